This design comes from an exercise in tuning for small area on the open sky130 flow, not from production work.
RTL that was checked went through simulation tests only; none was proved equivalent to the original.
Runs are listed by start time; runs that overlapped did not see each other's results, and the first one shown may already differ from the original design.
Not every run is shown, and edits may drop behaviour that the tests do not exercise.
Function not checked in runs 3 to 5: the RTL went through the layout flow alone.
Power figures rest on the tool's default switching activity, not on a simulated workload.

==> flow/design.v <==
package sad_disparity_row_pkg;
    localparam int H_ACTIVE_DEF = 640;
    localparam int V_ACTIVE_DEF = 480;
    localparam int H_TOTAL      = 800;
    localparam int V_TOTAL      = 525;
    localparam int PIX_W        = 8;
    localparam int MAXD_DEF     = 16;
    localparam int WIN_DEF      = 5;
    typedef logic [PIX_W-1:0] pix_t;
    function automatic int clog2(input int v);
        int r;
        r = 0;
        for (int i = 0; i < 31; i++) begin
            if ((1 << r) < v) begin
                r++;
            end
        end
        clog2 = r;
    endfunction
    function automatic logic [PIX_W-1:0] abs_diff(input logic [PIX_W-1:0] x, input logic [PIX_W-1:0] y);
        abs_diff = (x > y) ? (x - y) : (y - x);
    endfunction
endpackage
module sad_argmin
#(
    parameter int MAXD = 16,
    parameter int SW = 11,
    localparam int DW = sad_disparity_row_pkg::clog2(MAXD)
) (
    input  logic          clk,
    input  logic          rst_n,
    input  logic [MAXD-1:0][SW-1:0] sad_i,
    output logic [SW-1:0] min_o,
    output logic [DW-1:0] idx_o
);
    localparam int LV = DW;
    localparam int HW = MAXD / 2;
    logic [LV-1:0][HW-1:0][SW-1:0] val_d;
    logic [LV-1:0][HW-1:0][SW-1:0] val_q;
    logic [LV-1:0][HW-1:0][DW-1:0] idx_d;
    logic [LV-1:0][HW-1:0][DW-1:0] idx_q;
    always_comb begin
        for (int l = 0; l < LV; l++) begin
            for (int i = 0; i < HW; i++) begin
                val_d[l][i] = '0;
                idx_d[l][i] = '0;
            end
        end
        for (int i = 0; i < HW; i++) begin
            if (sad_i[2*i+1] < sad_i[2*i]) begin
                val_d[0][i] = sad_i[2*i+1];
                idx_d[0][i] = DW'(2*i+1);
            end else begin
                val_d[0][i] = sad_i[2*i];
                idx_d[0][i] = DW'(2*i);
            end
        end
        for (int l = 1; l < LV; l++) begin
            for (int i = 0; i < (MAXD >> (l + 1)); i++) begin
                if (val_q[l-1][2*i+1] < val_q[l-1][2*i]) begin
                    val_d[l][i] = val_q[l-1][2*i+1];
                    idx_d[l][i] = idx_q[l-1][2*i+1];
                end else begin
                    val_d[l][i] = val_q[l-1][2*i];
                    idx_d[l][i] = idx_q[l-1][2*i];
                end
            end
        end
    end
    always_ff @(posedge clk or negedge rst_n) begin
        if (!rst_n) begin
            for (int l = 0; l < LV; l++) begin
                for (int i = 0; i < HW; i++) begin
                    val_q[l][i] <= '0;
                    idx_q[l][i] <= '0;
                end
            end
        end else begin
            val_q <= val_d;
            idx_q <= idx_d;
        end
    end
    assign min_o = val_q[LV-1][0];
    assign idx_o = idx_q[LV-1][0];
endmodule
module sad_disparity_row
#(
    parameter int H_ACTIVE = sad_disparity_row_pkg::H_ACTIVE_DEF,
    parameter int V_ACTIVE = sad_disparity_row_pkg::V_ACTIVE_DEF,
    parameter int MAXD = sad_disparity_row_pkg::MAXD_DEF,
    parameter int WIN = sad_disparity_row_pkg::WIN_DEF,
    localparam int DW = sad_disparity_row_pkg::clog2(MAXD),
    localparam int CW = sad_disparity_row_pkg::PIX_W + sad_disparity_row_pkg::clog2(WIN)
) (
    input  logic          clk,
    input  logic          rst_n,
    input  logic [31:0]   ix,
    input  logic [31:0]   iy,
    input  logic [7:0]    a,
    input  logic [7:0]    b,
    output logic [31:0]   ox,
    output logic [31:0]   oy,
    output logic [DW-1:0] disp,
    output logic          disp_valid,
    output logic [CW-1:0] cost
);
    localparam int LAT = 2 + DW;
    localparam int VALID_X = MAXD + WIN - 2;
    logic active;
    logic row_start;
    logic vld_in;
    logic row_ok_d, row_ok_q;
    logic [MAXD-1:0][7:0] bx;
    logic [MAXD-2:0][7:0] r_d;
    logic [MAXD-2:0][7:0] r_q;
    logic [MAXD-1:0][7:0] c_d;
    logic [MAXD-1:0][7:0] c_q;
    logic act1_d, act1_q;
    logic start1_d, start1_q;
    logic [MAXD-1:0][WIN-1:0][7:0] hist_d;
    logic [MAXD-1:0][WIN-1:0][7:0] hist_q;
    logic [MAXD-1:0][CW-1:0] sum_d;
    logic [MAXD-1:0][CW-1:0] sum_q;
    logic [LAT-1:0][31:0] ix_p_d;
    logic [LAT-1:0][31:0] ix_p_q;
    logic [LAT-1:0][31:0] iy_p_d;
    logic [LAT-1:0][31:0] iy_p_q;
    logic [LAT-1:0] v_p_d, v_p_q;
    logic [CW-1:0] min_sad;
    logic [DW-1:0] min_idx;
    assign active = (ix < 32'(H_ACTIVE)) && (iy < 32'(V_ACTIVE));
    assign row_start = active && (ix == 32'd0);
    assign vld_in = active && row_ok_q && (ix >= 32'(VALID_X));
    assign row_ok_d = row_ok_q | row_start;
    assign act1_d = active;
    assign start1_d = row_start;
    always_comb begin
        bx[0] = b;
        for (int d = 1; d < MAXD; d++) begin
            bx[d] = row_start ? '0 : r_q[d-1];
        end
        r_d = r_q;
        if (active) begin
            for (int d = 0; d < MAXD - 1; d++) begin
                r_d[d] = bx[d];
            end
        end
        for (int d = 0; d < MAXD; d++) begin
            c_d[d] = sad_disparity_row_pkg::abs_diff(a, bx[d]);
        end
    end
    always_comb begin
        hist_d = hist_q;
        sum_d = sum_q;
        if (act1_q) begin
            for (int d = 0; d < MAXD; d++) begin
                if (start1_q) begin
                    sum_d[d] = CW'(c_q[d]);
                    for (int w = 0; w < WIN; w++) begin
                        hist_d[d][w] = '0;
                    end
                end else begin
                    sum_d[d] = sum_q[d] + CW'(c_q[d])
                             - CW'(hist_q[d][WIN-1]);
                    for (int w = 1; w < WIN; w++) begin
                        hist_d[d][w] = hist_q[d][w-1];
                    end
                end
                hist_d[d][0] = c_q[d];
            end
        end
    end
    always_comb begin
        ix_p_d[0] = ix;
        iy_p_d[0] = iy;
        for (int i = 1; i < LAT; i++) begin
            ix_p_d[i] = ix_p_q[i-1];
            iy_p_d[i] = iy_p_q[i-1];
        end
        v_p_d = {v_p_q[LAT-2:0], vld_in};
    end
    always_ff @(posedge clk or negedge rst_n) begin
        if (!rst_n) begin
            row_ok_q <= 1'b0;
            act1_q <= 1'b0;
            start1_q <= 1'b0;
            v_p_q <= '0;
            for (int d = 0; d < MAXD - 1; d++) begin
                r_q[d] <= '0;
            end
            for (int d = 0; d < MAXD; d++) begin
                c_q[d] <= '0;
                sum_q[d] <= '0;
                for (int w = 0; w < WIN; w++) begin
                    hist_q[d][w] <= '0;
                end
            end
            for (int i = 0; i < LAT; i++) begin
                ix_p_q[i] <= '0;
                iy_p_q[i] <= '0;
            end
        end else begin
            row_ok_q <= row_ok_d;
            act1_q <= act1_d;
            start1_q <= start1_d;
            v_p_q <= v_p_d;
            r_q <= r_d;
            c_q <= c_d;
            sum_q <= sum_d;
            hist_q <= hist_d;
            ix_p_q <= ix_p_d;
            iy_p_q <= iy_p_d;
        end
    end
    sad_argmin #(
        .MAXD (MAXD),
        .SW   (CW)
    ) u_argmin (
        .clk   (clk),
        .rst_n (rst_n),
        .sad_i (sum_q),
        .min_o (min_sad),
        .idx_o (min_idx)
    );
    assign ox = ix_p_q[LAT-1];
    assign oy = iy_p_q[LAT-1];
    assign disp_valid = v_p_q[LAT-1];
    assign disp = disp_valid ? min_idx : '0;
    assign cost = disp_valid ? min_sad : '0;
endmodule
==> flow/run.sh <==
#!/bin/bash
# synth_recipe.tcl (not shown) runs the flow's synth.tcl, then flattens the netlist and writes it again
# the make line also repeats each setting of config.mk as NAME=value (left out here)
make -C /OpenROAD-flow-scripts/flow DESIGN_CONFIG=/design/flow/config.mk WORK_HOME=/design/flow/orfs CLKGATE_MAP_FILE= SYNTH_SCRIPT=/design/flow/synth_recipe.tcl finish
==> flow/config.mk <==
export PLATFORM = sky130hd
export DESIGN_NAME = sad_disparity_row
export DESIGN_NICKNAME = sad_disparity_row
export VERILOG_FILES = /design/flow/design.v
export SDC_FILE = /design/flow/constraint.sdc
export NUM_CORES = 4
export LEC_CHECK = 0
export CAP_MARGIN = 20
export CORE_MARGIN = 2
export CORE_UTILIZATION = 40
export SLEW_MARGIN = 20
==> flow/constraint.sdc <==
create_clock -name core_clock -period 6.0 [get_ports {clk}]
set_input_delay 1.2000 -clock core_clock [delete_from_list [all_inputs] [get_ports {clk}]]
set_output_delay 1.2000 -clock core_clock [all_outputs]
set_load 0.01 [all_outputs]
==> results of run 1 <==
## worst max-delay path, cell delays in order
cell and delay [ns]:
clkdlybuf4s50_1 0.43, nor4_1 0.46, nand4_1 0.38, nor2_1 0.35, nand3_4 0.10, nand4b_4 0.18, buf_12 0.22, nand2_1 0.21
inv_1 0.06, ha_1 0.37, a211oi_1 0.26, nor2_1 0.12, o32ai_4 0.53, mux2_2 0.41, nand2_1 0.07, nand3_1 0.09
xor2_1 0.15
## cells by family after synthesis
family | share of synthesized area [%]
DFF | 49.96
other | 0.004529
muxes | 5.077
buffers and inverters | 5.432
and+or+nand+nor | 10.79
adders and majority gates | 12.65
AOI/OAI and AO/OA | 14.21
xor gates and xnor gates | 1.883
## worst max path at each step
stage                       from       to  cells after the start
after floorplan           ix[31]  c_q[77]                     18
after global placement    iy[27]  c_q[93]                     17
after detailed placement  iy[27]  c_q[93]                     17
after CTS                 iy[27]  c_q[93]                     17
after global routing      iy[27]  c_q[93]                     17
final                     iy[27]  c_q[93]                     17
## metrics by stage
stage	hold WS, ns	power (W)	utilization [%]	setup slack, ns	instance area, um2
after detailed placement	0.3347	0.01494	42.41	0.2084	87550
after CTS	0.3132	0.02696	45.55	1.076	94040
after global placement	0.3311	0.01486	42.41	0.2457	87550
after floorplan	0.3312	0.01382	-	1.244	82800
final	0.3007	0.02656	45.56	0.9737	94050
after global routing	0.3286	0.02785	45.55	0.7322	94040
## synth_stat cells, types with 13 or more instances
library cell | count | share of area (%)
clkbuf_1 | 277 | 1.3
nand2_2 | 46 | 0.35
o31ai_1 | 30 | 0.27
a31oi_1 | 25 | 0.19
mux2i_1 | 204 | 2.5
nor4_1 | 18 | 0.14
a21oi_1 | 250 | 1.5
a21o_1 | 151 | 1.4
nor2_1 | 214 | 0.97
dfrtp_1 | 1653 | 50
ha_1 | 581 | 8.8
o22ai_1 | 39 | 0.29
and4_1 | 26 | 0.28
a21boi_0 | 15 | 0.14
buf_2 | 22 | 0.13
nand2_1 | 404 | 1.8
or4_1 | 14 | 0.13
o21a_1 | 61 | 0.55
xor2_1 | 115 | 1.2
a31o_2 | 511 | 5.4
xnor2_1 | 63 | 0.67
o21bai_1 | 26 | 0.24
a211oi_1 | 22 | 0.20
buf_1 | 33 | 0.15
and2_1 | 47 | 0.36
nand2b_1 | 55 | 0.42
mux2_2 | 192 | 2.6
o211ai_1 | 13 | 0.12
o21ai_0 | 326 | 2.0
fa_1 | 160 | 3.9
nand4_1 | 34 | 0.26
o21ai_1 | 74 | 0.45
nor2b_1 | 598 | 4.5
inv_1 | 820 | 3.7
nor3_1 | 61 | 0.37
a221oi_1 | 46 | 0.49
nand3_1 | 107 | 0.65
## cell type report
cell class	count	area share, %
repair buffers	278	2.887
flip-flops and latches	1653	43.99
well taps	2704	3.597
clock inverters	88	1.436
clock buffers	250	5.465
inverters	830	3.321
multi-input cells	4660	39.29
diodes	4	0.01064
## power groups by stage
stage	Combinational, W	Sequential, W	Clock (W)
2_1_floorplan	0.00211	0.0117	0
3_3_place_gp	0.00298	0.0119	0
3_5_place_dp	0.00306	0.0119	0
4_1_cts	0.00308	0.0117	0.0122
5_1_grt	0.00348	0.0117	0.0127
6_report	0.00305	0.0117	0.0118
## registers in the layout, indices dropped and copies added (netlist names)
| name | flops |
|---|---|
| u_argmin.idx_q | 31 |
| c_q | 128 |
| r_q | 120 |
| ix_p_q | 192 |
| iy_p_q | 192 |
| start1_q | 1 |
| v_p_q | 6 |
| sum_q | 176 |
| act1_q | 1 |
| hist_q | 640 |
| u_argmin.val_q | 165 |
| row_ok_q | 1 |
## routing by layer
layer	vias up	track usage (%)	wire, um
met5	-	0	0
met4	0	5.202	4957
met3	275	2.534	6677
met2	801	28.92	87540
met1	26690	26.72	93810
li1	25770	-	-
==> metrics.md, run 1 <==
| Metric | Value |
|---|---|
| Crit path DAT | 5.74 ns |
| Final Max Tran Viols | 0 |
| Reg2Reg Depth | 11 |
| CTS resizes | 0 |
| Clk network pwr share | 44.6% |
| Seq cells post-synth | 1,653 |
| Yosys warning count | 2 |
| Commonest non-fill, non-tap cell in the layout | dfrtp_1 |
| Minimum clock period | 5.026 ns |
| FP Rows | 167 |
| Commonest non-fill, non-tap cells in the layout | dfrtp_1, inv_1, nor2b_1, ha_1, a31o_2 |
| Clock root cell | clkbuf_16 |
| Syn-to-layout area delta | 13.58% |
| Via count | 53,540 |
| Clk buf depth | 3 |
| Core box area | 0.2064 mm2 |
| Initial antenna violation count | 11 |
| Crit Path Max Fanout | 85 |
| First-pass GRT wire length | 308,500 um |
| Power density over the cells | 282.4 mW/mm2 |
| Max-cap violation count | 0 |
| Dpl cells | 10,130 |
| R2r setup slk | 2.46 ns |
| Multi-input gate area | 0.03695 mm2 |
| DR WL/cell | 18.44 um |
| Final ANT Viol Nets | 0 |
| Most used DFF post-synth | dfrtp_1 |
| Reg power frac | 43.9% |
| Ports | 162 |
| Fillers | 18,970 |
| Vias in the first global route | 54,120 |
| Share of cells above drive strength 1 | 15.84% |
| Sw Share | 25.86% |
| CTS Buf Count | 182 |
| GRT overflow | 0 |
| Switch Pwr | 0.006868 W |
| IO Port Bufs | 161 |
| DR iter-0 viols | 3,669 |
| Status | timing/DRC/antenna clean |
| Int Power | 0.01969 W |
| CP Launch Type | input pin |
| GRT Resource Usage Total | 18.46% |
| Post-Syn Area | 0.08280 mm2 |
| Setup bufs post-CTS | 0 |
| Period utilization | 83.77% |
| Clk sinks | 1,653 |
| Largest net degree at the start of global routing | 250 |
| Slew Limit Headroom | 23.47% |
| H-Tree Level Count | 4 |
| Sequential share of the synthesized area | 49.96% |
| CTS tree | done |
| Max Freq | 0.1990 GHz |
| DR pass1 iterations | 6 |
| Starting Density | 40.11% |
| Clock Latency Late Sink | 0.85 ns |
| Final hold vios | 0 |
| Final nets | 8,428 |
| Combinational power share | 11.5% |
| RSZ-0062 raised after global routing | no |
| Synth Instances | 7,485 |
| Crit Path Class | input pin to register |
| Final wirelength | 193,000 um |
| Measured slew at the worst slew-check pin | 1.148 ns |
| Hpwl dp | 132,900 um |
| RR Startpoint | c_q[114] |
| EDFF count, synth | 0 |
| Crit. End Element | register |
| Die Ht | 459.0 um |
| Register area | 0.04137 mm2 |
| Final setup viols | 0 |
| Die span in x | 459.0 um |
| CTS hold repair buffers | 0 |
| DRC | 0 |
| Worst hold path class | input pin to asynchronous set/reset pin |
| Post-synth cell types | 67 |
| Synthesized net count | 8,308 |
| RD Place Congestion | 0.8734 |
| Max Clock Skew | 0.05521 ns |
| Clock transition at the registers of the reported paths | 0.06 ns |
| Post-route non-filler standard cell count | 10,470 |
| Total negative slack | 0 ns |
| Via density per instance | 5.115 |
| Syn Area/Cell | 11.06 um2 |
| Ys async rst share | 100.0% |
| Reg2reg end | sum_q[164] |
| Crit path required time | 6.72 ns |
| Full die area | 0.2107 mm2 |
| Peak supply drop | 0.0002116 V |
| Leak | 46.59 nW |
==> run 2, diff against run 1 <==
==> flow/design.v (replaced) <==
package sad_disparity_row_pkg;
    localparam int H_ACTIVE_DEF = 640;
    localparam int V_ACTIVE_DEF = 480;
    localparam int PIX_W        = 8;
    localparam int MAXD_DEF     = 16;
    localparam int WIN_DEF      = 5;
    function automatic logic [PIX_W-1:0] abs_diff(input logic [PIX_W-1:0] x, input logic [PIX_W-1:0] y);
        abs_diff = (x > y) ? (x - y) : (y - x);
    endfunction
endpackage
module sad_argmin (
    input  logic [15:0][10:0] sad_i,
    output logic [10:0]       min_o,
    output logic [3:0]        idx_o
);
    logic [7:0][10:0] v1;
    logic [7:0][0:0]  i1;
    logic [3:0][10:0] v2;
    logic [3:0][1:0]  i2;
    logic [1:0][10:0] v3;
    logic [1:0][2:0]  i3;
    always_comb begin
        for (int i = 0; i < 8; i++) begin
            if (sad_i[2*i+1] < sad_i[2*i]) begin
                v1[i] = sad_i[2*i+1];
                i1[i] = 1'b1;
            end else begin
                v1[i] = sad_i[2*i];
                i1[i] = 1'b0;
            end
        end
        for (int i = 0; i < 4; i++) begin
            if (v1[2*i+1] < v1[2*i]) begin
                v2[i] = v1[2*i+1];
                i2[i] = {1'b1, i1[2*i+1]};
            end else begin
                v2[i] = v1[2*i];
                i2[i] = {1'b0, i1[2*i]};
            end
        end
        for (int i = 0; i < 2; i++) begin
            if (v2[2*i+1] < v2[2*i]) begin
                v3[i] = v2[2*i+1];
                i3[i] = {1'b1, i2[2*i+1]};
            end else begin
                v3[i] = v2[2*i];
                i3[i] = {1'b0, i2[2*i]};
            end
        end
        if (v3[1] < v3[0]) begin
            min_o = v3[1];
            idx_o = {1'b1, i3[1]};
        end else begin
            min_o = v3[0];
            idx_o = {1'b0, i3[0]};
        end
    end
endmodule
module sad_disparity_row (
    input  logic        clk,
    input  logic        rst_n,
    input  logic [31:0] ix,
    input  logic [31:0] iy,
    input  logic [7:0]  a,
    input  logic [7:0]  b,
    output logic [31:0] ox,
    output logic [31:0] oy,
    output logic [3:0]  disp,
    output logic        disp_valid,
    output logic [10:0] cost
);
    localparam int MAXD = 16;
    localparam int WIN  = 5;
    localparam int BH   = MAXD + WIN;    
    localparam int AH   = WIN + 1;       
    logic active, row_start, vld_in;
    logic row_ok_q;
    logic [BH-1:0][7:0] bh_q;
    logic [AH-1:0][7:0] ah_q;
    logic act1_q, start1_q;
    logic [MAXD-1:0][10:0] sum_q;
    logic [10:0] min_sad;
    logic [3:0]  min_idx;
    logic [3:0][10:0] cost_p_q;
    logic [3:0][3:0]  disp_p_q;
    logic [5:0][31:0] ix_p_q;
    logic [5:0][31:0] iy_p_q;
    logic [5:0] v_p_q;
    logic [5:0] rv_p_q;
    assign active = (ix < 32'd640) && (iy < 32'd480);
    assign row_start = active && (ix == 32'd0);
    assign vld_in = active && row_ok_q && (ix >= 32'd19);
    always_ff @(posedge clk) begin
        if (active) begin
            bh_q[0] <= b;
            ah_q[0] <= a;
            for (int i = 1; i < BH; i++) begin
                bh_q[i] <= row_start ? 8'd0 : bh_q[i-1];
            end
            for (int i = 1; i < AH; i++) begin
                ah_q[i] <= row_start ? 8'd0 : ah_q[i-1];
            end
        end
        act1_q <= active;
        start1_q <= row_start;
    end
    always_ff @(posedge clk) begin
        if (act1_q) begin
            for (int d = 0; d < MAXD; d++) begin
                sum_q[d] <= (start1_q ? 11'd0 : sum_q[d])
                          + 11'(sad_disparity_row_pkg::abs_diff(ah_q[0], bh_q[d]))
                          - 11'(sad_disparity_row_pkg::abs_diff(ah_q[AH-1], bh_q[d+WIN]));
            end
        end
    end
    sad_argmin u_argmin (
        .sad_i (sum_q),
        .min_o (min_sad),
        .idx_o (min_idx)
    );
    always_ff @(posedge clk) begin
        cost_p_q[0] <= min_sad;
        disp_p_q[0] <= min_idx;
        for (int i = 1; i < 4; i++) begin
            cost_p_q[i] <= cost_p_q[i-1];
            disp_p_q[i] <= disp_p_q[i-1];
        end
        ix_p_q[0] <= ix;
        iy_p_q[0] <= iy;
        for (int i = 1; i < 6; i++) begin
            ix_p_q[i] <= ix_p_q[i-1];
            iy_p_q[i] <= iy_p_q[i-1];
        end
    end
    always_ff @(posedge clk or negedge rst_n) begin
        if (!rst_n) begin
            row_ok_q <= 1'b0;
            v_p_q <= '0;
            rv_p_q <= '0;
        end else begin
            row_ok_q <= row_ok_q | row_start;
            v_p_q <= {v_p_q[4:0], vld_in};
            rv_p_q <= {rv_p_q[4:0], 1'b1};
        end
    end
    assign ox = rv_p_q[5] ? ix_p_q[5] : 32'd0;
    assign oy = rv_p_q[5] ? iy_p_q[5] : 32'd0;
    assign disp_valid = v_p_q[5];
    assign disp = v_p_q[5] ? disp_p_q[3] : 4'd0;
    assign cost = v_p_q[5] ? cost_p_q[3] : 11'd0;
endmodule
==> run 2 against run 1 <==
  * The layout now fails its checks (negative setup slack)
  * Final area shrank 26%
  * Routed wire length is 12% lower
  * First-iteration DRC count shrank 23%
  * Area after synthesis is 31% lower
  * Sequential share of layout area down 14 points
  * Synthesized cell count decreased by 25%
  * Maximum frequency down 35%
  * Critical path depth grew 24
  * Flip-flop and latch count down 802
  * Setup slack got worse by 2.7 ns
  * Clock skew decreased by 0.016 ns
  * Register-to-register slack got worse by 4.2 ns
==> metrics.md, run 2 <==
| Metric | Value |
|---|---|
| Status | failed layout checks |
| Layout Check Failures | negative setup slack |
| Yosys warning count | 2 |
| Hold path depth | 0 |
| Die Ht | 382.4 um |
| Multiplexer share of the synthesized area | 4.789% |
| IO Port Bufs | 161 |
| Top-area cell type share of the netlist area | 20.56% |
| Hpwl dp | 130,100 um |
| Crit path required time | 6.58 ns |
| Critical path depth | 41 |
| Crit Path Class | register to register |
| GRT Resource Usage Total | 22.75% |
| RD Place Congestion | 0.9498 |
| Via density per instance | 5.074 |
| Worst Hold End | iy_p_q[87] |
| Top-count cell post-synth | inv_1 |
| Clk sinks | 851 |
| DR iter-0 viols | 2,843 |
| Post-synthesis xor/xnor area fraction | 5.430% |
| Post-Route Utilization | 49.40% |
| EDFF count, synth | 392 |
| Post-synth top area cell | edfxtp_1 |
| Period utilization | 129.4% |
| Post-synth cell types | 78 |
| Commonest non-fill, non-tap cells in the layout | inv_1, ha_1, buf_4, dfxtp_1, edfxtp_1 |
| Max incr delay on CP | 0.44 ns |
| CP Buf/Inv Count | 4 |
| GRT overflow | 0 |
| CP delay by family, top | compound AO/OA/AOI/OAI gates |
| CTS Buf Count | 95 |
| FP Rows | 138 |
| CP Launch Type | register |
| DR pass1 iterations | 5 |
| Commonest non-fill, non-tap cell in the layout | inv_1 |
| Clock root cell | clkbuf_16 |
| First-pass GRT wire length | 252,700 um |
| Final hold vios | 0 |
| Die span in x | 382.4 um |
| Ports | 162 |
| CTS tree | done |
| Via count | 42,440 |
| Final Max Tran Viols | 0 |
| Hold Startpoint | iy_p_q[55] |
| Core box area | 0.1418 mm2 |
| Ys async rst share | 1.528% |
| Initial antenna violation count | 3 |
| Post-route setup slack | -1.761 ns |
| Syn Area/Cell | 10.21 um2 |
| CTS hold repair buffers | 0 |
| Largest net degree at the start of global routing | 73 |
| Crit Path Max Fanout | 7 |
| RSZ-0062 raised after global routing | yes |
| Seq cells post-synth | 851 |
| RR Startpoint | sum_q[68] |
| Max Clock Skew | 0.03966 ns |
| Final setup viols | 15 |
| Reg2reg end | disp_p_q[0] |
| Measured slew at the worst slew-check pin | 0.9721 ns |
| Full die area | 0.1462 mm2 |
| Top Registers | ix_p_q: 192 flops, iy_p_q: 192 flops, sum_q: 176 flops |
| Clock transition at the registers of the reported paths | 0.06 ns |
| Simple-gate share of the synthesized area | 9.256% |
| Max-cap violation count | 0 |
| Post-Syn Area | 0.05726 mm2 |
| Starting Density | 40.40% |
| Clock Latency Late Sink | 0.71 ns |
| Crit. End Element | register |
| Worst hold path class | register to register |
| Top cells by count, synth | inv_1, ha_1, dfxtp_1 |
| Minimum clock period | 7.761 ns |
| Compound-Gate Fraction of Synth Area | 12.95% |
| Synthesized net count | 6,683 |
| Sequential share of the synthesized area | 36.72% |
| Largest cells by area after synthesis | edfxtp_1, ha_1, dfxtp_1 |
| Crit path DAT | 8.35 ns |
| R2r setup slk | -1.76 ns |
| CP max-delay cell | a2111o_1 |
| H-Tree Level Count | 3 |
| Synth Instances | 5,608 |
| Largest family of logic cells by synthesized area | adder cells |
| Vias in the first global route | 42,230 |
| Final wirelength | 169,400 um |
| Slew Limit Headroom | 35.12% |
| Reg2Reg Depth | 41 |
| Max Freq | 0.1288 GHz |
| DR WL/cell | 20.26 um |
| Cell mode on critical path | a21oi_2 |
| DRC | 0 |
| Final nets | 7,471 |
| Syn-to-layout area delta | 22.28% |
| Most used DFF post-synth | dfxtp_1 |
| Final ANT Viol Nets | 0 |
| Clk buf depth | 3 |
| Share of cells above drive strength 1 | 16.05% |
| Adder-cell share of the synthesized area | 24.23% |
==> run 2: changes by cell type after synthesis, moves of 94 or more <==
| cell | previous run | this run |
|---|---|---|
| dfrtp_1 | 1653 | 13 |
| a31o_2 | 511 | 4 |
| dfxtp_1 | 0 | 446 |
| nor2b_1 | 598 | 164 |
| edfxtp_1 | 0 | 392 |
| nand2_1 | 404 | 71 |
| ha_1 | 581 | 801 |
| xnor2_1 | 63 | 252 |
| clkbuf_1 | 277 | 104 |
| nand2b_1 | 55 | 207 |
| a21oi_1 | 250 | 394 |
| mux2_2 | 192 | 65 |
| o21ai_0 | 326 | 221 |
| nand3_1 | 107 | 13 |
==> run 2: kinds of logic (layout without fill, tap and decap cells) <==
logic type	count (synthesis)	after routing
AO/OA/AOI/OAI	1151	1151
buffers and inverters	1004	1869
adder cells (fa/ha/maj)	994	994
AND/OR/NAND/NOR	988	988
flip-flops	851	851
XOR/XNOR	355	355
multiplexers	264	264
other	1	2
==> run 2: cell type report <==
type	count	area, um2
inverters	873	3288
repair buffers	822	6987
clock inverters	45	528.0
clock buffers	129	2638
multi-input cells	3753	33180
diodes	1	2.502
well taps	1890	2365
fillers	12940	71740
flip-flops and latches	851	21030
==> run 2: per-layer routing <==
metal / wire [um] / share of wire, % / vias to the layer above / GRT usage, %
li1: - / - / 20730 / -
met1: 75620 / 45 / 20350 / 30.36
met2: 78510 / 46 / 1113 / 37.88
met3: 10100 / 6.0 / 249 / 3.549
met4: 5183 / 3.1 / 0 / 6.875
met5: 0 / 0 / - / 0
==> run 2: worst max path at each step <==
stage	to	start	slack, ns
after detailed placement	cost_p_q[10]	sum_q[68]	-2.11
after global placement	disp_p_q[0]	sum_q[79]	-1.99
after floorplan	disp_p_q[0]	sum_q[79]	-1.37
after global routing	disp_p_q[0]	sum_q[68]	-2.08
after CTS	disp_p_q[0]	sum_q[68]	-1.64
final	disp_p_q[0]	sum_q[68]	-1.76
==> run 2: what timing repair did <==
action                     4_1_cts  5_1_grt
pin swaps                       28       46
setup endpoints to repair       18       44
gates cloned                     0        0
resized for setup               61      131
setup buffers                   25       16
==> run 2: through the flow <==
step	hold WS (ns)	cells	setup slack [ns]	setup TNS, ns	cell area [um2]
after detailed placement	0.3121	8148	-2.115	-30.63	65880
after CTS	0.3188	8347	-1.638	-23.51	69520
after floorplan	0.3096	5608	-1.372	-17.19	57470
after global routing	0.3248	8363	-2.080	-30.35	70020
final	0.3204	8364	-1.761	-25.36	70020
after global placement	0.3096	8148	-1.988	-28.57	65880
Power of run 2 is not shown: the default activity estimate is doubtful for this run.
==> run 3, diff against run 2 <==
==> flow/design.v (replaced) <==
package sad_disparity_row_pkg;
    localparam int H_ACTIVE_DEF = 640;
    localparam int V_ACTIVE_DEF = 480;
    localparam int MAXD_DEF     = 16;
    localparam int WIN_DEF      = 5;
    function automatic logic lt11(input logic [10:0] x, input logic [10:0] y);
        logic r;
        r = 1'b0;
        for (int i = 0; i < 11; i++) begin
            r = (x[i] ^ y[i]) ? y[i] : r;
        end
        lt11 = r;
    endfunction
endpackage
module sad_argmin (
    input  logic             clk,
    input  logic [15:0][10:0] sad_i,
    output logic [10:0]      min_o,
    output logic [3:0]       idx_o
);
    logic [7:0][10:0] v1;
    logic [7:0]       i1;
    logic [3:0][10:0] v2_d, v2_q;
    logic [3:0][1:0]  i2_d, i2_q;
    logic [1:0][10:0] v3;
    logic [1:0][2:0]  i3;
    logic [10:0] min_d;
    logic [3:0]  idx_d;
    always_comb begin
        for (int i = 0; i < 8; i++) begin
            i1[i] = sad_disparity_row_pkg::lt11(sad_i[2*i+1], sad_i[2*i]);
            v1[i] = i1[i] ? sad_i[2*i+1] : sad_i[2*i];
        end
        for (int i = 0; i < 4; i++) begin
            if (sad_disparity_row_pkg::lt11(v1[2*i+1], v1[2*i])) begin
                v2_d[i] = v1[2*i+1];
                i2_d[i] = {1'b1, i1[2*i+1]};
            end else begin
                v2_d[i] = v1[2*i];
                i2_d[i] = {1'b0, i1[2*i]};
            end
        end
        for (int i = 0; i < 2; i++) begin
            if (sad_disparity_row_pkg::lt11(v2_q[2*i+1], v2_q[2*i])) begin
                v3[i] = v2_q[2*i+1];
                i3[i] = {1'b1, i2_q[2*i+1]};
            end else begin
                v3[i] = v2_q[2*i];
                i3[i] = {1'b0, i2_q[2*i]};
            end
        end
        if (sad_disparity_row_pkg::lt11(v3[1], v3[0])) begin
            min_d = v3[1];
            idx_d = {1'b1, i3[1]};
        end else begin
            min_d = v3[0];
            idx_d = {1'b0, i3[0]};
        end
    end
    always_ff @(posedge clk) begin
        v2_q <= v2_d;
        i2_q <= i2_d;
        min_o <= min_d;
        idx_o <= idx_d;
    end
endmodule
module sad_disparity_row (
    input  logic        clk,
    input  logic        rst_n,
    input  logic [31:0] ix,
    input  logic [31:0] iy,
    input  logic [7:0]  a,
    input  logic [7:0]  b,
    output logic [31:0] ox,
    output logic [31:0] oy,
    output logic [3:0]  disp,
    output logic        disp_valid,
    output logic [10:0] cost
);
    localparam int MAXD = 16;
    localparam int WIN  = 5;
    localparam int BH   = MAXD + WIN;    
    localparam int AH   = WIN + 1;       
    logic active, row_start, vld_in;
    logic shift_en, hold_en;
    logic row_ok_q;
    logic [BH-1:0][7:0] bh_q;
    logic [AH-1:0][7:0] nah_q;           
    logic act1_q, start1_q;
    logic [MAXD-1:0][10:0] sum_q;
    logic [MAXD-1:0][10:0] sum_d;
    logic [10:0] min_sad;
    logic [3:0]  min_idx;
    logic [1:0][10:0] cost_p_q;
    logic [1:0][3:0]  disp_p_q;
    logic [5:0][31:0] ix_p_q;
    logic [5:0][31:0] iy_p_q;
    logic [5:0] v_p_q;
    logic [5:0] rv_p_q;
    assign active = (ix < 32'd640) && (iy < 32'd480);
    assign row_start = active && (ix == 32'd0);
    assign vld_in = active && row_ok_q && (ix >= 32'd19);
    assign shift_en = active & ~row_start;
    assign hold_en = ~active;
    always_ff @(posedge clk) begin
        bh_q[0] <= active ? b : bh_q[0];
        nah_q[0] <= active ? ~a : nah_q[0];
        for (int i = 1; i < BH; i++) begin
            bh_q[i] <= ({8{shift_en}} & bh_q[i-1]) | ({8{hold_en}} & bh_q[i]);
        end
        for (int i = 1; i < AH; i++) begin
            nah_q[i] <= ({8{shift_en}} & nah_q[i-1]) | ({8{hold_en}} & nah_q[i])
                      | {8{row_start}};
        end
        act1_q <= active;
        start1_q <= row_start;
    end
    always_comb begin
        for (int d = 0; d < MAXD; d++) begin
            logic [8:0] c1, c2;
            logic [7:0] t1, t2, u1, v2;
            logic [10:0] s, ps, pc;
            c1[0] = 1'b0;
            c2[0] = 1'b0;
            for (int i = 0; i < 8; i++) begin
                t1[i] = nah_q[0][i] ^ bh_q[d][i] ^ c1[i];
                c1[i+1] = (nah_q[0][i] & bh_q[d][i]) | (c1[i] & (nah_q[0][i] ^ bh_q[d][i]));
                t2[i] = nah_q[AH-1][i] ^ bh_q[d+WIN][i] ^ c2[i];
                c2[i+1] = (nah_q[AH-1][i] & bh_q[d+WIN][i]) | (c2[i] & (nah_q[AH-1][i] ^ bh_q[d+WIN][i]));
            end
            u1 = t1 ^ {8{~c1[8]}};
            v2 = t2 ^ {8{c2[8]}};
            s = start1_q ? 11'd0 : sum_q[d];
            for (int i = 0; i < 8; i++) begin
                ps[i] = s[i] ^ u1[i] ^ v2[i];
                pc[i] = (s[i] & u1[i]) | (s[i] & v2[i]) | (u1[i] & v2[i]);
            end
            ps[10:8] = ~s[10:8];
            pc[10:8] = s[10:8];
            sum_d[d] = ps + {pc[9:0], c1[8]} + {10'd0, ~c2[8]};
        end
    end
    always_ff @(posedge clk) begin
        if (act1_q) begin
            sum_q <= sum_d;
        end
    end
    sad_argmin u_argmin (
        .clk   (clk),
        .sad_i (sum_q),
        .min_o (min_sad),
        .idx_o (min_idx)
    );
    always_ff @(posedge clk) begin
        cost_p_q[0] <= min_sad;
        disp_p_q[0] <= min_idx;
        cost_p_q[1] <= cost_p_q[0];
        disp_p_q[1] <= disp_p_q[0];
        ix_p_q[0] <= ix;
        iy_p_q[0] <= iy;
        for (int i = 1; i < 6; i++) begin
            ix_p_q[i] <= ix_p_q[i-1];
            iy_p_q[i] <= iy_p_q[i-1];
        end
    end
    always_ff @(posedge clk or negedge rst_n) begin
        if (!rst_n) begin
            row_ok_q <= 1'b0;
            v_p_q <= '0;
            rv_p_q <= '0;
        end else begin
            row_ok_q <= row_ok_q | row_start;
            v_p_q <= {v_p_q[4:0], vld_in};
            rv_p_q <= {rv_p_q[4:0], 1'b1};
        end
    end
    assign ox = rv_p_q[5] ? ix_p_q[5] : 32'd0;
    assign oy = rv_p_q[5] ? iy_p_q[5] : 32'd0;
    assign disp_valid = v_p_q[5];
    assign disp = v_p_q[5] ? disp_p_q[1] : 4'd0;
    assign cost = v_p_q[5] ? cost_p_q[1] : 11'd0;
endmodule
==> run 3 against run 2 <==
  * The layout still fails its checks (negative setup slack)
  * Critical path depth decreased by 11
  * Sequential share of layout area increased by 4.3 points
  * Register-to-register slack improved by 1.5 ns
  * Flip-flop and latch count increased by 37
  * Clock skew increased by 0.036 ns
  * Setup slack improved by 1.5 ns
  * Hold slack got worse by 0.0056 ns
  * Area after synthesis decreased by 18%
  * Synthesized cell count decreased by 24%
  * Critical endpoint is now sum_q[109]
  * Largest cell class unchanged
  * Highest routed layer unchanged
==> metrics.md, run 3 <==
| Metric | Value |
|---|---|
| Top Registers | ix_p_q: 192 flops, iy_p_q: 192 flops, sum_q: 176 flops |
| Final setup viols | 34 |
| Post-route setup slack | -0.2394 ns |
| Pre-CTS WS | -0.2727 ns |
| EDFF count, synth | 192 |
| Final Max Tran Viols | 0 |
| Seq cells post-synth | 888 |
| Post-synth cell types | 108 |
| Crit. End Element | register |
| CP Launch Type | register |
| Register area | 0.01978 mm2 |
| Initial antenna violation count | 4 |
| DR iter-0 viols | 1,780 |
| DR WL met2 | 54,390 um |
| GRT Resource Usage Total | 19.47% |
| Max-cap violation count | 0 |
| Dpl cells | 5,998 |
| Max incr delay on CP | 0.50 ns |
| Worst setup path start | nah_q[0] |
| CTS hold repair buffers | 0 |
| Met3 routed WL | 5915 um |
| RSZ-0062 raised after global routing | yes |
| Crit path required time | 6.43 ns |
| Largest net degree at the start of global routing | 110 |
| Commonest non-fill, non-tap cell in the layout | dfxtp_1 |
| Via density per instance | 4.867 |
| Final nets | 5,335 |
| Post-Route Utilization | 49.57% |
| Via count | 30,630 |
| Vias in the first global route | 30,920 |
| Top-area cell type share of the netlist area | 29.18% |
| Worst Hold End | cost_p_q[15] |
| Post-route non-filler standard cell count | 6,293 |
| Synthesized net count | 4,894 |
| RD Place Congestion | 0.8827 |
| CP max-delay cell | fa_1 |
| Crit Path Max Fanout | 5 |
| Period utilization | 104.0% |
| Hold Startpoint | cost_p_q[4] |
| Placed cell areas | 0.05186 mm2 |
| Layout Cell Area excl Fill | 0.05761 mm2 |
| Top Layer Used | met4 |
| Core box area | 0.1162 mm2 |
| Slew Limit Headroom | 27.72% |
| Max Freq | 0.1603 GHz |
| Worst hold path class | register to register |
| CTS Buf Count | 96 |
| Sequential share of the synthesized area | 42.17% |
| Crit path DAT | 6.67 ns |
| Multi-input gate area | 0.02551 mm2 |
| Hpwl dp | 89,500 um |
| Post-Syn Area | 0.04686 mm2 |
| Post-synth top area cell | dfxtp_1 |
| Crit Path Class | register to register |
| Largest cells by area after synthesis | dfxtp_1, fa_1, edfxtp_1 |
| Starting Density | 40.33% |
| Clk buf depth | 3 |
| DR pass1 iterations | 13 |
| Final ANT Viol Nets | 0 |
| Syn-to-layout area delta | 22.93% |
| Met1 Routed Length | 53,730 um |
| Status | failed layout checks |
| Final hold vios | 0 |
| Clock root cell | clkbuf_16 |
| Hold path depth | 0 |
| RR Startpoint | nah_q[0] |
| CTS tree | done |
| Clock transition at the registers of the reported paths | 0.07 ns |
| DRC | 0 |
| R2r setup slk | -0.24 ns |
| Die Ht | 346.3 um |
| Minimum clock period | 6.239 ns |
| Die span in x | 346.3 um |
| Commonest non-fill, non-tap cells in the layout | dfxtp_1, inv_1, buf_4, fa_1, nand2b_1 |
| Ports | 162 |
| Full die area | 0.1199 mm2 |
| Measured slew at the worst slew-check pin | 1.084 ns |
| Top-count cell post-synth | inv_1 |
| Share of cells above drive strength 1 | 21.82% |
| Most used DFF post-synth | dfxtp_1 |
| Syn Area/Cell | 11.05 um2 |
| Final wirelength | 117,800 um |
| Top cells by count, synth | inv_1, dfxtp_1, fa_1 |
| FP Rows | 125 |
| First-pass GRT wire length | 180,600 um |
| H-Tree Level Count | 3 |
| Reg2Reg Depth | 30 |
| GRT overflow | 0 |
| Clk sinks | 888 |
| Synth Instances | 4,242 |
| Ys async rst share | 1.464% |
| Max Clock Skew | 0.07524 ns |
| Fillers | 10,260 |
| Layout Check Failures | negative setup slack |
| IO Port Bufs | 161 |
| Yosys warning count | 2 |
| DR WL/cell | 18.71 um |
| Cell mode on critical path | fa_2 |
| Clock Latency Late Sink | 0.72 ns |
| Reg2reg end | sum_q[109] |
[run 3: changes by cell type after synthesis, sizes merged, moves of 140 or more]
| cell | delta |
|---|---|
| edfxtp | -200 |
| nor2 | -162 |
| ha | -614 |
| a21oi | -233 |
| fa | +191 |
| inv | -145 |
| a21o | -140 |
| dfxtp | +237 |
[run 3: critical path, delay by kind of cell (launching register included)]
kind / cells / cell delay [ns]
flip-flops: 1 / 0.38
adder cells (fa/ha/maj): 11 / 3.66
AO/OA/AOI/OAI: 7 / 0.90
XOR/XNOR: 2 / 0.24
AND/OR/NAND/NOR: 2 / 0.23
buffers and inverters: 8 / 0.55
[run 3: layer usage]
metal	up-vias	GRT usage, %
met5	-	0
met4	0	6.363
met3	187	3.148
met2	709	31.49
met1	14980	26.60
li1	14750	-
[run 3: final cells by class]
cell class / count / share of cell area [%]
multi-input cells: 2501 / 44.29
inverters: 727 / 4.765
clock buffers: 136 / 4.926
well taps: 1524 / 3.310
flip-flops and latches: 888 / 34.34
diodes: 3 / 0.01303
repair buffers: 469 / 7.333
clock inverters: 45 / 1.027
[run 3: how the worst max path moves through the flow]
stage	end	slack (ns)
floorplan	sum_q[32]	-0.18
global placement	sum_q[120]	-0.19
detailed placement	sum_q[10]	-0.27
CTS	sum_q[153]	-0.18
global route	sum_q[76]	-0.48
finish	sum_q[109]	-0.24
[run 3: repair_timing]
item | 4_1_cts | 5_1_grt
setup buffers | 70 | 69
gates cloned | 1 | 0
setup endpoints to repair | 48 | 74
resized for setup | 131 | 271
pin swaps | 131 | 198
[run 3: kinds of logic (layout without fill, tap and decap cells)]
group / count (synthesis) / in the layout / synth area share [%]
mux: 130 / 130 / 2.865
fa+ha+maj: 602 / 602 / 22.06
other cells: 1 / 4 / 0.008002
flops: 888 / 888 / 42.17
compound gates: 721 / 721 / 10.66
simple gates: 647 / 647 / 7.700
xor+xnor: 400 / 400 / 7.476
buf+inv: 853 / 1377 / 7.054
[run 3: stage by stage]
stage	setup TNS (ns)	hold slack, ns
after CTS	-2.361	0.3046
final	-3.036	0.3148
after floorplan	-2.265	0.3096
after global placement	-2.512	0.3096
after global routing	-14.28	0.3156
after detailed placement	-4.978	0.3121
Power of run 3 is not shown: the default activity estimate is doubtful for this run.
==> run 4, diff against run 3 <==
--- a/flow/config.mk
+++ b/flow/config.mk
@@ -9,3 +9,4 @@
 export CORE_MARGIN = 2
-export CORE_UTILIZATION = 40
+export CORE_UTILIZATION = 60
+export PLACE_DENSITY = 0.7
 export SLEW_MARGIN = 20
==> run 4 against run 3 <==
  * The layout still fails its checks (negative setup slack)
  * Clock-buffer cell count fell by 12
  * Largest cell class unchanged
  * Area after synthesis did not move
  * Routed wire length down 1.8%
  * Hold slack got worse by 0.019 ns
  * Synthesized cell count unchanged
==> metrics.md, run 4 <==
| Metric | Value |
|---|---|
| R2r setup slk | -0.32 ns |
| Clock Latency Late Sink | 0.67 ns |
| Met1 Routed Length | 49,950 um |
| CP Launch Type | register |
| Dpl cells | 5,503 |
| Top-count cell post-synth | inv_1 |
| IO Port Bufs | 161 |
| Post-Syn Area | 0.04686 mm2 |
| Layout Cell Area excl Fill | 0.05661 mm2 |
| Ys async rst share | 1.464% |
| Crit path required time | 6.37 ns |
| Worst hold path class | register to register |
| Largest cells by area after synthesis | dfxtp_1, fa_1, edfxtp_1 |
| Top Layer Used | met4 |
| Crit Path Max Fanout | 8 |
| Post-route setup slack | -0.3250 ns |
| Measured slew at the worst slew-check pin | 1.034 ns |
| Clk sinks | 888 |
| Full die area | 0.08036 mm2 |
| RD Place Congestion | 0.9459 |
| Crit path DAT | 6.70 ns |
| Post-synthesis xor/xnor area fraction | 7.476% |
| Multiplexer share of the synthesized area | 2.865% |
| RSZ-0062 raised after global routing | yes |
| Synth Instances | 4,242 |
| Hpwl dp | 85,560 um |
| Top-area cell type share of the netlist area | 29.18% |
| Die span in x | 283.5 um |
| Initial antenna violation count | 3 |
| Compound-Gate Fraction of Synth Area | 10.66% |
| Top cells by count, synth | inv_1, dfxtp_1, fa_1 |
| FP Rows | 102 |
| Cell mode on critical path | fa_2 |
| Minimum clock period | 6.325 ns |
| Worst Hold End | iy_p_q[113] |
| Post-synth top area cell | dfxtp_1 |
| Commonest non-fill, non-tap cells in the layout | dfxtp_1, inv_1, buf_4, fa_1, nand2b_1 |
| DR pass1 iterations | 7 |
| Clock root cell | clkbuf_16 |
| CTS tree | done |
| H-Tree Level Count | 3 |
| DR WL met2 | 54,770 um |
| Final wirelength | 115,700 um |
| Core box area | 0.07734 mm2 |
| Ports | 162 |
| Clock transition at the registers of the reported paths | 0.06 ns |
| Largest family of logic cells by synthesized area | adder cells |
| Final nets | 5,329 |
| Period utilization | 105.4% |
| Final ANT Viol Nets | 0 |
| Fillers | 5,442 |
| Max-cap violation count | 0 |
| CTS Buf Count | 90 |
| Simple-gate share of the synthesized area | 7.700% |
| Largest net degree at the start of global routing | 167 |
| DRC | 0 |
| Seq cells post-synth | 888 |
| Die Ht | 283.5 um |
| Hold path depth | 0 |
| Vias in the first global route | 31,500 |
| Placed cell areas | 0.05114 mm2 |
| Commonest non-fill, non-tap cell in the layout | dfxtp_1 |
| Synthesized net count | 4,894 |
| Share of cells above drive strength 1 | 20.80% |
| Via density per instance | 5.378 |
| Final setup viols | 29 |
| Max Clock Skew | 0.04630 ns |
| Slew Limit Headroom | 30.93% |
| Layout Check Failures | negative setup slack |
| Syn Area/Cell | 11.05 um2 |
| Max incr delay on CP | 0.50 ns |
| Final hold vios | 0 |
| First-pass GRT wire length | 178,400 um |
| Pre-CTS WS | -0.2214 ns |
| Crit Path Class | register to register |
| Starting Density | 60.59% |
| Final Max Tran Viols | 0 |
| GRT Resource Usage Total | 28.59% |
| Via count | 31,150 |
| Yosys warning count | 2 |
| Max Freq | 0.1581 GHz |
| Syn-to-layout area delta | 20.79% |
| RR Startpoint | nah_q[0] |
| Crit. End Element | register |
| Post-Route Utilization | 73.19% |
| Reg2reg end | sum_q[87] |
| Hold Startpoint | iy_p_q[81] |
| Top Registers | ix_p_q: 192 flops, iy_p_q: 192 flops, sum_q: 176 flops |
| Adder-cell share of the synthesized area | 22.06% |
| Post-route non-filler standard cell count | 5,792 |
| DR WL/cell | 19.97 um |
| Reg2Reg Depth | 30 |
| Sequential share of the synthesized area | 42.17% |
| EDFF count, synth | 192 |
| DR iter-0 viols | 2,087 |
| Clk buf depth | 3 |
| CP max-delay cell | fa_1 |
| Post-synth cell types | 108 |
| GRT overflow | 0 |
| Most used DFF post-synth | dfxtp_1 |
| Met3 routed WL | 7121 um |
| Status | failed layout checks |
run 4: cell counts after synthesis:
Identical to the previous run, type by type.
run 4: per-stage QoR:
| stage | hold WS (ns) | setup TNS [ns] |
|---|---|---|
| 6_report | 0.2956 | -3.391 |
| 5_1_grt | 0.2947 | -14.46 |
| 4_1_cts | 0.2959 | -1.858 |
| 3_5_place_dp | 0.3121 | -4.869 |
| 3_3_place_gp | 0.3096 | -1.621 |
| 2_1_floorplan | 0.3096 | -2.265 |
run 4: metal layers:
layer  up-vias  track usage, %
met2       955           47.07
met3       193           4.019
li1      14740               -
met4         0           9.259
met1     15260           39.23
met5         -               0
run 4: worst max-delay path by stage:
| stage | start | endpoint | slack [ns] | cells past startpoint |
|---|---|---|---|---|
| final | nah_q[0] | sum_q[87] | -0.32 | 30 |
| after global routing | nah_q[0] | sum_q[87] | -0.56 | 30 |
| after CTS | nah_q[0] | sum_q[153] | -0.18 | 29 |
| after detailed placement | nah_q[0] | sum_q[65] | -0.22 | 29 |
| after global placement | nah_q[0] | sum_q[109] | -0.14 | 29 |
| after floorplan | nah_q[1] | sum_q[32] | -0.18 | 28 |
run 4: cell type report:
cell class | instances | area [um2] | share of cell area [%]
clock inverter | 42 | 544.3 | 0.9615
multi-input combinational | 2501 | 25400 | 44.87
tap | 1040 | 1301 | 2.299
sequential | 888 | 19780 | 34.95
inverter | 727 | 2745 | 4.849
clock buffer | 124 | 2673 | 4.721
timing repair buffer | 469 | 4163 | 7.354
antenna | 1 | 2.502 | 0.004421
run 4: worst max-delay path: cells and delay by family, from the launching register on:
kind            cells  cell delay [ns]
compound gates      7             0.89
flops               1             0.41
buf+inv             8             0.66
simple gates        2             0.27
fa+ha+maj          11             3.57
xor+xnor            2             0.23
run 4: repair_timing:
item                                    4_1_cts  5_1_grt
hold buffers                                  0        0
setup buffers                                75       61
gates cloned                                  1        0
endpoints found under the setup margin       49       79
pin swaps                                   115      170
gates resized for setup                     130      232
run 4: kinds of logic (layout without fill, tap and decap cells):
kind of cell,Yosys count,count (layout)
mux,130,130
buf+inv,853,1362
xor+xnor,400,400
other cells,1,2
flops,888,888
compound gates,721,721
fa+ha+maj,602,602
simple gates,647,647
Power of run 4 is not shown: the default activity estimate is doubtful for this run.
==> run 5, diff against run 4 <==
--- a/flow/config.mk
+++ b/flow/config.mk
@@ -9,4 +9,4 @@
 export CORE_MARGIN = 2
-export CORE_UTILIZATION = 60
-export PLACE_DENSITY = 0.7
+export CORE_UTILIZATION = 70
+export PLACE_DENSITY = 0.8
 export SLEW_MARGIN = 20
==> run 5 against run 4 <==
  * Clock-buffer cell count is 1 lower
  * Sequential share of layout area is 0.084 points higher
  * Die area decreased by 14%
  * Highest routed layer is now met5
  * Clock skew shrank 0.0051 ns
  * Critical path depth increased by 1
  * Still fails the layout checks on negative setup slack
  * Non-clock buffer count grew 20
  * Via count increased by 5.5%
==> metrics.md, run 5 <==
| Metric | Value |
|---|---|
| Worst hold path class | register to register |
| DR WL/cell | 21.98 um |
| Core box area | 0.06598 mm2 |
| Final wirelength | 123,800 um |
| Die Ht | 262.7 um |
| Syn Area/Cell | 11.05 um2 |
| Ys async rst share | 1.464% |
| Clk buf depth | 3 |
| Post-synth top area cell | dfxtp_1 |
| Cell mode on critical path | fa_2 |
| CTS tree | done |
| Clock transition at the registers of the reported paths | 0.07 ns |
| Final Max Tran Viols | 0 |
| DR iter-0 viols | 3,072 |
| Post-route setup slack | -0.5649 ns |
| Synth Instances | 4,242 |
| Crit Path Class | register to register |
| IO Port Bufs | 161 |
| Commonest non-fill, non-tap cell in the layout | dfxtp_1 |
| Post-Route Utilization | 85.57% |
| Period utilization | 109.4% |
| Slew Limit Headroom | 21.73% |
| Top Registers | ix_p_q: 192 flops, iy_p_q: 192 flops, sum_q: 176 flops |
| GRT Resource Usage Total | 34.41% |
| GRT overflow | 0 |
| Fillers | 3,280 |
| DR pass1 iterations | 7 |
| Synthesized net count | 4,894 |
| Clock root cell | clkbuf_16 |
| Ports | 162 |
| Top-count cell post-synth | inv_1 |
| Max-cap violation count | 0 |
| Most used DFF post-synth | dfxtp_1 |
| Clk sinks | 888 |
| Yosys warning count | 2 |
| Seq cells post-synth | 888 |
| Top-area cell type share of the netlist area | 29.18% |
| FP Rows | 94 |
| First-pass GRT wire length | 183,600 um |
| Vias in the first global route | 33,110 |
| CTS hold repair buffers | 0 |
| Starting Density | 71.02% |
| Largest net degree at the start of global routing | 155 |
| Commonest non-fill, non-tap cells in the layout | dfxtp_1, inv_1, buf_4, fa_1, nand2b_1 |
| Clock Latency Late Sink | 0.68 ns |
| Largest cells by area after synthesis | dfxtp_1, fa_1, edfxtp_1 |
| Full die area | 0.06903 mm2 |
| Final setup viols | 58 |
| Max incr delay on CP | 0.51 ns |
| Die span in x | 262.7 um |
| RD Place Congestion | 0.9846 |
| Placed cell areas | 0.05093 mm2 |
| Minimum clock period | 6.565 ns |
| Top cells by count, synth | inv_1, dfxtp_1, fa_1 |
| Crit. End Element | register |
| RSZ-0062 raised after global routing | yes |
| Share of cells above drive strength 1 | 21.75% |
| Via density per instance | 5.834 |
| Syn-to-layout area delta | 20.48% |
| Final hold vios | 0 |
| H-Tree Level Count | 3 |
| Initial antenna violation count | 4 |
| Via count | 32,870 |
| Layout Check Failures | negative setup slack |
| CTS Buf Count | 87 |
| Crit path DAT | 6.97 ns |
| Status | failed layout checks |
| Crit Path Max Fanout | 6 |
| Max Clock Skew | 0.04119 ns |
| Post-Syn Area | 0.04686 mm2 |
| Hpwl dp | 84,590 um |
| Final nets | 5,346 |
| EDFF count, synth | 192 |
| CP max-delay cell | fa_1 |
| Layout Cell Area excl Fill | 0.05646 mm2 |
| Crit path required time | 6.40 ns |
| Max Freq | 0.1523 GHz |
| DRC | 0 |
| CP Launch Type | register |
| Post-synth cell types | 108 |
| Measured slew at the worst slew-check pin | 1.174 ns |
| Sequential share of the synthesized area | 42.17% |
| Final ANT Viol Nets | 0 |
==> run 5: cell counts after synthesis <==
Identical to the previous run, type by type.
==> run 5: kinds of logic after synthesis <==
kind of cell	share of synthesized area (%)
and+or+nand+nor	7.700
xor gates and xnor gates	7.476
DFF	42.17
adders and majority gates	22.06
AOI/OAI and AO/OA	10.66
buffers and inverters	7.054
muxes	2.865
other	0.008002
==> run 5: repair_timing <==
action	in CTS	in global routing
setup buffers	102	65
endpoints found under the setup margin	51	83
gates resized for setup	171	225
pin swaps	145	246
cloned	1	0
==> run 5: worst max-delay path, delay by kind of cell, from the launching register on <==
kind / cells / cell delay (ns)
adders and majority gates: 11 / 3.64
AOI/OAI and AO/OA: 7 / 0.98
buffers and inverters: 9 / 0.72
DFF: 1 / 0.42
and+or+nand+nor: 2 / 0.29
xor gates and xnor gates: 2 / 0.26
==> run 5: path summary, 6_finish.rpt <==
path	cells past startpoint	to	from	slack [ns]
worst max-delay path	31	sum_q[32]	nah_q[0]	-0.56
worst min-delay path	0	iy_p_q[75]	iy_p_q[43]	0.31
worst max register to register	31	sum_q[32]	nah_q[0]	-0.56
worst min register to register	0	iy_p_q[75]	iy_p_q[43]	0.31
max in group asynchronous	1	rv_p_q[0]	rst_n	4.66
min in group asynchronous	1	rv_p_q[3]	rst_n	0.92
==> run 5: stage by stage <==
step,instances,hold slack [ns],worst slack (ns),setup TNS (ns)
finish,5634,0.3098,-0.5649,-11.31
global route,5633,0.3149,-0.7394,-23.63
floorplan,4242,0.3096,-0.1815,-2.265
detailed placement,5327,0.3121,-0.3710,-6.025
global placement,5327,0.3096,-0.1006,-1.079
CTS,5590,0.3116,-0.2432,-4.417
==> run 5: cell type report <==
type                       count  area, um2  share of cell area, %
clock inverter                40      407.9                 0.7224
antenna                        2      5.005               0.008864
multi-input combinational   2501      25470                  45.12
inverter                     727       2748                  4.866
timing repair buffer         489       4354                  7.712
tap                          864       1081                  1.915
clock buffer                 123       2614                  4.629
sequential                   888      19780                  35.03
==> run 5: layer usage <==
layer  vias to the layer above  global-route usage [%]  wire length [um]  part of all wire, %
li1                      14800                       -                 -                    -
met1                     15950                   45.34             47370                   38
met2                      1690                   56.14             58590                   47
met3                       429                   6.213             11160                  9.0
met4                         2                   15.24              6679                  5.4
met5                         -                       0                13                0.010
Power of run 5 is not shown: the default activity estimate is doubtful for this run.
==> run 6, diff against run 5 <==
--- a/flow/design.v
+++ b/flow/design.v
@@ -12,2 +12,10 @@
         lt11 = r;
+    endfunction
+    function automatic logic carry_la(input logic [7:0] x, input logic [7:0] y, input logic c5);
+        logic g, p;
+        g = (x[5] & y[5]);
+        g = (x[6] & y[6]) | (x[6] & g) | (y[6] & g);
+        g = (x[7] & y[7]) | (x[7] & g) | (y[7] & g);
+        p = (x[5] | y[5]) & (x[6] | y[6]) & (x[7] | y[7]);
+        carry_la = g | (p & c5);
     endfunction
@@ -121,2 +129,3 @@
             logic [7:0] t1, t2, u1, v2;
+            logic co1, co2;
             logic [10:0] s, ps, pc;
@@ -130,4 +139,6 @@
             end
-            u1 = t1 ^ {8{~c1[8]}};
-            v2 = t2 ^ {8{c2[8]}};
+            co1 = sad_disparity_row_pkg::carry_la(nah_q[0], bh_q[d], c1[5]);
+            co2 = sad_disparity_row_pkg::carry_la(nah_q[AH-1], bh_q[d+WIN], c2[5]);
+            u1 = t1 ^ {8{~co1}};
+            v2 = t2 ^ {8{co2}};
             s = start1_q ? 11'd0 : sum_q[d];
@@ -139,3 +150,3 @@
             pc[10:8] = s[10:8];
-            sum_d[d] = ps + {pc[9:0], c1[8]} + {10'd0, ~c2[8]};
+            sum_d[d] = ps + {pc[9:0], co1} + {10'd0, ~co2};
         end
--- a/flow/config.mk
+++ b/flow/config.mk
@@ -9,4 +9,3 @@
 export CORE_MARGIN = 2
-export CORE_UTILIZATION = 70
-export PLACE_DENSITY = 0.8
+export CORE_UTILIZATION = 40
 export SLEW_MARGIN = 20
==> run 6 against run 5 <==
  * Now clean on timing, DRC and antenna
  * Core utilization down 38 points
  * Largest cell class unchanged
  * Critical endpoint is now sum_q[120]
  * Non-clock buffer count down 213
  * Via count down 4.4%
  * Clock-buffer cell count up 13
  * Area after synthesis up 3.6%
  * Hold slack better by 0.0080 ns
  * Critical path depth down 4
  * Synthesized cell count up 4.8%
==> metrics.md, run 6 <==
| Metric | Value |
|---|---|
| Antenna cell count | 0 |
| Register area | 0.01977 mm2 |
| Final setup viols | 0 |
| Synthesized net count | 5,258 |
| Compound-Gate Fraction of Synth Area | 10.03% |
| DR pass1 iterations | 7 |
| Crit Path Class | register to register |
| Largest cells by area after synthesis | dfxtp_1, fa_1, edfxtp_1 |
| Post-synth cell types | 82 |
| Final hold vios | 0 |
| Met1 usage | 26.90% |
| RD Place Congestion | 0.9117 |
| Worst hold path class | register to register |
| M3 GR Usage | 3.431% |
| Hold path depth | 0 |
| Clock Latency Late Sink | 0.70 ns |
| Final Max Tran Viols | 0 |
| Max Clock Skew | 0.03441 ns |
| Sequential share of the synthesized area | 40.71% |
| Most used DFF post-synth | dfxtp_1 |
| GRT busiest layer | met2 |
| Top cells by count, synth | inv_1, dfxtp_1, ha_1 |
| H-Tree Level Count | 3 |
| Final wirelength | 122,800 um |
| Crit path required time | 6.42 ns |
| Commonest non-fill, non-tap cell in the layout | inv_1 |
| Dpl cells | 6,220 |
| CTS Buf Count | 97 |
| DR iter-0 viols | 2,305 |
| Top-count cell post-synth | inv_1 |
| Minimum clock period | 5.779 ns |
| Seq cells post-synth | 888 |
| Initial antenna violation count | 8 |
| Post-synth top area cell | dfxtp_1 |
| Clk sinks | 888 |
| DR WL/cell | 19.13 um |
| Crit path DAT | 6.20 ns |
| Worst Hold End | ix_p_q[141] |
| Measured slew at the worst slew-check pin | 1.055 ns |
| Max Freq | 0.1730 GHz |
| Adder-cell share of the synthesized area | 25.04% |
| Commonest non-fill, non-tap cells in the layout | inv_1, dfxtp_1, ha_1, fa_1, xnor2_1 |
| Simple-gate share of the synthesized area | 6.833% |
| Syn-to-layout area delta | 16.69% |
| Reg2Reg Depth | 27 |
| Die Ht | 352.4 um |
| IO Port Bufs | 161 |
| Synth Instances | 4,446 |
| R2r setup slk | 0.22 ns |
| Post-synthesis xor/xnor area fraction | 8.083% |
| Syn Area/Cell | 10.92 um2 |
| GRT overflow | 0 |
| Crit. End Element | register |
| Met2 Use GR | 31.32% |
| Via count | 31,420 |
| CTS hold repair buffers | 0 |
| Largest net degree at the start of global routing | 190 |
| EDFF count, synth | 192 |
| Fillers | 11,040 |
| Largest family of logic cells by synthesized area | adder cells |
| Core box area | 0.1201 mm2 |
| Reg2reg end | sum_q[120] |
| Final nets | 5,536 |
| Clk buf depth | 3 |
| Status | timing/DRC/antenna clean |
| Full die area | 0.1242 mm2 |
| Period utilization | 96.32% |
| Clock transition at the registers of the reported paths | 0.06 ns |
| Starting Density | 40.41% |
| CP Launch Type | register |
| Share of cells above drive strength 1 | 9.363% |
| Layout Cell Area excl Fill | 0.05664 mm2 |
| Die span in x | 352.4 um |
| Post-Route Utilization | 47.15% |
| RR Startpoint | nah_q[0] |
| Hold Startpoint | ix_p_q[109] |
| Multi-input gate area | 0.02612 mm2 |
| Post-route non-filler standard cell count | 6,418 |
| Top-area cell type share of the netlist area | 28.17% |
| Post-Syn Area | 0.04854 mm2 |
| Clock root cell | clkbuf_16 |
| Placed cell areas | 0.05264 mm2 |
| Ys async rst share | 1.464% |
| Vias in the first global route | 31,670 |
| Hpwl dp | 92,260 um |
| Yosys warning count | 2 |
| Crit Path Max Fanout | 4 |
| DRC | 0 |
| Slew Limit Headroom | 29.65% |
| FP Rows | 127 |
| Max-cap violation count | 0 |
| WHS | 0.3179 ns |
| First-pass GRT wire length | 186,700 um |
| Ports | 162 |
| GRT Resource Usage Total | 19.50% |
| Via density per instance | 4.896 |
| Top Registers | ix_p_q: 192 flops, iy_p_q: 192 flops, sum_q: 176 flops |
| CTS tree | done |
| Multiplexer share of the synthesized area | 2.696% |
| Final ANT Viol Nets | 0 |
-- run 6: cell count changes in the layout (fill, tap and decap cells not counted), sizes merged, moves of 27 or more --
cell,change
fa,-31
nor4,+27
buf,-215
xnor2,+75
o22ai,+58
ha,+191
xor2,-27
nand2,+39
-- run 6: timing repair --
action                                  in CTS  in global routing
endpoints found under the setup margin       4                 46
gates resized for setup                      4                146
setup buffers                                0                 15
endpoints found under the hold margin        0                  0
pin swaps                                    0                 56
gates cloned                                 0                  2
-- run 6: worst max path at each step --
stage | start | endpoint
detailed placement | nah_q[0] | sum_q[120]
global route | nah_q[0] | sum_q[175]
global placement | nah_q[0] | sum_q[164]
finish | nah_q[0] | sum_q[120]
floorplan | nah_q[1] | sum_q[65]
CTS | nah_q[0] | sum_q[109]
-- run 6: metal layers --
metal  up-vias  wire length (um)
li1      15080                 -
met1     15280             55680
met2       891             55670
met3       172              8261
met4         0              3147
met5         -                 0
-- run 6: per-stage QoR --
step | TNS [ns] | setup WS [ns]
detailed placement | -0.01036 | -0.006607
finish | 0 | 0.2210
floorplan | 0 | 0.02341
global route | -0.2874 | -0.04925
CTS | 0 | 0.001165
global placement | 0 | 0.1093
-- run 6: area by class of cell --
type / count / area share [%]
clock buffers: 136 / 5.125
clock inverters: 45 / 0.7090
inverters: 746 / 4.952
multi-input cells: 2715 / 46.11
flip-flops and latches: 888 / 34.91
well taps: 1612 / 3.561
repair buffers: 276 / 4.634
-- run 6: cell families (layout without fill, tap and decap cells) --
kind of cell / after synthesis / in the layout
DFF: 888 / 888
buffers and inverters: 843 / 1203
adders and majority gates: 767 / 767
AOI/OAI and AO/OA: 752 / 752
and+or+nand+nor: 619 / 619
xor gates and xnor gates: 448 / 448
muxes: 128 / 128
other: 1 / 1
-- run 6: worst max-delay path: stages (launching register included) --
cell and delay [ns]:
edfxtp_1 0.34, buf_6 0.15, clkbuf_16 0.17, ha_1 0.15, inv_1 0.05, fa_1 0.37, fa_1 0.39, fa_1 0.38
fa_1 0.42, nor4_1 0.19, nor2_1 0.08, nand2_2 0.10, xor2_2 0.08, fa_1 0.50, inv_1 0.05, fa_1 0.45
inv_1 0.10, fa_1 0.21, inv_1 0.05, a21oi_1 0.15, o21ai_1 0.11, a21oi_1 0.19, o21ai_2 0.08, a21oi_1 0.17
o21bai_1 0.13, a21o_1 0.20, a21oi_2 0.15, xor2_1 0.08
Power of run 6 is not shown: the default activity estimate is doubtful for this run.
==> run 7, diff against run 6 <==
--- a/flow/config.mk
+++ b/flow/config.mk
@@ -10,2 +10,3 @@
 export CORE_UTILIZATION = 40
+export CTS_BUF_LIST = sky130_fd_sc_hd__clkbuf_4
 export SLEW_MARGIN = 20
==> run 7 against run 6 <==
  * Clock-buffer cell count increased by 214
  * Final cell count rose by 3.9%
  * Core utilization shrank 0.21 points
  * Non-clock buffer count fell by 3
  * Hold slack worse by 0.026 ns
  * Clock skew grew 0.035 ns
  * Still clean
  * Synthesized cell count stayed put
  * Critical path type unchanged
  * Highest routed layer is now met5
  * Setup slack better by 0.035 ns
  * Critical path depth unchanged
  * Sequential share of layout area up 0.16 points
  * Via count grew 2.5%
==> metrics.md, run 7 <==
| Metric | Value |
|---|---|
| Status | timing/DRC/antenna clean |
| Max-cap violation count | 0 |
| Final wirelength | 123,200 um |
| RR Startpoint | nah_q[0] |
| Largest cells by area after synthesis | dfxtp_1, fa_1, edfxtp_1 |
| Measured slew at the worst slew-check pin | 1.069 ns |
| Die span in x | 352.4 um |
| CTS Buf Count | 230 |
| Syn Area/Cell | 10.92 um2 |
| RD Place Congestion | 0.9117 |
| Clk sinks | 888 |
| Dpl cells | 6,220 |
| IO Port Bufs | 161 |
| Max Clock Skew | 0.06925 ns |
| Reg2Reg Depth | 27 |
| Hpwl dp | 92,260 um |
| Top Registers | ix_p_q: 192 flops, iy_p_q: 192 flops, sum_q: 176 flops |
| Clock transition at the registers of the reported paths | 0.07 ns |
| Post-Syn Area | 0.04854 mm2 |
| GRT overflow | 0 |
| Max Freq | 0.1741 GHz |
| Via density per instance | 4.830 |
| DRC | 0 |
| Synth Instances | 4,446 |
| Final hold vios | 0 |
| Critical path depth | 27 |
| Ports | 162 |
| Seq cells post-synth | 888 |
| Commonest non-fill, non-tap cell in the layout | inv_1 |
| Max incr delay on CP | 0.51 ns |
| Crit. End Element | register |
| DR iter-0 viols | 2,132 |
| Reg2reg end | sum_q[142] |
| Worst Setup EP | sum_q[142] |
| Worst hold path class | register to register |
| Most used DFF post-synth | dfxtp_1 |
| Worst setup path start | nah_q[0] |
| GRT Resource Usage Total | 19.72% |
| Post-synth cell types | 82 |
| Hold Startpoint | iy_p_q[7] |
| Placed cell areas | 0.05264 mm2 |
| CP Buf/Inv Count | 6 |
| DR WL/cell | 18.48 um |
| Cell mode on critical path | fa_1 |
| Largest net degree at the start of global routing | 190 |
| Initial antenna violation count | 11 |
| CP Launch Type | register |
| Layout Cell Area excl Fill | 0.05639 mm2 |
| Syn-to-layout area delta | 16.16% |
| CTS tree | done |
| Sequential share of the synthesized area | 40.71% |
| Post-synth top area cell | dfxtp_1 |
| Slew Limit Headroom | 28.75% |
| Top-count cell post-synth | inv_1 |
| Commonest non-fill, non-tap cells in the layout | inv_1, dfxtp_1, ha_1, clkbuf_4, fa_1 |
| Synthesized net count | 5,258 |
| Crit Path Max Fanout | 8 |
| First-pass GRT wire length | 187,600 um |
| Crit Path Class | register to register |
| H-Tree Level Count | 4 |
| Via count | 32,190 |
| Period utilization | 95.73% |
| Starting Density | 40.41% |
| CP max-delay cell | fa_1 |
| Minimum clock period | 5.744 ns |
| DR pass1 iterations | 8 |
| Post-route non-filler standard cell count | 6,666 |
| CP delay by family, top | adder cells |
| Clk buf depth | 3 |
| Ys async rst share | 1.464% |
| Final Max Tran Viols | 0 |
| CTS hold repair buffers | 0 |
| Crit path DAT | 6.60 ns |
| Die Ht | 352.4 um |
| Core box area | 0.1201 mm2 |
| Clock Latency Late Sink | 1.18 ns |
| R2r setup slk | 0.26 ns |
| Full die area | 0.1242 mm2 |
| FP Rows | 127 |
| Share of cells above drive strength 1 | 12.99% |
| Final ANT Viol Nets | 0 |
| Crit path required time | 6.86 ns |
| Top-area cell type share of the netlist area | 28.17% |
| Vias in the first global route | 32,770 |
| Top cells by count, synth | inv_1, dfxtp_1, ha_1 |
| Final nets | 5,666 |
| Clock root cell | clkbuf_4 |
| Yosys warning count | 2 |
| EDFF count, synth | 192 |
| Final setup viols | 0 |
-- run 7: layout make-up --
cell class / count / area (um2)
Sequential cell: 888 / 19770
Multi-Input combinational cell: 2715 / 26120
Clock buffer: 350 / 2628
Timing Repair Buffer: 273 / 2585
Inverter: 746 / 2805
Clock inverter: 79 / 456.7
Tap cell: 1612 / 2017
Antenna cell: 3 / 7.507
Fill cell: 11190 / 63740
-- run 7: what timing repair did --
item | CTS | global route
setup buffers | 0 | 12
pin swaps | 0 | 48
gates resized for setup | 4 | 143
endpoints found under the setup margin | 4 | 46
gates cloned | 0 | 1
-- run 7: routing by layer --
metal	global-route usage (%)	part of all wire [%]	up-vias
met3	5.495	7.3	242
li1	-	-	15510
met5	0	0.0097	-
met1	25.76	45	15460
met2	30.72	45	982
met4	8.188	3.5	2
-- run 7: worst min path at each step --
| stage | end | cells after the start |
|---|---|---|
| floorplan | cost_p_q[0] | 0 |
| global placement | iy_p_q[70] | 0 |
| detailed placement | cost_p_q[14] | 0 |
| CTS | iy_p_q[39] | 0 |
| global route | cost_p_q[19] | 0 |
| finish | iy_p_q[39] | 0 |
-- run 7: per-stage QoR --
stage / util, % / setup TNS [ns] / hold WS (ns) / setup slack [ns]
after global placement: 43.82 / 0 / 0.3095 / 0.1093
after floorplan: - / 0 / 0.3096 / 0.02341
after CTS: 46.39 / 0 / 0.2781 / 0.003177
final: 46.94 / 0 / 0.2921 / 0.2563
after global routing: 46.94 / -0.2823 / 0.3054 / -0.05484
after detailed placement: 43.82 / -0.01036 / 0.3121 / -0.006607
-- run 7: kinds of logic after synthesis --
family	after synthesis	synth area share (%)
flip-flops	888	40.71
buffers and inverters	843	6.593
adder cells (fa/ha/maj)	767	25.04
AO/OA/AOI/OAI	752	10.03
AND/OR/NAND/NOR	619	6.833
XOR/XNOR	448	8.083
multiplexers	128	2.696
other	1	0.007725
Power of run 7 is not shown: the default activity estimate is doubtful for this run.
==> run 8, diff against run 7 <==
--- a/flow/config.mk
+++ b/flow/config.mk
@@ -10,3 +10,3 @@
 export CORE_UTILIZATION = 40
-export CTS_BUF_LIST = sky130_fd_sc_hd__clkbuf_4
+export CTS_BUF_LIST = sky130_fd_sc_hd__clkbuf_8
 export SLEW_MARGIN = 20
==> run 8 against run 7 <==
  * Flip-flop and latch count unchanged
  * Register-to-register slack worse by 0.05 ns
  * Global-route usage down 0.052 points
  * First-iteration DRC count grew 3.7%
  * Final area increased by 0.52%
  * Largest cell class unchanged
  * Synthesized cell count unchanged
  * Via count fell by 1.6%
  * Clock skew shrank 0.017 ns
  * Final cell count is 2.2% lower
  * Area after synthesis unchanged
==> metrics.md, run 8 <==
| Metric | Value |
|---|---|
| First-pass GRT wire length | 187,900 um |
| Period utilization | 96.53% |
| Hold path depth | 0 |
| GRT overflow | 0 |
| Ys async rst share | 1.464% |
| Crit path DAT | 6.38 ns |
| Top Registers | ix_p_q: 192 flops, iy_p_q: 192 flops, sum_q: 176 flops |
| FP Rows | 127 |
| Syn-to-layout area delta | 16.77% |
| CTS Buf Count | 155 |
| RD Place Congestion | 0.9117 |
| RSZ-0062 raised after global routing | yes |
| Adder-cell share of the synthesized area | 25.04% |
| WHS | 0.3165 ns |
| Via density per instance | 4.861 |
| DRC | 0 |
| Dpl cells | 6,220 |
| Die span in x | 352.4 um |
| Worst hold path class | register to register |
| Clock root cell | clkbuf_8 |
| Max Clock Skew | 0.05259 ns |
| Ports | 162 |
| Post-synth cell types | 82 |
| Synthesized net count | 5,258 |
| CTS tree | done |
| Largest cells by area after synthesis | dfxtp_1, fa_1, edfxtp_1 |
| Die Ht | 352.4 um |
| Hpwl dp | 92,260 um |
| Post-route non-filler standard cell count | 6,518 |
| Largest net degree at the start of global routing | 190 |
| Cell mode on critical path | fa_1 |
| GRT Resource Usage Total | 19.67% |
| Syn Area/Cell | 10.92 um2 |
| Sequential share of the synthesized area | 40.71% |
| EDFF count, synth | 192 |
| Largest family of logic cells by synthesized area | adder cells |
| Top-area cell type share of the netlist area | 28.17% |
| Commonest non-fill, non-tap cell in the layout | inv_1 |
| Full die area | 0.1242 mm2 |
| DR WL/cell | 18.92 um |
| Max Freq | 0.1727 GHz |
| Reg2Reg Depth | 27 |
| Top-count cell post-synth | inv_1 |
| Critical path depth | 27 |
| Yosys warning count | 2 |
| Max-cap violation count | 0 |
| Final setup viols | 0 |
| Crit path required time | 6.59 ns |
| Total negative slack | 0 ns |
| Crit. End Element | register |
| IO Port Bufs | 161 |
| Fillers | 11,090 |
| Seq cells post-synth | 888 |
| Vias in the first global route | 32,080 |
| Simple-gate share of the synthesized area | 6.833% |
| Initial antenna violation count | 8 |
| Max incr delay on CP | 0.50 ns |
| Clock Latency Late Sink | 0.86 ns |
| Crit Path Class | register to register |
| Final ANT Viol Nets | 0 |
| Clk sinks | 888 |
| CP max-delay cell | fa_1 |
| Top cells by count, synth | inv_1, dfxtp_1, ha_1 |
| Core box area | 0.1201 mm2 |
| Clock transition at the registers of the reported paths | 0.07 ns |
| Post-synth top area cell | dfxtp_1 |
| Compound-Gate Fraction of Synth Area | 10.03% |
| Synth Instances | 4,446 |
| Share of cells above drive strength 1 | 10.48% |
| Post-Syn Area | 0.04854 mm2 |
| H-Tree Level Count | 4 |
| Status | timing/DRC/antenna clean |
| Commonest non-fill, non-tap cells in the layout | inv_1, dfxtp_1, ha_1, fa_1, xnor2_1 |
| Multiplexer share of the synthesized area | 2.696% |
| CP Buf/Inv Count | 6 |
| Final Max Tran Viols | 0 |
| Slew Limit Headroom | 26.78% |
| CP delay by family, top | adder cells |
| CP Launch Type | register |
| Via count | 31,680 |
| Starting Density | 40.41% |
| DR pass1 iterations | 5 |
| Final hold vios | 0 |
| Final wirelength | 123,300 um |
| Post-Route Utilization | 47.18% |
| Post-synthesis xor/xnor area fraction | 8.083% |
| Minimum clock period | 5.792 ns |
| DR iter-0 viols | 2,210 |
| Final nets | 5,590 |
| Most used DFF post-synth | dfxtp_1 |
| Clk buf depth | 3 |
| Measured slew at the worst slew-check pin | 1.098 ns |
| Crit Path Max Fanout | 9 |
==> run 8: cell type report <==
cell class / instances / area [um2] / share of cell area [%]
clock buffer: 183 / 2519 / 4.443
multi-input combinational: 2715 / 26100 / 46.05
tap: 1612 / 2017 / 3.558
timing repair buffer: 272 / 2587 / 4.565
sequential: 888 / 19780 / 34.89
inverter: 746 / 2805 / 4.949
antenna: 2 / 5.005 / 0.008829
clock inverter: 100 / 873.3 / 1.541
==> run 8: worst paths after layout <==
kind	start	to	slack, ns
hold / removal	cost_p_q[3]	cost_p_q[14]	0.32
max in group asynchronous	rst_n	rv_p_q[5]	4.84
setup / recovery	nah_q[0]	sum_q[109]	0.21
min in group asynchronous	rst_n	v_p_q[3]	0.74
hold reg to reg	cost_p_q[3]	cost_p_q[14]	0.32
setup reg to reg	nah_q[0]	sum_q[109]	0.21
==> run 8: what timing repair did <==
item,4_1_cts,5_1_grt
hold buffers,0,0
hold endpoints to repair,0,0
gates resized for setup,3,140
gates cloned,0,2
setup buffers,0,11
pin swaps,0,49
endpoints found under the setup margin,3,44
==> run 8: through the flow <==
step / worst slack (ns) / area (um2)
6_report: 0.2082 / 56680
5_1_grt: -0.07921 / 56680
4_1_cts: 0.0007399 / 56030
3_5_place_dp: -0.006607 / 52640
3_3_place_gp: 0.1093 / 52640
2_1_floorplan: 0.02341 / 48540
==> run 8: per-layer routing <==
metal,up-vias,part of all wire (%),track usage [%],wire length (um)
li1,15210,-,-,-
met1,15400,46,26.77,56480
met2,898,45,31.19,55710
met3,169,6.5,4.269,7980
met4,0,2.6,6.197,3153
met5,-,0,0,0
==> run 8: cells by family (layout without fill, tap and decap cells) <==
family / count (synthesis) / after routing
buffers and inverters: 843 / 1301
adder cells (fa/ha/maj): 767 / 767
XOR/XNOR: 448 / 448
AND/OR/NAND/NOR: 619 / 619
flip-flops: 888 / 888
multiplexers: 128 / 128
AO/OA/AOI/OAI: 752 / 752
other: 1 / 3
Power of run 8 is not shown: the default activity estimate is doubtful for this run.
==> run 9, diff against run 8 <==
==> flow/flow/run.sh (new file) <==
#!/bin/bash
# Standard ORFS layout with three changes:
#  - synthesis uses flow/synth.tcl (the standard flow's script, ABC with flow/abc_area.script)
#  - flow/fapol.py then removes inverters around full adders (self-dual flips)
#  - port buffers are buf_1 cells
set -euo pipefail
HERE=$PWD
MK=$(sed -n 's/^\(make .*\) "\${@:-finish}"$/\1/p' standard.sh | sed "s#SYNTH_SCRIPT=[^ ]*#SYNTH_SCRIPT=$HERE/flow/synth.tcl#")
RES=$HERE/orfs/results/$FLOW_PLATFORM/sad_disparity_row/base
echo "$MK" > make_cmd.log
export MY_ABC_SCRIPT=$HERE/flow/abc_area.script
eval "$MK $RES/1_2_yosys.v" > synth.log 2>&1
cp $RES/1_2_yosys.v 1_2_yosys_orig.v
python3 flow/fapol.py 1_2_yosys_orig.v $RES/1_2_yosys.v > fapol.log 2>&1
eval "$MK BUFFER_PORTS_ARGS='-buffer_cell sky130_fd_sc_hd__buf_1' finish" > finish.log 2>&1
: # left out here: write the final layout as DEF
==> flow/flow/abc_area.script (new file) <==
&get -n
&st
&dch
&nf
&put
buffer -c
topo
stime -c
upsize -c
dnsize -c
==> flow/flow/fapol.py (new file) <==
#!/usr/bin/env python3
"""Remove inverters around full-adder cells in a Yosys-written sky130 netlist.

A full adder is self-dual: inverting all three inputs inverts both outputs.
Each fa cell may therefore be flipped (inputs and outputs complemented). This
script chooses flips that minimise the number of inverters, then rebuilds the
inverters: one per signal that is needed in the polarity its driver does not
provide. Everything else in the netlist is left as it is.

usage: fapol.py IN.v OUT.v
"""
import re
import sys

CELL_RE = re.compile(r'^\s*(sky130_fd_sc_hd__\w+)\s+(\S+)\s*\((.*?)\);', re.S | re.M)
PIN_RE = re.compile(r'\.(\w+)\(\s*(.*?)\s*\)(?=\s*,|\s*$)', re.S)
OUT_PINS = {'X', 'Y', 'Q', 'Q_N', 'COUT', 'SUM', 'HI', 'LO'}


def esc(n):
    return n + ' ' if n.startswith('\\') else n


def main(src, dst):
    text = open(src).read()
    mod_start = text.index('module ')
    body_start = text.index(';', mod_start) + 1
    end = text.rindex('endmodule')
    head = text[:body_start]
    body = text[body_start:end]

    ports = set()
    for m in re.finditer(r'^\s*(input|output)\s+(\[[^\]]*\]\s*)?(\S+);', body, re.M):
        ports.add(m.group(3))

    cells = []
    spans = []
    for m in CELL_RE.finditer(body):
        typ, name, pins_s = m.group(1), m.group(2), m.group(3)
        pins = [(p, n.strip()) for p, n in PIN_RE.findall(pins_s)]
        cells.append([typ, name, pins])
        spans.append((m.start(), m.end()))

    def base_of(net):
        # port bits such as ox[3] belong to port ox
        b = net.split('[')[0].strip()
        return b

    def is_port(net):
        return base_of(net) in ports or net in ports

    def is_const(net):
        return "'" in net

    driver = {}
    for i, (typ, name, pins) in enumerate(cells):
        for p, n in pins:
            if p in OUT_PINS:
                driver[n] = (i, p)

    def is_xor(i):
        return re.match(r'sky130_fd_sc_hd__x(n)?or[23]_\d+$', cells[i][0]) is not None

    def is_inv(i):
        return re.match(r'sky130_fd_sc_hd__(clk)?inv_\d+$', cells[i][0]) is not None

    # inverters that may be removed: input and output not a port or constant
    removable = set()
    for i, (typ, name, pins) in enumerate(cells):
        if is_inv(i):
            d = dict(pins)
            if not is_port(d['Y']) and not is_const(d['A']):
                removable.add(i)

    def root(net):
        par = 0
        seen = 0
        while net in driver and driver[net][0] in removable and seen < 100:
            net = dict(cells[driver[net][0]][2])['A']
            par ^= 1
            seen += 1
        return net, par

    fas = [i for i, c in enumerate(cells) if c[0].startswith('sky130_fd_sc_hd__fa_')]
    fa_idx = {i: k for k, i in enumerate(fas)}
    flip = [0] * len(fas)
    fixed = [False] * len(fas)

    # consumers: list of (root_net, parity, fa_k or None)
    # a consumer needs signal root^parity ^ (flip of consumer fa if any)
    consumers = {}
    flex = []
    fa_in = {k: [] for k in range(len(fas))}
    for i, (typ, name, pins) in enumerate(cells):
        if i in removable:
            continue
        k = fa_idx.get(i)
        for pi, (p, n) in enumerate(pins):
            if p in OUT_PINS:
                continue
            if is_const(n):
                if k is not None:
                    fixed[k] = True
                continue
            r, par = root(n)
            if is_xor(i):
                flex.append((i, pi, r, par))
                continue
            consumers.setdefault(r, []).append((i, pi, par, k))
            if k is not None:
                fa_in[k].append(r)
    # output ports driven through removable inverters: treat port as consumer
    port_cons = []
    for i in removable:
        pass

    # roots driven by fa outputs
    fa_out = {k: [] for k in range(len(fas))}
    root_fa = {}
    for k, i in enumerate(fas):
        for p, n in cells[i][2]:
            if p in OUT_PINS:
                fa_out[k].append(n)
                root_fa[n] = k
                if is_port(n):
                    fixed[k] = True


    def phys(r):
        k = root_fa.get(r)
        return flip[k] if k is not None else 0

    def need_inv(r):
        ph = phys(r)
        for (i, pi, par, k) in consumers.get(r, []):
            want = par ^ (flip[k] if k is not None else 0)
            if want != ph:
                return 1
        return 0

    def cost_local(k):
        rs = set(fa_in[k]) | set(fa_out[k])
        return sum(need_inv(r) for r in rs), rs

    total = sum(need_inv(r) for r in consumers)
    # carry chains: fa whose CIN root is another fa's COUT
    out_pin_fa = {}
    for k, i in enumerate(fas):
        d = dict(cells[i][2])
        out_pin_fa[d['COUT']] = k
    nxt = {}
    prv = {}
    for k, i in enumerate(fas):
        d = dict(cells[i][2])
        if is_const(d['CIN']):
            continue
        r, _ = root(d['CIN'])
        j = out_pin_fa.get(r)
        if j is not None and j not in nxt and k not in prv:
            nxt[j] = k
            prv[k] = j
    groups = []
    for k in range(len(fas)):
        if k in prv:
            continue
        ch = [k]
        while ch[-1] in nxt:
            ch.append(nxt[ch[-1]])
        # every contiguous run of the chain is a candidate group
        for a in range(len(ch)):
            for b in range(a + 1, len(ch) + 1):
                groups.append(ch[a:b])

    def try_flip(ks, allow_equal):
        if any(fixed[k] for k in ks):
            return False
        rs = set()
        for k in ks:
            rs |= set(fa_in[k]) | set(fa_out[k])
        before = sum(need_inv(r) for r in rs)
        for k in ks:
            flip[k] ^= 1
        after = sum(need_inv(r) for r in rs)
        if after < before or (allow_equal and after == before):
            return after < before
        for k in ks:
            flip[k] ^= 1
        return False

    import random
    rnd = random.Random(1)
    for rounds in range(40):
        improved = False
        for g in groups:
            if try_flip(g, False):
                improved = True
        if not improved:
            if rounds > 30:
                break
            order = list(range(len(fas)))
            rnd.shuffle(order)
            for k in order[:len(order) // 4]:
                try_flip([k], True)
    total2 = sum(need_inv(r) for r in consumers)

    # rebuild
    new_cells = []
    inv_net = {}
    ninv = 0
    for r in consumers:
        if need_inv(r):
            nn = '_fapol_n%d_' % ninv
            inv_net[r] = nn
            new_cells.append('  sky130_fd_sc_hd__inv_1 _fapol_i%d_ (\n    .A(%s),\n    .Y(%s)\n  );\n' % (ninv, esc(r), nn))
            ninv += 1
    for r in consumers:
        ph = phys(r)
        for (i, pi, par, k) in consumers[r]:
            want = par ^ (flip[k] if k is not None else 0)
            p, n = cells[i][2][pi]
            cells[i][2][pi] = (p, r if want == ph else inv_net[r])

    toggles = {}
    for (i, pi, r, par) in flex:
        ph = phys(r)
        p, n = cells[i][2][pi]
        cells[i][2][pi] = (p, r)
        if par ^ ph:
            toggles[i] = toggles.get(i, 0) ^ 1
    for i, t in toggles.items():
        if t:
            typ = cells[i][0]
            if '__xnor' in typ:
                cells[i][0] = typ.replace('__xnor', '__xor')
            else:
                cells[i][0] = typ.replace('__xor', '__xnor')
            if '2_' in typ:
                # xor2 drives X, xnor2 drives Y
                newp = 'Y' if '__xor2' in typ else 'X'
                cells[i][2] = [(newp if p in ('X', 'Y') else p, n) for p, n in cells[i][2]]
    out = []
    pos = 0
    for i, (s, e) in enumerate(spans):
        out.append(body[pos:s])
        if i not in removable:
            typ, name, pins = cells[i]
            out.append('\n  %s %s (\n%s\n  );' % (typ, name, ',\n'.join('    .%s(%s)' % (p, esc(n)) for p, n in pins)))
        pos = e
    out.append(body[pos:])
    newbody = ''.join(out)
    decl = ''.join('  wire %s;\n' % inv_net[r] for r in inv_net)
    res = head + '\n' + decl + newbody + ''.join(new_cells) + text[end:]
    open(dst, 'w').write(res)
    old_inv = sum(1 for i in range(len(cells)) if is_inv(i))
    print('fapol: %d fa cells, %d flipped, inverters %d -> %d (removable %d, kept %d, new %d)' % (
        len(fas), sum(flip), old_inv, old_inv - len(removable) + ninv, len(removable),
        old_inv - len(removable), ninv))


if __name__ == '__main__':
    main(sys.argv[1], sys.argv[2])
==> flow/flow/synth.tcl (new file) <==
# The standard flow's synthesis script, with the ABC step given an area-leaning script
proc synth {args} { yosys synth -nofsm -noshare {*}$args }
proc abc {args} {
  set i [lsearch -exact $args -script]
  if {$i >= 0 && [info exists ::env(MY_ABC_SCRIPT)]} {
    set args [lreplace $args [expr {$i+1}] [expr {$i+1}] $::env(MY_ABC_SCRIPT)]
  }
  yosys abc {*}$args
}
source $::env(SCRIPTS_DIR)/synth.tcl
# left out here: clear keep_hierarchy, flatten, clean up, hide names made inside functions, write 1_2_yosys.v
==> flow/standard.sh (new file) <==
#!/bin/bash
# synth_recipe.tcl (not shown) runs the flow's synth.tcl, then flattens the netlist and writes it again
# the make line also repeats each setting of config.mk as NAME=value (left out here)
make -C /OpenROAD-flow-scripts/flow DESIGN_CONFIG=/design/flow/config.mk WORK_HOME=/design/flow/orfs CLKGATE_MAP_FILE= SYNTH_SCRIPT=/design/flow/synth_recipe.tcl "${@:-finish}"
--- a/flow/config.mk
+++ b/flow/config.mk
@@ -10,3 +10,2 @@
 export CORE_UTILIZATION = 40
-export CTS_BUF_LIST = sky130_fd_sc_hd__clkbuf_8
 export SLEW_MARGIN = 20
removed: flow/run.sh
==> run 9 against run 8 <==
  * Critical path depth is 3 lower
  * Critical path type unchanged
  * Maximum frequency barely moved
  * Synthesized cell count down 4.8%
  * Still clean
  * Register-to-register slack about the same
  * Die area is 2.3% lower
  * Non-clock buffer count is 25 lower
==> metrics.md, run 9 <==
| Metric | Value |
|---|---|
| IO Port Bufs | 161 |
| Crit path DAT | 6.24 ns |
| Clock root cell | clkbuf_16 |
| Core box area | 0.1178 mm2 |
| Fillers | 10,870 |
| Vias in the first global route | 30,550 |
| Full die area | 0.1213 mm2 |
| Clock transition at the registers of the reported paths | 0.06 ns |
| Commonest non-fill, non-tap cells in the layout | dfxtp_1, inv_1, ha_1, fa_1, xnor2_1 |
| DR WL/cell | 19.65 um |
| Reg2reg end | sum_q[120] |
| Worst setup path start | nah_q[0] |
| Slew Limit Headroom | 23.41% |
| RD Place Congestion | 0.9530 |
| CP max-delay cell | fa_1 |
| Measured slew at the worst slew-check pin | 1.147 ns |
| R2r setup slk | 0.21 ns |
| GRT Resource Usage Total | 19.83% |
| H-Tree Level Count | 3 |
| Syn Area/Cell | 11.21 um2 |
| Clk buf depth | 3 |
| CP Launch Type | register |
| Hold Startpoint | iy_p_q[21] |
| Cell mode on critical path | fa_1 |
| Via density per instance | 4.923 |
| Largest net degree at the start of global routing | 191 |
| Top Registers | ix_p_q: 192 flops, iy_p_q: 192 flops, sum_q: 176 flops |
| DR pass1 iterations | 5 |
| Clk sinks | 888 |
| Starting Density | 40.27% |
| Initial antenna violation count | 5 |
| Hpwl dp | 91,360 um |
| Die span in x | 348.3 um |
| Commonest non-fill, non-tap cell in the layout | dfxtp_1 |
| GRT overflow | 0 |
| DR iter-0 viols | 2,063 |
| Critical path depth | 24 |
| Post-route setup slack | 0.2131 ns |
| Total negative slack | 0 ns |
| First-pass GRT wire length | 183,100 um |
| Final wirelength | 119,900 um |
| Pre-CTS WS | 0.03506 ns |
| Dpl cells | 5,919 |
| DRC | 0 |
| FP Rows | 126 |
| Post-Syn Area | 0.04743 mm2 |
| Share of cells above drive strength 1 | 7.273% |
| CTS Buf Count | 97 |
| CP delay by family, top | adder cells |
| CTS tree | done |
| Final Max Tran Viols | 0 |
| Final ANT Viol Nets | 0 |
| Max-cap violation count | 0 |
| Die Ht | 348.3 um |
| Crit-path cells | buf_12 -> ha_1 -> fa_1 -> fa_1 -> fa_1 -> fa_2 -> inv_1 -> nor4_1 -> nor2_1 -> nand2_1 -> xor2_1 -> fa_1 -> inv_1 -> fa_1 -> fa_2 -> inv_1 -> o21ai_0 -> a21o_1 -> a21o_1 -> a21oi_2 -> o21bai_1 -> a21o_1 -> a21oi_1 -> xnor2_1 |
| Crit path required time | 6.46 ns |
| Reg2Reg Depth | 24 |
| Status | timing/DRC/antenna clean |
| Via count | 30,040 |
| Synth Instances | 4,231 |
| CP Buf/Inv Count | 4 |
| Yosys warning count | 2 |
| Crit Path Class | register to register |
| Worst Setup EP | sum_q[120] |
| Synthesized net count | 5,043 |
| Max incr delay on CP | 0.52 ns |
| Max Freq | 0.1728 GHz |
| Clock Latency Late Sink | 0.72 ns |
| RSZ-0062 raised after global routing | yes |
| RR Startpoint | nah_q[0] |
| Crit Path Max Fanout | 9 |
| Crit. End Element | register |
| Final nets | 5,294 |
| Minimum clock period | 5.787 ns |
| Ports | 162 |
| Period utilization | 96.45% |
| Setup bufs post-CTS | 0 |
| Final hold vios | 0 |
| Max Clock Skew | 0.05316 ns |
| Post-route non-filler standard cell count | 6,102 |
| Final setup viols | 0 |
| Syn-to-layout area delta | 13.47% |
| Worst hold path class | register to register |
run 9: changes by cell type in the layout (fill, tap and decap cells not counted), moves of 24 or more:
| cell | delta |
|---|---|
| xnor2_1 | -26 |
| nor2_1 | -36 |
| maj3_1 | -30 |
| inv_1 | -158 |
| clkdlybuf4s50_1 | -161 |
| buf_1 | +161 |
| a21o_1 | +24 |
| nand2_1 | +47 |
| clkbuf_16 | +103 |
| clkbuf_8 | -170 |
| xor2_1 | +24 |
run 9: metal layers:
metal	vias up	wire length, um	share of wire, %	GRT usage, %
met4	6	4200	3.5	6.767
li1	14480	-	-	-
met1	14510	53610	45	26.70
met2	825	55370	46	32.51
met5	-	50	0.042	0
met3	216	6689	5.6	3.048
run 9: final cells by class:
cell class	instances	area, um2	area share, %
tap	1536	1922	3.571
sequential	888	19770	36.74
multi-input combinational	2624	25040	46.53
inverter	624	2347	4.362
clock buffer	134	2867	5.326
antenna	1	2.502	0.004650
clock inverter	48	508.0	0.9439
timing repair buffer	247	1354	2.516
run 9: worst min path at each step:
stage,endpoint,cells past startpoint
global route,disp_p_q[7],0
detailed placement,cost_p_q[16],0
finish,iy_p_q[53],0
global placement,ix_p_q[108],0
CTS,iy_p_q[71],0
floorplan,cost_p_q[0],0
run 9: stage by stage:
stage                     hold slack (ns)  utilization (%)  cell area, um2
after detailed placement           0.3121            42.73           50320
after global routing               0.3204            45.70           53810
after global placement             0.3096            42.73           50320
final                              0.3158            45.70           53820
after CTS                          0.3128            45.59           53690
after floorplan                    0.3096                -           47440
run 9: repair_timing:
| action | in CTS | in global routing |
|---|---|---|
| setup endpoints to repair | 0 | 16 |
| hold endpoints to repair | 0 | 0 |
| hold buffers | 0 | 0 |
| gates resized for setup | 0 | 41 |
Power of run 9 is not shown: the default activity estimate is doubtful for this run.
==> run 10, diff against run 9 <==
==> flow/run.sh (new file) <==
#!/bin/bash
# synth_recipe.tcl (not shown) runs the flow's synth.tcl, then flattens the netlist and writes it again
# the make line also repeats each setting of config.mk as NAME=value (left out here)
make -C /OpenROAD-flow-scripts/flow DESIGN_CONFIG=/design/flow/config.mk WORK_HOME=/design/flow/orfs CLKGATE_MAP_FILE= SYNTH_SCRIPT=/design/flow/synth_recipe.tcl finish
--- a/flow/config.mk
+++ b/flow/config.mk
@@ -10,2 +10,5 @@
 export CORE_UTILIZATION = 40
+export CTS_BUF_LIST = sky130_fd_sc_hd__clkbuf_8
+export CTS_CLUSTER_DIAMETER = 60
+export CTS_CLUSTER_SIZE = 16
 export SLEW_MARGIN = 20
removed: flow/flow/run.sh
removed: flow/flow/abc_area.script
removed: flow/flow/fapol.py
removed: flow/flow/synth.tcl
removed: flow/standard.sh
==> run 10 against run 9 <==
  * Clock-buffer cell count is 36 lower
  * Area after synthesis is 2.4% higher
  * Hold slack better by 0.0045 ns
  * Via count is 4.0% higher
  * Non-clock buffer count is 22 higher
  * Sequential share of layout area is 0.97 points lower
  * Maximum frequency is 0.18% lower
  * First-iteration DRC count is 4.3% higher
  * Critical path depth is 3 higher
  * Critical path type unchanged
==> metrics.md, run 10 <==
| Metric | Value |
|---|---|
| Via count | 31,250 |
| Slew Limit Headroom | 30.67% |
| Sequential share of the synthesized area | 40.71% |
| IO Port Bufs | 161 |
| Max-cap violation count | 0 |
| Minimum clock period | 5.797 ns |
| Cell mode on critical path | fa_1 |
| Post-synth top area cell | dfxtp_1 |
| Syn-to-layout area delta | 13.87% |
| Post-route non-filler standard cell count | 6,393 |
| DR iter-0 viols | 2,151 |
| Crit path DAT | 6.32 ns |
| Final Max Tran Viols | 0 |
| Die Ht | 352.4 um |
| DR WL/cell | 19.00 um |
| Crit Path Class | register to register |
| Commonest non-fill, non-tap cell in the layout | inv_1 |
| Ports | 162 |
| Synthesized net count | 5,258 |
| Full die area | 0.1242 mm2 |
| Share of cells above drive strength 1 | 8.724% |
| Synth Instances | 4,446 |
| CTS tree | done |
| Initial antenna violation count | 7 |
| Top Registers | ix_p_q: 192 flops, iy_p_q: 192 flops, sum_q: 176 flops |
| Max Freq | 0.1725 GHz |
| Vias in the first global route | 31,420 |
| Crit Path Max Fanout | 9 |
| Seq cells post-synth | 888 |
| Largest net degree at the start of global routing | 190 |
| Final ANT Viol Nets | 0 |
| Crit path required time | 6.52 ns |
| First-pass GRT wire length | 185,900 um |
| Worst hold path class | register to register |
| Top cells by count, synth | inv_1, dfxtp_1, ha_1 |
| GRT Resource Usage Total | 19.37% |
| DR pass1 iterations | 8 |
| DRC | 0 |
| Status | timing/DRC/antenna clean |
| FP Rows | 127 |
| Final nets | 5,527 |
| Clock root cell | clkbuf_8 |
| H-Tree Level Count | 3 |
| CP Buf/Inv Count | 6 |
| Crit. End Element | register |
| EDFF count, synth | 192 |
| Fillers | 11,190 |
| Post-synth cell types | 82 |
| Commonest non-fill, non-tap cells in the layout | inv_1, dfxtp_1, ha_1, fa_1, xnor2_1 |
| Via density per instance | 4.888 |
| Register area | 0.01978 mm2 |
| CP Launch Type | register |
| Starting Density | 40.41% |
| Post-Syn Area | 0.04854 mm2 |
| Final wirelength | 121,500 um |
| Clk sinks | 888 |
| CTS Buf Count | 95 |
| Period utilization | 96.62% |
| GRT overflow | 0 |
| Measured slew at the worst slew-check pin | 1.040 ns |
| Yosys warning count | 2 |
| Syn Area/Cell | 10.92 um2 |
| Dpl cells | 6,220 |
| Core box area | 0.1201 mm2 |
| WHS | 0.3203 ns |
| Largest cells by area after synthesis | dfxtp_1, fa_1, edfxtp_1 |
| Hpwl dp | 92,260 um |
| Die span in x | 352.4 um |
| Final setup viols | 0 |
| CP max-delay cell | fa_1 |
| Clock transition at the registers of the reported paths | 0.09 ns |
| Most used DFF post-synth | dfxtp_1 |
| CP delay by family, top | adder cells |
| Multi-input gate area | 0.02605 mm2 |
| Ys async rst share | 1.464% |
| RD Place Congestion | 0.9117 |
| Max Clock Skew | 0.05036 ns |
| Final hold vios | 0 |
| Max incr delay on CP | 0.51 ns |
| Clk buf depth | 3 |
| RSZ-0062 raised after global routing | yes |
| Top-count cell post-synth | inv_1 |
| Top-area cell type share of the netlist area | 28.17% |
| Clock Latency Late Sink | 0.78 ns |
run 10: cell count changes in the layout (fill, tap and decap cells not counted), moves of 21 or more:
cell / delta
xnor2_1: +26
xor2_1: -23
buf_4: +21
buf_1: -161
nand2_1: -45
clkbuf_16: -104
clkdlybuf4s50_1: +161
inv_1: +120
a21o_1: -24
maj3_1: +30
nor2_1: +36
a211oi_1: +23
clkbuf_8: +85
run 10: kinds of logic (layout without fill, tap and decap cells):
family                     Yosys count  count (layout)  synth area share [%]
DFF                                888             888                 40.71
muxes                              128             128                 2.696
other                                1               2              0.007725
buffers and inverters              843            1177                 6.593
adders and majority gates          767             767                 25.04
and+or+nand+nor                    619             619                 6.833
xor gates and xnor gates           448             448                 8.083
AOI/OAI and AO/OA                  752             752                 10.03
run 10: final cells by class:
| cell class | count | share of cell area (%) |
|---|---|---|
| Clock inverter | 64 | 1.331 |
| Multi-Input combinational cell | 2715 | 47.13 |
| Timing Repair Buffer | 269 | 4.602 |
| Clock buffer | 98 | 2.440 |
| Antenna cell | 1 | 0.004527 |
| Tap cell | 1612 | 3.649 |
| Sequential cell | 888 | 35.77 |
| Inverter | 746 | 5.075 |
run 10: worst paths after layout:
kind	from	endpoint	slack, ns	cells past startpoint
max in group asynchronous	rst_n	rv_p_q[5]	4.77	1
worst min-delay path	ix_p_q[16]	ix_p_q[48]	0.32	0
worst min register to register	ix_p_q[16]	ix_p_q[48]	0.32	0
min in group asynchronous	rst_n	rv_p_q[2]	0.81	1
worst max-delay path	nah_q[0]	sum_q[87]	0.20	27
worst max register to register	nah_q[0]	sum_q[87]	0.20	27
run 10: routing by layer:
metal  track usage, %  wire length (um)  share of wire [%]
met3            3.312              7859                6.5
met2            31.01             54680                 45
met5                0                20              0.016
met4            5.709              3262                2.7
met1            26.83             55630                 46
run 10: metrics by stage:
step	instance area [um2]	utilization (%)	setup TNS [ns]	setup slack, ns
floorplan	48540	-	0	0.02341
global placement	52640	43.82	0	0.1093
detailed placement	52640	43.82	-0.01036	-0.006607
CTS	54730	45.56	0	0.02023
global route	55280	46.02	-0.2969	-0.1009
finish	55280	46.02	0	0.2025
run 10: repair_timing:
item	in CTS	in global routing
hold buffers	0	0
cloned	0	1
endpoints found under the setup margin	2	43
resized for setup	2	127
pin swaps	0	42
setup buffers	0	9
Power of run 10 is not shown: the default activity estimate is doubtful for this run.
==> run 11, diff against run 10 <==
--- a/flow/design.v
+++ b/flow/design.v
@@ -131,2 +131,3 @@
             logic [10:0] s, ps, pc;
+            logic [11:0] r;
             c1[0] = 1'b0;
@@ -134,6 +135,6 @@
             for (int i = 0; i < 8; i++) begin
-                t1[i] = nah_q[0][i] ^ bh_q[d][i] ^ c1[i];
-                c1[i+1] = (nah_q[0][i] & bh_q[d][i]) | (c1[i] & (nah_q[0][i] ^ bh_q[d][i]));
-                t2[i] = nah_q[AH-1][i] ^ bh_q[d+WIN][i] ^ c2[i];
-                c2[i+1] = (nah_q[AH-1][i] & bh_q[d+WIN][i]) | (c2[i] & (nah_q[AH-1][i] ^ bh_q[d+WIN][i]));
+                t1[i] = (nah_q[0][i] ^ c1[i]) ^ bh_q[d][i];
+                c1[i+1] = (nah_q[0][i] & bh_q[d][i]) | (c1[i] & nah_q[0][i]) | (c1[i] & bh_q[d][i]);
+                t2[i] = (nah_q[AH-1][i] ^ c2[i]) ^ bh_q[d+WIN][i];
+                c2[i+1] = (nah_q[AH-1][i] & bh_q[d+WIN][i]) | (c2[i] & nah_q[AH-1][i]) | (c2[i] & bh_q[d+WIN][i]);
             end
==> flow/flow/run.sh (new file) <==
#!/bin/bash
# Standard ORFS layout with three changes:
#  - synthesis uses flow/synth.tcl (the standard flow's script, ABC with flow/abc_area.script)
#  - flow/fapol.py then removes inverters around full adders (self-dual flips)
#  - port buffers are buf_1 cells
set -euo pipefail
HERE=$PWD
MK=$(sed -n 's/^\(make .*\) "\${@:-finish}"$/\1/p' standard.sh | sed "s#SYNTH_SCRIPT=[^ ]*#SYNTH_SCRIPT=$HERE/flow/synth.tcl#")
RES=$HERE/orfs/results/$FLOW_PLATFORM/sad_disparity_row/base
echo "$MK" > make_cmd.log
export MY_ABC_SCRIPT=$HERE/flow/abc_area.script
eval "$MK $RES/1_2_yosys.v" > synth.log 2>&1
cp $RES/1_2_yosys.v 1_2_yosys_orig.v
python3 flow/fapol.py 1_2_yosys_orig.v $RES/1_2_yosys.v > fapol.log 2>&1
eval "$MK BUFFER_PORTS_ARGS='-buffer_cell sky130_fd_sc_hd__buf_1' finish" > finish.log 2>&1
: # left out here: write the final layout as DEF
==> flow/flow/abc_area.script (new file) <==
&get -n
&st
&dch
&nf
&put
buffer -c
topo
stime -c
upsize -c
dnsize -c
==> flow/flow/fapol.py: back to that of run 9 <==
==> flow/flow/synth.tcl (new file) <==
# The standard flow's synthesis script, with the ABC step given an area-leaning script
proc synth {args} { yosys synth -nofsm -noshare {*}$args }
proc abc {args} {
  set i [lsearch -exact $args -script]
  if {$i >= 0 && [info exists ::env(MY_ABC_SCRIPT)]} {
    set args [lreplace $args [expr {$i+1}] [expr {$i+1}] $::env(MY_ABC_SCRIPT)]
  }
  yosys abc {*}$args
}
source $::env(SCRIPTS_DIR)/synth.tcl
# left out here: clear keep_hierarchy, flatten, clean up, hide names made inside functions, write 1_2_yosys.v
==> flow/standard.sh (new file) <==
#!/bin/bash
# synth_recipe.tcl (not shown) runs the flow's synth.tcl, then flattens the netlist and writes it again
# the make line also repeats each setting of config.mk as NAME=value (left out here)
make -C /OpenROAD-flow-scripts/flow DESIGN_CONFIG=/design/flow/config.mk WORK_HOME=/design/flow/orfs CLKGATE_MAP_FILE= SYNTH_SCRIPT=/design/flow/synth_recipe.tcl "${@:-finish}"
--- a/flow/config.mk
+++ b/flow/config.mk
@@ -10,5 +10,2 @@
 export CORE_UTILIZATION = 40
-export CTS_BUF_LIST = sky130_fd_sc_hd__clkbuf_8
-export CTS_CLUSTER_DIAMETER = 60
-export CTS_CLUSTER_SIZE = 16
 export SLEW_MARGIN = 20
removed: flow/run.sh
==> run 11 against run 10 <==
  * Flip-flop and latch count unchanged
  * Synthesized cell count down 12%
  * Critical path depth decreased by 4
  * Clock-buffer cell count grew 36
  * Critical endpoint is now sum_q[109]
==> metrics.md, run 11 <==
| Metric | Value |
|---|---|
| Slew Limit Headroom | 35.88% |
| Crit Path Class | register to register |
| Clk buf depth | 3 |
| Die Ht | 339.0 um |
| Status | timing/DRC/antenna clean |
| Vias in the first global route | 28,700 |
| Worst hold path class | register to register |
| Die span in x | 339.0 um |
| Core box area | 0.1110 mm2 |
| Max Freq | 0.1694 GHz |
| Post-route non-filler standard cell count | 5,741 |
| CP Launch Type | register |
| RD Place Congestion | 0.9062 |
| Initial antenna violation count | 3 |
| Crit path required time | 6.44 ns |
| Synthesized net count | 4,524 |
| Via count | 28,710 |
| Syn-to-layout area delta | 15.23% |
| Hpwl dp | 87,300 um |
| Final setup viols | 0 |
| Clock transition at the registers of the reported paths | 0.07 ns |
| H-Tree Level Count | 3 |
| Via density per instance | 5.001 |
| Yosys warning count | 2 |
| DR iter-0 viols | 1,864 |
| Register area | 0.01978 mm2 |
| FP Rows | 122 |
| Max Clock Skew | 0.07960 ns |
| GRT Resource Usage Total | 19.61% |
| CTS tree | done |
| Crit. End Element | register |
| Cell mode on critical path | fa_1 |
| Clk sinks | 888 |
| WHS | 0.3181 ns |
| Crit-path cells | buf_2 -> ha_1 -> fa_1 -> fa_1 -> fa_1 -> fa_1 -> inv_1 -> maj3_1 -> a21oi_1 -> a21oi_2 -> xor2_1 -> fa_1 -> fa_2 -> fa_1 -> nand3_1 -> nand2_1 -> nand3_1 -> nand2_1 -> a21oi_1 -> o21bai_1 -> a21o_1 -> a21oi_1 -> xnor2_1 |
| Antenna cell count | 0 |
| Share of cells above drive strength 1 | 10.72% |
| Max-cap violation count | 0 |
| CTS hold repair buffers | 0 |
| Syn Area/Cell | 11.47 um2 |
| Largest net degree at the start of global routing | 167 |
| Clock root cell | clkbuf_16 |
| DR WL/cell | 19.80 um |
| Final Max Tran Viols | 0 |
| Full die area | 0.1149 mm2 |
| Commonest non-fill, non-tap cell in the layout | dfxtp_1 |
| Minimum clock period | 5.903 ns |
| Clock Latency Late Sink | 0.71 ns |
| DR pass1 iterations | 6 |
| IO Port Bufs | 161 |
| Starting Density | 40.45% |
| Synth Instances | 3,914 |
| Final nets | 4,781 |
| Dpl cells | 5,549 |
| Fillers | 10,200 |
| Crit Path Max Fanout | 5 |
| Final ANT Viol Nets | 0 |
| Crit path DAT | 6.35 ns |
| CP max-delay cell | fa_1 |
| GRT overflow | 0 |
| DRC | 0 |
| Final wirelength | 113,700 um |
| First-pass GRT wire length | 173,300 um |
| Top Registers | ix_p_q: 192 flops, iy_p_q: 192 flops, sum_q: 176 flops |
| Measured slew at the worst slew-check pin | 0.9617 ns |
| Multi-input gate area | 0.02339 mm2 |
| CTS Buf Count | 96 |
| Max incr delay on CP | 0.46 ns |
| RSZ-0062 raised after global routing | yes |
| Ports | 162 |
| Commonest non-fill, non-tap cells in the layout | dfxtp_1, inv_1, fa_1, xnor2_1, a21oi_1 |
| Period utilization | 98.39% |
| Final hold vios | 0 |
| Post-Syn Area | 0.04489 mm2 |
-- run 11: final cells by class --
class	instances	area share (%)
Inverter	412	3.012
Sequential cell	888	38.25
Clock buffer	134	5.559
Tap cell	1488	3.600
Clock inverter	46	1.130
Timing Repair Buffer	292	3.222
Multi-Input combinational cell	2481	45.23
-- run 11: worst max-delay path, delay by kind of cell, from the launching register on --
kind,cells,cell delay [ns]
flops,1,0.43
compound gates,6,0.91
simple gates,4,0.36
xor+xnor,2,0.33
fa+ha+maj,9,3.32
buf+inv,2,0.32
-- run 11: path summary, 6_finish.rpt --
| path | startpoint | end | slack [ns] | cells after the start |
|---|---|---|---|---|
| min in group asynchronous | rst_n | v_p_q[4] | 0.51 | 1 |
| max | nah_q[0] | sum_q[109] | 0.1 | 23 |
| max reg2reg | nah_q[0] | sum_q[109] | 0.1 | 23 |
| max in group asynchronous | rst_n | rv_p_q[5] | 5.06 | 1 |
| min reg2reg | iy_p_q[148] | iy_p_q[180] | 0.32 | 0 |
| min | iy_p_q[148] | iy_p_q[180] | 0.32 | 0 |
-- run 11: repair_timing --
| item | CTS | global route |
|---|---|---|
| setup buffers | 2 | 9 |
| endpoints found under the setup margin | 10 | 29 |
| resized for setup | 7 | 94 |
| pin swaps | 3 | 40 |
| gates cloned | 0 | 1 |
-- run 11: per-stage QoR --
stage	setup slack, ns	setup TNS [ns]	instance area (um2)	utilization [%]
floorplan	-0.1815	-0.2464	44950	-
global placement	0.003990	0	47780	43.06
detailed placement	-0.09694	-0.3791	47780	43.06
CTS	-0.01552	-0.01552	51290	46.22
global route	-0.1141	-0.3002	51720	46.61
finish	0.09690	0	51720	46.61
-- run 11: metal layers --
layer | vias to the layer above | global-route usage (%) | share of wire [%]
li1 | 13670 | - | -
met1 | 14020 | 27.57 | 46
met2 | 837 | 31.11 | 45
met3 | 185 | 2.882 | 6.0
met4 | 0 | 6.213 | 3.0
met5 | - | 0 | 0
Power of run 11 is not shown: the default activity estimate is doubtful for this run.
==> run 12, diff against run 11 <==
--- a/flow/design.v
+++ b/flow/design.v
@@ -9,3 +9,3 @@
         for (int i = 0; i < 11; i++) begin
-            r = (x[i] ^ y[i]) ? y[i] : r;
+            r = (~x[i] & y[i]) | (~x[i] & r) | (y[i] & r);
         end
--- a/flow/config.mk
+++ b/flow/config.mk
@@ -10,2 +10,6 @@
 export CORE_UTILIZATION = 40
+export CTS_BUF_LIST = sky130_fd_sc_hd__clkbuf_8
+export CTS_CLUSTER_DIAMETER = 60
+export CTS_CLUSTER_SIZE = 16
+export SETUP_SLACK_MARGIN = 0.05
 export SLEW_MARGIN = 20
==> run 12 against run 11 <==
  * Core utilization fell by 1.6 points
  * Critical path type unchanged
  * Synthesized cell count up 0.15%
  * Setup slack gained 0.081 ns
  * Final area is 3.9% lower
  * Critical path depth unchanged
  * Die area down 0.82%
  * Global-route usage grew 0.33 points
  * Area after synthesis shrank 0.83%
  * Sequential share of layout area grew 1.5 points
==> metrics.md, run 12 <==
| Metric | Value |
|---|---|
| Status | timing/DRC/antenna clean |
| Syn Area/Cell | 11.36 um2 |
| Max incr delay on CP | 0.49 ns |
| Final Max Tran Viols | 0 |
| Crit. End Element | register |
| Final wirelength | 113,100 um |
| Clock root cell | clkbuf_8 |
| DRC | 0 |
| CP max-delay cell | fa_1 |
| Crit-path cells | buf_6 -> ha_1 -> fa_2 -> fa_1 -> fa_1 -> fa_1 -> inv_1 -> maj3_1 -> a21oi_1 -> a21oi_2 -> xor2_2 -> fa_1 -> fa_2 -> fa_1 -> nand3_1 -> nand2_1 -> a21o_1 -> a21oi_2 -> o21bai_1 -> a21oi_2 -> o21bai_1 -> a21oi_2 -> xnor2_1 |
| CTS Buf Count | 91 |
| DR iter-0 viols | 2,072 |
| Measured slew at the worst slew-check pin | 1.272 ns |
| Via count | 28,780 |
| Crit Path Max Fanout | 7 |
| Post-Syn Area | 0.04452 mm2 |
| Largest net degree at the start of global routing | 149 |
| First-pass GRT wire length | 171,500 um |
| Commonest non-fill, non-tap cells in the layout | dfxtp_1, inv_1, fa_1, xnor2_1, a21oi_1 |
| Commonest non-fill, non-tap cell in the layout | dfxtp_1 |
| Crit path DAT | 6.37 ns |
| DR pass1 iterations | 5 |
| CP Launch Type | register |
| Clk sinks | 888 |
| Clock Latency Late Sink | 0.81 ns |
| Final setup viols | 0 |
| Yosys warning count | 2 |
| Slew Limit Headroom | 14.28% |
| Hold Startpoint | ix_p_q[32] |
| Post-route non-filler standard cell count | 5,705 |
| Synth Instances | 3,920 |
| CTS tree | done |
| Clk buf depth | 3 |
| DR WL/cell | 19.83 um |
| Ports | 162 |
| Worst hold path class | register to register |
| Crit Path Class | register to register |
| Final ANT Viol Nets | 0 |
| Die Ht | 337.6 um |
| Final hold vios | 0 |
| Final nets | 4,763 |
| Fillers | 10,280 |
| Syn-to-layout area delta | 11.72% |
| IO Port Bufs | 161 |
| Initial antenna violation count | 9 |
| Hpwl dp | 86,250 um |
| Share of cells above drive strength 1 | 9.447% |
| RSZ-0062 raised after global routing | yes |
| Worst setup path start | nah_q[0] |
| Crit path required time | 6.55 ns |
| Clock transition at the registers of the reported paths | 0.09 ns |
| GRT overflow | 0 |
| RR Startpoint | nah_q[0] |
| Dpl cells | 5,542 |
| Via density per instance | 5.045 |
| Register area | 0.01978 mm2 |
| Full die area | 0.1140 mm2 |
| Max-cap violation count | 0 |
| Top Registers | ix_p_q: 192 flops, iy_p_q: 192 flops, sum_q: 176 flops |
| Period utilization | 97.04% |
| Cell mode on critical path | fa_1 |
| Vias in the first global route | 28,300 |
| Max Freq | 0.1717 GHz |
| RD Place Congestion | 0.9221 |
| FP Rows | 122 |
| Synthesized net count | 4,530 |
| Minimum clock period | 5.822 ns |
| GRT Resource Usage Total | 19.94% |
| Starting Density | 40.28% |
| Max Clock Skew | 0.05968 ns |
| H-Tree Level Count | 3 |
| Core box area | 0.1105 mm2 |
| Die span in x | 337.6 um |
| Multi-input gate area | 0.02328 mm2 |
==> run 12: cell types whose count changed in the layout (fill, tap and decap cells not counted), sizes merged, moves of 31 or more <==
cell    before  now
nor2        85  116
o22ai      195  159
nand2      142  178
o21ai       60  112
clkbuf     134   93
inv        413  379
==> run 12: final cells by class <==
| type | instances | area share, % |
|---|---|---|
| clock inverter | 60 | 1.311 |
| multi-input combinational | 2558 | 46.82 |
| sequential | 888 | 39.77 |
| timing repair buffer | 278 | 3.220 |
| inverter | 336 | 2.541 |
| tap | 1488 | 3.744 |
| antenna | 4 | 0.02013 |
| clock buffer | 93 | 2.574 |
==> run 12: per-layer routing <==
| layer | vias up | wire [um] | global-route usage (%) |
|---|---|---|---|
| met1 | 13950 | 51340 | 27.77 |
| met4 | 2 | 4365 | 7.565 |
| met5 | - | 13 | 0 |
| met3 | 233 | 7430 | 3.464 |
| li1 | 13690 | - | - |
| met2 | 898 | 50000 | 30.98 |
==> run 12: final timing paths <==
| kind | end | slack [ns] | cells past startpoint |
|---|---|---|---|
| max in group asynchronous | rv_p_q[0] | 5.13 | 1 |
| min | ix_p_q[64] | 0.31 | 0 |
| max reg2reg | sum_q[76] | 0.18 | 23 |
| min in group asynchronous | rv_p_q[4] | 0.43 | 1 |
| max | sum_q[76] | 0.18 | 23 |
| min reg2reg | ix_p_q[64] | 0.31 | 0 |
==> run 12: metrics by stage <==
stage / utilization, % / setup WS, ns / setup TNS (ns) / instance area (um2) / hold slack (ns)
6_report: 45.00 / 0.1776 / 0 / 49730 / 0.3136
5_1_grt: 45.00 / -0.03062 / -0.05762 / 49730 / 0.3287
4_1_cts: 44.72 / 0.02895 / 0 / 49420 / 0.3221
3_5_place_dp: 42.95 / -0.04942 / -0.1031 / 47460 / 0.3121
3_3_place_gp: 42.95 / 0.009032 / 0 / 47460 / 0.3097
2_1_floorplan: - / 0.03462 / 0 / 44600 / 0.3096
==> run 12: repair_timing <==
| action | 4_1_cts | 5_1_grt |
|---|---|---|
| pin swaps | 1 | 33 |
| gates resized for setup | 7 | 75 |
| hold buffers | 0 | 0 |
| setup buffers | 0 | 6 |
| setup endpoints to repair | 5 | 37 |
==> run 12: worst max-delay path, delay by kind of cell (launching register included) <==
| kind | cells | cell delay, ns |
|---|---|---|
| xor gates and xnor gates | 2 | 0.30 |
| and+or+nand+nor | 2 | 0.18 |
| buffers and inverters | 2 | 0.26 |
| AOI/OAI and AO/OA | 8 | 1.17 |
| adders and majority gates | 9 | 3.23 |
| DFF | 1 | 0.42 |
Power of run 12 is not shown: the default activity estimate is doubtful for this run.
==> run 13, diff against run 12 <==
--- a/flow/flow/run.sh
+++ b/flow/flow/run.sh
@@ -5,2 +5,3 @@
 #  - port buffers are buf_1 cells
+#  - clock tree: clkbuf_8 clusters of 16 sinks, no dummy loads
 set -euo pipefail
@@ -14,3 +15,4 @@
 python3 flow/fapol.py 1_2_yosys_orig.v $RES/1_2_yosys.v > fapol.log 2>&1
-eval "$MK BUFFER_PORTS_ARGS='-buffer_cell sky130_fd_sc_hd__buf_1' finish" > finish.log 2>&1
+CTS="-sink_clustering_enable -repair_clock_nets -buf_list sky130_fd_sc_hd__clkbuf_8 -sink_clustering_size 16 -sink_clustering_max_diameter 60 -dont_use_dummy_load"
+eval "$MK BUFFER_PORTS_ARGS='-buffer_cell sky130_fd_sc_hd__buf_1' CTS_ARGS='$CTS' finish" > finish.log 2>&1
 : # left out here: write the final layout as DEF
==> flow/flow/abc_area.script (replaced) <==
&get -n
&st
&dch
&nf
&put
==> run 13 against run 12 <==
  * Still clean on timing, DRC and antenna
  * Flip-flop and latch count did not move
  * Final area fell by 1.4%
  * Register-to-register slack improved by 0.04 ns
  * Critical endpoint unchanged
  * Largest cell class unchanged
==> metrics.md, run 13 <==
| Metric | Value |
|---|---|
| Ports | 162 |
| Initial antenna violation count | 9 |
| H-Tree Level Count | 3 |
| Max-cap violation count | 0 |
| Post-Route Utilization | 45.06% |
| Fillers | 10,110 |
| Clock root cell | clkbuf_8 |
| GRT Resource Usage Total | 19.87% |
| Period utilization | 96.33% |
| Final nets | 4,767 |
| CTS Buf Count | 88 |
| DR pass1 iterations | 5 |
| Total negative slack | 0 ns |
| Vias in the first global route | 28,260 |
| Synthesized net count | 4,392 |
| WHS | 0.2599 ns |
| Share of cells above drive strength 1 | 7.990% |
| Final wirelength | 111,500 um |
| Clock transition at the registers of the reported paths | 0.09 ns |
| Final setup viols | 0 |
| Final Max Tran Viols | 0 |
| Clk buf depth | 3 |
| Starting Density | 40.38% |
| Syn-to-layout area delta | 11.59% |
| Status | timing/DRC/antenna clean |
| DR iter-0 viols | 1,906 |
| Post-Syn Area | 0.04396 mm2 |
| Crit path required time | 6.52 ns |
| Yosys warning count | 2 |
| RD Place Congestion | 0.8894 |
| DR WL/cell | 20.01 um |
| Minimum clock period | 5.780 ns |
| Die span in x | 335.5 um |
| Top Registers | ix_p_q: 192 flops, iy_p_q: 192 flops, sum_q: 176 flops |
| Largest net degree at the start of global routing | 149 |
| CTS tree | done |
| Worst hold path class | register to register |
| Die Ht | 335.5 um |
| DRC | 0 |
| Clk sinks | 888 |
| Register area | 0.01978 mm2 |
| Crit Path Max Fanout | 8 |
| FP Rows | 121 |
| IO Port Bufs | 161 |
| R2r setup slk | 0.22 ns |
| Core box area | 0.1089 mm2 |
| Measured slew at the worst slew-check pin | 1.141 ns |
| Crit. End Element | register |
| Commonest non-fill, non-tap cells in the layout | dfxtp_1, inv_1, fa_1, xnor2_1, a21oi_1 |
| Crit Path Class | register to register |
| Syn Area/Cell | 11.62 um2 |
| Via count | 28,440 |
| Full die area | 0.1126 mm2 |
| GRT overflow | 0 |
| RSZ-0062 raised after global routing | yes |
| Via density per instance | 5.104 |
| Final hold vios | 0 |
| Clock Latency Late Sink | 0.77 ns |
| CP Launch Type | register |
| Final ANT Viol Nets | 0 |
| Commonest non-fill, non-tap cell in the layout | dfxtp_1 |
| Slew Limit Headroom | 23.84% |
| First-pass GRT wire length | 169,000 um |
| Multi-input gate area | 0.02339 mm2 |
| Max Clock Skew | 0.1205 ns |
| Hpwl dp | 86,450 um |
| Crit path DAT | 6.30 ns |
| Max Freq | 0.1730 GHz |
| Synth Instances | 3,782 |
-- run 13: repair_timing --
item,in CTS,in global routing
hold buffers,0,0
setup buffers,1,10
pin swaps,4,25
endpoints found under the setup margin,6,31
gates resized for setup,6,80
-- run 13: area by class of cell --
class                   count  share of cell area, %
diodes                      3                0.01531
clock buffers              88                  2.469
flip-flops and latches    888                  40.33
repair buffers            285                  3.311
multi-input cells        2558                  47.69
well taps                1414                  3.607
inverters                 336                  2.579
-- run 13: path summary, 6_finish.rpt --
| check | from | to | depth (start not counted) |
|---|---|---|---|
| worst max-delay path | nah_q[0] | sum_q[76] | 23 |
| worst min-delay path | ix_p_q[18] | ix_p_q[50] | 0 |
| worst max register to register | nah_q[0] | sum_q[76] | 23 |
| worst min register to register | ix_p_q[18] | ix_p_q[50] | 0 |
| max in group asynchronous | rst_n | v_p_q[0] | 1 |
| min in group asynchronous | rst_n | rv_p_q[4] | 1 |
-- run 13: metal layers --
layer	track usage [%]	share of wire, %	up-vias
met5	0	0	-
met4	6.660	3.4	0
met3	4.274	7.2	189
met2	31.17	45	867
met1	27.21	45	13760
li1	-	-	13620
-- run 13: through the flow --
| step | worst slack (ns) | cells | cell area (um2) |
|---|---|---|---|
| 2_1_floorplan | -0.4435 | 3782 | 44110 |
| 6_report | 0.2203 | 5572 | 49050 |
| 5_1_grt | 0.004784 | 5571 | 49050 |
| 3_5_place_dp | -0.06631 | 5470 | 47420 |
| 3_3_place_gp | 0.06336 | 5470 | 47420 |
| 4_1_cts | 0.02752 | 5559 | 48660 |
-- run 13: worst max-delay path: stages (launching register included) --
cell and delay (ns):
edfxtp_1 0.41, buf_4 0.21, ha_1 0.22, fa_2 0.36, fa_1 0.39, fa_1 0.39
fa_1 0.36, inv_1 0.11, maj3_1 0.17, a21oi_1 0.09, a21oi_4 0.17, xor2_2 0.15
fa_1 0.46, fa_2 0.44, fa_1 0.46, nand3_1 0.10, nand2_1 0.08, a21o_1 0.20
a21oi_2 0.15, o21bai_1 0.10, a21oi_2 0.20, o21bai_1 0.10, a21oi_2 0.15, xnor2_1 0.08
Power of run 13 is not shown: the default activity estimate is doubtful for this run.
==> run 14, diff against run 13 <==
--- a/flow/config.mk
+++ b/flow/config.mk
@@ -7,3 +7,3 @@
 export LEC_CHECK = 0
-export CAP_MARGIN = 20
+export CAP_MARGIN = 5
 export CORE_MARGIN = 2
@@ -14,2 +14,2 @@
 export SETUP_SLACK_MARGIN = 0.05
-export SLEW_MARGIN = 20
+export SLEW_MARGIN = 5
==> run 14 against run 13 <==
  * Still clean
  * Synthesized cell count unchanged
  * Sequential share of layout area stayed put
  * Hold slack stayed put
  * Die area is the same
  * Non-clock buffer count is the same
  * Critical endpoint unchanged
==> metrics.md, run 14 <==
| Metric | Value |
|---|---|
| Status | timing/DRC/antenna clean |
| Clock Latency Late Sink | 0.77 ns |
| Crit path DAT | 6.30 ns |
| Final nets | 4,767 |
| Crit Path Max Fanout | 8 |
| Synth Instances | 3,782 |
| H-Tree Level Count | 3 |
| Crit. End Element | register |
| DR WL/cell | 20.01 um |
| WHS | 0.2599 ns |
| Reg2reg end | sum_q[76] |
| Worst hold path class | register to register |
| M3 GR Usage | 4.274% |
| Die Ht | 335.5 um |
| Vias in the first global route | 28,260 |
| Synthesized net count | 4,392 |
| Commonest non-fill, non-tap cell in the layout | dfxtp_1 |
| Dpl cells | 5,470 |
| R2r setup slk | 0.22 ns |
| Core box area | 0.1089 mm2 |
| Max Freq | 0.1730 GHz |
| DR iter-0 viols | 1,906 |
| RR Startpoint | nah_q[0] |
| RD Place Congestion | 0.8894 |
| Starting Density | 40.38% |
| DR pass1 iterations | 5 |
| Post-route non-filler standard cell count | 5,572 |
| CTS Buf Count | 88 |
| Largest net degree at the start of global routing | 149 |
| Measured slew at the worst slew-check pin | 1.141 ns |
| Post-Syn Area | 0.04396 mm2 |
| Worst setup path start | nah_q[0] |
| Clock root cell | clkbuf_8 |
| FP Rows | 121 |
| Final setup viols | 0 |
| Top Registers | ix_p_q: 192 flops, iy_p_q: 192 flops, sum_q: 176 flops |
| Met2 Use GR | 31.17% |
| Clk sinks | 888 |
| Reg2Reg Depth | 23 |
| Initial antenna violation count | 9 |
| Commonest non-fill, non-tap cells in the layout | dfxtp_1, inv_1, fa_1, xnor2_1, a21oi_1 |
| Crit-path cells | buf_4 -> ha_1 -> fa_2 -> fa_1 -> fa_1 -> fa_1 -> inv_1 -> maj3_1 -> a21oi_1 -> a21oi_4 -> xor2_2 -> fa_1 -> fa_2 -> fa_1 -> nand3_1 -> nand2_1 -> a21o_1 -> a21oi_2 -> o21bai_1 -> a21oi_2 -> o21bai_1 -> a21oi_2 -> xnor2_1 |
| Max Clock Skew | 0.1205 ns |
| GRT overflow | 0 |
| Via count | 28,440 |
| CTS hold repair buffers | 0 |
| First-pass GRT wire length | 169,000 um |
| Met1 usage | 27.21% |
| RSZ-0062 raised after global routing | yes |
| Die span in x | 335.5 um |
| Period utilization | 96.33% |
| DRC | 0 |
| Crit path required time | 6.52 ns |
| Crit Path Class | register to register |
| CP delay by family, top | adder cells |
| Clock transition at the registers of the reported paths | 0.09 ns |
| Critical path depth | 23 |
| Cell mode on critical path | fa_1 |
| Ports | 162 |
| Syn Area/Cell | 11.62 um2 |
| Final hold vios | 0 |
| Syn-to-layout area delta | 11.59% |
| Max incr delay on CP | 0.46 ns |
| Minimum clock period | 5.780 ns |
| Hpwl dp | 86,450 um |
| CP max-delay cell | fa_1 |
| Max-cap violation count | 0 |
| CTS tree | done |
| Final Max Tran Viols | 0 |
| Slew Limit Headroom | 23.84% |
| Share of cells above drive strength 1 | 7.990% |
| Via density per instance | 5.104 |
| Full die area | 0.1126 mm2 |
| CP Launch Type | register |
| IO Port Bufs | 161 |
| Yosys warning count | 2 |
| Final ANT Viol Nets | 0 |
| Clk buf depth | 3 |
| GRT busiest layer | met2 |
| Final wirelength | 111,500 um |
| GRT Resource Usage Total | 19.87% |
| CP Buf/Inv Count | 2 |
| Worst Setup EP | sum_q[76] |
run 14: cell counts in the layout (fill, tap and decap cells not counted):
Identical to the previous run, type by type.
run 14: worst min path at each step:
stage | from | slack [ns] | to | depth (start not counted)
2_1_floorplan | u_argmin.min_o[0] | 0.31 | cost_p_q[0] | 0
3_3_place_gp | iy_p_q[18] | 0.31 | iy_p_q[50] | 0
3_5_place_dp | u_argmin.min_o[1] | 0.31 | cost_p_q[1] | 0
4_1_cts | ix_p_q[18] | 0.25 | ix_p_q[50] | 0
5_1_grt | ix_p_q[18] | 0.27 | ix_p_q[50] | 0
6_report | ix_p_q[18] | 0.26 | ix_p_q[50] | 0
run 14: stage by stage:
step	utilization (%)	cell area, um2	TNS [ns]	worst slack, ns
detailed placement	43.56	47420	-0.07100	-0.06631
CTS	44.70	48660	0	0.02752
finish	45.06	49050	0	0.2203
floorplan	-	44110	-45.69	-0.4435
global placement	43.56	47420	0	0.06336
global route	45.06	49050	0	0.004784
run 14: final cells by class:
type	instances	area (um2)
Fill cell	10110	59800
Inverter	336	1265
Timing Repair Buffer	285	1624
Antenna cell	3	7.507
Tap cell	1414	1769
Sequential cell	888	19780
Clock buffer	88	1211
Multi-Input combinational cell	2558	23390
run 14: layer usage:
layer / routed length, um / vias to the layer above / share of wire (%)
li1: - / 13620 / -
met2: 49850 / 867 / 45
met3: 8060 / 189 / 7.2
met1: 49800 / 13760 / 45
met5: 0 / - / 0
met4: 3778 / 0 / 3.4
run 14: repair_timing:
item,in CTS,in global routing
pin swaps,4,25
gates resized for setup,6,80
setup buffers,1,10
endpoints found under the setup margin,6,31
Power of run 14 is not shown: the default activity estimate is doubtful for this run.
==> run 15, diff against run 14 <==
--- a/flow/config.mk
+++ b/flow/config.mk
@@ -7,3 +7,3 @@
 export LEC_CHECK = 0
-export CAP_MARGIN = 5
+export CAP_MARGIN = 20
 export CORE_MARGIN = 2
@@ -13,3 +13,4 @@
 export CTS_CLUSTER_SIZE = 16
+export GPL_TIMING_DRIVEN = 0
 export SETUP_SLACK_MARGIN = 0.05
-export SLEW_MARGIN = 5
+export SLEW_MARGIN = 20
==> run 15 against run 14 <==
  * Critical endpoint is now sum_q[164]
  * Critical path depth grew 1
  * Clock skew grew 0.0029 ns
  * Critical path type unchanged
  * Maximum frequency grew 0.11%
==> metrics.md, run 15 <==
| Metric | Value |
|---|---|
| Status | timing/DRC/antenna clean |
| Clock root cell | clkbuf_8 |
| FP Rows | 121 |
| CP Launch Type | register |
| Post-Syn Area | 0.04396 mm2 |
| Layout Cell Area excl Fill | 0.05024 mm2 |
| CP delay by family, top | adder cells |
| Commonest non-fill, non-tap cell in the layout | dfxtp_1 |
| DR pass1 iterations | 5 |
| Largest net degree at the start of global routing | 73 |
| R2r setup slk | 0.23 ns |
| Die span in x | 335.5 um |
| Ports | 162 |
| Minimum clock period | 5.773 ns |
| Commonest non-fill, non-tap cells in the layout | dfxtp_1, inv_1, fa_1, xnor2_1, xor2_1 |
| Cell mode on critical path | fa_1 |
| Slew Limit Headroom | 44.42% |
| Full die area | 0.1126 mm2 |
| Final ANT Viol Nets | 0 |
| Clock transition at the registers of the reported paths | 0.09 ns |
| Clk buf depth | 3 |
| First-pass GRT wire length | 168,400 um |
| Synthesized net count | 4,392 |
| Top Registers | ix_p_q: 192 flops, iy_p_q: 192 flops, sum_q: 176 flops |
| Placed cell areas | 0.04729 mm2 |
| Hpwl dp | 83,460 um |
| Starting Density | 40.38% |
| DRC | 0 |
| Vias in the first global route | 28,210 |
| RD Place Congestion | 0.8851 |
| Clock Latency Late Sink | 0.79 ns |
| Period utilization | 96.22% |
| Crit. End Element | register |
| DR iter-0 viols | 1,898 |
| Measured slew at the worst slew-check pin | 0.8287 ns |
| Crit path DAT | 6.27 ns |
| GRT Resource Usage Total | 19.76% |
| Share of cells above drive strength 1 | 10.68% |
| Max-cap violation count | 0 |
| Total negative slack | 0 ns |
| Crit-path cells | buf_12 -> buf_4 -> ha_1 -> fa_1 -> fa_1 -> fa_2 -> inv_1 -> fa_1 -> maj3_1 -> a21oi_1 -> a21oi_4 -> xor2_2 -> fa_1 -> fa_2 -> fa_1 -> nand3_1 -> nand2_1 -> nand3_1 -> nand2_1 -> nand3_1 -> nand2_1 -> a21o_1 -> a21oi_1 -> xnor2_1 |
| Reg2Reg Depth | 24 |
| H-Tree Level Count | 3 |
| IO Port Bufs | 161 |
| Worst setup path start | nah_q[0] |
| Clk sinks | 888 |
| Synth Instances | 3,782 |
| Final wirelength | 111,900 um |
| Via density per instance | 5.098 |
| DR WL/cell | 20.05 um |
| Fillers | 10,020 |
| Reg2reg end | sum_q[164] |
| CTS Buf Count | 90 |
| Hold Startpoint | ix_p_q[148] |
| Yosys warning count | 2 |
| GRT overflow | 0 |
| Max Freq | 0.1732 GHz |
| Hold path depth | 0 |
| Syn Area/Cell | 11.62 um2 |
| CP max-delay cell | fa_1 |
| CTS tree | done |
| Final Max Tran Viols | 0 |
| Syn-to-layout area delta | 14.29% |
| RSZ-0062 raised after global routing | yes |
| Final setup viols | 0 |
| Worst hold path class | register to register |
| Core box area | 0.1089 mm2 |
| Final nets | 4,779 |
| RR Startpoint | nah_q[0] |
| Via count | 28,460 |
| Max incr delay on CP | 0.47 ns |
| Die Ht | 335.5 um |
| Crit path required time | 6.50 ns |
| Final hold vios | 0 |
| CP Buf/Inv Count | 3 |
| Initial antenna violation count | 4 |
| Worst Hold End | ix_p_q[180] |
| Crit Path Max Fanout | 5 |
| Crit Path Class | register to register |
| Max Clock Skew | 0.1234 ns |
## run 15: changes by cell type in the layout (fill, tap and decap cells not counted), moves of 10 or more
cell	previous run	this run
buf_4	113	86
a21oi_4	2	25
inv_1	333	322
xor2_2	10	21
a21oi_1	214	182
xor2_1	208	197
a21oi_2	41	51
mux2i_1	86	75
fa_1	312	296
buf_16	0	14
fa_2	40	56
buf_12	5	16
## run 15: layout make-up
type / instances / area (um2) / area share [%]
inverter: 336 / 1279 / 2.545
clock buffer: 90 / 1239 / 2.466
timing repair buffer: 294 / 2181 / 4.341
antenna: 1 / 2.502 / 0.004981
multi-input combinational: 2559 / 23970 / 47.72
tap: 1414 / 1769 / 3.522
sequential: 888 / 19790 / 39.40
## run 15: worst max-delay path by stage
stage / cells after the start / slack (ns) / end
after floorplan: 7 / -0.44 / nah_q[15]
final: 24 / 0.23 / sum_q[164]
after CTS: 24 / 0.02 / sum_q[164]
after global routing: 23 / 0.02 / sum_q[10]
after detailed placement: 21 / -1.09 / sum_q[21]
after global placement: 8 / -4.80 / bh_q[22]
## run 15: through the flow
step / cells / hold slack (ns) / utilization (%) / setup slack [ns]
after global routing: 5582 / 0.2520 / 46.15 / 0.02119
after detailed placement: 5392 / 0.3121 / 43.45 / -1.092
after CTS: 5524 / 0.2443 / 45.27 / 0.01625
after floorplan: 3782 / 0.3096 / - / -0.4435
final: 5582 / 0.2495 / 46.15 / 0.2266
after global placement: 5357 / 0.3096 / 42.70 / -4.796
## run 15: per-layer routing
layer  GRT usage [%]  routed length, um
met1           26.69              49970
met2           32.12              51630
met3           3.609               7145
met4           6.202               3154
met5               0                  0
## run 15: timing repair
item / in CTS / in global routing
pin swaps: 13 / 44
setup buffers: 42 / 56
hold endpoints to repair: 0 / 0
cloned: 0 / 1
gates resized for setup: 76 / 118
setup endpoints to repair: 92 / 46
hold buffers: 0 / 0
## run 15: worst reg2reg max path, cell delays in order, from the launching register on
cell and delay, ns:
edfxtp_1 0.41, buf_12 0.17, buf_4 0.19, ha_1 0.20, fa_1 0.37, fa_1 0.40
fa_2 0.38, inv_1 0.09, fa_1 0.21, maj3_1 0.18, a21oi_1 0.09, a21oi_4 0.26
xor2_2 0.22, fa_1 0.47, fa_2 0.43, fa_1 0.47, nand3_1 0.10, nand2_1 0.11
nand3_1 0.10, nand2_1 0.09, nand3_1 0.09, nand2_1 0.08, a21o_1 0.19, a21oi_1 0.19
xnor2_1 0.09
Power of run 15 is not shown: the default activity estimate is doubtful for this run.
==> run 16, diff against run 15 <==
--- a/flow/flow/run.sh
+++ b/flow/flow/run.sh
@@ -15,3 +15,3 @@
 python3 flow/fapol.py 1_2_yosys_orig.v $RES/1_2_yosys.v > fapol.log 2>&1
-CTS="-sink_clustering_enable -repair_clock_nets -buf_list sky130_fd_sc_hd__clkbuf_8 -sink_clustering_size 16 -sink_clustering_max_diameter 60 -dont_use_dummy_load"
+CTS="-sink_clustering_enable -repair_clock_nets -buf_list sky130_fd_sc_hd__clkbuf_16 -sink_clustering_size 30 -sink_clustering_max_diameter 60 -dont_use_dummy_load"
 eval "$MK BUFFER_PORTS_ARGS='-buffer_cell sky130_fd_sc_hd__buf_1' CTS_ARGS='$CTS' finish" > finish.log 2>&1
--- a/flow/config.mk
+++ b/flow/config.mk
@@ -10,6 +10,5 @@
 export CORE_UTILIZATION = 40
-export CTS_BUF_LIST = sky130_fd_sc_hd__clkbuf_8
+export CTS_BUF_LIST = sky130_fd_sc_hd__clkbuf_16
 export CTS_CLUSTER_DIAMETER = 60
-export CTS_CLUSTER_SIZE = 16
-export GPL_TIMING_DRIVEN = 0
+export CTS_CLUSTER_SIZE = 30
 export SETUP_SLACK_MARGIN = 0.05
==> run 16 against run 15 <==
  * Core utilization shrank 0.47 points
  * Die area unchanged
  * Largest cell class unchanged
  * Setup slack improved by 0.015 ns
  * Clock-buffer cell count down 12
  * Flip-flop and latch count did not move
  * Critical path depth rose by 1
  * Hold slack better by 0.035 ns
  * Final cell count shrank 0.45%
==> metrics.md, run 16 <==
| Metric | Value |
|---|---|
| Status | timing/DRC/antenna clean |
| Crit path required time | 6.33 ns |
| Share of cells above drive strength 1 | 7.583% |
| Final Max Tran Viols | 0 |
| Register area | 0.01978 mm2 |
| IO Port Bufs | 161 |
| Top Registers | ix_p_q: 192 flops, iy_p_q: 192 flops, sum_q: 176 flops |
| Via count | 28,450 |
| Crit. End Element | register |
| Commonest non-fill, non-tap cell in the layout | dfxtp_1 |
| GRT overflow | 0 |
| Synth Instances | 3,782 |
| Minimum clock period | 5.758 ns |
| CTS Buf Count | 78 |
| WHS | 0.2847 ns |
| Clock Latency Late Sink | 0.68 ns |
| Via density per instance | 5.120 |
| Layout Cell Area excl Fill | 0.04973 mm2 |
| Hpwl dp | 86,450 um |
| Reg2Reg Depth | 25 |
| Final wirelength | 111,500 um |
| Crit path DAT | 6.09 ns |
| Clock root cell | clkbuf_16 |
| FP Rows | 121 |
| H-Tree Level Count | 3 |
| DR WL met2 | 49,630 um |
| GRT Resource Usage Total | 19.84% |
| DR iter-0 viols | 1,958 |
| RSZ-0062 raised after global routing | yes |
| Synthesized net count | 4,392 |
| Max Freq | 0.1737 GHz |
| Final setup viols | 0 |
| Yosys warning count | 2 |
| Max Clock Skew | 0.09186 ns |
| CP Launch Type | register |
| Final nets | 4,753 |
| Worst hold path class | register to register |
| Final hold vios | 0 |
| Starting Density | 40.38% |
| Die span in x | 335.5 um |
| Period utilization | 95.97% |
| DR pass1 iterations | 5 |
| Core box area | 0.1089 mm2 |
| CTS hold repair buffers | 0 |
| Crit Path Max Fanout | 5 |
| Measured slew at the worst slew-check pin | 1.130 ns |
| RD Place Congestion | 0.8894 |
| Max incr delay on CP | 0.47 ns |
| CTS tree | done |
| Crit Path Class | register to register |
| Hold path depth | 0 |
| Syn-to-layout area delta | 13.13% |
| CP delay by family, top | adder cells |
| Commonest non-fill, non-tap cells in the layout | dfxtp_1, inv_1, fa_1, xnor2_1, a21oi_1 |
| Multi-input gate area | 0.02336 mm2 |
| Cell mode on critical path | fa_1 |
| Initial antenna violation count | 7 |
| Slew Limit Headroom | 24.59% |
| Met3 routed WL | 7917 um |
| Clk sinks | 888 |
| Critical path depth | 25 |
| Clock transition at the registers of the reported paths | 0.10 ns |
| Post-Syn Area | 0.04396 mm2 |
| Fillers | 10,010 |
| CP Buf/Inv Count | 4 |
| Final ANT Viol Nets | 0 |
| CP max-delay cell | fa_1 |
| Vias in the first global route | 28,140 |
| Top Layer Used | met4 |
| Full die area | 0.1126 mm2 |
| First-pass GRT wire length | 168,800 um |
| DRC | 0 |
| Placed cell areas | 0.04742 mm2 |
| Clk buf depth | 3 |
| Die Ht | 335.5 um |
| Max-cap violation count | 0 |
| DR WL/cell | 20.07 um |
| Syn Area/Cell | 11.62 um2 |
| Ports | 162 |
| Met1 Routed Length | 50,080 um |
| Total negative slack | 0 ns |
| Largest net degree at the start of global routing | 149 |
## run 16: cell count changes in the layout (fill, tap and decap cells not counted), sizes merged
cell,before,now
a21oi,258,257
diode,1,2
inv,332,335
clkbuf,90,78
buf,294,281
clkinvlp,4,1
## run 16: routing by layer
layer | vias up | GRT usage [%]
met1 | 13840 | 27.14
met2 | 807 | 30.91
li1 | 13620 | -
met3 | 188 | 4.499
met4 | 0 | 6.793
met5 | - | 0
## run 16: path summary, 6_finish.rpt
kind                            start         end  slack, ns
max                          nah_q[0]  sum_q[120]       0.24
min                        ix_p_q[63]  ix_p_q[95]       0.28
max reg2reg                  nah_q[0]  sum_q[120]       0.24
min reg2reg                ix_p_q[63]  ix_p_q[95]       0.28
max in group asynchronous       rst_n    v_p_q[0]       5.02
min in group asynchronous       rst_n   rv_p_q[1]       0.52
## run 16: final cells by class
cell class	count	share of cell area, %
Antenna cell	2	0.01006
Clock buffer	78	3.925
Inverter	336	2.544
Multi-Input combinational cell	2558	46.98
Sequential cell	888	39.78
Tap cell	1414	3.558
Timing Repair Buffer	281	3.206
## run 16: stage by stage
| step | instances | util, % | setup WS [ns] |
|---|---|---|---|
| after floorplan | 3782 | - | -0.4435 |
| after global placement | 5470 | 43.56 | 0.06336 |
| after detailed placement | 5470 | 43.56 | -0.06631 |
| after CTS | 5548 | 45.37 | 0.03085 |
| after global routing | 5555 | 45.68 | -0.003824 |
| final | 5557 | 45.68 | 0.2416 |
## run 16: worst reg2reg max path, cell delays in order, from the launching register on
cell	delay, ns
edfxtp_1	0.42
buf_4	0.18
buf_4	0.16
ha_1	0.19
fa_1	0.39
fa_1	0.39
fa_1	0.36
inv_1	0.07
fa_1	0.21
maj3_1	0.19
a21oi_1	0.08
a21oi_2	0.13
buf_6	0.16
xor2_1	0.21
fa_1	0.47
fa_1	0.43
fa_1	0.43
nand3_1	0.10
nand2_1	0.09
nand3_1	0.10
nand2_1	0.08
nand3_1	0.09
nand2_1	0.08
a21o_1	0.19
a21oi_1	0.16
xnor2_1	0.09
## run 16: repair_timing
item	in CTS	in global routing
pin swaps	3	26
resized for setup	5	77
endpoints found under the setup margin	4	29
setup buffers	0	7
Power of run 16 is not shown: the default activity estimate is doubtful for this run.
==> run 17, diff against run 16 <==
--- a/flow/flow/run.sh
+++ b/flow/flow/run.sh
@@ -15,3 +15,3 @@
 python3 flow/fapol.py 1_2_yosys_orig.v $RES/1_2_yosys.v > fapol.log 2>&1
-CTS="-sink_clustering_enable -repair_clock_nets -buf_list sky130_fd_sc_hd__clkbuf_16 -sink_clustering_size 30 -sink_clustering_max_diameter 60 -dont_use_dummy_load"
+CTS="-sink_clustering_enable -repair_clock_nets -buf_list sky130_fd_sc_hd__clkbuf_8 -sink_clustering_size 22 -sink_clustering_max_diameter 60 -dont_use_dummy_load"
 eval "$MK BUFFER_PORTS_ARGS='-buffer_cell sky130_fd_sc_hd__buf_1' CTS_ARGS='$CTS' finish" > finish.log 2>&1
--- a/flow/config.mk
+++ b/flow/config.mk
@@ -10,5 +10,5 @@
 export CORE_UTILIZATION = 40
-export CTS_BUF_LIST = sky130_fd_sc_hd__clkbuf_16
+export CTS_BUF_LIST = sky130_fd_sc_hd__clkbuf_8
 export CTS_CLUSTER_DIAMETER = 60
-export CTS_CLUSTER_SIZE = 30
+export CTS_CLUSTER_SIZE = 22
 export SETUP_SLACK_MARGIN = 0.05
==> run 17 against run 16 <==
  * First-iteration DRC count up 4.1%
  * Maximum frequency down 0.40%
  * Via count rose by 0.33%
  * Critical path depth down 2
  * Flip-flop and latch count unchanged
  * Clock skew increased by 0.026 ns
  * Hold slack got worse by 0.026 ns
  * Critical endpoint is now sum_q[76]
==> metrics.md, run 17 <==
| Metric | Value |
|---|---|
| DRC | 0 |
| Crit. End Element | register |
| Synthesized net count | 4,392 |
| First-pass GRT wire length | 169,100 um |
| Clock Latency Late Sink | 0.78 ns |
| Post-Route Utilization | 44.95% |
| Share of cells above drive strength 1 | 7.787% |
| Yosys warning count | 2 |
| Via density per instance | 5.130 |
| DR pass1 iterations | 5 |
| Clock transition at the registers of the reported paths | 0.11 ns |
| Final Max Tran Viols | 0 |
| GRT overflow | 0 |
| Measured slew at the worst slew-check pin | 1.152 ns |
| Crit path DAT | 6.29 ns |
| Max incr delay on CP | 0.46 ns |
| Starting Density | 40.38% |
| Fillers | 10,120 |
| Crit Path Class | register to register |
| Largest net degree at the start of global routing | 149 |
| Synth Instances | 3,782 |
| Final nets | 4,760 |
| Max Freq | 0.1730 GHz |
| Via count | 28,540 |
| Max-cap violation count | 0 |
| Die Ht | 335.5 um |
| RR Startpoint | nah_q[0] |
| IO Port Bufs | 161 |
| Status | timing/DRC/antenna clean |
| Hpwl dp | 86,450 um |
| Initial antenna violation count | 10 |
| Final setup viols | 0 |
| Period utilization | 96.36% |
| Worst hold path class | register to register |
| Slew Limit Headroom | 23.07% |
| DR iter-0 viols | 2,039 |
| Commonest non-fill, non-tap cell in the layout | dfxtp_1 |
| H-Tree Level Count | 3 |
| Post-Syn Area | 0.04396 mm2 |
| Final wirelength | 111,500 um |
| CTS Buf Count | 81 |
| CP Launch Type | register |
| Reg2reg end | sum_q[76] |
| Final hold vios | 0 |
| RD Place Congestion | 0.8894 |
| Commonest non-fill, non-tap cells in the layout | dfxtp_1, inv_1, fa_1, xnor2_1, a21oi_1 |
| DR WL/cell | 20.04 um |
| Worst setup path start | nah_q[0] |
| CP max-delay cell | fa_1 |
| Syn Area/Cell | 11.62 um2 |
| Reg2Reg Depth | 23 |
| Syn-to-layout area delta | 11.30% |
| Vias in the first global route | 28,200 |
| Clock root cell | clkbuf_8 |
| Minimum clock period | 5.782 ns |
| Ports | 162 |
| Cell mode on critical path | fa_1 |
| Worst Setup EP | sum_q[76] |
| FP Rows | 121 |
| CTS hold repair buffers | 0 |
| CTS tree | done |
| R2r setup slk | 0.22 ns |
| Top Registers | ix_p_q: 192 flops, iy_p_q: 192 flops, sum_q: 176 flops |
| Full die area | 0.1126 mm2 |
| Crit Path Max Fanout | 8 |
| Max Clock Skew | 0.1182 ns |
| Crit-path cells | buf_4 -> ha_1 -> fa_2 -> fa_1 -> fa_1 -> fa_1 -> inv_1 -> maj3_1 -> a21oi_1 -> a21oi_4 -> xor2_2 -> fa_1 -> fa_2 -> fa_1 -> nand3_1 -> nand2_1 -> a21o_1 -> a21oi_2 -> o21bai_1 -> a21oi_2 -> o21bai_1 -> a21oi_2 -> xnor2_1 |
| Final ANT Viol Nets | 0 |
| Die span in x | 335.5 um |
| Core box area | 0.1089 mm2 |
| GRT Resource Usage Total | 19.83% |
| RSZ-0062 raised after global routing | yes |
| Clk buf depth | 3 |
| Clk sinks | 888 |
| Crit path required time | 6.51 ns |
==> run 17: metrics by stage <==
stage / std cells / setup WS, ns / hold WS (ns) / instance area [um2] / TNS, ns
5_1_grt: 5563 / -0.03959 / 0.2584 / 48920 / -0.03959
3_5_place_dp: 5470 / -0.06631 / 0.3121 / 47420 / -0.07100
6_report: 5564 / 0.2184 / 0.2589 / 48920 / 0
3_3_place_gp: 5470 / 0.06336 / 0.3096 / 47420 / 0
2_1_floorplan: 3782 / -0.4435 / 0.3096 / 44110 / -45.69
4_1_cts: 5552 / 0.03779 / 0.2622 / 48570 / 0
==> run 17: critical path, delay by kind of cell, from the launching register on <==
kind | cells | cell delay [ns]
AO/OA/AOI/OAI | 8 | 1.14
XOR/XNOR | 2 | 0.23
adder cells (fa/ha/maj) | 9 | 3.24
buffers and inverters | 2 | 0.32
flip-flops | 1 | 0.41
AND/OR/NAND/NOR | 2 | 0.18
==> run 17: final cells by class <==
cell class | instances | area, um2 | area share, %
diodes | 2 | 5.005 | 0.01023
clock buffers | 81 | 1115 | 2.279
inverters | 336 | 1265 | 2.586
multi-input cells | 2558 | 23370 | 47.77
flip-flops and latches | 888 | 19780 | 40.43
well taps | 1414 | 1769 | 3.616
repair buffers | 285 | 1620 | 3.312
==> run 17: metal layers <==
metal / vias to the layer above / wire length (um) / GRT usage (%)
met2: 826 / 50040 / 31.23
met4: 0 / 3591 / 6.440
met5: - / 0 / 0
met1: 13910 / 50800 / 27.57
li1: 13610 / - / -
met3: 201 / 7055 / 3.598
==> run 17: worst min-delay path by stage <==
| stage | startpoint | slack, ns | endpoint | cells past startpoint |
|---|---|---|---|---|
| after floorplan | u_argmin.min_o[0] | 0.31 | cost_p_q[0] | 0 |
| after global placement | iy_p_q[18] | 0.31 | iy_p_q[50] | 0 |
| after detailed placement | u_argmin.min_o[1] | 0.31 | cost_p_q[1] | 0 |
| after CTS | ix_p_q[61] | 0.26 | ix_p_q[93] | 0 |
| after global routing | ix_p_q[63] | 0.26 | ix_p_q[95] | 0 |
| final | ix_p_q[61] | 0.26 | ix_p_q[93] | 0 |
==> run 17: repair_timing <==
item	4_1_cts	5_1_grt
setup buffers	1	10
endpoints found under the setup margin	6	31
pin swaps	4	23
resized for setup	7	76
Power of run 17 is not shown: the default activity estimate is doubtful for this run.
==> run 18, diff against run 17 <==
--- a/flow/flow/run.sh
+++ b/flow/flow/run.sh
@@ -15,3 +15,3 @@
 python3 flow/fapol.py 1_2_yosys_orig.v $RES/1_2_yosys.v > fapol.log 2>&1
-CTS="-sink_clustering_enable -repair_clock_nets -buf_list sky130_fd_sc_hd__clkbuf_8 -sink_clustering_size 22 -sink_clustering_max_diameter 60 -dont_use_dummy_load"
+CTS="-sink_clustering_enable -repair_clock_nets -buf_list sky130_fd_sc_hd__clkbuf_8 -sink_clustering_size 16 -sink_clustering_max_diameter 60 -dont_use_dummy_load"
 eval "$MK BUFFER_PORTS_ARGS='-buffer_cell sky130_fd_sc_hd__buf_1' CTS_ARGS='$CTS' finish" > finish.log 2>&1
--- a/flow/config.mk
+++ b/flow/config.mk
@@ -12,3 +12,4 @@
 export CTS_CLUSTER_DIAMETER = 60
-export CTS_CLUSTER_SIZE = 22
+export CTS_CLUSTER_SIZE = 16
+export PLACE_DENSITY = 0.45
 export SETUP_SLACK_MARGIN = 0.05
==> run 18 against run 17 <==
  * Still clean
  * Setup slack gained 0.040 ns
  * Synthesized cell count did not move
  * Final area is 0.71% higher
  * Global-route usage increased by 1.9 points
  * Sequential share of layout area fell by 0.28 points
  * Die area did not move
  * Non-clock buffer count rose by 15
  * Area after synthesis is the same
  * Hold slack improved by 0.034 ns
  * Routed wire length is 8.9% higher
  * Critical path type unchanged
  * Largest cell class unchanged
==> metrics.md, run 18 <==
| Metric | Value |
|---|---|
| Die Ht | 335.5 um |
| Clock root cell | clkbuf_8 |
| Syn Area/Cell | 11.62 um2 |
| Crit path required time | 6.49 ns |
| Ports | 162 |
| Final Max Tran Viols | 0 |
| Fillers | 10,280 |
| Vias in the first global route | 28,360 |
| Crit path DAT | 6.23 ns |
| Clock transition at the registers of the reported paths | 0.09 ns |
| Crit. End Element | register |
| Commonest non-fill, non-tap cell in the layout | dfxtp_1 |
| Total negative slack | 0 ns |
| GRT Resource Usage Total | 21.70% |
| Via density per instance | 5.007 |
| Share of cells above drive strength 1 | 8.285% |
| R2r setup slk | 0.26 ns |
| Yosys warning count | 2 |
| DR pass1 iterations | 5 |
| Final hold vios | 0 |
| IO Port Bufs | 161 |
| Minimum clock period | 5.741 ns |
| CP max-delay cell | fa_1 |
| FP Rows | 121 |
| Worst Hold End | ix_p_q[39] |
| RR Startpoint | nah_q[40] |
| GRT overflow | 0 |
| Via count | 28,000 |
| CP Launch Type | register |
| Cell mode on critical path | fa_1 |
| Crit-path cells | buf_4 -> ha_1 -> fa_1 -> fa_1 -> fa_1 -> fa_1 -> inv_1 -> maj3_1 -> a21oi_1 -> a21o_1 -> xor2_2 -> fa_1 -> fa_2 -> fa_1 -> nand3_1 -> nand2_1 -> a21o_1 -> a21oi_2 -> o21bai_1 -> a21oi_2 -> o21ai_1 -> xor2_1 |
| Syn-to-layout area delta | 12.10% |
| Hold path depth | 0 |
| Final nets | 4,788 |
| DR WL/cell | 21.71 um |
| Max incr delay on CP | 0.49 ns |
| Commonest non-fill, non-tap cells in the layout | dfxtp_1, inv_1, fa_1, xnor2_1, a21oi_1 |
| RD Place Congestion | 0.8539 |
| Final ANT Viol Nets | 0 |
| CTS Buf Count | 94 |
| DR iter-0 viols | 1,630 |
| Reg2Reg Depth | 22 |
| Clk sinks | 888 |
| Max-cap violation count | 0 |
| Worst hold path class | register to register |
| Initial antenna violation count | 4 |
| Crit Path Max Fanout | 8 |
| Reg2reg end | sum_q[131] |
| Synthesized net count | 4,392 |
| Die span in x | 335.5 um |
| Period utilization | 95.69% |
| CP Buf/Inv Count | 2 |
| Top Registers | ix_p_q: 192 flops, iy_p_q: 192 flops, sum_q: 176 flops |
| Measured slew at the worst slew-check pin | 1.161 ns |
| Max Clock Skew | 0.07917 ns |
| Final wirelength | 121,400 um |
| Final setup viols | 0 |
| Crit Path Class | register to register |
| DRC | 0 |
| CTS tree | done |
| Hold Startpoint | ix_p_q[7] |
| CP delay by family, top | adder cells |
| Clk buf depth | 3 |
| Max Freq | 0.1742 GHz |
| Status | timing/DRC/antenna clean |
| Slew Limit Headroom | 21.80% |
| Largest net degree at the start of global routing | 149 |
| Post-Syn Area | 0.04396 mm2 |
| Hpwl dp | 94,220 um |
| Starting Density | 40.38% |
| First-pass GRT wire length | 180,800 um |
| Clock Latency Late Sink | 0.75 ns |
| Synth Instances | 3,782 |
| H-Tree Level Count | 3 |
| RSZ-0062 raised after global routing | yes |
| Full die area | 0.1126 mm2 |
| Core box area | 0.1089 mm2 |
[run 18: repair_timing]
action,in CTS,in global routing
setup buffers,0,7
setup endpoints to repair,2,26
hold buffers,0,0
gates resized for setup,2,67
pin swaps,0,31
[run 18: through the flow]
step | setup WS, ns | instance area (um2) | hold WS, ns | util, % | cells
after floorplan | -0.4435 | 44110 | 0.3096 | - | 3782
after global placement | 0.04046 | 47630 | 0.3095 | 43.75 | 5489
after detailed placement | -0.03635 | 47630 | 0.3121 | 43.75 | 5489
after CTS | 0.05700 | 48930 | 0.2907 | 44.95 | 5583
after global routing | -0.03001 | 49270 | 0.2861 | 45.27 | 5591
final | 0.2587 | 49270 | 0.2925 | 45.27 | 5591
[run 18: worst register-to-register path, delay by kind of cell, from the launching register on]
kind                     cells  cell delay [ns]
XOR/XNOR                     2             0.31
adder cells (fa/ha/maj)      9             3.34
buffers and inverters        2             0.28
AO/OA/AOI/OAI                7             0.99
AND/OR/NAND/NOR              2             0.20
flip-flops                   1             0.38
[run 18: worst max path at each step]
stage	slack, ns	end	startpoint	cells past startpoint
global placement	0.04	sum_q[142]	nah_q[0]	22
detailed placement	-0.04	sum_q[142]	nah_q[0]	22
global route	-0.03	sum_q[76]	nah_q[0]	23
floorplan	-0.44	nah_q[15]	iy[31]	7
CTS	0.06	sum_q[76]	nah_q[41]	22
finish	0.26	sum_q[131]	nah_q[40]	22
[run 18: layer usage]
layer  wire [um]  global-route usage (%)
met1       57080                   30.41
met4        3088                   6.164
met2       55610                   35.08
met3        5631                   2.911
met5           0                       0
[run 18: cell type report]
cell class	count	area, um2	area share [%]
antenna	1	2.502	0.005079
clock buffer	94	1294	2.626
inverter	336	1265	2.567
multi-input combinational	2558	23370	47.43
sequential	888	19780	40.15
tap	1414	1769	3.591
timing repair buffer	300	1788	3.629
Power of run 18 is not shown: the default activity estimate is doubtful for this run.
==> run 19, diff against run 18 <==
--- a/flow/config.mk
+++ b/flow/config.mk
@@ -9,3 +9,3 @@
 export CORE_MARGIN = 2
-export CORE_UTILIZATION = 40
+export CORE_UTILIZATION = 55
 export CTS_BUF_LIST = sky130_fd_sc_hd__clkbuf_8
@@ -13,3 +13,3 @@
 export CTS_CLUSTER_SIZE = 16
-export PLACE_DENSITY = 0.45
+export PLACE_DENSITY = 0.7
 export SETUP_SLACK_MARGIN = 0.05
==> run 19 against run 18 <==
  * Core utilization up 16 points
  * Routed wire length is 12% lower
  * Critical endpoint is now sum_q[32]
  * Clock-buffer cell count fell by 14
  * Area after synthesis is the same
  * Non-clock buffer count down 22
==> metrics.md, run 19 <==
| Metric | Value |
|---|---|
| CTS tree | done |
| Top Registers | ix_p_q: 192 flops, iy_p_q: 192 flops, sum_q: 176 flops |
| Cell mode on critical path | fa_2 |
| Reg2reg end | sum_q[32] |
| Minimum clock period | 5.772 ns |
| Slew Limit Headroom | 26.27% |
| Commonest non-fill, non-tap cells in the layout | dfxtp_1, inv_1, fa_1, xnor2_1, xor2_1 |
| Period utilization | 96.19% |
| Clock Latency Late Sink | 0.74 ns |
| RSZ-0062 raised after global routing | yes |
| Hold Startpoint | u_argmin.min_o[3] |
| Worst hold path class | register to register |
| Via density per instance | 5.528 |
| Crit path required time | 6.38 ns |
| RR Startpoint | nah_q[0] |
| DR WL/cell | 20.67 um |
| Share of cells above drive strength 1 | 8.744% |
| DRC | 0 |
| Final nets | 4,752 |
| Max incr delay on CP | 0.46 ns |
| Syn-to-layout area delta | 10.58% |
| Post-Syn Area | 0.04396 mm2 |
| Full die area | 0.08220 mm2 |
| Die Ht | 286.7 um |
| Max-cap violation count | 0 |
| Clock transition at the registers of the reported paths | 0.10 ns |
| Clock root cell | clkbuf_8 |
| GRT overflow | 0 |
| Clk sinks | 888 |
| Synthesized net count | 4,392 |
| Crit Path Class | register to register |
| DR pass1 iterations | 5 |
| First-pass GRT wire length | 163,300 um |
| Commonest non-fill, non-tap cell in the layout | dfxtp_1 |
| RD Place Congestion | 0.9318 |
| Starting Density | 55.64% |
| DR iter-0 viols | 2,200 |
| Worst Hold End | cost_p_q[3] |
| Synth Instances | 3,782 |
| Core box area | 0.07900 mm2 |
| Yosys warning count | 2 |
| Reg2Reg Depth | 25 |
| R2r setup slk | 0.23 ns |
| Final hold vios | 0 |
| Status | timing/DRC/antenna clean |
| Crit path DAT | 6.15 ns |
| Vias in the first global route | 28,330 |
| CP max-delay cell | fa_1 |
| Hold path depth | 0 |
| Clk buf depth | 3 |
| CTS Buf Count | 80 |
| Hpwl dp | 83,050 um |
| Max Freq | 0.1733 GHz |
| GRT Resource Usage Total | 26.28% |
| Ports | 162 |
| Max Clock Skew | 0.1118 ns |
| H-Tree Level Count | 3 |
| Die span in x | 286.7 um |
| CP Launch Type | register |
| Syn Area/Cell | 11.62 um2 |
| Multi-input gate area | 0.02358 mm2 |
| Total negative slack | 0 ns |
| Fillers | 6,373 |
| Crit Path Max Fanout | 8 |
| Final setup viols | 0 |
| Initial antenna violation count | 5 |
| Register area | 0.01978 mm2 |
| Measured slew at the worst slew-check pin | 1.105 ns |
| Crit. End Element | register |
| Final wirelength | 107,300 um |
| Final ANT Viol Nets | 0 |
| IO Port Bufs | 161 |
| FP Rows | 103 |
| Via count | 28,700 |
| Final Max Tran Viols | 0 |
| Largest net degree at the start of global routing | 102 |
## run 19: cell types whose count changed in the layout (fill, tap and decap cells not counted), sizes merged
cell,previous run,this run
diode,1,2
clkbuf,94,80
buf,300,278
## run 19: metal layers
metal | GRT usage [%] | routed length, um
met1 | 35.58 | 45370
met2 | 41.33 | 48480
met3 | 5.541 | 8984
met4 | 10.63 | 4476
met5 | 0 | 0
## run 19: worst max path at each step
| stage | from | end | slack [ns] | depth (start not counted) |
|---|---|---|---|---|
| after floorplan | iy[31] | nah_q[15] | -0.44 | 7 |
| after global routing | sum_q[11] | u_argmin.v2_q[5] | -0.02 | 17 |
| after detailed placement | nah_q[0] | sum_q[142] | -0.09 | 22 |
| final | nah_q[0] | sum_q[32] | 0.23 | 25 |
| after global placement | nah_q[0] | sum_q[142] | 0.04 | 22 |
| after CTS | nah_q[0] | sum_q[142] | 0.01 | 22 |
## run 19: final cells by class
cell class / count / area share [%]
Antenna cell: 2 / 0.01030
Inverter: 336 / 2.602
Tap cell: 1050 / 2.703
Clock buffer: 80 / 2.265
Multi-Input combinational cell: 2558 / 48.50
Sequential cell: 888 / 40.68
Timing Repair Buffer: 278 / 3.233
## run 19: worst max-delay path: cells and delay by family (launching register included)
kind,cells,cell delay [ns]
and+or+nand+nor,4,0.39
DFF,1,0.41
xor gates and xnor gates,2,0.20
buffers and inverters,3,0.37
AOI/OAI and AO/OA,7,0.95
adders and majority gates,9,3.15
## run 19: repair_timing
item / CTS / global route
hold buffers: 0 / 0
pin swaps: 3 / 34
setup endpoints to repair: 5 / 36
setup buffers: 2 / 11
gates resized for setup: 9 / 129
## run 19: per-stage QoR
step | std cells | hold WS [ns] | worst slack [ns] | util, % | instance area (um2)
after floorplan | 3782 | 0.3096 | -0.4435 | - | 44110
after global placement | 5097 | 0.3095 | 0.04045 | 59.34 | 46880
after detailed placement | 5097 | 0.3121 | -0.08570 | 59.34 | 46880
after CTS | 5179 | 0.2378 | 0.01096 | 60.81 | 48040
after global routing | 5192 | 0.2385 | -0.02148 | 61.53 | 48610
final | 5192 | 0.2522 | 0.2285 | 61.53 | 48610
Power of run 19 is not shown: the default activity estimate is doubtful for this run.
==> run 20, diff against run 19 <==
--- a/flow/flow/run.sh
+++ b/flow/flow/run.sh
@@ -15,3 +15,3 @@
 python3 flow/fapol.py 1_2_yosys_orig.v $RES/1_2_yosys.v > fapol.log 2>&1
-CTS="-sink_clustering_enable -repair_clock_nets -buf_list sky130_fd_sc_hd__clkbuf_8 -sink_clustering_size 16 -sink_clustering_max_diameter 60 -dont_use_dummy_load"
+CTS="-sink_clustering_enable -repair_clock_nets -buf_list sky130_fd_sc_hd__clkbuf_4 -sink_clustering_size 10 -sink_clustering_max_diameter 50 -dont_use_dummy_load"
 eval "$MK BUFFER_PORTS_ARGS='-buffer_cell sky130_fd_sc_hd__buf_1' CTS_ARGS='$CTS' finish" > finish.log 2>&1
--- a/flow/config.mk
+++ b/flow/config.mk
@@ -9,7 +9,6 @@
 export CORE_MARGIN = 2
-export CORE_UTILIZATION = 55
-export CTS_BUF_LIST = sky130_fd_sc_hd__clkbuf_8
-export CTS_CLUSTER_DIAMETER = 60
-export CTS_CLUSTER_SIZE = 16
-export PLACE_DENSITY = 0.7
+export CORE_UTILIZATION = 40
+export CTS_BUF_LIST = sky130_fd_sc_hd__clkbuf_4
+export CTS_CLUSTER_DIAMETER = 50
+export CTS_CLUSTER_SIZE = 10
 export SETUP_SLACK_MARGIN = 0.05
==> run 20 against run 19 <==
  * Still clean on timing, DRC and antenna
  * Sequential share of layout area shrank 0.15 points
  * Via count grew 0.43%
  * Final cell count grew 8.2%
  * Setup slack gained 0.030 ns
  * Clock skew grew 0.028 ns
  * Routed wire length grew 4.5%
  * First-iteration DRC count shrank 10%
  * Core utilization shrank 17 points
  * Clock-buffer cell count grew 50
  * Largest cell class unchanged
==> metrics.md, run 20 <==
| Metric | Value |
|---|---|
| Syn Area/Cell | 11.62 um2 |
| Dpl cells | 5,470 |
| Clock transition at the registers of the reported paths | 0.11 ns |
| DRC | 0 |
| Post-Syn Area | 0.04396 mm2 |
| Placed cell areas | 0.04742 mm2 |
| Minimum clock period | 5.742 ns |
| Largest net degree at the start of global routing | 149 |
| CP Launch Type | register |
| Initial antenna violation count | 7 |
| Via density per instance | 5.132 |
| Die Ht | 335.5 um |
| Layout Cell Area excl Fill | 0.04880 mm2 |
| RSZ-0062 raised after global routing | no |
| Final nets | 4,807 |
| Core box area | 0.1089 mm2 |
| Measured slew at the worst slew-check pin | 1.176 ns |
| Reg2Reg Depth | 23 |
| Period utilization | 95.69% |
| CTS tree | done |
| Met2 Use GR | 31.52% |
| Final Max Tran Viols | 0 |
| Commonest non-fill, non-tap cells in the layout | dfxtp_1, inv_1, fa_1, xnor2_1, a21oi_1 |
| Hpwl dp | 86,450 um |
| Vias in the first global route | 28,590 |
| Worst hold path class | input pin to asynchronous set/reset pin |
| FP Rows | 121 |
| Final setup viols | 0 |
| Max Clock Skew | 0.1399 ns |
| Post-Route Utilization | 44.83% |
| Crit path DAT | 6.51 ns |
| Syn-to-layout area delta | 11.02% |
| M3 GR Usage | 3.835% |
| IO Port Bufs | 161 |
| Final ANT Viol Nets | 0 |
| CTS Buf Count | 130 |
| Crit path required time | 6.77 ns |
| CTS hold repair buffers | 0 |
| Crit Path Class | register to register |
| Full die area | 0.1126 mm2 |
| Met1 usage | 27.78% |
| Clk buf depth | 3 |
| Slew Limit Headroom | 21.48% |
| Max Freq | 0.1742 GHz |
| Final wirelength | 112,100 um |
| GRT busiest layer | met2 |
| Ports | 162 |
| Clk sinks | 888 |
| Synthesized net count | 4,392 |
| RD Place Congestion | 0.8894 |
| Clock root cell | clkbuf_4 |
| Status | timing/DRC/antenna clean |
| Post-route non-filler standard cell count | 5,617 |
| Die span in x | 335.5 um |
| R2r setup slk | 0.26 ns |
| Top Registers | ix_p_q: 192 flops, iy_p_q: 192 flops, sum_q: 176 flops |
| Crit. End Element | register |
| Share of cells above drive strength 1 | 8.892% |
| Max-cap violation count | 0 |
| Commonest non-fill, non-tap cell in the layout | dfxtp_1 |
| DR iter-0 viols | 1,970 |
| Yosys warning count | 2 |
| GRT Resource Usage Total | 20.09% |
| DR WL/cell | 19.96 um |
| Synth Instances | 3,782 |
| Clock Latency Late Sink | 1.09 ns |
| DR pass1 iterations | 5 |
| GRT overflow | 0 |
| H-Tree Level Count | 4 |
| Via count | 28,830 |
| Final hold vios | 0 |
| Crit Path Max Fanout | 8 |
| Starting Density | 40.38% |
| First-pass GRT wire length | 170,900 um |
## run 20: cell count changes in the layout (fill, tap and decap cells not counted), moves of 7 or more
cell,delta
fa_1,+10
a21oi_2,-14
o21ai_0,+7
mux2i_2,-7
a21oi_1,+14
clkbuf_8,-80
mux2i_1,+7
fa_2,-10
clkbuf_4,+130
## run 20: worst max-delay path, stage by stage, from the launching register on
cell      delay (ns)
edfxtp_1        0.44
buf_6           0.18
ha_1            0.21
fa_2            0.36
fa_1            0.40
fa_2            0.35
fa_1            0.36
inv_1           0.11
maj3_1          0.17
a21oi_1         0.09
a21oi_4         0.17
xor2_2          0.15
fa_1            0.45
fa_2            0.39
fa_1            0.46
nand3_1         0.10
nand2_1         0.08
a21o_1          0.20
a21oi_2         0.15
o21bai_1        0.09
a21oi_2         0.20
o21bai_1        0.11
a21oi_2         0.17
xnor2_1         0.10
## run 20: cell type report
class                      count  area, um2
fill                       10170      60050
inverter                     336       1269
sequential                   888      19780
timing repair buffer         283       1613
multi-input combinational   2558      23380
tap                         1414       1769
clock buffer                 130      975.9
antenna                        8      20.02
## run 20: metal layers
metal	up-vias	wire (um)
met3	184	7585
met1	14050	50830
met4	0	3063
met2	832	50660
li1	13760	-
met5	-	0
## run 20: repair_timing
| action | CTS | global route |
|---|---|---|
| setup buffers | 0 | 9 |
| cloned | 0 | 0 |
| setup endpoints to repair | 6 | 32 |
| endpoints found under the hold margin | 0 | 0 |
| gates resized for setup | 7 | 81 |
| pin swaps | 3 | 27 |
## run 20: path summary, 6_finish.rpt
kind                          endpoint   startpoint
min reg2reg                iy_p_q[135]  iy_p_q[103]
max                          sum_q[76]     nah_q[0]
min                          rv_p_q[1]        rst_n
min in group core_clock      iy_p_q[0]        iy[0]
max reg2reg                  sum_q[76]     nah_q[0]
max in group asynchronous     v_p_q[5]        rst_n
## run 20: metrics by stage
| step | hold WS [ns] | worst slack, ns | setup TNS (ns) |
|---|---|---|---|
| 2_1_floorplan | 0.3096 | -0.4435 | -45.69 |
| 3_3_place_gp | 0.3096 | 0.06336 | 0 |
| 3_5_place_dp | 0.3121 | -0.06631 | -0.07100 |
| 4_1_cts | 0.04270 | 0.01751 | 0 |
| 5_1_grt | 0.07592 | 0.03815 | 0 |
| 6_report | 0.1658 | 0.2584 | 0 |
Power of run 20 is not shown: the default activity estimate is doubtful for this run.
==> run 21, diff against run 20 <==
--- a/flow/design.v
+++ b/flow/design.v
@@ -110,7 +110,7 @@
     assign vld_in = active && row_ok_q && (ix >= 32'd19);
-    assign shift_en = active & ~row_start;
-    assign hold_en = ~active;
+    assign shift_en = act1_q & ~row_start;
+    assign hold_en = ~act1_q & ~row_start;
     always_ff @(posedge clk) begin
-        bh_q[0] <= active ? b : bh_q[0];
-        nah_q[0] <= active ? ~a : nah_q[0];
+        bh_q[0] <= b;
+        nah_q[0] <= ~a;
         for (int i = 1; i < BH; i++) begin
--- a/flow/flow/run.sh
+++ b/flow/flow/run.sh
@@ -15,3 +15,3 @@
 python3 flow/fapol.py 1_2_yosys_orig.v $RES/1_2_yosys.v > fapol.log 2>&1
-CTS="-sink_clustering_enable -repair_clock_nets -buf_list sky130_fd_sc_hd__clkbuf_4 -sink_clustering_size 10 -sink_clustering_max_diameter 50 -dont_use_dummy_load"
+CTS="-sink_clustering_enable -repair_clock_nets -buf_list sky130_fd_sc_hd__clkbuf_8 -sink_clustering_size 16 -sink_clustering_max_diameter 60 -dont_use_dummy_load"
 eval "$MK BUFFER_PORTS_ARGS='-buffer_cell sky130_fd_sc_hd__buf_1' CTS_ARGS='$CTS' finish" > finish.log 2>&1
--- a/flow/config.mk
+++ b/flow/config.mk
@@ -10,5 +10,5 @@
 export CORE_UTILIZATION = 40
-export CTS_BUF_LIST = sky130_fd_sc_hd__clkbuf_4
-export CTS_CLUSTER_DIAMETER = 50
-export CTS_CLUSTER_SIZE = 10
+export CTS_BUF_LIST = sky130_fd_sc_hd__clkbuf_8
+export CTS_CLUSTER_DIAMETER = 60
+export CTS_CLUSTER_SIZE = 16
 export SETUP_SLACK_MARGIN = 0.05
==> run 21 against run 20 <==
  * Register-to-register slack worse by 0.06 ns
  * Sequential share of layout area decreased by 0.24 points
  * Routed wire length shrank 0.93%
  * Non-clock buffer count did not move
  * Critical path depth is 1 higher
  * Area after synthesis fell by 0.71%
  * Clock skew down 0.028 ns
  * Still clean
  * Largest cell class unchanged
  * Via count shrank 2.5%
==> metrics.md, run 21 <==
| Metric | Value |
|---|---|
| Commonest non-fill, non-tap cells in the layout | dfxtp_1, inv_1, fa_1, xnor2_1, a21oi_1 |
| DR WL/cell | 20.02 um |
| Via density per instance | 5.064 |
| Top Registers | ix_p_q: 192 flops, iy_p_q: 192 flops, sum_q: 176 flops |
| Final setup viols | 0 |
| Crit. End Element | register |
| IO Port Bufs | 161 |
| Yosys warning count | 2 |
| CTS tree | done |
| Final Max Tran Viols | 0 |
| Clock Latency Late Sink | 0.79 ns |
| Crit Path Class | register to register |
| DRC | 0 |
| Share of cells above drive strength 1 | 7.890% |
| Clk sinks | 888 |
| Final wirelength | 111,100 um |
| Synth Instances | 3,759 |
| Ports | 162 |
| Clk buf depth | 3 |
| RD Place Congestion | 0.9091 |
| Final nets | 4,744 |
| Final hold vios | 0 |
| Clock root cell | clkbuf_8 |
| Hpwl dp | 85,060 um |
| Post-Syn Area | 0.04364 mm2 |
| Synthesized net count | 4,369 |
| Core box area | 0.1086 mm2 |
| Crit Path Max Fanout | 6 |
| Clock transition at the registers of the reported paths | 0.11 ns |
| GRT Resource Usage Total | 19.79% |
| Period utilization | 96.61% |
| Full die area | 0.1118 mm2 |
| Peak supply drop | 0.0001516 V |
| Syn-to-layout area delta | 11.67% |
| Crit path required time | 6.48 ns |
| Multi-input gate area | 0.02316 mm2 |
| FP Rows | 121 |
| Leak | 20.97 nW |
| DR iter-0 viols | 1,958 |
| Largest net degree at the start of global routing | 129 |
| Measured slew at the worst slew-check pin | 1.060 ns |
| Minimum clock period | 5.797 ns |
| Max-cap violation count | 0 |
| Commonest non-fill, non-tap cell in the layout | dfxtp_1 |
| Initial antenna violation count | 8 |
| DR pass1 iterations | 5 |
| Total negative slack | 0 ns |
| Dpl cells | 5,433 |
| Die span in x | 334.3 um |
| Slew Limit Headroom | 29.33% |
| RSZ-0062 raised after global routing | yes |
| R2r setup slk | 0.20 ns |
| Vias in the first global route | 27,670 |
| Post-route non-filler standard cell count | 5,548 |
| H-Tree Level Count | 3 |
| Max Clock Skew | 0.1115 ns |
| Max Freq | 0.1725 GHz |
| CP Launch Type | register |
| Syn Area/Cell | 11.61 um2 |
| Worst hold path class | register to register |
| First-pass GRT wire length | 168,000 um |
| GRT overflow | 0 |
| Crit path DAT | 6.28 ns |
| Status | timing/DRC/antenna clean |
| CTS Buf Count | 90 |
| Starting Density | 40.21% |
| Register area | 0.01963 mm2 |
| Die Ht | 334.3 um |
| Via count | 28,100 |
| Final ANT Viol Nets | 0 |
| Fillers | 10,090 |
| Power density over the cells | 233.8 mW/mm2 |
run 21: area by class of cell:
type	count	share of cell area, %
clock buffers	90	2.542
diodes	2	0.01027
well taps	1414	3.630
inverters	347	2.673
multi-input cells	2524	47.53
flip-flops and latches	888	40.29
repair buffers	283	3.332
run 21: final timing paths:
| path | start | to | cells after the start |
|---|---|---|---|
| setup / recovery | nah_q[40] | sum_q[21] | 24 |
| hold / removal | iy_p_q[128] | iy_p_q[160] | 0 |
| setup reg to reg | nah_q[40] | sum_q[21] | 24 |
| hold reg to reg | iy_p_q[128] | iy_p_q[160] | 0 |
| max in group asynchronous | rst_n | rv_p_q[0] | 1 |
| min in group asynchronous | rst_n | rv_p_q[1] | 1 |
run 21: critical path, stage by stage (launching register included):
cell and delay, ns:
dfxtp_4 0.41, buf_6 0.16, buf_4 0.16, ha_1 0.19, fa_1 0.39, fa_1 0.39
fa_1 0.40, fa_1 0.37, inv_1 0.11, maj3_1 0.18, a21oi_1 0.07, a21oi_2 0.20
xnor2_2 0.16, fa_1 0.46, fa_2 0.38, fa_2 0.37, nand3_1 0.09, nand2_1 0.09
nand3_1 0.09, nand2_1 0.08, a21oi_1 0.17, o21bai_1 0.11, a21o_1 0.19, a21oi_1 0.17
xnor2_1 0.09
run 21: what timing repair did:
action,4_1_cts,5_1_grt
cloned,0,1
pin swaps,0,28
endpoints found under the setup margin,5,30
hold buffers,0,0
gates resized for setup,3,111
setup buffers,0,22
run 21: per-stage QoR:
stage                     instance area (um2)  hold slack, ns  power [W]  utilization [%]  setup WS [ns]
after floorplan                         43670          0.3096   0.007743                -        0.05250
after global placement                  46890          0.3096   0.008115            43.19        0.09549
after detailed placement                46890          0.3121   0.008156            43.19        0.01217
after CTS                               48130          0.2475    0.01145            44.34        0.02876
after global routing                    48730          0.2637    0.01195            44.90      -0.002864
final                                   48730          0.2678    0.01140            44.90         0.2031
run 21: metal layers:
layer | vias to the layer above | wire length, um | global-route usage [%]
met4 | 0 | 2863 | 5.262
met1 | 13650 | 50490 | 27.75
li1 | 13510 | - | -
met5 | - | 0 | 0
met3 | 169 | 7274 | 3.636
met2 | 765 | 50470 | 31.41
run 21: power by group:
part	internal, W	switching (W)
Sequential	0.00633	0.0000345
Clock	0.00133	0.00198
Combinational	0.000775	0.000947
==> run 22, diff against run 21 <==
==> flow/flow/abc_area.script (replaced) <==
&get -n
&st
&syn2
&dch
&nf
&put
==> run 22 against run 21 <==
  * Non-clock buffer count rose by 12
  * Synthesized cell count rose by 4.7%
  * Sequential power fell by 0.9%
  * Area after synthesis rose by 1.6%
  * Setup slack improved by 0.037 ns
  * Sequential share of layout area fell by 0.65 points
  * Routed wire length rose by 2.0%
  * Clock power barely moved
  * Hold slack improved by 0.0054 ns
  * Critical endpoint is now sum_q[131]
==> metrics.md, run 22 <==
| Metric | Value |
|---|---|
| Largest net degree at the start of global routing | 162 |
| Final hold vios | 0 |
| Total negative slack | 0 ns |
| Core box area | 0.1104 mm2 |
| Post-route non-filler standard cell count | 5,810 |
| Vias in the first global route | 28,690 |
| Starting Density | 40.17% |
| Sw Share | 24.50% |
| Syn-to-layout area delta | 11.70% |
| Synthesized net count | 4,546 |
| Final wirelength | 113,300 um |
| RR Startpoint | nah_q[0] |
| Ports | 162 |
| Max incr delay on CP | 0.52 ns |
| Crit-path cells | clkbuf_16 -> ha_1 -> fa_1 -> fa_2 -> fa_1 -> fa_1 -> inv_1 -> a21oi_1 -> a221oi_2 -> o21ai_2 -> xnor2_2 -> fa_1 -> fa_2 -> fa_2 -> nand3_1 -> nand2_1 -> a21o_1 -> a21oi_2 -> o21ai_1 -> a21o_1 -> a21oi_2 -> xnor2_1 |
| Status | timing/DRC/antenna clean |
| Pre-CTS WS | -0.03464 ns |
| GRT overflow | 0 |
| Switch Pwr | 0.002630 W |
| CP Buf/Inv Count | 2 |
| Top Registers | ix_p_q: 192 flops, iy_p_q: 192 flops, sum_q: 176 flops |
| Crit Path Class | register to register |
| Slew Limit Headroom | 31.75% |
| Clock Latency Late Sink | 0.78 ns |
| Cell mode on critical path | fa_1 |
| Final ANT Viol Nets | 0 |
| Reg power frac | 58.8% |
| First-pass GRT wire length | 172,100 um |
| Period utilization | 96.00% |
| Int Power | 0.008106 W |
| Crit. End Element | register |
| GRT Resource Usage Total | 19.99% |
| RD Place Congestion | 0.8988 |
| Hold Startpoint | iy_p_q[90] |
| Fillers | 10,410 |
| Synth Instances | 3,936 |
| Clk sinks | 888 |
| Max-cap violation count | 0 |
| Via count | 29,210 |
| RSZ-0062 raised after global routing | yes |
| H-Tree Level Count | 3 |
| Leak | 20.84 nW |
| Initial antenna violation count | 4 |
| Max Freq | 0.1736 GHz |
| CP max-delay cell | fa_1 |
| Worst hold path class | register to register |
| Via density per instance | 5.027 |
| Worst setup path start | nah_q[0] |
| Final nets | 4,933 |
| Crit path DAT | 6.19 ns |
| DR pass1 iterations | 7 |
| Die span in x | 336.9 um |
| Final setup viols | 0 |
| FP Rows | 122 |
| Power density over the cells | 216.8 mW/mm2 |
| Crit path required time | 6.43 ns |
| Clk buf depth | 3 |
| CTS hold repair buffers | 0 |
| Full die area | 0.1135 mm2 |
| Syn Area/Cell | 11.26 um2 |
| CTS Buf Count | 90 |
| Clock root cell | clkbuf_8 |
| Share of cells above drive strength 1 | 7.452% |
| Post-Syn Area | 0.04434 mm2 |
| DRC | 0 |
| Clock transition at the registers of the reported paths | 0.09 ns |
| Combinational power share | 10.6% |
| Max Clock Skew | 0.1470 ns |
| Clk network pwr share | 30.6% |
| IO Port Bufs | 161 |
| DR iter-0 viols | 2,079 |
| Commonest non-fill, non-tap cell in the layout | dfxtp_1 |
| Peak supply drop | 0.0001198 V |
| Crit Path Max Fanout | 8 |
| Measured slew at the worst slew-check pin | 1.024 ns |
| Dpl cells | 5,712 |
| Commonest non-fill, non-tap cells in the layout | dfxtp_1, fa_1, nor2_1, inv_1, a21oi_1 |
| CP delay by family, top | adder cells |
| CP Launch Type | register |
| Die Ht | 336.9 um |
| Minimum clock period | 5.760 ns |
| Yosys warning count | 2 |
| Final Max Tran Viols | 0 |
| Final Total Pwr | 0.01074 W |
| DR WL/cell | 19.51 um |
| Post-route setup slack | 0.2401 ns |
| CTS tree | done |
| Hpwl dp | 87,490 um |
run 22: cell types whose count changed in the layout (fill, tap and decap cells not counted), sizes merged, moves of 74 or more:
| cell | before | now |
|---|---|---|
| a211oi | 1 | 112 |
| o22ai | 158 | 54 |
| xnor2 | 248 | 174 |
| mux2i | 91 | 187 |
| nor2 | 124 | 311 |
run 22: cell type report:
| cell class | instances | area, um2 | area share [%] |
|---|---|---|---|
| multi-input cells | 2757 | 23980 | 48.41 |
| repair buffers | 295 | 1719 | 3.471 |
| inverters | 291 | 1095 | 2.211 |
| well taps | 1488 | 1862 | 3.759 |
| diodes | 1 | 2.502 | 0.005053 |
| flip-flops and latches | 888 | 19630 | 39.64 |
| clock buffers | 90 | 1239 | 2.501 |
run 22: worst paths after layout:
check,cells after the start,end,slack [ns]
worst min-delay path,0,iy_p_q[122],0.27
worst min register to register,0,iy_p_q[122],0.27
worst max register to register,22,sum_q[131],0.24
min in group asynchronous,1,v_p_q[5],0.43
max in group asynchronous,1,v_p_q[0],5.09
worst max-delay path,22,sum_q[131],0.24
run 22: repair_timing:
| action | 4_1_cts | 5_1_grt |
|---|---|---|
| setup buffers | 0 | 6 |
| gates cloned | 0 | 1 |
| pin swaps | 3 | 28 |
| resized for setup | 11 | 95 |
| setup endpoints to repair | 7 | 33 |
| endpoints found under the hold margin | 0 | 0 |
run 22: per-stage QoR:
stage | cell area (um2) | hold WS (ns) | utilization, %
after global placement | 47880 | 0.3096 | 43.39
after floorplan | 44370 | 0.3096 | -
final | 49520 | 0.2732 | 44.87
after global routing | 49520 | 0.2851 | 44.87
after CTS | 49160 | 0.2728 | 44.54
after detailed placement | 47880 | 0.3121 | 43.39
run 22: power groups by stage:
stage          sequential (W)  clock (W)  combinational [W]
2_1_floorplan         0.00645          0           0.000783
3_3_place_gp          0.00645          0            0.00108
3_5_place_dp          0.00646          0            0.00111
4_1_cts               0.00632    0.00342            0.00111
5_1_grt               0.00633    0.00365            0.00127
6_report              0.00631    0.00328            0.00114
run 22: per-layer routing:
layer / GRT usage, % / routed length [um] / vias to the layer above
met2: 32.20 / 51360 / 825
met5: 0 / 0 / -
met3: 3.186 / 7036 / 186
met1: 27.43 / 51370 / 14070
li1: - / - / 14130
met4: 6.582 / 3581 / 0
==> run 23, diff against run 22 <==
--- a/flow/flow/run.sh
+++ b/flow/flow/run.sh
@@ -15,3 +15,3 @@
 python3 flow/fapol.py 1_2_yosys_orig.v $RES/1_2_yosys.v > fapol.log 2>&1
-CTS="-sink_clustering_enable -repair_clock_nets -buf_list sky130_fd_sc_hd__clkbuf_8 -sink_clustering_size 16 -sink_clustering_max_diameter 60 -dont_use_dummy_load"
+CTS="-sink_clustering_enable -repair_clock_nets -buf_list sky130_fd_sc_hd__clkbuf_8 -sink_clustering_size 18 -sink_clustering_max_diameter 60 -dont_use_dummy_load"
 eval "$MK BUFFER_PORTS_ARGS='-buffer_cell sky130_fd_sc_hd__buf_1' CTS_ARGS='$CTS' finish" > finish.log 2>&1
==> flow/flow/abc_area.script (replaced) <==
&get -n
&st
&dch
&nf
&put
--- a/flow/config.mk
+++ b/flow/config.mk
@@ -12,3 +12,3 @@
 export CTS_CLUSTER_DIAMETER = 60
-export CTS_CLUSTER_SIZE = 16
+export CTS_CLUSTER_SIZE = 18
 export SETUP_SLACK_MARGIN = 0.05
==> run 23 against run 22 <==
  * Routed wire length shrank 2.1%
  * Critical path type unchanged
  * Still clean
  * First-iteration DRC count fell by 9.8%
  * Clock-buffer cell count shrank 4
  * Via count shrank 3.8%
  * Synthesized cell count decreased by 4.5%
  * Critical path depth up 1
  * Die area decreased by 1.5%
  * Maximum frequency down 0.18%
  * Clock power is 2% lower
  * Register-to-register slack is essentially flat
  * Global-route usage is 0.24 points lower
  * Largest cell class unchanged
  * Sequential power rose by 1%
==> metrics.md, run 23 <==
| Metric | Value |
|---|---|
| Starting Density | 40.21% |
| Largest net degree at the start of global routing | 129 |
| WHS | 0.2659 ns |
| Clk buf depth | 3 |
| DRC | 0 |
| Measured slew at the worst slew-check pin | 1.059 ns |
| Share of cells above drive strength 1 | 7.186% |
| CP delay by family, top | adder cells |
| DR WL/cell | 20.03 um |
| CTS tree | done |
| Top Layer Used | met4 |
| Final setup viols | 0 |
| RR Startpoint | nah_q[40] |
| DR WL met2 | 50,430 um |
| Clk sinks | 888 |
| DR iter-0 viols | 1,876 |
| Die Ht | 334.3 um |
| CTS Buf Count | 86 |
| Peak supply drop | 0.0001423 V |
| Via density per instance | 5.076 |
| Crit Path Max Fanout | 6 |
| RD Place Congestion | 0.9091 |
| Slew Limit Headroom | 29.37% |
| Post-route non-filler standard cell count | 5,536 |
| Crit path DAT | 6.24 ns |
| Crit-path cells | buf_4 -> ha_1 -> fa_1 -> fa_1 -> fa_1 -> fa_1 -> inv_1 -> maj3_1 -> a21oi_1 -> a21oi_2 -> xnor2_1 -> fa_1 -> fa_1 -> fa_1 -> nand3_1 -> nand2_1 -> nand3_1 -> nand2_1 -> a21oi_1 -> o21bai_1 -> a21o_1 -> a21oi_1 -> xnor2_1 |
| Cell mode on critical path | fa_1 |
| Commonest non-fill, non-tap cell in the layout | dfxtp_1 |
| Final wirelength | 110,900 um |
| Synth Instances | 3,759 |
| IO Port Bufs | 161 |
| Worst hold path class | register to register |
| Crit Path Class | register to register |
| Status | timing/DRC/antenna clean |
| Hpwl dp | 85,060 um |
| Final hold vios | 0 |
| CP Launch Type | register |
| Synthesized net count | 4,369 |
| Clock Latency Late Sink | 0.77 ns |
| Max-cap violation count | 0 |
| Period utilization | 96.18% |
| GRT overflow | 0 |
| CTS hold repair buffers | 0 |
| Final nets | 4,731 |
| Initial antenna violation count | 6 |
| Max Freq | 0.1733 GHz |
| Final Max Tran Viols | 0 |
| RSZ-0062 raised after global routing | no |
| DR pass1 iterations | 5 |
| CP Buf/Inv Count | 2 |
| Full die area | 0.1118 mm2 |
| Pre-CTS WS | 0.01217 ns |
| Max Clock Skew | 0.08355 ns |
| First-pass GRT wire length | 168,000 um |
| Core box area | 0.1086 mm2 |
| Clock root cell | clkbuf_8 |
| Syn Area/Cell | 11.61 um2 |
| GRT Resource Usage Total | 19.74% |
| Via count | 28,100 |
| H-Tree Level Count | 3 |
| CP max-delay cell | fa_1 |
| Worst setup path start | nah_q[40] |
| Final ANT Viol Nets | 0 |
| Post-route setup slack | 0.2295 ns |
| Crit path required time | 6.47 ns |
| Post-Syn Area | 0.04364 mm2 |
| Yosys warning count | 2 |
| Power density over the cells | 233.0 mW/mm2 |
| Met1 Routed Length | 50,730 um |
| Met3 routed WL | 6898 um |
| Die span in x | 334.3 um |
| Total negative slack | 0 ns |
| Ports | 162 |
| Max incr delay on CP | 0.47 ns |
| Crit. End Element | register |
| Hold Startpoint | iy_p_q[128] |
| Leak | 20.87 nW |
| Syn-to-layout area delta | 11.17% |
| Top Registers | ix_p_q: 192 flops, iy_p_q: 192 flops, sum_q: 176 flops |
| FP Rows | 121 |
| Minimum clock period | 5.771 ns |
| Vias in the first global route | 27,630 |
| Dpl cells | 5,433 |
| Clock transition at the registers of the reported paths | 0.10 ns |
| Commonest non-fill, non-tap cells in the layout | dfxtp_1, inv_1, fa_1, xnor2_1, a21oi_1 |
| Fillers | 10,110 |
[run 23: area by class of cell]
cell class | instances | area (um2) | area share [%]
clock buffers | 86 | 1184 | 2.440
multi-input cells | 2524 | 23090 | 47.58
repair buffers | 274 | 1536 | 3.167
inverters | 347 | 1303 | 2.685
well taps | 1414 | 1769 | 3.646
flip-flops and latches | 888 | 19630 | 40.46
diodes | 3 | 7.507 | 0.01547
[run 23: worst register-to-register path: cells and delay by family, from the launching register on]
family / cells / cell delay [ns]
AOI/OAI and AO/OA: 6 / 0.88
xor gates and xnor gates: 2 / 0.28
adders and majority gates: 9 / 3.27
buffers and inverters: 2 / 0.28
DFF: 1 / 0.40
and+or+nand+nor: 4 / 0.37
[run 23: final timing paths]
kind	cells past startpoint	slack (ns)	end
max	23	0.23	sum_q[21]
min	0	0.27	iy_p_q[160]
max reg2reg	23	0.23	sum_q[21]
min reg2reg	0	0.27	iy_p_q[160]
max in group asynchronous	1	5.09	rv_p_q[0]
min in group asynchronous	1	0.42	v_p_q[3]
[run 23: stage by stage]
step           instance area, um2  power [W]  utilization (%)
6_report                    48520    0.01130            44.70
5_1_grt                     48510    0.01185            44.69
4_1_cts                     48070    0.01137            44.29
3_5_place_dp                46890   0.008156            43.19
3_3_place_gp                46890   0.008115            43.19
2_1_floorplan               43670   0.007743                -
[run 23: per-layer routing]
| metal | vias to the layer above | global-route usage (%) |
|---|---|---|
| li1 | 13480 | - |
| met1 | 13670 | 27.85 |
| met2 | 789 | 31.43 |
| met3 | 161 | 3.328 |
| met4 | 0 | 5.118 |
| met5 | - | 0 |
[run 23: timing repair]
item                       CTS  global route
setup endpoints to repair    5            29
resized for setup            2            93
pin swaps                    0            31
setup buffers                0            14
gates cloned                 0             1
[run 23: power breakdown]
group          total (W)  internal, W  switching, W
combinational    0.00171     0.000763      0.000943
sequential       0.00637      0.00633     0.0000359
clock            0.00323      0.00127       0.00196
==> run 24, diff against run 23 <==
==> flow/run.sh (new file) <==
#!/bin/bash
# synth_recipe.tcl (not shown) runs the flow's synth.tcl, then flattens the netlist and writes it again
# the make line also repeats each setting of config.mk as NAME=value (left out here)
make -C /OpenROAD-flow-scripts/flow DESIGN_CONFIG=/design/flow/config.mk WORK_HOME=/design/flow/orfs CLKGATE_MAP_FILE= SYNTH_SCRIPT=/design/flow/synth_recipe.tcl finish
--- a/flow/config.mk
+++ b/flow/config.mk
@@ -12,4 +12,5 @@
 export CTS_CLUSTER_DIAMETER = 60
-export CTS_CLUSTER_SIZE = 18
-export SETUP_SLACK_MARGIN = 0.05
+export CTS_CLUSTER_SIZE = 16
+export SETUP_SLACK_MARGIN = 0.3
 export SLEW_MARGIN = 20
+export TNS_END_PERCENT = 100
removed: flow/flow/run.sh
removed: flow/flow/abc_area.script
removed: flow/flow/fapol.py
removed: flow/flow/synth.tcl
removed: flow/standard.sh
==> run 24 against run 23 <==
  * Still clean
  * First-iteration DRC count is 7.3% higher
  * Sequential power down 1%
  * Setup slack worse by 0.019 ns
  * Area after synthesis is 7.1% higher
  * Flip-flop and latch count did not move
  * Critical path type unchanged
==> metrics.md, run 24 <==
| Metric | Value |
|---|---|
| Max Clock Skew | 0.06365 ns |
| Ys async rst share | 1.464% |
| CTS hold repair buffers | 0 |
| Peak supply drop | 0.0001646 V |
| Multiplexer share of the synthesized area | 6.478% |
| Measured slew at the worst slew-check pin | 1.093 ns |
| Fillers | 10,590 |
| RR Startpoint | nah_q[40] |
| Placed cell areas | 0.05114 mm2 |
| Crit path required time | 6.52 ns |
| Synthesized net count | 4,823 |
| Final nets | 5,228 |
| Crit Path Max Fanout | 6 |
| Final ANT Viol Nets | 0 |
| Reg2Reg Depth | 25 |
| Max-cap violation count | 0 |
| Most used DFF post-synth | dfxtp_1 |
| Final setup viols | 0 |
| Crit Path Class | register to register |
| Syn-to-layout area delta | 19.37% |
| CP max-delay cell | fa_1 |
| Final hold vios | 0 |
| IO Port Bufs | 161 |
| GRT Resource Usage Total | 19.78% |
| Syn Area/Cell | 11.09 um2 |
| GRT overflow | 0 |
| Post-synth top area cell | dfxtp_1 |
| DRC | 0 |
| Clock Latency Late Sink | 0.81 ns |
| Hold path depth | 0 |
| Power density over the cells | 209.5 mW/mm2 |
| Via density per instance | 4.903 |
| CTS Buf Count | 87 |
| Top-count cell post-synth | dfxtp_1 |
| Post-Syn Area | 0.04674 mm2 |
| Crit path DAT | 6.31 ns |
| Synth Instances | 4,213 |
| EDFF count, synth | 176 |
| CP Launch Type | register |
| Layout Cell Area excl Fill | 0.05579 mm2 |
| Crit. End Element | register |
| Max incr delay on CP | 0.45 ns |
| Yosys warning count | 2 |
| Simple-gate share of the synthesized area | 8.237% |
| Clock transition at the registers of the reported paths | 0.10 ns |
| Max Freq | 0.1727 GHz |
| Starting Density | 40.28% |
| Adder-cell share of the synthesized area | 22.64% |
| Cell mode on critical path | fa_2 |
| Via count | 30,390 |
| Vias in the first global route | 29,840 |
| Clk sinks | 888 |
| Clock root cell | clkbuf_8 |
| Ports | 162 |
| RSZ-0062 raised after global routing | yes |
| DR pass1 iterations | 7 |
| Slew Limit Headroom | 27.00% |
| Top cells by count, synth | dfxtp_1, inv_1, fa_1 |
| Largest family of logic cells by synthesized area | adder cells |
| Share of cells above drive strength 1 | 20.28% |
| Compound-Gate Fraction of Synth Area | 8.007% |
| First-pass GRT wire length | 181,400 um |
| Worst setup path start | nah_q[40] |
| Sequential share of the synthesized area | 41.94% |
| Core box area | 0.1160 mm2 |
| Worst hold path class | register to register |
| Hold Startpoint | u_argmin.min_o[2] |
| CP delay by family, top | adder cells |
| Die span in x | 345.8 um |
| Hpwl dp | 91,210 um |
| Commonest non-fill, non-tap cells in the layout | dfxtp_1, inv_1, nor2_1, mux2i_1, buf_4 |
| Seq cells post-synth | 888 |
| RD Place Congestion | 0.8761 |
| Post-synth cell types | 84 |
| Post-Route Utilization | 48.08% |
| Initial antenna violation count | 3 |
| Largest net degree at the start of global routing | 132 |
| CP Buf/Inv Count | 4 |
| Full die area | 0.1196 mm2 |
| Post-synthesis xor/xnor area fraction | 7.795% |
| DR iter-0 viols | 2,013 |
| FP Rows | 125 |
| Leak | 23.95 nW |
| Final Max Tran Viols | 0 |
| Top-area cell type share of the netlist area | 29.94% |
| Commonest non-fill, non-tap cell in the layout | dfxtp_1 |
| Largest cells by area after synthesis | dfxtp_1, fa_1, edfxtp_1 |
| Status | timing/DRC/antenna clean |
| Clk buf depth | 3 |
| H-Tree Level Count | 3 |
| Minimum clock period | 5.790 ns |
| Period utilization | 96.50% |
| DR WL/cell | 19.48 um |
| CTS tree | done |
| Final wirelength | 120,700 um |
| Die Ht | 345.8 um |
| Top Registers | ix_p_q: 192 flops, iy_p_q: 192 flops, sum_q: 176 flops |
| Critical path depth | 25 |
[run 24: stage by stage]
step / total power (W) / setup WS (ns) / setup TNS (ns) / std cells / hold slack [ns]
finish: 0.01169 / 0.2102 / 0 / 6199 / 0.3225
global route: 0.01220 / 0.003664 / 0 / 6199 / 0.3203
CTS: 0.01170 / 0.1736 / 0 / 6119 / 0.3167
detailed placement: 0.007656 / -0.2152 / -1.355 / 5917 / 0.3121
global placement: 0.007629 / -0.09984 / -0.3635 / 5917 / 0.3095
floorplan: 0.007238 / 0.2040 / 0 / 4213 / 0.3096
[run 24: worst paths after layout]
check                      slack [ns]     endpoint
min                              0.32  cost_p_q[2]
max                              0.21    sum_q[98]
min in group asynchronous        0.77     v_p_q[3]
max in group asynchronous        4.87    rv_p_q[5]
max reg2reg                      0.21    sum_q[98]
min reg2reg                      0.32  cost_p_q[2]
[run 24: metal layers]
metal | vias to the layer above | track usage, % | routed length (um)
li1 | 14690 | - | -
met1 | 14710 | 28.40 | 57260
met2 | 797 | 30.57 | 53640
met3 | 192 | 3.448 | 6791
met4 | 2 | 5.597 | 3012
met5 | - | 0 | 19
[run 24: power breakdown]
group	leakage, nW	internal, W	switching [W]
registers	7.57	0.00627	0.0000301
logic	15.4	0.000720	0.000713
clock network	0.940	0.00157	0.00238
total	23.9	0.00857	0.00312
[run 24: final cells by class]
class                      instances  area [um2]  area share, %
timing repair buffer             465        4324          7.750
antenna                            1       2.502       0.004485
multi-input combinational       2733       26470          47.45
clock buffer                      88        1211          2.171
clock inverter                    57       570.5          1.023
inverter                         443        1672          2.996
tap                             1524        1907          3.418
sequential                       888       19630          35.19
[run 24: cells by family (layout without fill, tap and decap cells)]
group / count (synthesis) / count (layout)
AND/OR/NAND/NOR: 798 / 798
XOR/XNOR: 416 / 416
buffers and inverters: 592 / 1053
AO/OA/AOI/OAI: 559 / 559
flip-flops: 888 / 888
other: 1 / 2
multiplexers: 299 / 299
adder cells (fa/ha/maj): 660 / 660
[run 24: timing repair]
item | 4_1_cts | 5_1_grt
setup buffers | 57 | 79
setup endpoints to repair | 51 | 58
gates resized for setup | 213 | 298
pin swaps | 98 | 294

## afterwards: timing with drivers on the ports
Ports are ideal in the flow. The routed layouts listed here were re-timed in OpenROAD. Step 1: set_driving_cell puts a clkbuf_16 on clk and a buf_2 on each other input, an assumption about the parent block. Step 2 also shifts input and output timing later by t, the mid clock arrival at the registers, as if the neighbouring blocks saw the same clock. a / b / c = no drivers / after step 1 / after step 2; a / b = the first two.
run	t, ns	slack for setup (ns)	worst setup path after step 2	worst data-port slew with drivers (ns)
run 1	0.916	0.974 / 1.041 / 0.125	input to register	0.14
run 2	0.768	-1.761 / -1.761 / -1.761	register to register	0.09
run 3	0.758	-0.239 / -0.239 / -0.239	register to register	0.09
run 4	0.706	-0.325 / -0.325 / -0.325	register to register	0.07
run 5	0.724	-0.565 / -0.565 / -0.565	register to register	0.08
run 6	0.746	0.221 / 0.221 / 0.221	register to register	0.08
run 7	1.199	0.256 / 0.256 / 0.256	register to register	0.08
run 8	0.901	0.208 / 0.208 / 0.208	register to register	0.08
run 9	0.762	0.213 / 0.213 / 0.213	register to register	0.10
run 10	0.824	0.203 / 0.203 / 0.203	register to register	0.08
run 11	0.742	0.097 / 0.097 / 0.097	register to register	0.07
run 12	0.851	0.178 / 0.178 / 0.178	register to register	0.06
run 13	0.783	0.220 / 0.220 / 0.220	register to register	0.07
run 14	0.783	0.220 / 0.220 / 0.220	register to register	0.07
run 15	0.799	0.227 / 0.227 / 0.227	register to register	0.07
run 16	0.698	0.242 / 0.242 / 0.242	register to register	0.07
run 17	0.790	0.218 / 0.218 / 0.218	register to register	0.07
run 18	0.777	0.259 / 0.259 / 0.259	register to register	0.06
run 19	0.749	0.228 / 0.228 / 0.228	register to register	0.07
run 20	1.083	0.258 / 0.258 / 0.258	register to register	0.07
run 21	0.811	0.203 / 0.203 / 0.203	register to register	0.09
run 22	0.774	0.240 / 0.240 / 0.240	register to register	0.09
run 23	0.803	0.229 / 0.229 / 0.229	register to register	0.08
run 24	0.837	0.210 / 0.210 / 0.210	register to register	0.09
The setup slack of run 1, which loses most, moves by +0.067 ns with the drivers and by -0.849 ns with both steps.
